Background: an optimization exercise with open tools, aiming at small area. Do not read the settings as production practice. At most, simulation tests tie the RTL to the original design; equivalence was not proved. Order is by start time. A run may have started before the one above it ended, and the first run may already hold edits. The series may have gaps, and a smaller design here may also do less where the tests do not look. For runs 2 to 5, only the layout was checked, not whether the RTL still works.

===== flow/design.v =====
`default_nettype none
package tnef_pkg;
  localparam logic [31:0] SIGNATURE_WORD = 32'h223E_9F78;
endpackage
`default_nettype wire
`default_nettype none
module tnef_record_deframer_core (
  input  wire logic        clk,
  input  wire logic        rst_n,
  input  wire logic        push,
  output logic             full,
  input  wire logic [7:0]  in_stream_byte,
  input  wire logic        in_restart,
  output logic             empty,
  input  wire logic        pop,
  output logic [1:0]       out_event_kind,
  output logic [31:0]      out_attribute_type,
  output logic [7:0]       out_component,
  output logic [7:0]       out_payload_byte,
  output logic [31:0]      out_record_length,
  output logic             out_last_of_record
);
  localparam logic [2:0] PH_SIG  = 3'd0;
  localparam logic [2:0] PH_KEY  = 3'd1;
  localparam logic [2:0] PH_COMP = 3'd2;
  localparam logic [2:0] PH_TYPE = 3'd3;
  localparam logic [2:0] PH_LEN  = 3'd4;
  localparam logic [2:0] PH_DATA = 3'd5;
  localparam logic [2:0] PH_CSUM = 3'd6;
  localparam logic [2:0] PH_HALT = 3'd7;
  logic [2:0]  phase_r, phase_nxt;
  logic [1:0]  cnt_r, cnt_nxt;
  logic        bad_r, bad_nxt;       
  logic [31:0] left_r;
  logic [15:0] sum_r;
  logic [1:0]  cur_tag_r, wtag;
  logic        cur_used_r;
  logic        take;
  logic [2:0]  eff_phase;
  logic [1:0]  eff_cnt;
  logic [7:0]  b;
  logic [7:0]  sig_byte;
  logic        ev_gen;
  logic [1:0]  ev_kind;
  logic        ev_last;
  assign b         = in_stream_byte;
  assign take      = push & ~full;
  assign eff_phase = in_restart ? PH_SIG : phase_r;
  assign eff_cnt   = in_restart ? 2'd0   : cnt_r;
  always_comb begin
    case (eff_cnt)
      2'd0:    sig_byte = 8'h78;
      2'd1:    sig_byte = 8'h9F;
      2'd2:    sig_byte = 8'h3E;
      default: sig_byte = 8'h22;
    endcase
  end
  always_comb begin
    phase_nxt = eff_phase;
    cnt_nxt   = eff_cnt + 2'd1;
    bad_nxt   = bad_r;
    ev_gen    = 1'b0;
    ev_kind   = 2'd0;
    ev_last   = 1'b0;
    case (eff_phase)
      PH_SIG: begin
        bad_nxt = ((eff_cnt != 2'd0) & bad_r) | (b != sig_byte);
        if (eff_cnt == 2'd3) begin
          if (bad_nxt) begin
            phase_nxt = PH_HALT;
            ev_gen    = 1'b1;
            ev_kind   = 2'd3;
          end else begin
            phase_nxt = PH_KEY;
          end
        end
      end
      PH_KEY: begin
        if (eff_cnt == 2'd1) begin
          cnt_nxt   = 2'd0;
          phase_nxt = PH_COMP;
        end
      end
      PH_COMP: begin
        cnt_nxt   = 2'd0;
        phase_nxt = PH_TYPE;
      end
      PH_TYPE: begin
        if (eff_cnt == 2'd3) phase_nxt = PH_LEN;
      end
      PH_LEN: begin
        if (eff_cnt == 2'd3)
          phase_nxt = ((left_r[23:0] == 24'd0) && (b == 8'd0)) ? PH_COMP : PH_DATA;
      end
      PH_DATA: begin
        cnt_nxt = 2'd0;
        ev_gen  = 1'b1;
        ev_last = (left_r == 32'd1);
        if (ev_last) phase_nxt = PH_CSUM;
      end
      PH_CSUM: begin
        bad_nxt = (b != sum_r[7:0]);
        if (eff_cnt == 2'd1) begin
          ev_gen = 1'b1;
          if (!bad_r && (b == sum_r[15:8])) begin
            phase_nxt = PH_COMP;
            ev_kind   = 2'd1;
          end else begin
            phase_nxt = PH_HALT;
            ev_kind   = 2'd2;
          end
        end
      end
      default: begin
        cnt_nxt = cnt_r;
      end
    endcase
  end
  assign wtag = cur_tag_r + {1'b0, cur_used_r};
  always_ff @(posedge clk) begin
    if (!rst_n) begin
      phase_r    <= PH_SIG;
      cnt_r      <= 2'd0;
      cur_used_r <= 1'b0;
      cur_tag_r  <= 2'd0;
    end else if (take) begin
      phase_r <= phase_nxt;
      cnt_r   <= cnt_nxt;
      if (eff_phase == PH_COMP) begin
        cur_tag_r  <= wtag;
        cur_used_r <= 1'b0;
      end else if (eff_phase == PH_DATA) begin
        cur_used_r <= 1'b1;
      end
    end
  end
  always_ff @(posedge clk) begin
    if (take) begin
      bad_r <= bad_nxt;
      if (eff_phase == PH_DATA) begin
        sum_r <= sum_r + {8'd0, b};
      end else if (eff_phase != PH_CSUM) begin
        sum_r <= 16'd0;
      end
      if (eff_phase == PH_DATA) begin
        left_r <= left_r - 32'd1;
      end else if (eff_phase == PH_LEN) begin
        for (int k = 0; k < 4; k++)
          if (eff_cnt == 2'(k)) left_r[8*k +: 8] <= b;
      end
    end
  end
  logic [7:0]  hcomp_r [4];
  logic [31:0] htype_r [4];
  logic [31:0] hlen_r  [4];
  always_ff @(posedge clk) begin
    if (take) begin
      for (int s = 0; s < 4; s++) begin
        if (eff_phase == PH_COMP && wtag == 2'(s)) hcomp_r[s] <= b;
        for (int k = 0; k < 4; k++) begin
          if (eff_phase == PH_TYPE && cur_tag_r == 2'(s) && eff_cnt == 2'(k)) htype_r[s][8*k +: 8] <= b;
          if (eff_phase == PH_LEN  && cur_tag_r == 2'(s) && eff_cnt == 2'(k)) hlen_r[s][8*k +: 8] <= b;
        end
      end
    end
  end
  logic        wr_en, rd_en;
  logic [1:0]  wr_ptr_r, rd_ptr_r;
  logic [2:0]  count_r;
  logic [1:0]  ekind_r [4];
  logic        elast_r [4];
  logic [7:0]  epay_r  [4];
  logic [1:0]  etag_r  [4];
  assign wr_en = take & ev_gen;
  assign rd_en = pop & ~empty;
  assign full  = count_r[2];
  assign empty = (count_r == 3'd0);
  always_ff @(posedge clk) begin
    if (wr_en) begin
      ekind_r[wr_ptr_r] <= ev_kind;
      elast_r[wr_ptr_r] <= ev_last;
      epay_r[wr_ptr_r]  <= (eff_phase == PH_DATA) ? b : 8'd0;
      etag_r[wr_ptr_r]  <= cur_tag_r;
    end
  end
  always_ff @(posedge clk) begin
    if (!rst_n) begin
      wr_ptr_r <= 2'd0;
      rd_ptr_r <= 2'd0;
      count_r  <= 3'd0;
    end else begin
      if (wr_en) wr_ptr_r <= wr_ptr_r + 2'd1;
      if (rd_en) rd_ptr_r <= rd_ptr_r + 2'd1;
      if (wr_en && !rd_en) count_r <= count_r + 3'd1;
      else if (rd_en && !wr_en) count_r <= count_r - 3'd1;
    end
  end
  logic [1:0] head_tag;
  logic [3:0] hsel;
  assign head_tag = etag_r[rd_ptr_r];
  assign out_event_kind     = ekind_r[rd_ptr_r];
  assign out_last_of_record = elast_r[rd_ptr_r];
  assign out_payload_byte   = epay_r[rd_ptr_r];
  always_comb begin
    for (int s = 0; s < 4; s++)
      hsel[s] = (head_tag == 2'(s)) && (out_event_kind != 2'd3);
    out_component      = '0;
    out_attribute_type = '0;
    out_record_length  = '0;
    for (int s = 0; s < 4; s++) begin
      out_component      = out_component      | ({8{hsel[s]}}  & hcomp_r[s]);
      out_attribute_type = out_attribute_type | ({32{hsel[s]}} & htype_r[s]);
      out_record_length  = out_record_length  | ({32{hsel[s]}} & hlen_r[s]);
    end
  end
endmodule
`default_nettype wire

===== flow/run.sh =====
#!/bin/bash
# synth_recipe.tcl (not shown) runs the flow's synth.tcl, then flattens the netlist and writes it again
# the make line also repeats each setting of config.mk as NAME=value (left out here)
make -C /OpenROAD-flow-scripts/flow DESIGN_CONFIG=/design/flow/config.mk WORK_HOME=/design/flow/orfs CLKGATE_MAP_FILE= SYNTH_SCRIPT=/design/flow/synth_recipe.tcl finish

===== flow/config.mk =====
export PLATFORM = sky130hd
export DESIGN_NAME = tnef_record_deframer_core
export DESIGN_NICKNAME = tnef_record_deframer_core
export VERILOG_FILES = /design/flow/design.v
export SDC_FILE = /design/flow/constraint.sdc
export NUM_CORES = 4
export LEC_CHECK = 0
export CAP_MARGIN = 20
export CORE_MARGIN = 2
export CORE_UTILIZATION = 40
export SLEW_MARGIN = 20

===== flow/constraint.sdc =====
create_clock -name core_clock -period 5.0 [get_ports {clk}]
set_input_delay 1.0000 -clock core_clock [delete_from_list [all_inputs] [get_ports {clk}]]
set_output_delay 1.0000 -clock core_clock [all_outputs]
set_load 0.01 [all_outputs]

==> results of run 1 <==
[cells in the final DEF, fill, tap and decap left out, types with 23 or more instances in the layout]
| cell | instances |
|---|---|
| edfxtp_1 | 389 |
| xnor2_1 | 27 |
| nor2_1 | 82 |
| xor2_1 | 29 |
| buf_4 | 28 |
| nand2_1 | 37 |
| nor3_1 | 25 |
| clkdlybuf4s50_1 | 89 |
| a221o_1 | 72 |
| clkbuf_16 | 42 |
| a22o_1 | 73 |
| a21oi_1 | 42 |
| ha_1 | 23 |
[through the flow]
step                setup slack [ps]  instance area (sq um)
floorplan                       1004                  16580
global placement               313.6                  18320
detailed placement             228.4                  18320
CTS                            117.7                  19600
global route                  -1.203                  19600
finish                         246.5                  19610
[layout make-up]
type,instances,share of cell area [%]
sequential,406,61.31
multi-input combinational,583,22.12
antenna,2,0.02552
clock buffer,47,5.456
inverter,16,0.3063
timing repair buffer,130,6.330
clock inverter,30,1.053
tap,532,3.395
[state kept, by name, indices dropped and copies added (netlist names), 3 cells and up, named ones only]
register and flops:
hlen_r 128, htype_r 128, epay_r 32, hcomp_r 32, left_r 32, sum_r 16, ekind_r 8, etag_r 8
elast_r 4, count_r 3, phase_r 3
[kinds of logic (layout without fill, tap and decap cells)]
family	count (synthesis)	in the layout
flops	406	406
other cells	0	2
fa+ha+maj	25	25
buf+inv	66	223
xor+xnor	56	56
compound gates	237	237
mux	14	14
simple gates	251	251
[worst min-delay path, stage by stage, from the launching register on]
cell and delay (ps):
dfxtp_1 320, nand2_1 50, a21boi_0 60
[how the worst max path moves through the flow]
stage               startpoint               endpoint
finish                register  out_attribute_type[3]
global route          register  out_attribute_type[3]
CTS                   register  out_record_length[31]
detailed placement  in_restart             count_r[2]
global placement    in_restart             count_r[2]
floorplan           in_restart             count_r[2]
[per-layer routing]
metal  vias to the layer above  part of all wire [%]  wire length, microns
li1                       4471                     -                     -
met1                      4947                    44                 16890
met2                       267                    48                 18460
met3                        59                   6.1                  2333
met4                         4                   2.1                   822
met5                         -                 0.055                    21
[timing repair]
action,in CTS,in global routing
hold buffers,0,0
endpoints found under the hold margin,0,0
setup endpoints to repair,0,6
gates resized for setup,0,1
==> flow_summary_export.csv, run 1 <==
group,metric,value,unit
grt,grt-ovfl-total,0,
synthesis,post-synth-top-area-cell,"edfxtp_1",
critical_path,criticalPathCategory,"reg2out",
critical_path,timing.critical_path.slowest_cell_delay,650,ps
hold_path,number_of_cells_on_the_worst_hold_path,2,
synthesis,ys_dominant_reg_cell,"edfxtp_1",
synthesis,ys_seq_elements,406,
grt,groute.usage.overall,17.56,%
critical_path,timing.critical_path.to_type,"output pin",
clock_tree,clock_sinks,406,
sta,clock.fmax,210.4,MHz
finish,sequential_cell_area,12020,sq um
placed_design,placed_cells,1667,
synthesis,syn-instance-count,1055,
synthesis,seq_total_area_yosys,72.49,%
finish,fill_cell_total_of_the_finished_layout,3501,
clock_tree,postCtsSetupBuffers,0,
synthesis,post_synth_mux_area_share,1.826,%
sta,finalWorstPathRequiredPeriod,4754,ps
sta,setup_viol_count_final,0,
critical_path,worst-endpoint-required,4000,ps
sta,hold-worst-slack,484.6,ps
synthesis,post_synth_xor_area_fraction,2.957,%
critical_path,worst_setup_path_start_kind,"register",
route,antenna_violating_nets_post_route,0,
sta,finClkSkew,19.43,ps
floorplanning,die_height,207.6,microns
critical_path,critPathArrivalTime,3750,ps
sta,worst_slew_pin_slew,888.4,ps
clock_tree,numCtsBuffers,42,
sta,layout_worst_path_cycle_share,95.07,%
hold_path,hold_class,"reg2reg",
critical_path,endpoint_of_the_worst_register_to_register_path,"count_r[2]",
route,remaining_drc_errors,0,
clock_tree,h_tree_depth,2,
finish,post_layout_nonfiller_instances,1746,
route,avgViaCountPerCell,5.583,
grt,grt_start_max_net_pins,59,
sta,finalHoldViolations,0,
floorplanning,core_area,40920,sq um
synthesis,synth.cell_area,16580,sq um
placed_design,number_of_buffer_cells_added_on_primary_ports,97,
synthesis,post_synth.cell_area_avg,15.72,sq um
critical_path,r2r_setup_slack,1380,ps
clock_tree,root_buffer,"clkbuf_16",
placed_design,routabilityCongestion,0.8352,
floorplanning,placement_rows,74,
synthesis,synth_edf_count,389,
grt,grt_pass1_vias,9592,
run,max-cap-violations,0,
grt,number_of_antenna_violations_at_the_first_check_in_global_routing,5,
clock_tree,clk_pin_slew,60,ps
status,status,"finished clean",
sta,final.setup.tns,0,ps
route,detail_route.wirelength,38.53,mm
clock_tree,tritoncts,"done",
finish,multiInputGateArea,4338,sq um
synthesis,synth_comb_area_leader,"compound AO/OA/AOI/OAI gates",
critical_path,regToRegStartpoint,"cnt_r[0]",
sta,max_slew_margin,40.56,%
route,avgRoutedWirePerCell,22.07,microns
clock_tree,cts_max_path_buffers,3,
grt,met2_usage,28.93,%
critical_path,critPathMostFrequentCell,"nand2_1",
synthesis,post_synth_most_frequent_cells,"edfxtp_1, nor2_1, a22o_1, a221o_1, clkbuf_1",
hold_path,hold_path.startpoint,"cnt_r[1]",
placed_design,dpl.hpwl,23.78,mm
critical_path,worst-path-buf-inv,2,
clock_tree,clock_insertion_delay_worst_skew,550,ps
synthesis,synth_cell_type_count,57,
synthesis,synth_compound_gate_area_share,11.51,%
sta,grt_setup_unrepaired,"true",
finish,area_delta_synth_final,18.23,%
critical_path,crit_path_cell_trace,"mux4_2 > nand2_1 > nand2_1 > nor2_4 > buf_4 > a221o_1 > clkdlybuf4s50_1",
critical_path,timing.critical_path.depth,7,
critical_path,reg2reg_depth,12,
hold_path,worst_hold_path.endpoint,"cnt_r[1]",
grt,globalRoute.busiestLayer,"met2",
synthesis,yosys_warnings,4,
route,detail_route.first_pass.iterations,5,
floorplanning,pin_count,98,
synthesis,synthSimpleGateAreaFrac,7.718,%
synthesis,synth.net_count,1093,
floorplanning,die-area,43110,sq um
grt,grt_first_pass_wirelength,58.31,mm
finish,post_route_cells_drive_above_1_share,10.56,%
route,num_vias,9748,
synthesis,synth.most_common_cell,"edfxtp_1",
critical_path,cp_slowest_cell,"dfxtp_1",
floorplanning,start_util,40.53,%
synthesis,synth_area_leaders,"edfxtp_1, a221o_1, a22o_1",
synthesis,synth.top_cell.area_share,70.43,%
grt,grt_util_met1,23.84,%
floorplanning,die_x,207.6,microns
route,iteration_0_drc_count_of_the_detailed_router,773,
synthesis,synth_fa_ha_area_share,1.977,%
finish,final_core_util,47.91,%
grt,gr-usage-met3,3.495,%
synthesis,ys_async_sr_fraction,0,%
sta,report.final.slew_viol_count,0,
critical_path,path_delay_family,"buffers and inverters",
critical_path,crit_fanout,20,
finish,final_nets,1217,
Power of run 1 is not shown: the default activity estimate is doubtful for this run.
==> inputs of run 2 (changes only) <==
--- a/flow/design.v
+++ b/flow/design.v
@@ -167,7 +167,7 @@
   logic        wr_en, rd_en;
   logic [1:0]  wr_ptr_r, rd_ptr_r;
   logic [2:0]  count_r;
-  logic [1:0]  ekind_r [4];
+  logic        edata_r [4];    
   logic        elast_r [4];
   logic [7:0]  epay_r  [4];
   logic [1:0]  etag_r  [4];
@@ -177,9 +177,9 @@
   assign empty = (count_r == 3'd0);
   always_ff @(posedge clk) begin
     if (wr_en) begin
-      ekind_r[wr_ptr_r] <= ev_kind;
+      edata_r[wr_ptr_r] <= (eff_phase == PH_DATA);
       elast_r[wr_ptr_r] <= ev_last;
-      epay_r[wr_ptr_r]  <= (eff_phase == PH_DATA) ? b : 8'd0;
+      epay_r[wr_ptr_r]  <= (eff_phase == PH_DATA) ? b : {6'd0, ev_kind};
       etag_r[wr_ptr_r]  <= cur_tag_r;
     end
   end
@@ -197,10 +197,14 @@
   end
   logic [1:0] head_tag;
   logic [3:0] hsel;
-  assign head_tag = etag_r[rd_ptr_r];
-  assign out_event_kind     = ekind_r[rd_ptr_r];
+  logic       head_data;
+  logic [7:0] head_pay;
+  assign head_tag  = etag_r[rd_ptr_r];
+  assign head_data = edata_r[rd_ptr_r];
+  assign head_pay  = epay_r[rd_ptr_r];
+  assign out_event_kind     = head_data ? 2'd0 : head_pay[1:0];
   assign out_last_of_record = elast_r[rd_ptr_r];
-  assign out_payload_byte   = epay_r[rd_ptr_r];
+  assign out_payload_byte   = {head_pay[7:2], head_pay[1:0] & {2{head_data}}};
   always_comb begin
     for (int s = 0; s < 4; s++)
       hsel[s] = (head_tag == 2'(s)) && (out_event_kind != 2'd3);
--- a/flow/config.mk
+++ b/flow/config.mk
@@ -7,5 +7,8 @@
 export LEC_CHECK = 0
 export CAP_MARGIN = 20
 export CORE_MARGIN = 2
-export CORE_UTILIZATION = 40
+export CORE_UTILIZATION = 65
+export CTS_BUF_LIST = sky130_fd_sc_hd__clkbuf_16
+export CTS_CLUSTER_DIAMETER = 60
+export CTS_CLUSTER_SIZE = 30
 export SLEW_MARGIN = 20
==> run 2 against run 1 <==
Via count is 2.7% higher. Die area is 38% lower. Synthesized cell count up 6.9%. Critical path depth grew 2. Final cell count fell by 9.6%. Final area fell by 3.5%. Wire length decreased by 7.9%. First-iteration DRC count grew 34%. Fmax rose by 2.2%. Count of clock-buffer cells in the layout down 21. Area after synthesis is 0.75% lower. Global-route usage up 9.7 points. Critical path type unchanged.
==> flow_summary_export.csv, run 2 <==
group,metric,value,unit
finish,mostFrequentLayoutCell,"edfxtp_1",
critical_path,reg2reg_depth,12,
finish,post_layout_nonfiller_instances,1579,
placed_design,placed_cells,1530,
route,detail_route.wirelength,35.49,mm
sta,finClkSkew,34.54,ps
clock_tree,numCtsBuffers,26,
sta,finalWorstPathRequiredPeriod,4651,ps
hold_path,number_of_cells_on_the_worst_hold_path,2,
synthesis,synth.cell_area,16460,sq um
critical_path,worst_setup_path_start_kind,"register",
synthesis,post-synth-top-area-cell,"edfxtp_1",
route,avgRoutedWirePerCell,22.48,microns
route,iteration_0_drc_count_of_the_detailed_router,1037,
placed_design,dpl.hpwl,21.32,mm
clock_tree,clock_sinks,402,
clock_tree,postCtsSetupBuffers,0,
synthesis,syn-instance-count,1128,
synthesis,ys_dominant_reg_cell,"edfxtp_1",
synthesis,synth.net_count,1166,
finish,final_nets,1266,
clock_tree,clock_insertion_delay_worst_skew,580,ps
clock_tree,root_buffer,"clkbuf_16",
synthesis,synth.most_common_cell,"edfxtp_1",
grt,grt_pass1_vias,9546,
synthesis,ys_async_sr_fraction,0,%
sta,clock.fmax,215.0,MHz
critical_path,regToRegStartpoint,"cnt_r[0]",
grt,groute.usage.overall,27.28,%
critical_path,timing.critical_path.to_type,"output pin",
grt,grt_start_max_net_pins,73,
synthesis,ys_seq_elements,402,
sta,final.setup.tns,0,ps
finish,leading_cell_types_in_the_layout_fill_and_taps_excluded,"edfxtp_1, a22oi_1, nand2_1",
floorplanning,die_height,163.1,microns
finish,post_route_cells_drive_above_1_share,8.494,%
placed_design,pre_cts_slack,440.4,ps
grt,number_of_antenna_violations_at_the_first_check_in_global_routing,1,
route,remaining_drc_errors,0,
floorplanning,placement_rows,58,
hold_path,worst_hold_path.endpoint,"wr_ptr_r[1]",
synthesis,post_synth.cell_area_avg,14.59,sq um
sta,max_slew_margin,35.98,%
synthesis,synth_edf_count,385,
synthesis,seq_total_area_yosys,72.31,%
status,status,"finished clean",
clock_tree,clk_pin_slew,100,ps
floorplanning,die_x,163.1,microns
synthesis,synth_area_leaders,"edfxtp_1, a22oi_1, nand2_1",
floorplanning,die-area,26610,sq um
critical_path,criticalPathCategory,"reg2out",
critical_path,worst-endpoint-required,4000,ps
sta,worst_slew_pin_slew,951.5,ps
route,num_vias,10010,
sta,layout_worst_path_cycle_share,93.01,%
hold_path,hold_path.startpoint,"wr_ptr_r[1]",
sta,setup_viol_count_final,0,
grt,grt_first_pass_wirelength,54.87,mm
critical_path,critPathArrivalTime,3650,ps
run,max-cap-violations,0,
synthesis,synth_cell_type_count,56,
floorplanning,start_util,65.74,%
floorplanning,core_area,25040,sq um
sta,finalHoldViolations,0,
critical_path,endpoint_of_the_worst_register_to_register_path,"count_r[2]",
critical_path,r2r_setup_slack,1450,ps
finish,area_delta_synth_final,14.98,%
floorplanning,pin_count,98,
synthesis,post_synth_most_frequent_cells,"edfxtp_1, a22oi_1, nand2_1, nor2_1, a21oi_1",
route,antenna_violating_nets_post_route,0,
sta,report.final.slew_viol_count,0,
placed_design,placed_cell_area,17880,sq um
route,avgViaCountPerCell,6.338,
synthesis,yosys_warnings,4,
sta,grt_setup_unrepaired,"false",
clock_tree,tritoncts,"done",
finish,layout.cell_area.non_filler,18930,sq um
route,detail_route.first_pass.iterations,5,
grt,grt-ovfl-total,0,
clock_tree,holdBufCountCts,0,
sta,worst_slack,349.3,ps
placed_design,number_of_buffer_cells_added_on_primary_ports,97,
clock_tree,post_cts.resized_instances,0,
synthesis,synth.top_cell.area_share,70.24,%
critical_path,crit_fanout,72,
clock_tree,cts_max_path_buffers,3,
hold_path,hold_class,"reg2reg",
finish,biggestRegsByFlops,"hlen_r: 128 flops, htype_r: 128 flops",
clock_tree,h_tree_depth,1,
placed_design,routabilityCongestion,0.8877,
-- run 2: cell count changes in the layout (fill, tap and decap cells not counted), moves of 5 or more --
cell,previous run,this run
inv_12,0,5
buf_4,28,20
clkinv_2,11,1
xnor2_1,27,38
clkinv_8,1,6
a22o_1,73,0
a221o_1,72,0
a22oi_1,2,145
xor2_1,29,17
nand2_1,37,106
clkbuf_1,5,0
clkbuf_16,42,26
clkinv_1,13,1
-- run 2: per-layer routing --
metal | up-vias | routed length (microns) | track usage [%]
met4 | 2 | 610 | 6.154
met3 | 49 | 2938 | 4.012
met5 | - | 10 | 0
met2 | 446 | 17400 | 44.78
met1 | 4961 | 14530 | 39.51
li1 | 4549 | - | -
-- run 2: critical path, stage by stage (launching register included) --
cell and delay [ps]:
dfxtp_1 560, buf_4 280, mux4_2 580, nand3b_1 220, nand2b_1 210, nor2_4 60
buf_12 240, a22oi_1 240, nand2_1 120, clkdlybuf4s50_1 500
-- run 2: area by class of cell --
cell class                      instances  area (sq um)
Tap cell                              330         412.9
Inverter                               18         67.56
Clock inverter                         22         387.9
Multi-Input combinational cell        659          4322
Fill cell                            1551          6111
Clock buffer                           26         650.6
Timing Repair Buffer                  121          1181
Sequential cell                       402         11900
Antenna cell                            1         2.502
-- run 2: cell families after synthesis --
| family | after synthesis | share of synthesized area, % |
|---|---|---|
| adders and majority gates | 25 | 1.992 |
| xor gates and xnor gates | 55 | 2.927 |
| DFF | 402 | 72.31 |
| buffers and inverters | 67 | 1.604 |
| and+or+nand+nor | 317 | 9.168 |
| AOI/OAI and AO/OA | 246 | 10.25 |
| muxes | 16 | 1.748 |
-- run 2: metrics by stage --
stage	utilization, %	hold slack, ps
2_1_floorplan	-	455.6
3_3_place_gp	71.43	484.2
3_5_place_dp	71.43	501.1
4_1_cts	75.58	517.5
5_1_grt	75.58	547.8
6_report	75.59	515.2
-- run 2: how the worst max path moves through the flow --
stage	end	slack (ps)	cells after the start
2_1_floorplan	count_r[2]	1020	15
3_3_place_gp	count_r[2]	550	14
4_1_cts	out_attribute_type[8]	320	9
3_5_place_dp	count_r[2]	440	14
5_1_grt	out_record_length[26]	130	9
6_report	out_attribute_type[8]	350	9
Power of run 2 is not shown: the default activity estimate is doubtful for this run.
==> inputs of run 3 (changes only) <==
--- a/flow/config.mk
+++ b/flow/config.mk
@@ -8,7 +8,4 @@
 export CAP_MARGIN = 20
 export CORE_MARGIN = 2
 export CORE_UTILIZATION = 65
-export CTS_BUF_LIST = sky130_fd_sc_hd__clkbuf_16
-export CTS_CLUSTER_DIAMETER = 60
-export CTS_CLUSTER_SIZE = 30
 export SLEW_MARGIN = 20
==> run 3 against run 2 <==
Still clean on timing, DRC and antenna. Sequential share of layout area fell by 1.0 points. Count of clock-buffer cells in the layout rose by 26. Die area did not move. Global-route usage rose by 0.26 points. Critical path type unchanged.
==> flow_summary_export.csv, run 3 <==
group,metric,value,unit
clock_tree,numCtsBuffers,39,
critical_path,worst-endpoint-required,4000,ps
placed_design,routabilityCongestion,0.8877,
synthesis,synth.cell_area,16460,sq um
grt,grt_start_max_net_pins,73,
synthesis,yosys_warnings,4,
critical_path,r2r_setup_slack,1410,ps
finish,biggestRegsByFlops,"hlen_r: 128 flops, htype_r: 128 flops",
critical_path,worst_setup_path_start_kind,"register",
clock_tree,tritoncts,"done",
synthesis,ys_async_sr_fraction,0,%
status,status,"finished clean",
grt,groute.usage.overall,27.54,%
clock_tree,h_tree_depth,2,
synthesis,post-synth-top-area-cell,"edfxtp_1",
floorplanning,die_x,163.1,microns
sta,max_slew_margin,30.19,%
synthesis,synth_cell_type_count,56,
finish,post_route_cells_drive_above_1_share,8.969,%
floorplanning,die_height,163.1,microns
route,detail_route.first_pass.iterations,7,
finish,fill_cell_total_of_the_finished_layout,1493,
grt,number_of_antenna_violations_at_the_first_check_in_global_routing,1,
route,topRoutingLayerUsed,"met5",
placed_design,pre_cts_slack,440.4,ps
sta,hold-worst-slack,511.0,ps
clock_tree,post_cts.resized_instances,0,
sta,final.setup.tns,0,ps
finish,layout.cell_area.non_filler,19240,sq um
critical_path,reg2reg_depth,12,
critical_path,endpoint_of_the_worst_register_to_register_path,"count_r[2]",
critical_path,regToRegStartpoint,"cnt_r[0]",
sta,worst_slew_pin_slew,1038,ps
critical_path,timing.critical_path.to_type,"output pin",
synthesis,post_synth_most_frequent_cells,"edfxtp_1, a22oi_1, nand2_1, nor2_1, a21oi_1",
finish,num_antenna_cells,0,
synthesis,ys_dominant_reg_cell,"edfxtp_1",
placed_design,placed_cell_area,17880,sq um
grt,grt-ovfl-total,0,
placed_design,dpl.hpwl,21.32,mm
clock_tree,clk_pin_slew,60,ps
clock_tree,cts_max_path_buffers,3,
floorplanning,pin_count,98,
route,m1WireLength,14.81,mm
clock_tree,root_buffer,"clkbuf_16",
clock_tree,postCtsSetupBuffers,0,
clock_tree,clock_insertion_delay_worst_skew,530,ps
sta,setup_viol_count_final,0,
finish,area_delta_synth_final,16.88,%
floorplanning,core_area,25040,sq um
synthesis,synth.net_count,1166,
sta,finClkSkew,11.31,ps
route,avgViaCountPerCell,6.299,
sta,layout_worst_path_cycle_share,92.95,%
critical_path,setup_crit_end,"out_component[7]",
sta,grt_setup_unrepaired,"false",
hold_path,hold_class,"reg2reg",
route,remaining_drc_errors,0,
sta,worst_slack,352.6,ps
sta,finalWorstPathRequiredPeriod,4647,ps
finish,mostFrequentLayoutCell,"edfxtp_1",
synthesis,post_synth.cell_area_avg,14.59,sq um
floorplanning,die-area,26610,sq um
route,dr_wl_met3,2.829,mm
sta,report.final.slew_viol_count,0,
route,antenna_violating_nets_post_route,0,
synthesis,syn-instance-count,1128,
sta,clock.fmax,215.2,MHz
finish,final_nets,1279,
critical_path,criticalPathCategory,"reg2out",
synthesis,seq_total_area_yosys,72.31,%
critical_path,critPathArrivalTime,3650,ps
placed_design,number_of_buffer_cells_added_on_primary_ports,97,
finish,leading_cell_types_in_the_layout_fill_and_taps_excluded,"edfxtp_1, a22oi_1, nand2_1",
critical_path,crit_fanout,72,
clock_tree,clock_sinks,402,
route,num_vias,10080,
route,detail_route.wirelength,35.63,mm
route,iteration_0_drc_count_of_the_detailed_router,1090,
clock_tree,holdBufCountCts,0,
synthesis,synth.most_common_cell,"edfxtp_1",
route,wl_met2,17.37,mm
synthesis,ys_seq_elements,402,
synthesis,synth_edf_count,385,
route,avgRoutedWirePerCell,22.25,microns
synthesis,synth.top_cell.area_share,70.24,%
grt,grt_first_pass_wirelength,55.01,mm
sta,finalHoldViolations,0,
grt,grt_pass1_vias,9697,
run,max-cap-violations,0,
synthesis,synth_area_leaders,"edfxtp_1, a22oi_1, nand2_1",
floorplanning,placement_rows,58,
floorplanning,start_util,65.74,%
## run 3: worst min path at each step
stage | slack (ps) | depth (start not counted) | to | from
6_report | 510 | 2 | wr_ptr_r[1] | wr_ptr_r[1]
5_1_grt | 540 | 2 | cur_used_r | cur_used_r
4_1_cts | 510 | 2 | cnt_r[1] | cnt_r[1]
3_5_place_dp | 500 | 2 | wr_ptr_r[1] | wr_ptr_r[1]
3_3_place_gp | 480 | 2 | cur_used_r | cur_used_r
2_1_floorplan | 460 | 2 | cur_used_r | cur_used_r
## run 3: through the flow
step / util [%] / std cells
floorplan: - / 1128
global placement: 71.43 / 1530
detailed placement: 71.43 / 1530
CTS: 76.84 / 1601
global route: 76.84 / 1601
finish: 76.84 / 1601
## run 3: area by class of cell
class,instances,area [sq um],area share [%]
flip-flops and latches,402,11900,61.86
well taps,330,412.9,2.146
multi-input cells,659,4322,22.46
repair buffers,121,1181,6.139
clock buffers,52,1097,5.704
inverters,18,67.56,0.3512
clock inverters,19,256.5,1.333
## run 3: worst max-delay path, stage by stage (launching register included)
cell,delay (ps)
dfxtp_1,550
buf_4,280
mux4_2,580
nand3b_1,220
nand2b_1,220
nor2_4,60
buf_12,210
a22oi_1,270
nand2_1,120
clkdlybuf4s50_1,490
## run 3: kinds of logic after synthesis
group / count (synthesis) / synth area share, %
AOI/OAI and AO/OA: 246 / 10.25
xor gates and xnor gates: 55 / 2.927
adders and majority gates: 25 / 1.992
buffers and inverters: 67 / 1.604
DFF: 402 / 72.31
muxes: 16 / 1.748
and+or+nand+nor: 317 / 9.168
## run 3: per-layer routing
metal	up-vias	global-route usage, %
met5	-	0
met4	2	6.959
met3	55	5.053
met2	427	44.55
met1	5013	39.44
li1	4587	-
Power of run 3 is not shown: the default activity estimate is doubtful for this run.
==> inputs of run 4 (changes only) <==
--- a/flow/design.v
+++ b/flow/design.v
@@ -170,7 +170,9 @@
   logic        edata_r [4];    
   logic        elast_r [4];
   logic [7:0]  epay_r  [4];
-  logic [1:0]  etag_r  [4];
+  logic        eadv_r  [4];    
+  logic [1:0]  head_tag_r;     
+  logic [1:0]  head_tag;
   assign wr_en = take & ev_gen;
   assign rd_en = pop & ~empty;
   assign full  = count_r[2];
@@ -180,26 +182,29 @@
       edata_r[wr_ptr_r] <= (eff_phase == PH_DATA);
       elast_r[wr_ptr_r] <= ev_last;
       epay_r[wr_ptr_r]  <= (eff_phase == PH_DATA) ? b : {6'd0, ev_kind};
-      etag_r[wr_ptr_r]  <= cur_tag_r;
+      eadv_r[wr_ptr_r]  <= (eff_phase == PH_DATA) & ~cur_used_r;
     end
   end
   always_ff @(posedge clk) begin
     if (!rst_n) begin
-      wr_ptr_r <= 2'd0;
-      rd_ptr_r <= 2'd0;
+      wr_ptr_r   <= 2'd0;
+      rd_ptr_r   <= 2'd0;
+      head_tag_r <= 2'd3;
       count_r  <= 3'd0;
     end else begin
       if (wr_en) wr_ptr_r <= wr_ptr_r + 2'd1;
-      if (rd_en) rd_ptr_r <= rd_ptr_r + 2'd1;
+      if (rd_en) begin
+        rd_ptr_r   <= rd_ptr_r + 2'd1;
+        head_tag_r <= head_tag;
+      end
       if (wr_en && !rd_en) count_r <= count_r + 3'd1;
       else if (rd_en && !wr_en) count_r <= count_r - 3'd1;
     end
   end
-  logic [1:0] head_tag;
   logic [3:0] hsel;
   logic       head_data;
   logic [7:0] head_pay;
-  assign head_tag  = etag_r[rd_ptr_r];
+  assign head_tag  = head_tag_r + {1'b0, eadv_r[rd_ptr_r]};
   assign head_data = edata_r[rd_ptr_r];
   assign head_pay  = epay_r[rd_ptr_r];
   assign out_event_kind     = head_data ? 2'd0 : head_pay[1:0];
==> flow/flow/run.sh (new file) <==
#!/bin/bash
# Standard layout, with the port buffers inserted as the smallest buffer cell.
set -euo pipefail
bash standard.sh BUFFER_PORTS_ARGS="-buffer_cell sky130_fd_sc_hd__buf_1" finish > standard_flow.log 2>&1
==> flow/standard.sh (new file) <==
#!/bin/bash
# synth_recipe.tcl (not shown) runs the flow's synth.tcl, then flattens the netlist and writes it again
# the make line also repeats each setting of config.mk as NAME=value (left out here)
make -C /OpenROAD-flow-scripts/flow DESIGN_CONFIG=/design/flow/config.mk WORK_HOME=/design/flow/orfs CLKGATE_MAP_FILE= SYNTH_SCRIPT=/design/flow/synth_recipe.tcl "${@:-finish}"
--- a/flow/config.mk
+++ b/flow/config.mk
@@ -8,4 +8,7 @@
 export CAP_MARGIN = 20
 export CORE_MARGIN = 2
 export CORE_UTILIZATION = 65
+export CTS_BUF_LIST = sky130_fd_sc_hd__clkbuf_16
+export CTS_CLUSTER_DIAMETER = 60
+export CTS_CLUSTER_SIZE = 30
 export SLEW_MARGIN = 20
removed: flow/run.sh
==> run 4 against run 3 <==
Still clean. Critical path depth unchanged. Utilization shrank 3.6 points. Register-to-register slack better by 180 ps. Final area decreased by 4.9%. Die area is 0.17% lower. Fmax rose by 6.9%. Final cell count down 1.8%. Sequential share of layout area grew 2.8 points. Wire length decreased by 3.2%. Worst setup slack better by 300 ps. Worst hold slack lost 22 ps. Critical path type unchanged.
==> flow_summary_export.csv, run 4 <==
group,metric,value,unit
status,status,"finished clean",
grt,grt-ovfl-total,0,
sta,grt_setup_unrepaired,"false",
route,antenna_violating_nets_post_route,0,
synthesis,synth.cell_area,16430,sq um
synthesis,synth.top_cell.area_share,69.63,%
synthesis,yosys_warnings,4,
critical_path,worst-endpoint-required,4000,ps
hold_path,hold_path.startpoint,"head_tag_r[0]",
sta,finalHoldViolations,0,
clock_tree,clock_sinks,400,
grt,grt_start_max_net_pins,73,
grt,number_of_antenna_violations_at_the_first_check_in_global_routing,0,
placed_design,dpl.hpwl,21.16,mm
synthesis,post_synth_most_frequent_cells,"edfxtp_1, a22oi_1, nand2_1, nor2_1, clkbuf_1",
critical_path,worst-path-buf-inv,3,
synthesis,synth_area_leaders,"edfxtp_1, a22oi_1, nand2_1",
synthesis,post_synth.cell_area_avg,14.58,sq um
critical_path,regToRegStartpoint,"cnt_r[0]",
grt,grt_pass1_vias,9336,
synthesis,seq_total_area_yosys,71.94,%
critical_path,timing.critical_path.slowest_cell_delay,570,ps
floorplanning,die-area,26570,sq um
sta,final.setup.tns,0,ps
grt,grt_first_pass_wirelength,53.00,mm
clock_tree,postCtsSetupBuffers,0,
run,max-cap-violations,0,
synthesis,syn-instance-count,1127,
finish,area_delta_synth_final,11.28,%
critical_path,path_delay_family,"buffers and inverters",
clock_tree,h_tree_depth,1,
critical_path,criticalPathCategory,"reg2out",
floorplanning,start_util,65.82,%
clock_tree,numCtsBuffers,27,
floorplanning,die_height,163.0,microns
clock_tree,post_cts.resized_instances,0,
placed_design,number_of_buffer_cells_added_on_primary_ports,97,
synthesis,synth_edf_count,381,
clock_tree,clk_pin_slew,90,ps
sta,setup_viol_count_final,0,
critical_path,cp_slowest_cell,"dfxtp_1",
sta,max_slew_margin,39.24,%
clock_tree,cts_max_path_buffers,3,
sta,hold-worst-slack,489.5,ps
finish,post_layout_nonfiller_instances,1572,
hold_path,hold_class,"reg2reg",
critical_path,timing.critical_path.to_type,"output pin",
synthesis,ys_dominant_reg_cell,"edfxtp_1",
floorplanning,die_x,163.0,microns
sta,clock.fmax,230.0,MHz
synthesis,synth_cell_type_count,56,
sta,finalWorstPathRequiredPeriod,4348,ps
route,remaining_drc_errors,0,
placed_design,placed_cells,1524,
finish,final_nets,1260,
floorplanning,core_area,24960,sq um
synthesis,post-synth-top-area-cell,"edfxtp_1",
placed_design,routabilityCongestion,0.8828,
finish,num_antenna_cells,0,
critical_path,critPathArrivalTime,3350,ps
route,num_vias,9691,
synthesis,ys_async_sr_fraction,0,%
route,avgViaCountPerCell,6.165,
synthesis,ys_seq_elements,400,
route,avgRoutedWirePerCell,21.94,microns
critical_path,worst_setup_path_start_kind,"register",
critical_path,crit_path_cell_trace,"buf_4 > mux4_2 > nand3b_1 > nand2_1 > nor2_4 > buf_4 > a22oi_1 > nand2_1 > buf_1",
finish,biggestRegsByFlops,"hlen_r: 128 flops, htype_r: 128 flops",
sta,worst_slew_pin_slew,903.1,ps
clock_tree,clock_insertion_delay_worst_skew,570,ps
route,detail_route.first_pass.iterations,5,
clock_tree,holdBufCountCts,0,
floorplanning,placement_rows,58,
finish,fill_cell_total_of_the_finished_layout,1623,
sta,report.final.slew_viol_count,0,
sta,finClkSkew,18.30,ps
floorplanning,pin_count,98,
route,detail_route.wirelength,34.49,mm
sta,layout_worst_path_cycle_share,86.96,%
synthesis,synth.most_common_cell,"edfxtp_1",
route,iteration_0_drc_count_of_the_detailed_router,979,
finish,post_route_cells_drive_above_1_share,8.696,%
clock_tree,root_buffer,"clkbuf_16",
synthesis,synth.net_count,1164,
finish,mostFrequentLayoutCell,"edfxtp_1",
grt,groute.usage.overall,26.40,%
critical_path,crit_fanout,46,
clock_tree,tritoncts,"done",
finish,final_core_util,73.25,%
finish,leading_cell_types_in_the_layout_fill_and_taps_excluded,"edfxtp_1, a22oi_1, nand2_1",
==> run 4: per-layer routing <==
metal | up-vias | share of wire (%) | global-route usage, %
met5 | - | 0 | 0
met4 | 0 | 2.7 | 8.166
met1 | 4758 | 41 | 37.84
met3 | 61 | 7.1 | 3.591
li1 | 4536 | - | -
met2 | 336 | 49 | 42.93
==> run 4: final cells by class <==
type                       count  area (sq um)  area share, %
timing repair buffer         118         581.8          3.182
inverter                      17         63.81         0.3490
sequential                   400         11820          64.65
clock buffer                  27         675.6          3.695
clock inverter                21         355.3          1.943
multi-input combinational    659          4375          23.93
tap                          330         412.9          2.258
==> run 4: worst paths after layout <==
path / to / slack (ps) / cells after the start
max reg2reg: count_r[2] / 1590 / 16
max: out_record_length[24] / 650 / 9
min reg2reg: head_tag_r[0] / 490 / 2
min: head_tag_r[0] / 490 / 2
==> run 4: kinds of logic (layout without fill, tap and decap cells) <==
kind of cell | after synthesis | after routing | share of synthesized area (%)
flops | 400 | 400 | 71.94
simple gates | 329 | 329 | 9.952
compound gates | 236 | 236 | 9.899
buf+inv | 68 | 183 | 1.614
xor+xnor | 56 | 56 | 2.985
fa+ha+maj | 24 | 24 | 1.919
mux | 14 | 14 | 1.690
==> run 4: metrics by stage <==
stage	instance area [sq um]	setup slack (ps)
after floorplan	16430	769.7
after global placement	17260	810.6
after detailed placement	17260	716.4
after CTS	18290	563.7
after global routing	18290	394.3
final	18290	652.1
==> run 4: worst register-to-register path, stage by stage (launching register included) <==
cell      delay, ps
dfxtp_1         450
nand2b_1        160
inv_1           140
ha_1            170
buf_4           150
nor3_1           60
o211ai_1        160
a221oi_1         80
or2_2           340
a31oi_1         170
buf_4           190
ha_1            190
inv_1            60
fa_1            370
xor2_1          170
or3_1           300
a21boi_0        170
Power of run 4 is not shown: the default activity estimate is doubtful for this run.
==> inputs of run 5 (changes only) <==
==> flow/run.sh (new file) <==
#!/bin/bash
# synth_recipe.tcl (not shown) runs the flow's synth.tcl, then flattens the netlist and writes it again
# the make line also repeats each setting of config.mk as NAME=value (left out here)
make -C /OpenROAD-flow-scripts/flow DESIGN_CONFIG=/design/flow/config.mk WORK_HOME=/design/flow/orfs CLKGATE_MAP_FILE= SYNTH_SCRIPT=/design/flow/synth_recipe.tcl finish
removed: flow/flow/run.sh
removed: flow/standard.sh
==> run 5 against run 4 <==
Still clean on timing, DRC and antenna. Count of clock-buffer cells in the layout decreased by 2. Wire length grew 1.8%. Clock skew barely moved. Fmax fell by 5.3%. Final cell count hardly changed. Area after synthesis is the same. Critical path type unchanged.
==> flow_summary_export.csv, run 5 <==
group,metric,value,unit
status,status,"finished clean",
synthesis,seq_total_area_yosys,71.94,%
clock_tree,root_buffer,"clkbuf_16",
critical_path,critPathArrivalTime,3590,ps
finish,post_route_cells_drive_above_1_share,8.367,%
placed_design,placed_cells,1529,
route,avgRoutedWirePerCell,22.31,microns
finish,leading_cell_types_in_the_layout_fill_and_taps_excluded,"edfxtp_1, a22oi_1, nand2_1",
placed_design,number_of_buffer_cells_added_on_primary_ports,97,
grt,grt_first_pass_wirelength,54.16,mm
critical_path,worst-endpoint-required,4000,ps
placed_design,dpl.hpwl,21.93,mm
finish,biggestRegsByFlops,"hlen_r: 128 flops, htype_r: 128 flops",
synthesis,synth_area_leaders,"edfxtp_1, a22oi_1, nand2_1",
finish,num_antenna_cells,0,
critical_path,crit_path_cell_trace,"mux4_2 > ha_1 > nand2b_1 > nor2_4 > buf_12 > a22oi_1 > nand2_1 > clkdlybuf4s50_1",
clock_tree,post_cts.resized_instances,0,
clock_tree,h_tree_depth,1,
clock_tree,tritoncts,"done",
route,remaining_drc_errors,0,
floorplanning,start_util,65.82,%
synthesis,synth.cell_area,16430,sq um
sta,worst_slew_pin_slew,937.7,ps
synthesis,synth_edf_count,381,
clock_tree,holdBufCountCts,0,
placed_design,routabilityCongestion,0.8698,
clock_tree,clock_insertion_delay_worst_skew,560,ps
synthesis,synth.top_cell.area_share,69.63,%
sta,finalWorstPathRequiredPeriod,4592,ps
route,antenna_violating_nets_post_route,0,
sta,max_slew_margin,36.91,%
clock_tree,cts_max_path_buffers,3,
sta,grt_setup_unrepaired,"false",
clock_tree,clk_pin_slew,100,ps
grt,grt_pass1_vias,9460,
grt,groute.usage.overall,26.89,%
synthesis,post-synth-top-area-cell,"edfxtp_1",
sta,clock.fmax,217.8,MHz
clock_tree,clock_sinks,400,
route,detail_route.wirelength,35.10,mm
finish,area_delta_synth_final,14.28,%
critical_path,timing.critical_path.slowest_cell_delay,680,ps
finish,post_layout_nonfiller_instances,1573,
grt,number_of_antenna_violations_at_the_first_check_in_global_routing,2,
synthesis,ys_async_sr_fraction,0,%
sta,setup_viol_count_final,0,
synthesis,post_synth.cell_area_avg,14.58,sq um
sta,finalHoldViolations,0,
floorplanning,die-area,26570,sq um
route,avgViaCountPerCell,6.281,
route,iteration_0_drc_count_of_the_detailed_router,1239,
clock_tree,postCtsSetupBuffers,0,
synthesis,post_synth_most_frequent_cells,"edfxtp_1, a22oi_1, nand2_1, nor2_1, clkbuf_1",
route,num_vias,9880,
critical_path,worst_setup_path_start_kind,"register",
finish,mostFrequentLayoutCell,"edfxtp_1",
floorplanning,die_x,163.0,microns
hold_path,hold_class,"reg2reg",
hold_path,number_of_cells_on_the_worst_hold_path,2,
floorplanning,core_area,24960,sq um
synthesis,yosys_warnings,4,
critical_path,reg2reg_depth,15,
grt,grt_start_max_net_pins,73,
critical_path,timing.critical_path.to_type,"output pin",
synthesis,ys_seq_elements,400,
synthesis,syn-instance-count,1127,
clock_tree,numCtsBuffers,25,
finish,fill_cell_total_of_the_finished_layout,1578,
run,max-cap-violations,0,
critical_path,criticalPathCategory,"reg2out",
floorplanning,pin_count,98,
sta,finClkSkew,18.10,ps
synthesis,synth_cell_type_count,56,
synthesis,synth.most_common_cell,"edfxtp_1",
grt,grt-ovfl-total,0,
finish,final_nets,1263,
sta,report.final.slew_viol_count,0,
synthesis,ys_dominant_reg_cell,"edfxtp_1",
route,detail_route.first_pass.iterations,6,
critical_path,cp_slowest_cell,"dfxtp_1",
sta,final.setup.tns,0,ps
synthesis,synth.net_count,1164,
floorplanning,die_height,163.0,microns
floorplanning,placement_rows,58,
sta,layout_worst_path_cycle_share,91.84,%
critical_path,crit_fanout,72,
-- run 5: cell types whose count changed in the layout (fill, tap and decap cells not counted), sizes merged --
cell / delta
clkdlybuf4s50: +92
buf: -79
clkbuf: -10
clkinv: -2
bufinv: -1
inv: +1
-- run 5: kinds of logic (layout without fill, tap and decap cells) --
kind of cell / after synthesis / in the layout / synth area share, %
AO/OA/AOI/OAI: 236 / 236 / 9.899
XOR/XNOR: 56 / 56 / 2.985
adder cells (fa/ha/maj): 24 / 24 / 1.919
buffers and inverters: 68 / 184 / 1.614
flip-flops: 400 / 400 / 71.94
multiplexers: 14 / 14 / 1.690
AND/OR/NAND/NOR: 329 / 329 / 9.952
-- run 5: final timing paths --
check,from,to,slack [ps]
max,register,out_component[3],410
min,head_tag_r[0],head_tag_r[0],490
max reg2reg,cnt_r[0],count_r[2],1640
min reg2reg,head_tag_r[0],head_tag_r[0],490
-- run 5: per-stage QoR --
| stage | area [sq um] | hold WS [ps] | util [%] | setup slack [ps] |
|---|---|---|---|---|
| floorplan | 16430 | 447.5 | - | 769.7 |
| global placement | 17880 | 463.5 | 71.61 | 767.6 |
| detailed placement | 17880 | 472.5 | 71.61 | 618.2 |
| CTS | 18780 | 489.4 | 75.23 | 374.4 |
| global route | 18780 | 508.5 | 75.23 | 234.6 |
| finish | 18780 | 486.7 | 75.23 | 407.8 |
-- run 5: worst max-delay path: cells and delay by family (launching register included) --
kind / cells / cell delay (ps)
flip-flops: 1 / 680
AO/OA/AOI/OAI: 1 / 160
buffers and inverters: 2 / 840
multiplexers: 1 / 400
AND/OR/NAND/NOR: 3 / 520
adder cells (fa/ha/maj): 1 / 330
-- run 5: layer usage --
layer	global-route usage (%)	part of all wire [%]	vias up
met5	0	0	-
met4	8.085	2.8	0
met3	3.412	7.2	71
met2	43.41	48	417
met1	39.12	42	4860
li1	-	-	4532
-- run 5: layout make-up --
type | instances | area (sq um) | share of cell area [%]
Clock buffer | 25 | 625.6 | 3.331
Tap cell | 330 | 412.9 | 2.199
Multi-Input combinational cell | 659 | 4375 | 23.30
Timing Repair Buffer | 123 | 1204 | 6.409
Clock inverter | 19 | 276.5 | 1.472
Sequential cell | 400 | 11820 | 62.95
Inverter | 17 | 63.81 | 0.3398
Power of run 5 is not shown: the default activity estimate is doubtful for this run.
==> inputs of run 6 (changes only) <==
--- a/flow/design.v
+++ b/flow/design.v
@@ -90,7 +90,7 @@
       end
       PH_LEN: begin
         if (eff_cnt == 2'd3)
-          phase_nxt = ((left_r[23:0] == 24'd0) && (b == 8'd0)) ? PH_COMP : PH_DATA;
+          phase_nxt = ((left_r[31:8] == 24'd0) && (b == 8'd0)) ? PH_COMP : PH_DATA;
       end
       PH_DATA: begin
         cnt_nxt = 2'd0;
@@ -145,23 +145,17 @@
       if (eff_phase == PH_DATA) begin
         left_r <= left_r - 32'd1;
       end else if (eff_phase == PH_LEN) begin
-        for (int k = 0; k < 4; k++)
-          if (eff_cnt == 2'(k)) left_r[8*k +: 8] <= b;
-      end
-    end
-  end
-  logic [7:0]  hcomp_r [4];
-  logic [31:0] htype_r [4];
-  logic [31:0] hlen_r  [4];
-  always_ff @(posedge clk) begin
-    if (take) begin
-      for (int s = 0; s < 4; s++) begin
-        if (eff_phase == PH_COMP && wtag == 2'(s)) hcomp_r[s] <= b;
-        for (int k = 0; k < 4; k++) begin
-          if (eff_phase == PH_TYPE && cur_tag_r == 2'(s) && eff_cnt == 2'(k)) htype_r[s][8*k +: 8] <= b;
-          if (eff_phase == PH_LEN  && cur_tag_r == 2'(s) && eff_cnt == 2'(k)) hlen_r[s][8*k +: 8] <= b;
-        end
-      end
+        left_r <= {b, left_r[31:8]};
+      end
+    end
+  end
+  logic [71:0] hdr_r [4];
+  logic        hdr_byte;
+  assign hdr_byte = (eff_phase == PH_COMP) || (eff_phase == PH_TYPE) || (eff_phase == PH_LEN);
+  always_ff @(posedge clk) begin
+    for (int s = 0; s < 4; s++) begin
+      if (take && hdr_byte && (((eff_phase == PH_COMP) ? wtag : cur_tag_r) == 2'(s)))
+        hdr_r[s] <= {b, hdr_r[s][71:8]};
     end
   end
   logic        wr_en, rd_en;
@@ -217,9 +211,9 @@
     out_attribute_type = '0;
     out_record_length  = '0;
     for (int s = 0; s < 4; s++) begin
-      out_component      = out_component      | ({8{hsel[s]}}  & hcomp_r[s]);
-      out_attribute_type = out_attribute_type | ({32{hsel[s]}} & htype_r[s]);
-      out_record_length  = out_record_length  | ({32{hsel[s]}} & hlen_r[s]);
+      out_component      = out_component      | ({8{hsel[s]}}  & hdr_r[s][7:0]);
+      out_attribute_type = out_attribute_type | ({32{hsel[s]}} & hdr_r[s][39:8]);
+      out_record_length  = out_record_length  | ({32{hsel[s]}} & hdr_r[s][71:40]);
     end
   end
 endmodule
==> flow/flow/run.sh (new file) <==
#!/bin/bash
# Standard layout, with the port buffers inserted as the smallest buffer cell.
set -euo pipefail
bash standard.sh BUFFER_PORTS_ARGS="-buffer_cell sky130_fd_sc_hd__buf_1" finish > standard_flow.log 2>&1
==> flow/standard.sh (new file) <==
#!/bin/bash
# synth_recipe.tcl (not shown) runs the flow's synth.tcl, then flattens the netlist and writes it again
# the make line also repeats each setting of config.mk as NAME=value (left out here)
make -C /OpenROAD-flow-scripts/flow DESIGN_CONFIG=/design/flow/config.mk WORK_HOME=/design/flow/orfs CLKGATE_MAP_FILE= SYNTH_SCRIPT=/design/flow/synth_recipe.tcl "${@:-finish}"
--- a/flow/config.mk
+++ b/flow/config.mk
@@ -8,7 +8,7 @@
 export CAP_MARGIN = 20
 export CORE_MARGIN = 2
 export CORE_UTILIZATION = 65
-export CTS_BUF_LIST = sky130_fd_sc_hd__clkbuf_16
-export CTS_CLUSTER_DIAMETER = 60
-export CTS_CLUSTER_SIZE = 30
+export CTS_BUF_LIST = sky130_fd_sc_hd__clkbuf_8
+export CTS_CLUSTER_DIAMETER = 50
+export CTS_CLUSTER_SIZE = 20
 export SLEW_MARGIN = 20
removed: flow/run.sh
==> run 6 against run 5 <==
Still clean on timing, DRC and antenna. Area after synthesis down 0.40%. Die area down 0.39%. Final cell count up 0.64%. Sequential cell count unchanged. Final area down 3.9%. Global-route usage down 2.9 points. Worst setup slack better by 35 ps. Critical endpoint is now out_record_length[7]. Largest cell class unchanged.
==> flow_summary_export.csv, run 6 <==
group,metric,value,unit
route,avgRoutedWirePerCell,20.00,microns
clock_tree,clock_sinks,400,
synthesis,synth_cell_type_count,58,
finish,final_core_util,72.33,%
synthesis,post_synth_xor_area_fraction,2.997,%
sta,worst_slew_pin_slew,880.4,ps
clock_tree,h_tree_depth,2,
placed_design,dpl.hpwl,19.41,mm
finish,area_delta_synth_final,10.32,%
critical_path,worst_setup_path_start_kind,"register",
grt,number_of_antenna_violations_at_the_first_check_in_global_routing,0,
finish,biggestRegsByFlops,"hdr_r: 288 flops, epay_r: 32 flops, left_r: 32 flops",
synthesis,synth_area_leaders,"edfxtp_1, a22oi_1, nand2_1",
synthesis,synth.cell_area,16370,sq um
grt,grt_first_pass_wirelength,49.29,mm
floorplanning,die_height,162.7,microns
floorplanning,core_area,24960,sq um
critical_path,timing.critical_path.to_type,"output pin",
synthesis,synth.net_count,1153,
hold_path,hold_class,"reg2reg",
route,detail_route.wirelength,31.65,mm
grt,groute.usage.overall,24.03,%
route,remaining_drc_errors,0,
synthesis,synth_edf_count,381,
clock_tree,root_buffer,"clkbuf_8",
synthesis,ys_dominant_reg_cell,"edfxtp_1",
finish,post_route_cells_drive_above_1_share,9.338,%
clock_tree,holdBufCountCts,0,
placed_design,number_of_buffer_cells_added_on_primary_ports,97,
clock_tree,postCtsSetupBuffers,0,
critical_path,criticalPathCategory,"reg2out",
grt,gr-usage-met3,3.438,%
route,antenna_violating_nets_post_route,0,
finish,multiInputGateArea,4317,sq um
finish,sequential_cell_area,11820,sq um
route,iteration_0_drc_count_of_the_detailed_router,919,
sta,max_slew_margin,41.16,%
route,avgViaCountPerCell,6.017,
synthesis,synthSimpleGateAreaFrac,9.151,%
critical_path,crit_fanout,27,
placed_design,routabilityCongestion,0.8669,
sta,clock.fmax,219.4,MHz
grt,met2_usage,40.29,%
clock_tree,tritoncts,"done",
floorplanning,start_util,65.56,%
grt,globalRoute.busiestLayer,"met2",
status,status,"finished clean",
grt,grt_util_met1,33.53,%
clock_tree,numCtsBuffers,37,
floorplanning,pin_count,98,
sta,grt_setup_unrepaired,"false",
synthesis,post_synth.cell_area_avg,14.65,sq um
sta,finalWorstPathRequiredPeriod,4558,ps
sta,finalHoldViolations,0,
critical_path,worst-endpoint-required,4000,ps
clock_tree,clk_pin_slew,100,ps
synthesis,seq_total_area_yosys,72.23,%
sta,report.final.slew_viol_count,0,
route,detail_route.first_pass.iterations,5,
finish,num_antenna_cells,0,
sta,layout_worst_path_cycle_share,91.15,%
sta,finClkSkew,25.78,ps
synthesis,syn-instance-count,1117,
finish,leading_cell_types_in_the_layout_fill_and_taps_excluded,"edfxtp_1, a22oi_1, nand2_1",
synthesis,synth_comb_area_leader,"compound AO/OA/AOI/OAI gates",
run,max-cap-violations,0,
clock_tree,post_cts.resized_instances,0,
finish,mostFrequentLayoutCell,"edfxtp_1",
critical_path,critPathArrivalTime,3560,ps
sta,worst_slack,442.3,ps
finish,final_nets,1264,
floorplanning,placement_rows,58,
placed_design,pre_cts_slack,909.5,ps
synthesis,ys_async_sr_fraction,0,%
grt,grt-ovfl-total,0,
floorplanning,die_x,162.7,microns
sta,setup_viol_count_final,0,
synthesis,post_synth_most_frequent_cells,"edfxtp_1, a22oi_1, nand2_1, nor2_1, o21ai_0",
synthesis,ys_seq_elements,400,
synthesis,post_synth_mux_area_share,1.712,%
synthesis,yosys_warnings,2,
grt,grt_pass1_vias,9302,
sta,hold-worst-slack,450.2,ps
route,num_vias,9525,
clock_tree,clock_insertion_delay_worst_skew,550,ps
synthesis,synth_compound_gate_area_share,10.25,%
synthesis,synth_fa_ha_area_share,1.850,%
synthesis,post-synth-top-area-cell,"edfxtp_1",
synthesis,synth.top_cell.area_share,69.90,%
finish,largest_register_ff_count,288,
grt,grt_start_max_net_pins,78,
finish,regMostFlops,"hdr_r",
clock_tree,cts_max_path_buffers,3,
finish,fill_cell_total_of_the_finished_layout,1662,
synthesis,synth.most_common_cell,"edfxtp_1",
floorplanning,die-area,26460,sq um
[run 6: cell count changes after synthesis, moves of 4 or more]
cell | before | now
nor2_1 | 85 | 52
or4_1 | 6 | 2
and2_1 | 19 | 13
nand2_1 | 114 | 131
clkbuf_1 | 47 | 22
nand3_1 | 10 | 14
and3_1 | 7 | 12
buf_2 | 2 | 30
o21ai_0 | 18 | 44
nor3_1 | 20 | 16
a21oi_1 | 43 | 19
nand2b_1 | 8 | 12
o21ai_1 | 0 | 5
[run 6: logic make-up (layout without fill, tap and decap cells)]
logic type	after synthesis	in the layout
flops	400	400
buf+inv	69	205
simple gates	310	310
compound gates	245	245
fa+ha+maj	23	23
mux	14	14
xor+xnor	56	56
[run 6: worst paths after layout]
| path | from | end | slack [ps] | depth (start not counted) |
|---|---|---|---|---|
| setup / recovery | register | out_record_length[7] | 440 | 8 |
| hold reg to reg | hdr_r[3][68] | hdr_r[3][60] | 450 | 0 |
| setup reg to reg | cnt_r[0] | count_r[2] | 1640 | 12 |
| hold / removal | hdr_r[3][68] | hdr_r[3][60] | 450 | 0 |
[run 6: per-stage QoR]
| stage | cells | TNS [ps] | instance area [sq um] |
|---|---|---|---|
| 2_1_floorplan | 1117 | -96250 | 16370 |
| 3_3_place_gp | 1519 | 0 | 17290 |
| 3_5_place_dp | 1519 | 0 | 17290 |
| 4_1_cts | 1583 | 0 | 18060 |
| 5_1_grt | 1583 | 0 | 18060 |
| 6_report | 1583 | 0 | 18060 |
[run 6: final cells by class]
class,instances,area share (%)
clock buffer,37,2.820
clock inverter,27,1.400
inverter,17,0.3534
multi-input combinational,648,23.91
sequential,400,65.47
tap,330,2.287
timing repair buffer,124,3.763
[run 6: critical path, cell delays in order (launching register included)]
cell and delay, ps:
dfxtp_1 660, mux4_2 390, ha_1 270, xnor2_1 230, nor2_4 710, buf_4 350
a22oi_1 90, nand2_1 140, buf_1 160
[run 6: metal layers]
metal | wire [microns] | part of all wire (%) | vias to the layer above
li1 | - | - | 4524
met1 | 13630 | 43 | 4691
met2 | 15750 | 50 | 267
met3 | 1631 | 5.2 | 43
met4 | 637 | 2.0 | 0
met5 | 0 | 0 | -
Power of run 6 is not shown: the default activity estimate is doubtful for this run.
==> inputs of run 7 (changes only) <==
--- a/flow/config.mk
+++ b/flow/config.mk
@@ -8,7 +8,7 @@
 export CAP_MARGIN = 20
 export CORE_MARGIN = 2
 export CORE_UTILIZATION = 65
-export CTS_BUF_LIST = sky130_fd_sc_hd__clkbuf_8
-export CTS_CLUSTER_DIAMETER = 50
-export CTS_CLUSTER_SIZE = 20
+export CTS_BUF_LIST = sky130_fd_sc_hd__clkbuf_16
+export CTS_CLUSTER_DIAMETER = 60
+export CTS_CLUSTER_SIZE = 30
 export SLEW_MARGIN = 20
==> run 7 against run 6 <==
Register-to-register slack worse by 20 ps. Sequential share of layout area is 1.0 points lower. Highest routed layer unchanged. Wire length up 0.96%. Worst hold slack got worse by 3.1 ps. First-iteration DRC count fell by 7.8%. Global-route usage grew 0.13 points. Count of clock-buffer cells in the layout shrank 8. Die area did not move. Critical path type unchanged. Via count rose by 0.86%. Non-clock buffer count did not move.
==> flow_summary_export.csv, run 7 <==
group,metric,value,unit
placed_design,placed_cells,1519,
finish,leading_cell_types_in_the_layout_fill_and_taps_excluded,"edfxtp_1, a22oi_1, nand2_1",
finish,fill_cell_total_of_the_finished_layout,1625,
floorplanning,pin_count,98,
floorplanning,start_util,65.56,%
synthesis,synth_compound_gate_area_share,10.25,%
synthesis,post_synth.cell_area_avg,14.65,sq um
finish,mostFrequentLayoutCell,"edfxtp_1",
floorplanning,placement_rows,58,
grt,grt-ovfl-total,0,
clock_tree,root_buffer,"clkbuf_16",
sta,finalHoldViolations,0,
critical_path,endpoint_of_the_worst_register_to_register_path,"count_r[2]",
critical_path,reg2reg_depth,12,
critical_path,regToRegStartpoint,"cnt_r[0]",
status,status,"finished clean",
finish,sequential_cell_area,11820,sq um
finish,post_layout_nonfiller_instances,1571,
placed_design,routabilityCongestion,0.8669,
sta,finalWorstPathRequiredPeriod,4566,ps
finish,final_nets,1255,
floorplanning,die-area,26460,sq um
critical_path,worst-endpoint-required,4000,ps
route,avgRoutedWirePerCell,20.34,microns
floorplanning,core_area,24960,sq um
sta,clock.fmax,219.0,MHz
synthesis,synth_area_leaders,"edfxtp_1, a22oi_1, nand2_1",
synthesis,yosys_warnings,2,
synthesis,synth.net_count,1153,
finish,post_route_cells_drive_above_1_share,8.944,%
synthesis,ys_seq_elements,400,
floorplanning,die_height,162.7,microns
hold_path,hold_class,"reg2reg",
synthesis,ys_async_sr_fraction,0,%
clock_tree,post_cts.resized_instances,0,
clock_tree,clock_sinks,400,
critical_path,r2r_setup_slack,1620,ps
critical_path,crit_fanout,27,
floorplanning,die_x,162.7,microns
clock_tree,holdBufCountCts,0,
route,iteration_0_drc_count_of_the_detailed_router,847,
route,detail_route.wirelength,31.96,mm
clock_tree,clock_insertion_delay_worst_skew,560,ps
synthesis,synthSimpleGateAreaFrac,9.151,%
clock_tree,cts_max_path_buffers,3,
route,antenna_violating_nets_post_route,0,
route,remaining_drc_errors,0,
grt,grt_first_pass_wirelength,50.09,mm
grt,grt_pass1_vias,9349,
synthesis,synth.cell_area,16370,sq um
clock_tree,tritoncts,"done",
sta,layout_worst_path_cycle_share,91.32,%
sta,grt_setup_unrepaired,"false",
sta,setup_viol_count_final,0,
synthesis,synth_comb_area_leader,"compound AO/OA/AOI/OAI gates",
run,max-cap-violations,0,
synthesis,ys_dominant_reg_cell,"edfxtp_1",
route,detail_route.first_pass.iterations,5,
finish,biggestRegsByFlops,"hdr_r: 288 flops, epay_r: 32 flops, left_r: 32 flops",
critical_path,timing.critical_path.to_type,"output pin",
finish,regMostFlops,"hdr_r",
synthesis,synth_edf_count,381,
critical_path,worst_setup_path_start_kind,"register",
grt,groute.usage.overall,24.16,%
sta,worst_slew_pin_slew,883.4,ps
sta,finClkSkew,20.80,ps
sta,max_slew_margin,40.96,%
placed_design,number_of_buffer_cells_added_on_primary_ports,97,
placed_design,dpl.hpwl,19.41,mm
grt,grt_start_max_net_pins,78,
finish,num_antenna_cells,0,
synthesis,post_synth_mux_area_share,1.712,%
grt,number_of_antenna_violations_at_the_first_check_in_global_routing,0,
finish,largest_register_ff_count,288,
clock_tree,h_tree_depth,1,
clock_tree,postCtsSetupBuffers,0,
finish,area_delta_synth_final,12.04,%
sta,report.final.slew_viol_count,0,
synthesis,syn-instance-count,1117,
route,num_vias,9607,
clock_tree,clk_pin_slew,90,ps
synthesis,synth_fa_ha_area_share,1.850,%
synthesis,synth_cell_type_count,58,
critical_path,critPathArrivalTime,3570,ps
synthesis,seq_total_area_yosys,72.23,%
synthesis,synth.most_common_cell,"edfxtp_1",
synthesis,post-synth-top-area-cell,"edfxtp_1",
critical_path,setup_crit_end,"out_attribute_type[19]",
synthesis,synth.top_cell.area_share,69.90,%
synthesis,post_synth_most_frequent_cells,"edfxtp_1, a22oi_1, nand2_1, nor2_1, o21ai_0",
finish,multiInputGateArea,4317,sq um
critical_path,criticalPathCategory,"reg2out",
hold_path,hold_path.startpoint,"hdr_r[0][60]",
route,avgViaCountPerCell,6.115,
synthesis,post_synth_xor_area_fraction,2.997,%
clock_tree,numCtsBuffers,28,
-- run 7: logic make-up (layout without fill, tap and decap cells) --
logic type                 Yosys count  count (layout)
AOI/OAI and AO/OA                  245             245
xor gates and xnor gates            56              56
adders and majority gates           23              23
buffers and inverters               69             193
DFF                                400             400
muxes                               14              14
and+or+nand+nor                    310             310
-- run 7: stage by stage --
| step | instance area [sq um] | util, % | hold WS (ps) | setup WS (ps) | setup TNS (ps) |
|---|---|---|---|---|---|
| 5_1_grt | 18340 | 73.46 | 445.8 | 206.2 | 0 |
| 2_1_floorplan | 16370 | - | 426.8 | -341.2 | -96250 |
| 6_report | 18340 | 73.46 | 447.1 | 434.0 | 0 |
| 3_5_place_dp | 17290 | 69.28 | 432.4 | 909.5 | 0 |
| 3_3_place_gp | 17290 | 69.28 | 427.6 | 999.9 | 0 |
| 4_1_cts | 18340 | 73.46 | 449.1 | 379.4 | 0 |
-- run 7: worst min path at each step --
stage | depth (start not counted) | end
after global routing | 0 | hdr_r[3][31]
after detailed placement | 0 | hdr_r[2][3]
final | 0 | hdr_r[0][52]
after floorplan | 0 | hdr_r[0][0]
after global placement | 0 | hdr_r[1][39]
after CTS | 0 | hdr_r[2][59]
-- run 7: layout make-up --
| type | instances | area share (%) |
|---|---|---|
| timing repair buffer | 124 | 3.705 |
| inverter | 17 | 0.3480 |
| clock inverter | 23 | 1.733 |
| multi-input combinational | 648 | 23.54 |
| sequential | 400 | 64.46 |
| clock buffer | 29 | 3.957 |
| tap | 330 | 2.252 |
-- run 7: worst max-delay path, cell delays in order (launching register included) --
cell	delay (ps)
dfxtp_1	660
mux4_2	390
ha_1	260
xnor2_1	230
nor2_4	700
buf_4	370
a22oi_1	90
nand2_1	120
buf_1	150
-- run 7: metal layers --
layer,up-vias,global-route usage [%],share of wire [%]
met5,-,0,0
met4,0,4.907,1.7
met3,39,3.030,5.1
met2,267,41.53,51
met1,4781,33.87,42
li1,4520,-,-
Power of run 7 is not shown: the default activity estimate is doubtful for this run.
==> inputs of run 8 (changes only) <==
==> flow/flow/run.sh (replaced) <==
#!/bin/bash
# Standard layout, with the port buffers inserted as the smallest buffer cell and
# a clock tree without dummy balancing loads.
set -euo pipefail
bash standard.sh \
  BUFFER_PORTS_ARGS="-buffer_cell sky130_fd_sc_hd__buf_1" \
  CTS_ARGS="-sink_clustering_enable -repair_clock_nets -dont_use_dummy_load -sink_clustering_size 20 -sink_clustering_max_diameter 50 -buf_list sky130_fd_sc_hd__clkbuf_8" \
  finish > standard_flow.log 2>&1
--- a/flow/config.mk
+++ b/flow/config.mk
@@ -7,8 +7,5 @@
 export LEC_CHECK = 0
 export CAP_MARGIN = 20
 export CORE_MARGIN = 2
-export CORE_UTILIZATION = 65
-export CTS_BUF_LIST = sky130_fd_sc_hd__clkbuf_16
-export CTS_CLUSTER_DIAMETER = 60
-export CTS_CLUSTER_SIZE = 30
+export CORE_UTILIZATION = 75
 export SLEW_MARGIN = 20
==> run 8 against run 7 <==
Critical path depth did not move. Worst setup slack better by 90 ps. Fmax increased by 2.0%. Area after synthesis stayed put. Final cell count decreased by 4.3%. Sequential cell count did not move. Worst hold slack lost 24 ps. Largest cell class unchanged. Highest routed layer unchanged.
==> flow_summary_export.csv, run 8 <==
group,metric,value,unit
finish,layout.cell_area.non_filler,17690,sq um
finish,leading_cell_types_in_the_layout_fill_and_taps_excluded,"edfxtp_1, a22oi_1, nand2_1",
floorplanning,die-area,23020,sq um
sta,max_slew_margin,47.55,%
grt,grt_start_max_net_pins,79,
sta,finClkSkew,45.97,ps
synthesis,ys_seq_elements,400,
sta,report.final.slew_viol_count,0,
route,iteration_0_drc_count_of_the_detailed_router,888,
sta,clock.fmax,223.4,MHz
synthesis,ys_async_sr_fraction,0,%
floorplanning,core_area,21620,sq um
clock_tree,clock_insertion_delay_worst_skew,550,ps
placed_design,number_of_buffer_cells_added_on_primary_ports,97,
synthesis,post_synth_mux_area_share,1.712,%
critical_path,worst_setup_path_start_kind,"register",
synthesis,synth_compound_gate_area_share,10.25,%
sta,grt_setup_unrepaired,"false",
clock_tree,tritoncts,"done",
grt,grt_first_pass_wirelength,51.36,mm
synthesis,synth.net_count,1153,
finish,post_route_cells_drive_above_1_share,7.761,%
floorplanning,start_util,75.70,%
placed_design,placed_cell_area,17200,sq um
route,avgViaCountPerCell,6.576,
hold_path,hold_class,"reg2reg",
critical_path,crit_fanout,15,
sta,finalWorstPathRequiredPeriod,4476,ps
synthesis,synth.top_cell.area_share,69.90,%
route,detail_route.first_pass.iterations,7,
finish,fill_cell_total_of_the_finished_layout,1165,
run,max-cap-violations,0,
synthesis,post-synth-top-area-cell,"edfxtp_1",
route,antenna_violating_nets_post_route,0,
critical_path,timing.critical_path.to_type,"output pin",
floorplanning,pin_count,98,
floorplanning,die_x,151.7,microns
clock_tree,h_tree_depth,2,
synthesis,post_synth.cell_area_avg,14.65,sq um
placed_design,dpl.hpwl,20.46,mm
synthesis,post_synth_most_frequent_cells,"edfxtp_1, a22oi_1, nand2_1, nor2_1, o21ai_0",
synthesis,ys_dominant_reg_cell,"edfxtp_1",
synthesis,yosys_warnings,2,
route,remaining_drc_errors,0,
clock_tree,postCtsSetupBuffers,0,
finish,final_core_util,81.84,%
clock_tree,numCtsBuffers,36,
placed_design,routabilityCongestion,0.8400,
clock_tree,clk_pin_slew,90,ps
synthesis,synth_cell_type_count,58,
synthesis,synthSimpleGateAreaFrac,9.151,%
clock_tree,cts_max_path_buffers,3,
critical_path,criticalPathCategory,"reg2out",
clock_tree,clock_sinks,400,
synthesis,synth_fa_ha_area_share,1.850,%
synthesis,post_synth_xor_area_fraction,2.997,%
sta,finalHoldViolations,0,
critical_path,worst-endpoint-required,4000,ps
finish,final_nets,1262,
finish,biggestRegsByFlops,"hdr_r: 288 flops, epay_r: 32 flops, left_r: 32 flops",
sta,worst_slack,524.1,ps
synthesis,synth.cell_area,16370,sq um
critical_path,critPathArrivalTime,3480,ps
placed_design,pre_cts_slack,880.9,ps
floorplanning,placement_rows,54,
grt,groute.usage.overall,29.40,%
grt,grt_pass1_vias,9783,
sta,setup_viol_count_final,0,
finish,largest_register_ff_count,288,
route,num_vias,9890,
status,status,"finished clean",
clock_tree,root_buffer,"clkbuf_8",
finish,regMostFlops,"hdr_r",
route,detail_route.wirelength,32.90,mm
synthesis,synth_edf_count,381,
clock_tree,holdBufCountCts,0,
grt,number_of_antenna_violations_at_the_first_check_in_global_routing,0,
finish,num_antenna_cells,0,
grt,grt-ovfl-total,0,
synthesis,synth_area_leaders,"edfxtp_1, a22oi_1, nand2_1",
floorplanning,die_height,151.7,microns
sta,worst_slew_pin_slew,785.6,ps
sta,layout_worst_path_cycle_share,89.52,%
route,avgRoutedWirePerCell,21.88,microns
finish,area_delta_synth_final,8.111,%
synthesis,seq_total_area_yosys,72.23,%
finish,mostFrequentLayoutCell,"edfxtp_1",
synthesis,syn-instance-count,1117,
synthesis,synth.most_common_cell,"edfxtp_1",
synthesis,synth_comb_area_leader,"compound AO/OA/AOI/OAI gates",
clock_tree,post_cts.resized_instances,0,
[run 8: critical path, cell delays in order (launching register included)]
cell and delay [ps]:
dfxtp_1 680, mux4_2 400, ha_1 320, nand2b_1 260, nor2_4 470, buf_4 320, a22oi_1 120, nand2_1 150
buf_1 170
[run 8: final cells by class]
type                            count  area [sq um]  area share [%]
Sequential cell                   400         11820           66.81
Multi-Input combinational cell    648          4317           24.40
Inverter                           17         63.81          0.3606
Timing Repair Buffer              123         646.9           3.656
Tap cell                          280         350.3           1.980
Clock buffer                       36         495.5           2.800
[run 8: through the flow]
stage,hold WS (ps),setup TNS [ps],std cells
floorplan,426.8,-96250,1117
global placement,428.0,0,1468
detailed placement,433.9,0,1468
CTS,430.3,0,1504
global route,430.7,0,1504
finish,422.9,0,1504
[run 8: kinds of logic after synthesis]
family,after synthesis
flops,400
buf+inv,69
simple gates,310
compound gates,245
mux,14
xor+xnor,56
fa+ha+maj,23
[run 8: worst paths after layout]
kind	start	to	slack (ps)	cells after the start
setup / recovery	register	out_record_length[12]	520	8
setup reg to reg	cnt_r[0]	count_r[2]	1600	12
hold / removal	hdr_r[0][66]	hdr_r[0][58]	420	0
hold reg to reg	hdr_r[0][66]	hdr_r[0][58]	420	0
[run 8: metal layers]
layer,vias to the layer above,global-route usage [%],part of all wire (%)
met3,74,4.940,7.9
li1,4493,-,-
met1,4859,41.89,41
met4,0,10.00,2.6
met2,464,47.18,49
met5,-,0,0
Power of run 8 is not shown: the default activity estimate is doubtful for this run.
==> inputs of run 9 (changes only) <==
--- a/flow/config.mk
+++ b/flow/config.mk
@@ -7,5 +7,5 @@
 export LEC_CHECK = 0
 export CAP_MARGIN = 20
 export CORE_MARGIN = 2
-export CORE_UTILIZATION = 75
+export CORE_UTILIZATION = 65
 export SLEW_MARGIN = 20
==> run 9 against run 8 <==
First-iteration DRC count decreased by 0.23%. Clock skew increased by 2.8 ps. Still clean. Critical path type unchanged. Non-clock buffer count increased by 1.
==> flow_summary_export.csv, run 9 <==
group,metric,value,unit
hold_path,worst_hold_path.endpoint,"hdr_r[3][60]",
clock_tree,postCtsSetupBuffers,0,
grt,met2_usage,40.23,%
route,remaining_drc_errors,0,
clock_tree,post_cts.resized_instances,0,
synthesis,ys_seq_elements,400,
sta,clock.fmax,220.5,MHz
grt,grt_pass1_vias,9304,
critical_path,worst-endpoint-required,4000,ps
floorplanning,pin_count,98,
floorplanning,die_height,162.7,microns
placed_design,dpl.hpwl,19.41,mm
clock_tree,numCtsBuffers,37,
synthesis,post_synth.cell_area_avg,14.65,sq um
critical_path,critPathArrivalTime,3540,ps
synthesis,syn-instance-count,1117,
floorplanning,die-area,26460,sq um
clock_tree,tritoncts,"done",
placed_design,routabilityCongestion,0.8669,
synthesis,synth_edf_count,381,
synthesis,post-synth-top-area-cell,"edfxtp_1",
finish,fill_cell_total_of_the_finished_layout,1697,
route,avgRoutedWirePerCell,20.18,microns
critical_path,timing.critical_path.to_type,"output pin",
hold_path,number_of_cells_on_the_worst_hold_path,0,
critical_path,regToRegStartpoint,"cnt_r[0]",
critical_path,criticalPathCategory,"reg2out",
status,status,"finished clean",
route,num_vias,9501,
clock_tree,clock_sinks,400,
route,avgViaCountPerCell,6.106,
synthesis,synth.net_count,1153,
route,iteration_0_drc_count_of_the_detailed_router,886,
sta,finalHoldViolations,0,
sta,finalWorstPathRequiredPeriod,4536,ps
finish,biggestRegsByFlops,"hdr_r: 288 flops, epay_r: 32 flops, left_r: 32 flops",
synthesis,yosys_warnings,2,
critical_path,reg2reg_depth,12,
sta,layout_worst_path_cycle_share,90.72,%
critical_path,r2r_setup_slack,1680,ps
placed_design,placed_cells,1519,
clock_tree,clk_pin_slew,90,ps
finish,post_route_cells_drive_above_1_share,7.912,%
finish,largest_register_ff_count,288,
synthesis,synth.most_common_cell,"edfxtp_1",
grt,grt_first_pass_wirelength,49.01,mm
grt,grt-ovfl-total,0,
route,detail_route.first_pass.iterations,5,
finish,final_nets,1264,
clock_tree,clock_insertion_delay_worst_skew,550,ps
route,detail_route.wirelength,31.40,mm
placed_design,number_of_buffer_cells_added_on_primary_ports,97,
synthesis,ys_dominant_reg_cell,"edfxtp_1",
clock_tree,cts_max_path_buffers,3,
floorplanning,start_util,65.56,%
finish,leading_cell_types_in_the_layout_fill_and_taps_excluded,"edfxtp_1, a22oi_1, nand2_1",
sta,grt_setup_unrepaired,"false",
route,antenna_violating_nets_post_route,0,
finish,area_delta_synth_final,8.776,%
finish,post_layout_nonfiller_instances,1556,
finish,regMostFlops,"hdr_r",
sta,finClkSkew,48.73,ps
run,max-cap-violations,0,
clock_tree,holdBufCountCts,0,
critical_path,worst_setup_path_start_kind,"register",
sta,setup_viol_count_final,0,
grt,gr-usage-met3,3.616,%
critical_path,endpoint_of_the_worst_register_to_register_path,"count_r[2]",
floorplanning,placement_rows,58,
finish,mostFrequentLayoutCell,"edfxtp_1",
synthesis,post_synth_most_frequent_cells,"edfxtp_1, a22oi_1, nand2_1, nor2_1, o21ai_0",
sta,max_slew_margin,41.56,%
grt,number_of_antenna_violations_at_the_first_check_in_global_routing,0,
clock_tree,root_buffer,"clkbuf_8",
synthesis,synth.top_cell.area_share,69.90,%
clock_tree,h_tree_depth,2,
hold_path,hold_class,"reg2reg",
floorplanning,die_x,162.7,microns
grt,grt_start_max_net_pins,78,
hold_path,hold_path.startpoint,"hdr_r[3][68]",
synthesis,ys_async_sr_fraction,0,%
floorplanning,core_area,24960,sq um
grt,globalRoute.busiestLayer,"met2",
grt,grt_util_met1,32.98,%
sta,worst_slew_pin_slew,874.5,ps
critical_path,crit_fanout,27,
sta,report.final.slew_viol_count,0,
finish,num_antenna_cells,0,
synthesis,synth.cell_area,16370,sq um
synthesis,synth_area_leaders,"edfxtp_1, a22oi_1, nand2_1",
grt,groute.usage.overall,23.90,%
synthesis,seq_total_area_yosys,72.23,%
synthesis,synth_cell_type_count,58,
## run 9: cell families after synthesis
| kind of cell | count (synthesis) | synth area share [%] |
|---|---|---|
| XOR/XNOR | 56 | 2.997 |
| buffers and inverters | 69 | 1.812 |
| flip-flops | 400 | 72.23 |
| AO/OA/AOI/OAI | 245 | 10.25 |
| multiplexers | 14 | 1.712 |
| adder cells (fa/ha/maj) | 23 | 1.850 |
| AND/OR/NAND/NOR | 310 | 9.151 |
## run 9: how the worst max path moves through the flow
stage                           from                endpoint  slack [ps]  cells after the start
final                       register    out_record_length[7]         460                      8
after global routing        register    out_record_length[7]         240                      8
after CTS                   register  out_attribute_type[19]         420                      8
after detailed placement  in_restart              count_r[2]         910                     13
after global placement    in_restart              count_r[2]        1000                     13
after floorplan           in_restart             hdr_r[2][0]        -340                      5
## run 9: final cells by class
type,count,area [sq um],area share [%]
inverters,17,63.81,0.3584
repair buffers,124,679.4,3.816
well taps,330,412.9,2.319
flip-flops and latches,400,11820,66.40
multi-input cells,648,4317,24.25
clock buffers,37,509.2,2.860
## run 9: layer usage
layer	wire length, microns	vias to the layer above
li1	-	4492
met1	13300	4667
met2	15680	295
met3	1737	47
met4	678	0
met5	0	-
## run 9: critical path, cell delays in order (launching register included)
cell and delay, ps:
dfxtp_1 660, mux4_2 390, ha_1 260, xnor2_1 230, nor2_4 690, buf_4 340
a22oi_1 90, nand2_1 140, buf_1 160
## run 9: stage by stage
stage | setup WS [ps] | hold WS [ps] | util [%] | area (sq um) | setup TNS, ps
2_1_floorplan | -341.2 | 426.8 | - | 16370 | -96250
3_3_place_gp | 999.9 | 427.6 | 69.28 | 17290 | 0
3_5_place_dp | 909.5 | 432.4 | 69.28 | 17290 | 0
4_1_cts | 415.5 | 408.9 | 71.32 | 17800 | 0
5_1_grt | 237.3 | 406.1 | 71.32 | 17800 | 0
6_report | 464.1 | 410.4 | 71.32 | 17800 | 0
Power of run 9 is not shown: the default activity estimate is doubtful for this run.
==> inputs of run 10 (changes only) <==
--- a/flow/config.mk
+++ b/flow/config.mk
@@ -5,7 +5,7 @@
 export SDC_FILE = /design/flow/constraint.sdc
 export NUM_CORES = 4
 export LEC_CHECK = 0
-export CAP_MARGIN = 20
+export CAP_MARGIN = 0
 export CORE_MARGIN = 2
-export CORE_UTILIZATION = 65
-export SLEW_MARGIN = 20
+export CORE_UTILIZATION = 70
+export SLEW_MARGIN = 0
==> run 10 against run 9 <==
Wire length increased by 2.1%. Critical path type unchanged. Worst setup slack improved by 120 ps. Final cell count decreased by 1.7%. Die area decreased by 7.0%. Critical endpoint is now out_record_length[19]. Largest cell class unchanged. Sequential share of layout area increased by 0.57 points.
==> flow_summary_export.csv, run 10 <==
group,metric,value,unit
placed_design,routabilityCongestion,0.8472,
grt,grt_start_max_net_pins,79,
finish,post_route_cells_drive_above_1_share,7.231,%
critical_path,crit_path_cell_trace,"mux4_2 > ha_1 > xor2_1 > nor2_4 > buf_4 > a22oi_1 > nand2_1 > buf_1",
critical_path,timing.critical_path.slowest_cell_delay,660,ps
sta,setup_viol_count_final,0,
finish,area_delta_synth_final,7.851,%
floorplanning,core_area,22780,sq um
synthesis,ys_seq_elements,400,
route,detail_route.first_pass.iterations,5,
route,detail_route.wirelength,32.07,mm
clock_tree,clk_pin_slew,100,ps
clock_tree,post_cts.resized_instances,0,
grt,grt_first_pass_wirelength,50.01,mm
sta,grt_setup_unrepaired,"false",
clock_tree,holdBufCountCts,0,
floorplanning,die_x,156.9,microns
critical_path,worst-endpoint-required,4000,ps
route,remaining_drc_errors,0,
sta,layout_worst_path_cycle_share,88.41,%
grt,number_of_antenna_violations_at_the_first_check_in_global_routing,0,
clock_tree,tritoncts,"done",
route,num_vias,9610,
synthesis,synth_edf_count,381,
synthesis,synth_cell_type_count,58,
sta,clock.fmax,226.2,MHz
sta,worst_slew_pin_slew,852.4,ps
critical_path,crit_fanout,22,
finish,leading_cell_types_in_the_layout_fill_and_taps_excluded,"edfxtp_1, a22oi_1, nand2_1",
finish,fill_cell_total_of_the_finished_layout,1397,
finish,largest_register_ff_count,288,
critical_path,critPathArrivalTime,3420,ps
clock_tree,numCtsBuffers,31,
synthesis,synth.top_cell.area_share,69.90,%
synthesis,seq_total_area_yosys,72.23,%
clock_tree,clock_insertion_delay_worst_skew,610,ps
synthesis,post_synth_most_frequent_cells,"edfxtp_1, a22oi_1, nand2_1, nor2_1, o21ai_0",
floorplanning,pin_count,98,
route,dr_wl_met3,2.663,mm
finish,biggestRegsByFlops,"hdr_r: 288 flops, epay_r: 32 flops, left_r: 32 flops",
synthesis,syn-instance-count,1117,
route,wl_met2,14.95,mm
finish,layout.cell_area.non_filler,17650,sq um
floorplanning,placement_rows,55,
synthesis,post-synth-top-area-cell,"edfxtp_1",
sta,hold-worst-slack,412.1,ps
synthesis,synth.most_common_cell,"edfxtp_1",
finish,final_nets,1255,
finish,num_antenna_cells,0,
finish,regMostFlops,"hdr_r",
critical_path,timing.critical_path.to_type,"output pin",
sta,report.final.slew_viol_count,0,
clock_tree,h_tree_depth,1,
placed_design,dpl.hpwl,19.78,mm
clock_tree,root_buffer,"clkbuf_8",
clock_tree,clock_sinks,400,
route,m1WireLength,14.04,mm
clock_tree,cts_max_path_buffers,3,
grt,grt-ovfl-total,0,
floorplanning,die-area,24620,sq um
route,iteration_0_drc_count_of_the_detailed_router,854,
placed_design,number_of_buffer_cells_added_on_primary_ports,97,
critical_path,reg2reg_depth,12,
sta,finClkSkew,61.62,ps
route,antenna_violating_nets_post_route,0,
critical_path,path_delay_family,"simple AND/OR/NAND/NOR gates",
grt,groute.usage.overall,26.32,%
grt,grt_pass1_vias,9390,
floorplanning,start_util,71.85,%
finish,mostFrequentLayoutCell,"edfxtp_1",
synthesis,ys_async_sr_fraction,0,%
synthesis,synth.cell_area,16370,sq um
synthesis,synth_area_leaders,"edfxtp_1, a22oi_1, nand2_1",
status,status,"finished clean",
hold_path,hold_class,"reg2reg",
critical_path,timing.critical_path.depth,8,
critical_path,worst_setup_path_start_kind,"register",
clock_tree,postCtsSetupBuffers,0,
placed_design,placed_cell_area,17230,sq um
synthesis,synth.net_count,1153,
sta,max_slew_margin,43.09,%
sta,finalWorstPathRequiredPeriod,4420,ps
hold_path,number_of_cells_on_the_worst_hold_path,0,
floorplanning,die_height,156.9,microns
route,avgViaCountPerCell,6.281,
critical_path,r2r_setup_slack,1540,ps
synthesis,post_synth.cell_area_avg,14.65,sq um
critical_path,criticalPathCategory,"reg2out",
sta,finalHoldViolations,0,
run,max-cap-violations,0,
critical_path,cp_slowest_cell,"dfxtp_1",
synthesis,yosys_warnings,2,
route,topRoutingLayerUsed,"met4",
critical_path,worst-path-buf-inv,2,
synthesis,ys_dominant_reg_cell,"edfxtp_1",
route,avgRoutedWirePerCell,20.96,microns
run 10: worst register-to-register path: stages (launching register included):
cell      delay (ps)
dfxtp_1          490
nand2b_1         160
ha_1             370
xnor2_1          150
o211a_1          150
a41o_1           320
a31oi_2          410
ha_1             260
inv_1             60
fa_1             370
xor2_1           180
or3_1            310
a21boi_0         170
run 10: stage by stage:
| step | cells | util (%) | setup WS (ps) | TNS [ps] |
|---|---|---|---|---|
| 2_1_floorplan | 1117 | - | -341.2 | -96250 |
| 3_3_place_gp | 1499 | 75.62 | 958.9 | 0 |
| 3_5_place_dp | 1499 | 75.62 | 826.6 | 0 |
| 4_1_cts | 1530 | 77.50 | 547.9 | 0 |
| 5_1_grt | 1530 | 77.50 | 361.5 | 0 |
| 6_report | 1530 | 77.50 | 579.7 | 0 |
run 10: cells by family (layout without fill, tap and decap cells):
group | after synthesis | count (layout) | share of synthesized area, %
buffers and inverters | 69 | 169 | 1.812
DFF | 400 | 400 | 72.23
muxes | 14 | 14 | 1.712
AOI/OAI and AO/OA | 245 | 245 | 10.25
xor gates and xnor gates | 56 | 56 | 2.997
adders and majority gates | 23 | 23 | 1.850
and+or+nand+nor | 310 | 310 | 9.151
run 10: area by class of cell:
type	instances	area, sq um	area share (%)
Tap cell	313	391.6	2.219
Inverter	17	63.81	0.3615
Multi-Input combinational cell	648	4317	24.45
Timing Repair Buffer	121	631.9	3.580
Sequential cell	400	11820	66.97
Clock buffer	31	426.7	2.417
run 10: worst paths after layout:
check                             startpoint                     to
worst max register to register      cnt_r[0]             count_r[2]
worst min register to register  hdr_r[3][34]           hdr_r[3][26]
worst min-delay path            hdr_r[3][34]           hdr_r[3][26]
worst max-delay path                register  out_record_length[19]
run 10: metal layers:
layer / vias to the layer above / global-route usage, %
li1: 4482 / -
met5: - / 0
met1: 4647 / 40.44
met3: 41 / 3.414
met2: 440 / 41.44
met4: 0 / 5.767
Power of run 10 is not shown: the default activity estimate is doubtful for this run.
==> inputs of run 11 (changes only) <==
==> flow/flow/run.sh (replaced) <==
#!/bin/bash
# Standard layout, with the port buffers inserted as the smallest buffer cell and
# a clock tree without dummy balancing loads.
set -euo pipefail
bash standard.sh \
  BUFFER_PORTS_ARGS="-buffer_cell sky130_fd_sc_hd__buf_1" \
  CTS_ARGS="-sink_clustering_enable -repair_clock_nets -dont_use_dummy_load -sink_clustering_size 16 -sink_clustering_max_diameter 40 -buf_list {sky130_fd_sc_hd__clkbuf_4 sky130_fd_sc_hd__clkbuf_8}" \
  finish > standard_flow.log 2>&1
==> run 11 against run 10 <==
Worst hold slack gained 7.9 ps. Worst setup slack gained 39 ps. Fmax grew 0.88%. Final cell count grew 0.59%. Final area grew 0.70%. Critical path depth is the same. Non-clock buffer count is the same. Sequential cell count is the same. Sequential share of layout area shrank 0.47 points. Wire length grew 0.60%. First-iteration DRC count shrank 1.8%. Clock skew shrank 25 ps. Critical endpoint is now out_record_length[12]. Largest cell class unchanged.
==> flow_summary_export.csv, run 11 <==
group,metric,value,unit
finish,regMostFlops,"hdr_r",
floorplanning,die-area,24620,sq um
critical_path,timing.critical_path.slowest_cell_delay,650,ps
grt,met2_usage,42.50,%
clock_tree,tritoncts,"done",
critical_path,worst-path-buf-inv,2,
finish,post_route_cells_drive_above_1_share,7.912,%
route,antenna_violating_nets_post_route,0,
finish,final_nets,1264,
placed_design,routabilityCongestion,0.8472,
placed_design,number_of_buffer_cells_added_on_primary_ports,97,
synthesis,synth_edf_count,381,
synthesis,syn-instance-count,1117,
sta,final.setup.tns,0,ps
critical_path,cp_slowest_cell,"dfxtp_1",
synthesis,synth_cell_type_count,58,
synthesis,ys_async_sr_fraction,0,%
sta,worst_slew_pin_slew,871.6,ps
synthesis,synth_area_leaders,"edfxtp_1, a22oi_1, nand2_1",
clock_tree,h_tree_depth,2,
sta,setup_viol_count_final,0,
floorplanning,start_util,71.85,%
synthesis,seq_total_area_yosys,72.23,%
critical_path,path_delay_family,"simple AND/OR/NAND/NOR gates",
floorplanning,core_area,22780,sq um
critical_path,criticalPathCategory,"reg2out",
sta,grt_setup_unrepaired,"false",
grt,grt-ovfl-total,0,
route,remaining_drc_errors,0,
grt,number_of_antenna_violations_at_the_first_check_in_global_routing,0,
synthesis,post-synth-top-area-cell,"edfxtp_1",
finish,mostFrequentLayoutCell,"edfxtp_1",
floorplanning,die_height,156.9,microns
synthesis,post_synth.cell_area_avg,14.65,sq um
grt,gr-usage-met3,3.992,%
floorplanning,placement_rows,55,
route,detail_route.first_pass.iterations,6,
clock_tree,holdBufCountCts,0,
route,avgRoutedWirePerCell,20.97,microns
route,num_vias,9623,
route,avgViaCountPerCell,6.253,
clock_tree,numCtsBuffers,40,
synthesis,synth.net_count,1153,
sta,finClkSkew,37.09,ps
critical_path,crit_path_cell_trace,"mux4_2 > ha_1 > xor2_1 > nor2_4 > buf_4 > a22oi_1 > nand2_1 > buf_1",
finish,leading_cell_types_in_the_layout_fill_and_taps_excluded,"edfxtp_1, a22oi_1, nand2_1",
critical_path,timing.critical_path.to_type,"output pin",
clock_tree,clock_sinks,400,
synthesis,synth.most_common_cell,"edfxtp_1",
status,status,"finished clean",
grt,globalRoute.busiestLayer,"met2",
clock_tree,root_buffer,"clkbuf_8",
grt,grt_first_pass_wirelength,50.63,mm
sta,layout_worst_path_cycle_share,87.63,%
critical_path,worst_setup_path_start_kind,"register",
clock_tree,clk_pin_slew,90,ps
finish,num_antenna_cells,0,
clock_tree,cts_max_path_buffers,3,
floorplanning,pin_count,98,
finish,area_delta_synth_final,8.608,%
hold_path,hold_class,"reg2reg",
route,detail_route.wirelength,32.27,mm
clock_tree,post_cts.resized_instances,0,
route,iteration_0_drc_count_of_the_detailed_router,839,
critical_path,critPathArrivalTime,3380,ps
synthesis,synth.cell_area,16370,sq um
grt,grt_pass1_vias,9542,
critical_path,crit_fanout,22,
floorplanning,die_x,156.9,microns
synthesis,yosys_warnings,2,
clock_tree,clock_insertion_delay_worst_skew,550,ps
critical_path,worst-endpoint-required,4000,ps
sta,report.final.slew_viol_count,0,
placed_design,dpl.hpwl,19.78,mm
grt,groute.usage.overall,26.82,%
run,max-cap-violations,0,
synthesis,synth.top_cell.area_share,69.90,%
clock_tree,postCtsSetupBuffers,0,
synthesis,ys_seq_elements,400,
finish,largest_register_ff_count,288,
sta,finalHoldViolations,0,
sta,max_slew_margin,41.82,%
sta,finalWorstPathRequiredPeriod,4382,ps
synthesis,post_synth_most_frequent_cells,"edfxtp_1, a22oi_1, nand2_1, nor2_1, o21ai_0",
finish,biggestRegsByFlops,"hdr_r: 288 flops, epay_r: 32 flops, left_r: 32 flops",
synthesis,ys_dominant_reg_cell,"edfxtp_1",
grt,grt_start_max_net_pins,79,
grt,grt_util_met1,40.18,%
sta,clock.fmax,228.2,MHz
-- run 11: area by class of cell --
cell class	count	area, sq um
clock buffers	40	550.5
multi-input cells	648	4317
fillers	1368	5002
repair buffers	121	631.9
flip-flops and latches	400	11820
inverters	17	63.81
well taps	313	391.6
-- run 11: per-layer routing --
| metal | wire length [microns] | share of wire [%] | vias up |
|---|---|---|---|
| li1 | - | - | 4498 |
| met1 | 14350 | 44 | 4678 |
| met2 | 15260 | 47 | 401 |
| met3 | 2162 | 6.7 | 46 |
| met4 | 492 | 1.5 | 0 |
| met5 | 0 | 0 | - |
-- run 11: path summary, 6_finish.rpt --
path                 from                    end  slack (ps)  depth (start not counted)
max              register  out_record_length[12]         620                          8
min          hdr_r[2][31]           hdr_r[2][23]         420                          0
max reg2reg      cnt_r[0]             count_r[2]        1530                         12
min reg2reg  hdr_r[2][31]           hdr_r[2][23]         420                          0
-- run 11: cell families (layout without fill, tap and decap cells) --
group | after synthesis | count (layout) | synth area share, %
adder cells (fa/ha/maj) | 23 | 23 | 1.850
AND/OR/NAND/NOR | 310 | 310 | 9.151
buffers and inverters | 69 | 178 | 1.812
AO/OA/AOI/OAI | 245 | 245 | 10.25
XOR/XNOR | 56 | 56 | 2.997
multiplexers | 14 | 14 | 1.712
flip-flops | 400 | 400 | 72.23
-- run 11: metrics by stage --
stage | area (sq um) | hold WS (ps) | std cells | worst slack (ps) | utilization, %
floorplan | 16370 | 426.8 | 1117 | -341.2 | -
global placement | 17230 | 428.4 | 1499 | 958.9 | 75.62
detailed placement | 17230 | 433.5 | 1499 | 826.6 | 75.62
CTS | 17780 | 417.6 | 1539 | 594.1 | 78.04
global route | 17780 | 439.5 | 1539 | 404.7 | 78.04
finish | 17780 | 420.0 | 1539 | 618.4 | 78.04
Power of run 11 is not shown: the default activity estimate is doubtful for this run.
==> inputs of run 12 (changes only) <==
==> flow/flow/run.sh (replaced) <==
#!/bin/bash
# 1. the standard synthesis, unchanged.
# 2. Its combinational logic re-mapped by ABC with an area-oriented script; the
#    registers (cells, instance names) are left exactly as the standard synthesis made them.
# 3. the standard layout of that netlist, with the smallest buffer cell on the
#    ports and a clock tree without dummy balancing loads.
set -euo pipefail
HERE=$(pwd)
RES=$HERE/orfs/results/$FLOW_PLATFORM/tnef_record_deframer_core/base
LIB=$FLOW_HOME/platforms/$FLOW_PLATFORM/lib/sky130_fd_sc_hd__tt_025C_1v80.lib
YOSYS=${YOSYS_EXE:-$(command -v yosys || echo "$FLOW_HOME/../tools/install/yosys/bin/yosys")}
KNOBS=(
  BUFFER_PORTS_ARGS="-buffer_cell sky130_fd_sc_hd__buf_1"
  CTS_ARGS="-sink_clustering_enable -repair_clock_nets -dont_use_dummy_load -sink_clustering_size 20 -sink_clustering_max_diameter 50 -buf_list sky130_fd_sc_hd__clkbuf_8"
)

bash standard.sh "${KNOBS[@]}" synth > standard_synth.log 2>&1
cp "$RES/1_2_yosys.v" "$HERE/1_2_yosys_standard.v"

sed -e "s#@LIB@#$LIB#g" -e "s#@IN@#$HERE/1_2_yosys_standard.v#" -e "s#@OUT@#$HERE/1_2_yosys_remap.v#" \
    -e "s#@TOP@#$FLOW_TOP#g" -e "s#@ABC@#$HERE/flow/abc_area.script#" flow/remap.ys > "$HERE/remap_run.ys"
"$YOSYS" -l "$HERE/remap.log" -q "$HERE/remap_run.ys" > /dev/null 2>&1

cp "$HERE/1_2_yosys_remap.v" "$RES/1_2_yosys.v"
rm -f "$RES/1_synth.odb" "$RES/1_synth.sdc"
bash standard.sh "${KNOBS[@]}" finish > standard_flow.log 2>&1
==> flow/flow/abc_area.script (new file) <==
&get -n
&st
&dch
&nf -R 1000
&put
==> flow/flow/remap.ys (new file) <==
# Re-map the combinational logic of the standard synthesis netlist for area.
# The registers stay as they are: same cells, same instance names, same nets.
read_liberty -ignore_miss_func @LIB@
setattr -mod -set keep_hierarchy 1 sky130_fd_sc_hd__edfxtp_1 sky130_fd_sc_hd__dfxtp_1
read_verilog @IN@
hierarchy -top @TOP@
flatten
hierarchy -top @TOP@
blackbox sky130_fd_sc_hd__edfxtp_1 sky130_fd_sc_hd__dfxtp_1
rename -hide w:*.*
opt_clean -purge
abc -script @ABC@ -liberty @LIB@ -dont_use sky130_fd_sc_hd__lpflow_bleeder_1 -dont_use sky130_fd_sc_hd__lpflow_clkbufkapwr_1 -dont_use sky130_fd_sc_hd__lpflow_clkbufkapwr_16 -dont_use sky130_fd_sc_hd__lpflow_clkbufkapwr_2 -dont_use sky130_fd_sc_hd__lpflow_clkbufkapwr_4 -dont_use sky130_fd_sc_hd__lpflow_clkbufkapwr_8 -dont_use sky130_fd_sc_hd__lpflow_clkinvkapwr_1 -dont_use sky130_fd_sc_hd__lpflow_clkinvkapwr_16 -dont_use sky130_fd_sc_hd__lpflow_clkinvkapwr_2 -dont_use sky130_fd_sc_hd__lpflow_clkinvkapwr_4 -dont_use sky130_fd_sc_hd__lpflow_clkinvkapwr_8 -dont_use sky130_fd_sc_hd__lpflow_decapkapwr_12 -dont_use sky130_fd_sc_hd__lpflow_decapkapwr_3 -dont_use sky130_fd_sc_hd__lpflow_decapkapwr_4 -dont_use sky130_fd_sc_hd__lpflow_decapkapwr_6 -dont_use sky130_fd_sc_hd__lpflow_decapkapwr_8 -dont_use sky130_fd_sc_hd__lpflow_inputiso0n_1 -dont_use sky130_fd_sc_hd__lpflow_inputiso0p_1 -dont_use sky130_fd_sc_hd__lpflow_inputiso1n_1 -dont_use sky130_fd_sc_hd__lpflow_inputiso1p_1 -dont_use sky130_fd_sc_hd__lpflow_inputisolatch_1 -dont_use sky130_fd_sc_hd__lpflow_isobufsrc_1 -dont_use sky130_fd_sc_hd__lpflow_isobufsrc_16 -dont_use sky130_fd_sc_hd__lpflow_isobufsrc_2 -dont_use sky130_fd_sc_hd__lpflow_isobufsrc_4 -dont_use sky130_fd_sc_hd__lpflow_isobufsrc_8 -dont_use sky130_fd_sc_hd__lpflow_isobufsrckapwr_16 -dont_use sky130_fd_sc_hd__lpflow_lsbuf_lh_hl_isowell_tap_1 -dont_use sky130_fd_sc_hd__lpflow_lsbuf_lh_hl_isowell_tap_2 -dont_use sky130_fd_sc_hd__lpflow_lsbuf_lh_hl_isowell_tap_4 -dont_use sky130_fd_sc_hd__lpflow_lsbuf_lh_isowell_4 -dont_use sky130_fd_sc_hd__lpflow_lsbuf_lh_isowell_tap_1 -dont_use sky130_fd_sc_hd__lpflow_lsbuf_lh_isowell_tap_2 -dont_use sky130_fd_sc_hd__lpflow_lsbuf_lh_isowell_tap_4 -dont_use sky130_fd_sc_hd__probe_p_8 -dont_use sky130_fd_sc_hd__probec_p_8 
read_liberty -lib -overwrite @LIB@
splitnets
opt_clean -purge
hilomap -singleton -hicell sky130_fd_sc_hd__conb_1 HI -locell sky130_fd_sc_hd__conb_1 LO
insbuf -buf sky130_fd_sc_hd__buf_4 A X
stat -liberty @LIB@
check -assert
write_verilog -noattr -nohex -nodec @OUT@
==> run 12 against run 11 <==
Die area is 5.2% lower. Utilization is 0.22 points higher. Wire length is 6.7% lower. Synthesized cell count is 9.3% lower. Register-to-register slack worse by 280 ps. First-iteration DRC count is 40% higher. Sequential cell count stayed put. Final area is 4.2% lower. Sequential share of layout area is 2.9 points higher. Critical path type unchanged.
==> flow_summary_export.csv, run 12 <==
group,metric,value,unit
synthesis,post_synth.cell_area_avg,15.29,sq um
finish,regMostFlops,"hdr_r",
sta,clock.fmax,219.4,MHz
sta,worst_slew_pin_slew,875.3,ps
grt,number_of_antenna_violations_at_the_first_check_in_global_routing,0,
critical_path,criticalPathCategory,"reg2out",
finish,post_route_cells_drive_above_1_share,6.997,%
critical_path,critPathArrivalTime,3560,ps
clock_tree,tritoncts,"done",
floorplanning,pin_count,98,
floorplanning,core_area,21760,sq um
synthesis,yosys_warnings,2,
critical_path,endpoint_of_the_worst_register_to_register_path,"sum_r[15]",
grt,grt_pass1_vias,9269,
grt,groute.usage.overall,25.82,%
hold_path,hold_path.startpoint,"hdr_r[0][18]",
critical_path,regToRegStartpoint,"sum_r[1]",
route,detail_route.first_pass.iterations,7,
clock_tree,clock_sinks,400,
clock_tree,numCtsBuffers,36,
clock_tree,clk_pin_slew,110,ps
finish,post_layout_nonfiller_instances,1452,
clock_tree,holdBufCountCts,0,
critical_path,reg2reg_depth,16,
finish,num_antenna_cells,0,
route,iteration_0_drc_count_of_the_detailed_router,1175,
hold_path,worst_hold_path.endpoint,"hdr_r[0][10]",
floorplanning,placement_rows,54,
finish,leading_cell_types_in_the_layout_fill_and_taps_excluded,"edfxtp_1, nand2_1, buf_1",
route,detail_route.wirelength,30.09,mm
clock_tree,post_cts.resized_instances,0,
hold_path,hold_class,"reg2reg",
placed_design,placed_cells,1416,
route,avgViaCountPerCell,6.436,
finish,area_delta_synth_final,9.920,%
placed_design,routabilityCongestion,0.8671,
sta,grt_setup_unrepaired,"false",
finish,mostFrequentLayoutCell,"edfxtp_1",
critical_path,worst_setup_path_start_kind,"register",
route,avgRoutedWirePerCell,20.72,microns
floorplanning,start_util,71.19,%
sta,max_slew_margin,41.64,%
route,antenna_violating_nets_post_route,0,
sta,finClkSkew,62.94,ps
finish,biggestRegsByFlops,"hdr_r: 288 flops, epay_r: 32 flops, left_r: 32 flops",
route,remaining_drc_errors,0,
finish,largest_register_ff_count,288,
critical_path,timing.critical_path.to_type,"output pin",
route,num_vias,9345,
clock_tree,postCtsSetupBuffers,0,
synthesis,synth.net_count,1026,
synthesis,synth.cell_area,15490,sq um
clock_tree,clock_insertion_delay_worst_skew,560,ps
sta,hold-worst-slack,420.0,ps
sta,final.setup.tns,0,ps
grt,grt-ovfl-total,0,
grt,grt_first_pass_wirelength,47.64,mm
critical_path,worst-endpoint-required,4000,ps
floorplanning,die-area,23330,sq um
status,status,"finished clean",
hold_path,number_of_cells_on_the_worst_hold_path,0,
finish,final_core_util,78.26,%
sta,finalHoldViolations,0,
run,max-cap-violations,0,
placed_design,dpl.hpwl,17.80,mm
sta,finalWorstPathRequiredPeriod,4557,ps
synthesis,syn-instance-count,1013,
clock_tree,cts_max_path_buffers,3,
finish,final_nets,1187,
placed_design,number_of_buffer_cells_added_on_primary_ports,97,
clock_tree,h_tree_depth,2,
floorplanning,die_height,152.8,microns
sta,layout_worst_path_cycle_share,91.14,%
sta,report.final.slew_viol_count,0,
sta,setup_viol_count_final,0,
critical_path,r2r_setup_slack,1250,ps
clock_tree,root_buffer,"clkbuf_8",
critical_path,crit_fanout,72,
floorplanning,die_x,152.8,microns
grt,grt_start_max_net_pins,73,
[run 12: stage by stage]
stage                     instance area [sq um]  setup slack [ps]
final                                     17030             442.9
after CTS                                 17030             421.1
after floorplan                           15500            -374.2
after detailed placement                  16530             580.2
after global placement                    16530             718.1
after global routing                      17030             234.4
[run 12: worst max-delay path, cell delays in order, from the launching register on]
cell,delay [ps]
dfxtp_1,660
mux4_2,430
xor2_1,380
nand2_1,160
nor2_4,100
buf_4,670
a222oi_1,260
nand2_1,120
buf_1,210
[run 12: area by class of cell]
cell class | count | area, sq um
sequential | 400 | 11820
timing repair buffer | 123 | 634.4
multi-input combinational | 610 | 3712
clock buffer | 36 | 495.5
fill | 1260 | 4731
inverter | 3 | 11.26
tap | 280 | 350.3
[run 12: worst max-delay path by stage]
stage | from | to | cells past startpoint
after floorplan | push | hdr_r[1][0] | 5
after global placement | in_stream_byte[1] | sum_r[15] | 17
after detailed placement | in_stream_byte[1] | sum_r[15] | 17
after CTS | register | out_record_length[15] | 8
after global routing | register | out_record_length[15] | 8
final | register | out_record_length[15] | 8
[run 12: per-layer routing]
layer / vias up / GRT usage, % / part of all wire [%]
met5: - / 0 / 0
met4: 0 / 9.303 / 3.0
met3: 64 / 3.811 / 7.2
met2: 420 / 43.05 / 49
met1: 4514 / 35.57 / 40
li1: 4347 / - / -
Power of run 12 is not shown: the default activity estimate is doubtful for this run.
==> inputs of run 13 (changes only) <==
--- a/flow/flow/run.sh
+++ b/flow/flow/run.sh
@@ -11,7 +11,7 @@
 YOSYS=${YOSYS_EXE:-$(command -v yosys || echo "$FLOW_HOME/../tools/install/yosys/bin/yosys")}
 KNOBS=(
   BUFFER_PORTS_ARGS="-buffer_cell sky130_fd_sc_hd__buf_1"
-  CTS_ARGS="-sink_clustering_enable -repair_clock_nets -dont_use_dummy_load -sink_clustering_size 20 -sink_clustering_max_diameter 50 -buf_list sky130_fd_sc_hd__clkbuf_8"
+  CTS_ARGS="-sink_clustering_enable -repair_clock_nets -dont_use_dummy_load -sink_clustering_size 24 -sink_clustering_max_diameter 45 -buf_list sky130_fd_sc_hd__clkbuf_8"
 )
 
 bash standard.sh "${KNOBS[@]}" synth > standard_synth.log 2>&1
==> run 13 against run 12 <==
Still clean. Area after synthesis did not move. Via count shrank 0.34%. Fmax is 0.34% lower. Utilization unchanged. Wire length fell by 2.0%.
==> flow_summary_export.csv, run 13 <==
group,metric,value,unit
route,iteration_0_drc_count_of_the_detailed_router,1045,
placed_design,placed_cell_area,16530,sq um
clock_tree,cts_max_path_buffers,3,
sta,finClkSkew,60.85,ps
placed_design,routabilityCongestion,0.8671,
grt,grt_start_max_net_pins,73,
critical_path,critPathArrivalTime,3570,ps
floorplanning,die_height,152.8,microns
synthesis,yosys_warnings,2,
finish,biggestRegsByFlops,"hdr_r: 288 flops, epay_r: 32 flops, left_r: 32 flops",
sta,finalHoldViolations,0,
finish,largest_register_ff_count,288,
critical_path,timing.critical_path.depth,8,
floorplanning,placement_rows,54,
sta,report.final.slew_viol_count,0,
floorplanning,start_util,71.19,%
route,detail_route.first_pass.iterations,8,
status,status,"finished clean",
critical_path,worst-path-buf-inv,2,
sta,worst_slew_pin_slew,863.4,ps
sta,final.setup.tns,0,ps
critical_path,worst_setup_path_start_kind,"register",
critical_path,cp_slowest_cell,"dfxtp_1",
route,avgRoutedWirePerCell,20.31,microns
grt,grt-ovfl-total,0,
critical_path,timing.critical_path.slowest_cell_delay,670,ps
clock_tree,post_cts.resized_instances,0,
route,remaining_drc_errors,0,
sta,finalWorstPathRequiredPeriod,4573,ps
floorplanning,die-area,23330,sq um
placed_design,number_of_buffer_cells_added_on_primary_ports,97,
finish,regMostFlops,"hdr_r",
hold_path,worst_hold_path.endpoint,"hdr_r[0][52]",
finish,num_antenna_cells,0,
route,num_vias,9313,
finish,area_delta_synth_final,9.920,%
floorplanning,core_area,21760,sq um
hold_path,hold_path.startpoint,"hdr_r[0][60]",
route,detail_route.wirelength,29.49,mm
clock_tree,clock_insertion_delay_worst_skew,550,ps
sta,grt_setup_unrepaired,"false",
critical_path,timing.critical_path.to_type,"output pin",
critical_path,endpoint_of_the_worst_register_to_register_path,"sum_r[15]",
critical_path,critPathMostFrequentCell,"nand2_1",
sta,clock.fmax,218.7,MHz
grt,grt_first_pass_wirelength,47.18,mm
critical_path,reg2reg_depth,16,
synthesis,synth.cell_area,15490,sq um
finish,leading_cell_types_in_the_layout_fill_and_taps_excluded,"edfxtp_1, nand2_1, buf_1",
grt,grt_pass1_vias,9358,
finish,final_nets,1187,
placed_design,dpl.hpwl,17.80,mm
clock_tree,clk_pin_slew,100,ps
clock_tree,numCtsBuffers,36,
synthesis,synth.net_count,1026,
critical_path,regToRegStartpoint,"sum_r[1]",
clock_tree,holdBufCountCts,0,
clock_tree,postCtsSetupBuffers,0,
clock_tree,tritoncts,"done",
critical_path,crit_fanout,72,
route,antenna_violating_nets_post_route,0,
critical_path,r2r_setup_slack,1300,ps
route,avgViaCountPerCell,6.414,
clock_tree,clock_sinks,400,
finish,mostFrequentLayoutCell,"edfxtp_1",
floorplanning,die_x,152.8,microns
hold_path,hold_class,"reg2reg",
critical_path,criticalPathCategory,"reg2out",
sta,max_slew_margin,42.44,%
clock_tree,root_buffer,"clkbuf_8",
grt,groute.usage.overall,25.43,%
sta,layout_worst_path_cycle_share,91.45,%
clock_tree,h_tree_depth,2,
finish,layout.cell_area.non_filler,17030,sq um
sta,setup_viol_count_final,0,
finish,post_route_cells_drive_above_1_share,6.997,%
hold_path,number_of_cells_on_the_worst_hold_path,0,
run,max-cap-violations,0,
finish,fill_cell_total_of_the_finished_layout,1270,
synthesis,syn-instance-count,1013,
critical_path,worst-endpoint-required,4000,ps
floorplanning,pin_count,98,
grt,number_of_antenna_violations_at_the_first_check_in_global_routing,0,
critical_path,path_delay_family,"buffers and inverters",
critical_path,crit_path_cell_trace,"mux4_2 > xor2_1 > nand2_1 > nor2_4 > buf_4 > a222oi_1 > nand2_1 > buf_1",
synthesis,post_synth.cell_area_avg,15.29,sq um
run 13: metrics by stage:
step,instances,hold slack (ps),worst slack [ps],util [%]
final,1452,409.6,427.3,78.26
after global routing,1452,423.2,220.1,78.26
after CTS,1452,415.5,409.6,78.26
after detailed placement,1416,431.2,580.2,75.98
after global placement,1416,426.0,718.1,75.98
after floorplan,1013,425.2,-374.2,-
run 13: layout make-up:
class	instances	area, sq um	area share, %
well taps	280	350.3	2.058
flip-flops and latches	400	11820	69.43
repair buffers	123	634.4	3.726
inverters	3	11.26	0.06614
clock buffers	36	495.5	2.910
multi-input cells	610	3712	21.80
run 13: routing by layer:
metal	vias to the layer above	global-route usage, %	wire length [microns]
met5	-	0	0
met4	0	9.480	889
met3	60	3.385	2092
met2	408	42.52	14490
met1	4500	35.04	12010
li1	4345	-	-
run 13: how the worst max path moves through the flow:
stage,from,endpoint
after floorplan,push,hdr_r[1][0]
after global placement,in_stream_byte[1],sum_r[15]
after detailed placement,in_stream_byte[1],sum_r[15]
after CTS,register,out_record_length[15]
after global routing,register,out_record_length[15]
final,register,out_record_length[15]
run 13: worst reg2reg max path, stage by stage, from the launching register on:
cell      delay [ps]
edfxtp_1         420
xor2_1           190
nand3_1          100
nand2_1           90
maj3_1           400
a22o_1           220
and2_0           190
o21a_1           220
a221o_1          260
o21ai_0          110
o21ai_0          150
and3_1           220
and2_0           230
and3_1           260
and3_1           210
o21ai_0          150
a21oi_1           60
Power of run 13 is not shown: the default activity estimate is doubtful for this run.
==> inputs of run 14 (changes only) <==
--- a/flow/flow/run.sh
+++ b/flow/flow/run.sh
@@ -11,7 +11,7 @@
 YOSYS=${YOSYS_EXE:-$(command -v yosys || echo "$FLOW_HOME/../tools/install/yosys/bin/yosys")}
 KNOBS=(
   BUFFER_PORTS_ARGS="-buffer_cell sky130_fd_sc_hd__buf_1"
-  CTS_ARGS="-sink_clustering_enable -repair_clock_nets -dont_use_dummy_load -sink_clustering_size 24 -sink_clustering_max_diameter 45 -buf_list sky130_fd_sc_hd__clkbuf_8"
+  CTS_ARGS="-sink_clustering_enable -repair_clock_nets -dont_use_dummy_load -sink_clustering_size 20 -sink_clustering_max_diameter 50 -buf_list sky130_fd_sc_hd__clkbuf_8"
 )
 
 bash standard.sh "${KNOBS[@]}" synth > standard_synth.log 2>&1
--- a/flow/config.mk
+++ b/flow/config.mk
@@ -8,4 +8,5 @@
 export CAP_MARGIN = 0
 export CORE_MARGIN = 2
 export CORE_UTILIZATION = 70
+export GPL_TIMING_DRIVEN = 0
 export SLEW_MARGIN = 0
==> run 14 against run 13 <==
Synthesized cell count stayed put. Via count is 0.92% higher. Utilization is 0.46 points higher. Critical endpoint is now out_attribute_type[12]. Fmax is 4.1% lower. Still clean on timing, DRC and antenna.
==> flow_summary_export.csv, run 14 <==
group,metric,value,unit
placed_design,placed_cells,1403,
floorplanning,die-area,23330,sq um
floorplanning,die_height,152.8,microns
clock_tree,holdBufCountCts,0,
sta,clock.fmax,209.7,MHz
hold_path,hold_path.startpoint,"hdr_r[0][58]",
grt,grt-ovfl-total,0,
route,remaining_drc_errors,0,
critical_path,reg2reg_depth,16,
sta,setup_viol_count_final,0,
critical_path,regToRegStartpoint,"sum_r[1]",
route,num_vias,9399,
finish,regMostFlops,"hdr_r",
grt,grt_first_pass_wirelength,47.11,mm
critical_path,cp_slowest_cell,"mux4_2",
sta,finClkSkew,69.31,ps
finish,post_route_cells_drive_above_1_share,7.033,%
critical_path,worst_setup_path_start_kind,"register",
finish,multiInputGateArea,3791,sq um
clock_tree,clock_insertion_delay_worst_skew,540,ps
status,status,"finished clean",
route,detail_route.first_pass.iterations,9,
sta,layout_worst_path_cycle_share,95.38,%
critical_path,crit_fanout,36,
critical_path,timing.critical_path.slowest_cell_delay,620,ps
synthesis,syn-instance-count,1013,
critical_path,critPathArrivalTime,3770,ps
critical_path,timing.critical_path.to_type,"output pin",
floorplanning,start_util,71.19,%
route,avgViaCountPerCell,6.500,
finish,biggestRegsByFlops,"hdr_r: 288 flops, epay_r: 32 flops, left_r: 32 flops",
finish,largest_register_ff_count,288,
sta,report.final.slew_viol_count,0,
placed_design,number_of_buffer_cells_added_on_primary_ports,97,
finish,leading_cell_types_in_the_layout_fill_and_taps_excluded,"edfxtp_1, nand2_1, buf_1",
synthesis,yosys_warnings,2,
sta,grt_setup_unrepaired,"false",
synthesis,post_synth.cell_area_avg,15.29,sq um
clock_tree,tritoncts,"done",
clock_tree,root_buffer,"clkbuf_8",
hold_path,hold_class,"reg2reg",
clock_tree,h_tree_depth,2,
sta,worst_slew_pin_slew,1327,ps
finish,fill_cell_total_of_the_finished_layout,1205,
critical_path,r2r_setup_slack,1080,ps
finish,mostFrequentLayoutCell,"edfxtp_1",
grt,grt_start_max_net_pins,50,
floorplanning,pin_count,98,
critical_path,criticalPathCategory,"reg2out",
critical_path,endpoint_of_the_worst_register_to_register_path,"sum_r[15]",
finish,post_layout_nonfiller_instances,1446,
finish,num_antenna_cells,0,
grt,number_of_antenna_violations_at_the_first_check_in_global_routing,0,
route,detail_route.wirelength,30.23,mm
clock_tree,cts_max_path_buffers,3,
floorplanning,core_area,21760,sq um
finish,sequential_cell_area,11820,sq um
clock_tree,numCtsBuffers,35,
sta,finalHoldViolations,0,
hold_path,worst_hold_path.endpoint,"hdr_r[0][50]",
floorplanning,die_x,152.8,microns
route,iteration_0_drc_count_of_the_detailed_router,1114,
finish,area_delta_synth_final,10.57,%
sta,worst_slack,231.0,ps
clock_tree,clk_pin_slew,110,ps
synthesis,synth.net_count,1026,
route,antenna_violating_nets_post_route,0,
floorplanning,placement_rows,54,
placed_design,pre_cts_slack,-133.2,ps
grt,groute.usage.overall,25.62,%
critical_path,worst-endpoint-required,4000,ps
placed_design,dpl.hpwl,17.66,mm
hold_path,number_of_cells_on_the_worst_hold_path,0,
clock_tree,clock_sinks,400,
placed_design,routabilityCongestion,0.9214,
finish,final_nets,1181,
critical_path,crit_path_cell_trace,"mux4_2 > xor2_2 > nand2b_1 > nor2b_4 > buf_12 > a222oi_1 > nand2_1 > buf_1",
route,avgRoutedWirePerCell,20.91,microns
sta,finalWorstPathRequiredPeriod,4769,ps
synthesis,synth.cell_area,15490,sq um
grt,grt_pass1_vias,9230,
sta,max_slew_margin,11.21,%
run,max-cap-violations,0,
run 14: cell types whose count changed in the layout (fill, tap and decap cells not counted), sizes merged:
cell,change
clkbuf,-1
and3,+1
buf,-8
inv,+1
clkinv,-1
nor2b,+1
nor2,+1
run 14: critical path, delay by kind of cell, from the launching register on:
kind,cells,cell delay (ps)
simple gates,3,780
mux,1,620
flops,1,610
xor+xnor,1,450
compound gates,1,390
buf+inv,2,360
run 14: how the worst max path moves through the flow:
stage	start	end	slack, ps
2_1_floorplan	push	hdr_r[1][0]	-370
3_3_place_gp	in_restart	hdr_r[1][3]	-2620
3_5_place_dp	in_restart	left_r[23]	-130
4_1_cts	register	out_record_length[31]	9
5_1_grt	register	out_record_length[12]	40
6_report	register	out_attribute_type[12]	230
run 14: final cells by class:
cell class,instances,area share [%]
Multi-Input combinational cell,613,22.14
Inverter,3,0.06576
Tap cell,280,2.046
Clock buffer,35,2.813
Sequential cell,400,69.04
Timing Repair Buffer,115,3.902
run 14: what timing repair did:
item,in CTS,in global routing
pin swaps,2,0
cloned,3,0
setup buffers,0,5
hold endpoints to repair,0,0
endpoints found under the setup margin,72,59
gates resized for setup,3,4
run 14: per-stage QoR:
step / utilization (%) / hold WS [ps] / TNS (ps) / area, sq um
CTS: 78.42 / 423.2 / 0 / 17060
global route: 78.72 / 425.7 / 0 / 17130
global placement: 74.52 / 427.4 / -692590 / 16210
floorplan: - / 425.2 / -80140 / 15500
finish: 78.72 / 426.5 / 0 / 17130
detailed placement: 76.02 / 432.6 / -1694 / 16540
run 14: routing by layer:
metal / share of wire, % / routed length, microns / up-vias / global-route usage [%]
li1: - / - / 4338 / -
met1: 41 / 12470 / 4599 / 36.39
met2: 48 / 14660 / 409 / 42.32
met3: 7.9 / 2399 / 53 / 3.726
met4: 2.3 / 704 / 0 / 7.848
met5: 0 / 0 / - / 0
Power of run 14 is not shown: the default activity estimate is doubtful for this run.
==> inputs of run 15 (changes only) <==
--- a/flow/config.mk
+++ b/flow/config.mk
@@ -8,5 +8,6 @@
 export CAP_MARGIN = 0
 export CORE_MARGIN = 2
 export CORE_UTILIZATION = 70
+export GPL_ROUTABILITY_DRIVEN = 0
 export GPL_TIMING_DRIVEN = 0
 export SLEW_MARGIN = 0
==> run 15 against run 14 <==
Count of clock-buffer cells in the layout is the same. Final area did not move. Sequential cell count unchanged. Worst hold slack stayed put. Synthesized cell count is the same. Worst setup slack unchanged. Still clean on timing, DRC and antenna. Global-route usage unchanged. Utilization unchanged. Non-clock buffer count unchanged.
==> flow_summary_export.csv, run 15 <==
group,metric,value,unit
placed_design,number_of_buffer_cells_added_on_primary_ports,97,
critical_path,crit_fanout,36,
grt,grt_start_max_net_pins,50,
critical_path,worst_setup_path_start_kind,"register",
placed_design,dpl.hpwl,17.66,mm
run,max-cap-violations,0,
synthesis,synth.net_count,1026,
critical_path,timing.critical_path.slowest_cell_delay,620,ps
sta,setup_viol_count_final,0,
finish,mostFrequentLayoutCell,"edfxtp_1",
route,num_vias,9399,
finish,biggestRegsByFlops,"hdr_r: 288 flops, epay_r: 32 flops, left_r: 32 flops",
route,remaining_drc_errors,0,
hold_path,hold_path.startpoint,"hdr_r[0][58]",
route,antenna_violating_nets_post_route,0,
grt,grt_first_pass_wirelength,47.11,mm
hold_path,hold_class,"reg2reg",
grt,groute.usage.overall,25.62,%
finish,leading_cell_types_in_the_layout_fill_and_taps_excluded,"edfxtp_1, nand2_1, buf_1",
critical_path,regToRegStartpoint,"sum_r[1]",
clock_tree,clk_pin_slew,110,ps
route,avgRoutedWirePerCell,20.91,microns
clock_tree,root_buffer,"clkbuf_8",
finish,post_route_cells_drive_above_1_share,7.033,%
synthesis,syn-instance-count,1013,
sta,final.setup.tns,0,ps
sta,worst_slew_pin_slew,1327,ps
sta,grt_setup_unrepaired,"false",
critical_path,critPathArrivalTime,3770,ps
critical_path,crit_path_cell_trace,"mux4_2 > xor2_2 > nand2b_1 > nor2b_4 > buf_12 > a222oi_1 > nand2_1 > buf_1",
floorplanning,die_x,152.8,microns
placed_design,pre_cts_slack,-133.2,ps
sta,finalWorstPathRequiredPeriod,4769,ps
grt,grt_pass1_vias,9230,
sta,finClkSkew,69.31,ps
clock_tree,h_tree_depth,2,
critical_path,criticalPathCategory,"reg2out",
finish,largest_register_ff_count,288,
critical_path,worst-endpoint-required,4000,ps
floorplanning,pin_count,98,
synthesis,yosys_warnings,2,
finish,num_antenna_cells,0,
synthesis,synth.cell_area,15490,sq um
floorplanning,core_area,21760,sq um
critical_path,timing.critical_path.to_type,"output pin",
route,iteration_0_drc_count_of_the_detailed_router,1114,
floorplanning,placement_rows,54,
clock_tree,tritoncts,"done",
sta,report.final.slew_viol_count,0,
floorplanning,die_height,152.8,microns
sta,max_slew_margin,11.21,%
clock_tree,clock_insertion_delay_worst_skew,540,ps
status,status,"finished clean",
route,avgViaCountPerCell,6.500,
sta,finalHoldViolations,0,
finish,regMostFlops,"hdr_r",
sta,worst_slack,231.0,ps
floorplanning,die-area,23330,sq um
clock_tree,numCtsBuffers,35,
finish,area_delta_synth_final,10.57,%
grt,grt-ovfl-total,0,
clock_tree,cts_max_path_buffers,3,
sta,clock.fmax,209.7,MHz
critical_path,cp_slowest_cell,"mux4_2",
finish,final_nets,1181,
sta,layout_worst_path_cycle_share,95.38,%
floorplanning,start_util,71.19,%
route,detail_route.wirelength,30.23,mm
route,detail_route.first_pass.iterations,9,
synthesis,post_synth.cell_area_avg,15.29,sq um
grt,number_of_antenna_violations_at_the_first_check_in_global_routing,0,
clock_tree,clock_sinks,400,
==> run 15: worst max-delay path: cells and delay by family, from the launching register on <==
family	cells	cell delay, ps
xor gates and xnor gates	1	450
muxes	1	620
and+or+nand+nor	3	780
buffers and inverters	2	360
AOI/OAI and AO/OA	1	390
DFF	1	610
==> run 15: layer usage <==
layer	vias to the layer above	part of all wire [%]	GRT usage (%)
met2	409	48	42.32
met5	-	0	0
met3	53	7.9	3.726
met1	4599	41	36.39
met4	0	2.3	7.848
li1	4338	-	-
==> run 15: path summary, 6_finish.rpt <==
path	endpoint	slack [ps]	cells after the start
min reg2reg	hdr_r[0][50]	430	0
max	out_attribute_type[12]	230	8
max reg2reg	sum_r[15]	1080	16
min	hdr_r[0][50]	430	0
==> run 15: area by class of cell <==
type | count | area [sq um]
Sequential cell | 400 | 11820
Fill cell | 1205 | 4631
Multi-Input combinational cell | 613 | 3791
Timing Repair Buffer | 115 | 668.1
Clock buffer | 35 | 481.7
Tap cell | 280 | 350.3
Inverter | 3 | 11.26
==> run 15: metrics by stage <==
step	util (%)	area, sq um	cells	hold slack, ps
2_1_floorplan	-	15500	1013	425.2
3_3_place_gp	74.52	16210	1390	427.4
3_5_place_dp	76.02	16540	1403	432.6
4_1_cts	78.42	17060	1441	423.2
5_1_grt	78.72	17130	1446	425.7
6_report	78.72	17130	1446	426.5
==> run 15: timing repair <==
action,CTS,global route
setup endpoints to repair,72,59
setup buffers,0,5
hold buffers,0,0
gates resized for setup,3,4
gates cloned,3,0
hold endpoints to repair,0,0
pin swaps,2,0
Power of run 15 is not shown: the default activity estimate is doubtful for this run.
==> inputs of run 16 (changes only) <==
==> flow/flow/abc_area.script (replaced) <==
&get -n
&st
&deepsyn -T 60
&dch -f
&nf -R 1000
&put
--- a/flow/config.mk
+++ b/flow/config.mk
@@ -8,6 +8,4 @@
 export CAP_MARGIN = 0
 export CORE_MARGIN = 2
 export CORE_UTILIZATION = 70
-export GPL_ROUTABILITY_DRIVEN = 0
-export GPL_TIMING_DRIVEN = 0
 export SLEW_MARGIN = 0
==> run 16 against run 15 <==
Final cell count grew 1.6%. Critical path type unchanged. Fmax rose by 1.0%. Sequential cell count unchanged. Critical endpoint is now out_attribute_type[30]. Still clean on timing, DRC and antenna. Register-to-register slack got worse by 700 ps. Worst setup slack improved by 49 ps. Area after synthesis is 1.1% lower.
==> flow_summary_export.csv, run 16 <==
group,metric,value,unit
finish,biggestRegsByFlops,"hdr_r: 288 flops, epay_r: 32 flops, left_r: 32 flops",
grt,number_of_antenna_violations_at_the_first_check_in_global_routing,0,
grt,groute.usage.overall,25.73,%
floorplanning,die_height,151.9,microns
sta,clock.fmax,211.9,MHz
critical_path,worst-endpoint-required,4000,ps
placed_design,routabilityCongestion,0.8276,
grt,globalRoute.busiestLayer,"met2",
grt,grt-ovfl-total,0,
route,antenna_violating_nets_post_route,0,
placed_design,number_of_buffer_cells_added_on_primary_ports,97,
finish,regMostFlops,"hdr_r",
critical_path,timing.critical_path.to_type,"output pin",
run,max-cap-violations,0,
sta,layout_worst_path_cycle_share,94.39,%
critical_path,crit_path_cell_trace,"or2_0 > o22a_1 > o221ai_1 > or3_1 > and3_2 > buf_4 > a222oi_1 > nand2_1 > buf_1",
grt,grt_start_max_net_pins,73,
clock_tree,root_buffer,"clkbuf_8",
synthesis,post_synth.cell_area_avg,14.97,sq um
clock_tree,clock_sinks,400,
placed_design,placed_cells,1435,
sta,finalHoldViolations,0,
sta,setup_viol_count_final,0,
synthesis,yosys_warnings,2,
sta,grt_setup_unrepaired,"false",
critical_path,worst-path-buf-inv,2,
grt,gr-usage-met3,3.679,%
finish,final_core_util,78.41,%
route,iteration_0_drc_count_of_the_detailed_router,1084,
critical_path,cp_slowest_cell,"and3_2",
finish,post_layout_nonfiller_instances,1469,
finish,largest_register_ff_count,288,
sta,finalWorstPathRequiredPeriod,4720,ps
floorplanning,pin_count,98,
critical_path,path_delay_family,"simple AND/OR/NAND/NOR gates",
route,remaining_drc_errors,0,
floorplanning,placement_rows,54,
finish,post_route_cells_drive_above_1_share,6.728,%
sta,max_slew_margin,50.89,%
synthesis,synth.cell_area,15310,sq um
critical_path,criticalPathCategory,"reg2out",
route,detail_route.wirelength,29.79,mm
grt,grt_pass1_vias,9285,
floorplanning,core_area,21620,sq um
sta,worst_slew_pin_slew,736.7,ps
clock_tree,cts_max_path_buffers,3,
finish,layout.cell_area.non_filler,16950,sq um
finish,area_delta_synth_final,10.72,%
critical_path,timing.critical_path.slowest_cell_delay,500,ps
clock_tree,clk_pin_slew,90,ps
synthesis,syn-instance-count,1023,
placed_design,dpl.hpwl,18.08,mm
status,status,"finished clean",
grt,met2_usage,43.61,%
finish,leading_cell_types_in_the_layout_fill_and_taps_excluded,"edfxtp_1, nand2_1, buf_1",
route,num_vias,9396,
finish,mostFrequentLayoutCell,"edfxtp_1",
clock_tree,clock_insertion_delay_worst_skew,530,ps
critical_path,r2r_setup_slack,380,ps
sta,finClkSkew,40.56,ps
route,detail_route.first_pass.iterations,11,
hold_path,hold_class,"reg2reg",
clock_tree,h_tree_depth,2,
sta,report.final.slew_viol_count,0,
clock_tree,tritoncts,"done",
grt,grt_first_pass_wirelength,47.44,mm
clock_tree,holdBufCountCts,0,
critical_path,critPathArrivalTime,3720,ps
critical_path,crit_fanout,31,
route,avgViaCountPerCell,6.396,
placed_design,placed_cell_area,16460,sq um
finish,final_nets,1204,
finish,num_antenna_cells,0,
route,avgRoutedWirePerCell,20.28,microns
critical_path,worst_setup_path_start_kind,"register",
clock_tree,numCtsBuffers,34,
grt,grt_util_met1,36.06,%
floorplanning,die-area,23070,sq um
synthesis,synth.net_count,1036,
floorplanning,start_util,70.82,%
floorplanning,die_x,151.9,microns
## run 16: cell count changes in the layout (fill, tap and decap cells not counted), moves of 4 or more
| cell | before | now |
|---|---|---|
| nor2_1 | 55 | 78 |
| mux4_2 | 11 | 0 |
| nand4_1 | 1 | 6 |
| buf_4 | 5 | 25 |
| and3_1 | 15 | 11 |
| nor4_1 | 9 | 5 |
| nand2_1 | 197 | 189 |
| o21a_1 | 5 | 0 |
| clkinv_1 | 2 | 15 |
| o22ai_1 | 1 | 17 |
| nor2_4 | 8 | 3 |
| a21oi_1 | 34 | 28 |
| nor3_1 | 18 | 13 |
## run 16: what timing repair did
| action | 4_1_cts | 5_1_grt |
|---|---|---|
| endpoints found under the setup margin | 0 | 2 |
| setup buffers | 0 | 0 |
| resized for setup | 0 | 4 |
## run 16: area by class of cell
| type | count | area [sq um] |
|---|---|---|
| Sequential cell | 400 | 11820 |
| Fill cell | 1256 | 4668 |
| Multi-Input combinational cell | 608 | 3505 |
| Timing Repair Buffer | 132 | 752.0 |
| Clock buffer | 34 | 467.9 |
| Tap cell | 280 | 350.3 |
| Inverter | 15 | 56.30 |
## run 16: path summary, 6_finish.rpt
path | depth (start not counted) | start | to
worst max-delay path | 9 | register | out_attribute_type[30]
worst min-delay path | 0 | hdr_r[0][60] | hdr_r[0][52]
worst max register to register | 16 | left_r[3] | left_r[31]
worst min register to register | 0 | hdr_r[0][60] | hdr_r[0][52]
## run 16: layer usage
| metal | vias up | share of wire (%) |
|---|---|---|
| met5 | - | 0 |
| met3 | 52 | 8.1 |
| met4 | 0 | 2.0 |
| met2 | 427 | 50 |
| li1 | 4367 | - |
| met1 | 4550 | 40 |
## run 16: per-stage QoR
stage / worst slack [ps] / TNS [ps] / hold slack [ps]
6_report: 280.3 / 0 / 403.9
5_1_grt: 11.88 / 0 / 422.8
4_1_cts: 122.6 / 0 / 406.5
3_5_place_dp: 109.9 / 0 / 431.4
3_3_place_gp: 352.6 / 0 / 426.8
2_1_floorplan: -253.8 / -28360 / 411.5
## run 16: worst reg2reg max path, delay by kind of cell (launching register included)
family | cells | cell delay (ps)
buffers and inverters | 1 | 160
AND/OR/NAND/NOR | 13 | 3530
flip-flops | 1 | 450
AO/OA/AOI/OAI | 1 | 80
XOR/XNOR | 1 | 140
Power of run 16 is not shown: the default activity estimate is doubtful for this run.
==> inputs of run 17 (changes only) <==
--- a/flow/design.v
+++ b/flow/design.v
@@ -159,7 +159,7 @@
     end
   end
   logic        wr_en, rd_en;
-  logic [1:0]  wr_ptr_r, rd_ptr_r;
+  logic [1:0]  wr_ptr, rd_ptr_r;
   logic [2:0]  count_r;
   logic        edata_r [4];    
   logic        elast_r [4];
@@ -168,25 +168,24 @@
   logic [1:0]  head_tag_r;     
   logic [1:0]  head_tag;
   assign wr_en = take & ev_gen;
+  assign wr_ptr = rd_ptr_r + count_r[1:0];
   assign rd_en = pop & ~empty;
   assign full  = count_r[2];
   assign empty = (count_r == 3'd0);
   always_ff @(posedge clk) begin
     if (wr_en) begin
-      edata_r[wr_ptr_r] <= (eff_phase == PH_DATA);
-      elast_r[wr_ptr_r] <= ev_last;
-      epay_r[wr_ptr_r]  <= (eff_phase == PH_DATA) ? b : {6'd0, ev_kind};
-      eadv_r[wr_ptr_r]  <= (eff_phase == PH_DATA) & ~cur_used_r;
+      edata_r[wr_ptr] <= (eff_phase == PH_DATA);
+      elast_r[wr_ptr] <= ev_last;
+      epay_r[wr_ptr]  <= (eff_phase == PH_DATA) ? b : {6'd0, ev_kind};
+      eadv_r[wr_ptr]  <= (eff_phase == PH_DATA) & ~cur_used_r;
     end
   end
   always_ff @(posedge clk) begin
     if (!rst_n) begin
-      wr_ptr_r   <= 2'd0;
       rd_ptr_r   <= 2'd0;
       head_tag_r <= 2'd3;
       count_r  <= 3'd0;
     end else begin
-      if (wr_en) wr_ptr_r <= wr_ptr_r + 2'd1;
       if (rd_en) begin
         rd_ptr_r   <= rd_ptr_r + 2'd1;
         head_tag_r <= head_tag;
--- a/flow/flow/run.sh
+++ b/flow/flow/run.sh
@@ -11,7 +11,7 @@
 YOSYS=${YOSYS_EXE:-$(command -v yosys || echo "$FLOW_HOME/../tools/install/yosys/bin/yosys")}
 KNOBS=(
   BUFFER_PORTS_ARGS="-buffer_cell sky130_fd_sc_hd__buf_1"
-  CTS_ARGS="-sink_clustering_enable -repair_clock_nets -dont_use_dummy_load -sink_clustering_size 20 -sink_clustering_max_diameter 50 -buf_list sky130_fd_sc_hd__clkbuf_8"
+  CTS_ARGS="-sink_clustering_enable -repair_clock_nets -dont_use_dummy_load -sink_clustering_size 35 -sink_clustering_max_diameter 70 -buf_list sky130_fd_sc_hd__clkbuf_16"
 )
 
 bash standard.sh "${KNOBS[@]}" synth > standard_synth.log 2>&1
==> run 17 against run 16 <==
Critical path type unchanged. Fmax is 1.3% higher. Utilization is 1.0 points lower. Wire length is 2.4% lower. Critical endpoint is now out_record_length[7]. Global-route usage is 0.71 points lower. Final area is 1.3% lower. Critical path depth stayed put. Clock skew is 17 ps higher. Final cell count is 1.6% lower. Worst hold slack better by 21 ps. Die area is 0.26% lower. Sequential share of layout area is 0.68 points higher. Sequential cell count is 2 lower.
==> flow_summary_export.csv, run 17 <==
group,metric,value,unit
grt,grt_start_max_net_pins,73,
critical_path,r2r_setup_slack,410,ps
clock_tree,numCtsBuffers,16,
critical_path,setup_crit_end,"out_record_length[7]",
critical_path,critPathArrivalTime,3660,ps
finish,num_antenna_cells,0,
clock_tree,cts_max_path_buffers,3,
synthesis,yosys_warnings,2,
finish,leading_cell_types_in_the_layout_fill_and_taps_excluded,"edfxtp_1, nand2_1, buf_1",
clock_tree,root_buffer,"clkbuf_16",
route,remaining_drc_errors,0,
critical_path,reg2reg_depth,18,
synthesis,syn-instance-count,1024,
finish,largest_register_ff_count,288,
sta,finClkSkew,57.84,ps
finish,post_layout_nonfiller_instances,1445,
sta,worst_slew_pin_slew,1083,ps
route,avgRoutedWirePerCell,20.11,microns
synthesis,post_synth.cell_area_avg,14.91,sq um
sta,layout_worst_path_cycle_share,93.18,%
critical_path,regToRegStartpoint,"left_r[2]",
sta,finalWorstPathRequiredPeriod,4659,ps
clock_tree,clock_insertion_delay_worst_skew,520,ps
floorplanning,placement_rows,54,
critical_path,timing.critical_path.to_type,"output pin",
placed_design,number_of_buffer_cells_added_on_primary_ports,97,
critical_path,worst_setup_path_start_kind,"register",
sta,report.final.slew_viol_count,0,
sta,final.setup.tns,0,ps
run,max-cap-violations,0,
finish,regMostFlops,"hdr_r",
sta,grt_setup_unrepaired,"false",
clock_tree,h_tree_depth,1,
floorplanning,die_height,151.7,microns
route,iteration_0_drc_count_of_the_detailed_router,1061,
status,status,"finished clean",
finish,fill_cell_total_of_the_finished_layout,1291,
route,antenna_violating_nets_post_route,0,
placed_design,routabilityCongestion,0.8750,
critical_path,endpoint_of_the_worst_register_to_register_path,"left_r[30]",
route,detail_route.wirelength,29.07,mm
clock_tree,holdBufCountCts,0,
hold_path,hold_class,"reg2reg",
sta,setup_viol_count_final,0,
sta,clock.fmax,214.6,MHz
finish,area_delta_synth_final,9.579,%
grt,grt_pass1_vias,8737,
sta,max_slew_margin,27.34,%
floorplanning,die-area,23010,sq um
finish,multiInputGateArea,3500,sq um
placed_design,placed_cells,1427,
sta,finalHoldViolations,0,
floorplanning,pin_count,98,
grt,groute.usage.overall,25.02,%
critical_path,worst-endpoint-required,4000,ps
route,detail_route.first_pass.iterations,6,
clock_tree,tritoncts,"done",
placed_design,dpl.hpwl,17.26,mm
finish,sequential_cell_area,11780,sq um
synthesis,synth.cell_area,15270,sq um
critical_path,criticalPathCategory,"reg2out",
route,avgViaCountPerCell,6.388,
critical_path,crit_fanout,72,
floorplanning,start_util,70.63,%
route,num_vias,9231,
floorplanning,core_area,21620,sq um
finish,biggestRegsByFlops,"hdr_r: 288 flops, epay_r: 32 flops, left_r: 32 flops",
clock_tree,clk_pin_slew,110,ps
grt,grt_first_pass_wirelength,44.54,mm
synthesis,synth.net_count,1037,
grt,number_of_antenna_violations_at_the_first_check_in_global_routing,0,
finish,mostFrequentLayoutCell,"edfxtp_1",
clock_tree,clock_sinks,398,
finish,post_route_cells_drive_above_1_share,4.807,%
finish,final_nets,1180,
floorplanning,die_x,151.7,microns
grt,grt-ovfl-total,0,
==> run 17: layer usage <==
| layer | vias to the layer above | global-route usage [%] | part of all wire (%) |
|---|---|---|---|
| li1 | 4313 | - | - |
| met3 | 31 | 2.305 | 6.5 |
| met2 | 355 | 42.14 | 50 |
| met5 | - | 0 | 0 |
| met1 | 4532 | 35.84 | 42 |
| met4 | 0 | 6.852 | 1.7 |
==> run 17: how the worst min path moves through the flow <==
stage / startpoint / endpoint / slack (ps) / depth (start not counted)
floorplan: hdr_r[0][22] / hdr_r[0][14] / 430 / 0
global placement: hdr_r[0][12] / hdr_r[0][4] / 430 / 0
detailed placement: hdr_r[3][13] / hdr_r[3][5] / 430 / 0
CTS: hdr_r[2][70] / hdr_r[2][62] / 430 / 0
global route: hdr_r[3][70] / hdr_r[3][62] / 440 / 0
finish: hdr_r[2][70] / hdr_r[2][62] / 420 / 0
==> run 17: cell type report <==
type	count	share of cell area (%)
clock buffers	16	2.393
inverters	17	0.3814
flip-flops and latches	398	70.41
multi-input cells	609	20.92
repair buffers	125	3.806
well taps	280	2.094
==> run 17: per-stage QoR <==
step	hold WS, ps	worst slack [ps]	utilization (%)	area, sq um
detailed placement	431.8	57.79	75.36	16290
global route	441.5	15.78	77.39	16730
floorplan	425.2	418.0	-	15290
global placement	426.9	339.1	75.36	16290
CTS	426.4	101.4	77.22	16690
finish	424.8	341.1	77.39	16730
==> run 17: timing repair <==
action	in CTS	in global routing
hold endpoints to repair	0	0
resized for setup	0	5
setup buffers	0	2
setup endpoints to repair	0	4
==> run 17: critical path, stage by stage (launching register included) <==
cell and delay [ps]:
dfxtp_1 450, nor2_1 190, a222oi_1 340, a21boi_0 450, or3_1 240, and3_2 180
buf_4 680, a222oi_1 260, nand2_1 180, buf_1 160
Power of run 17 is not shown: the default activity estimate is doubtful for this run.
==> inputs of run 18 (changes only) <==
--- a/flow/flow/run.sh
+++ b/flow/flow/run.sh
@@ -11,7 +11,7 @@
 YOSYS=${YOSYS_EXE:-$(command -v yosys || echo "$FLOW_HOME/../tools/install/yosys/bin/yosys")}
 KNOBS=(
   BUFFER_PORTS_ARGS="-buffer_cell sky130_fd_sc_hd__buf_1"
-  CTS_ARGS="-sink_clustering_enable -repair_clock_nets -dont_use_dummy_load -sink_clustering_size 35 -sink_clustering_max_diameter 70 -buf_list sky130_fd_sc_hd__clkbuf_16"
+  CTS_ARGS="-sink_clustering_enable -repair_clock_nets -dont_use_dummy_load -sink_clustering_size 20 -sink_clustering_max_diameter 50 -buf_list sky130_fd_sc_hd__clkbuf_8"
 )
 
 bash standard.sh "${KNOBS[@]}" synth > standard_synth.log 2>&1
==> run 18 against run 17 <==
Sequential share of layout area is 0.13 points lower. Worst hold slack better by 2.5 ps. Via count hardly changed. Worst setup slack better by 52 ps. Critical path depth is 9 higher. Count of clock-buffer cells in the layout is 14 higher. Fmax is 1.1% higher. Final area is 0.19% higher. Sequential cell count stayed put. Synthesized cell count stayed put. Utilization is 0.14 points higher. Die area stayed put. Highest routed layer unchanged.
==> flow_summary_export.csv, run 18 <==
group,metric,value,unit
clock_tree,clock_insertion_delay_worst_skew,600,ps
route,remaining_drc_errors,0,
placed_design,number_of_buffer_cells_added_on_primary_ports,97,
sta,finalHoldViolations,0,
finish,area_delta_synth_final,9.784,%
grt,grt-ovfl-total,0,
grt,groute.usage.overall,24.99,%
sta,finalWorstPathRequiredPeriod,4607,ps
critical_path,cp_slowest_cell,"edfxtp_1",
finish,leading_cell_types_in_the_layout_fill_and_taps_excluded,"edfxtp_1, nand2_1, buf_1",
finish,post_route_cells_drive_above_1_share,6.186,%
route,detail_route.first_pass.iterations,9,
finish,regMostFlops,"hdr_r",
synthesis,syn-instance-count,1024,
floorplanning,die-area,23010,sq um
clock_tree,holdBufCountCts,0,
grt,gr-usage-met3,2.725,%
grt,globalRoute.busiestLayer,"met2",
floorplanning,die_x,151.7,microns
route,num_vias,9234,
grt,grt_util_met1,35.62,%
sta,max_slew_margin,27.25,%
sta,finClkSkew,46.93,ps
route,iteration_0_drc_count_of_the_detailed_router,1000,
critical_path,worst_setup_path_start_kind,"register",
synthesis,synth.cell_area,15270,sq um
critical_path,r2r_setup_slack,390,ps
clock_tree,root_buffer,"clkbuf_8",
critical_path,criticalPathCategory,"reg2reg",
floorplanning,core_area,21620,sq um
finish,largest_register_ff_count,288,
grt,grt_first_pass_wirelength,44.59,mm
floorplanning,start_util,70.63,%
sta,worst_slack,392.8,ps
sta,worst_slew_pin_slew,1085,ps
floorplanning,pin_count,98,
synthesis,yosys_warnings,2,
sta,clock.fmax,217.1,MHz
finish,num_antenna_cells,0,
floorplanning,die_height,151.7,microns
clock_tree,cts_max_path_buffers,3,
grt,grt_start_max_net_pins,73,
grt,number_of_antenna_violations_at_the_first_check_in_global_routing,0,
clock_tree,clk_pin_slew,110,ps
critical_path,worst-endpoint-required,5300,ps
clock_tree,clock_sinks,398,
grt,grt_pass1_vias,8792,
sta,report.final.slew_viol_count,0,
sta,layout_worst_path_cycle_share,92.14,%
synthesis,post_synth.cell_area_avg,14.91,sq um
clock_tree,tritoncts,"done",
route,avgRoutedWirePerCell,19.97,microns
placed_design,placed_cell_area,16290,sq um
clock_tree,h_tree_depth,1,
critical_path,critPathArrivalTime,4910,ps
critical_path,crit_path_cell_trace,"nor4_4 > nand2b_1 > or3_1 > nor2_2 > nand2_1 > nor2_2 > nand2_1 > or2_0 > or3_4 > nor2_2 > nand2_1 > or3_1 > or2_0 > nor2_2 > nand2_1 > o31a_1 > o21ai_0 > o21ai_0",
sta,grt_setup_unrepaired,"false",
run,max-cap-violations,0,
placed_design,routabilityCongestion,0.8750,
placed_design,pre_cts_slack,57.79,ps
critical_path,crit_fanout,5,
critical_path,worst-path-buf-inv,0,
placed_design,dpl.hpwl,17.26,mm
synthesis,synth.net_count,1037,
grt,met2_usage,41.94,%
critical_path,path_delay_family,"simple AND/OR/NAND/NOR gates",
finish,layout.cell_area.non_filler,16760,sq um
finish,mostFrequentLayoutCell,"edfxtp_1",
finish,final_nets,1195,
critical_path,timing.critical_path.slowest_cell_delay,490,ps
sta,final.setup.tns,0,ps
status,status,"finished clean",
finish,biggestRegsByFlops,"hdr_r: 288 flops, epay_r: 32 flops, left_r: 32 flops",
route,avgViaCountPerCell,6.325,
critical_path,timing.critical_path.to_type,"register",
floorplanning,placement_rows,54,
route,antenna_violating_nets_post_route,0,
sta,setup_viol_count_final,0,
hold_path,hold_class,"reg2reg",
clock_tree,numCtsBuffers,30,
route,detail_route.wirelength,29.16,mm
run 18: routing by layer:
metal | vias up | part of all wire (%)
li1 | 4339 | -
met1 | 4470 | 42
met2 | 385 | 49
met3 | 40 | 7.4
met4 | 0 | 1.9
met5 | - | 0
run 18: stage by stage:
| stage | hold slack, ps | util (%) | std cells |
|---|---|---|---|
| floorplan | 425.2 | - | 1024 |
| global placement | 426.9 | 75.36 | 1427 |
| detailed placement | 431.8 | 75.36 | 1427 |
| CTS | 429.3 | 77.30 | 1457 |
| global route | 433.2 | 77.53 | 1460 |
| finish | 427.2 | 77.53 | 1460 |
run 18: final cells by class:
cell class / count / area (sq um)
Clock buffer: 30 / 412.9
Tap cell: 280 / 350.3
Sequential cell: 398 / 11780
Multi-Input combinational cell: 609 / 3507
Timing Repair Buffer: 126 / 648.1
Fill cell: 1304 / 4857
Inverter: 17 / 63.81
run 18: final timing paths:
kind	start	to	depth (start not counted)
worst min register to register	hdr_r[3][67]	hdr_r[3][59]	0
worst max register to register	left_r[2]	left_r[30]	18
worst min-delay path	hdr_r[3][67]	hdr_r[3][59]	0
worst max-delay path	left_r[2]	left_r[30]	18
run 18: repair_timing:
action | in CTS | in global routing
endpoints found under the setup margin | 1 | 17
gates resized for setup | 1 | 7
cloned | 0 | 0
setup buffers | 0 | 3
pin swaps | 0 | 0
Power of run 18 is not shown: the default activity estimate is doubtful for this run.
==> inputs of run 19 (changes only) <==
--- a/flow/flow/run.sh
+++ b/flow/flow/run.sh
@@ -11,7 +11,7 @@
 YOSYS=${YOSYS_EXE:-$(command -v yosys || echo "$FLOW_HOME/../tools/install/yosys/bin/yosys")}
 KNOBS=(
   BUFFER_PORTS_ARGS="-buffer_cell sky130_fd_sc_hd__buf_1"
-  CTS_ARGS="-sink_clustering_enable -repair_clock_nets -dont_use_dummy_load -sink_clustering_size 20 -sink_clustering_max_diameter 50 -buf_list sky130_fd_sc_hd__clkbuf_8"
+  CTS_ARGS="-sink_clustering_enable -repair_clock_nets -dont_use_dummy_load -sink_clustering_size 12 -sink_clustering_max_diameter 35 -buf_list sky130_fd_sc_hd__clkbuf_4"
 )
 
 bash standard.sh "${KNOBS[@]}" synth > standard_synth.log 2>&1
--- a/flow/config.mk
+++ b/flow/config.mk
@@ -7,5 +7,5 @@
 export LEC_CHECK = 0
 export CAP_MARGIN = 0
 export CORE_MARGIN = 2
-export CORE_UTILIZATION = 70
+export CORE_UTILIZATION = 78
 export SLEW_MARGIN = 0
==> run 19 against run 18 <==
Count of clock-buffer cells in the layout is 16 higher. Register-to-register slack hardly changed. Final area is 0.56% lower. Final cell count is the same. Critical path type is now reg2out.
==> flow_summary_export.csv, run 19 <==
group,metric,value,unit
critical_path,setup_crit_end,"out_attribute_type[4]",
run,max-cap-violations,0,
sta,finalHoldViolations,0,
grt,groute.usage.overall,29.42,%
clock_tree,holdBufCountCts,0,
grt,globalRoute.busiestLayer,"met2",
floorplanning,placement_rows,51,
sta,final.setup.tns,0,ps
synthesis,post_synth.cell_area_avg,14.91,sq um
critical_path,reg2reg_depth,18,
grt,number_of_antenna_violations_at_the_first_check_in_global_routing,1,
grt,grt_first_pass_wirelength,46.66,mm
finish,leading_cell_types_in_the_layout_fill_and_taps_excluded,"edfxtp_1, nand2_1, buf_1",
critical_path,timing.critical_path.to_type,"output pin",
finish,final_nets,1209,
clock_tree,root_buffer,"clkbuf_4",
sta,grt_setup_unrepaired,"false",
grt,grt-ovfl-total,0,
floorplanning,core_area,19330,sq um
route,detail_route.first_pass.iterations,8,
grt,grt_pass1_vias,9570,
clock_tree,clock_insertion_delay_worst_skew,660,ps
finish,post_route_cells_drive_above_1_share,7.286,%
route,remaining_drc_errors,0,
critical_path,r2r_setup_slack,380,ps
sta,report.final.slew_viol_count,0,
critical_path,critPathArrivalTime,3680,ps
critical_path,regToRegStartpoint,"left_r[2]",
route,avgRoutedWirePerCell,20.73,microns
sta,finClkSkew,70.24,ps
floorplanning,pin_count,98,
synthesis,synth.net_count,1037,
sta,layout_worst_path_cycle_share,93.60,%
route,iteration_0_drc_count_of_the_detailed_router,1144,
floorplanning,die_height,143.9,microns
grt,grt_util_met1,38.26,%
critical_path,worst-endpoint-required,4000,ps
critical_path,worst_setup_path_start_kind,"register",
hold_path,hold_class,"reg2reg",
finish,mostFrequentLayoutCell,"edfxtp_1",
finish,largest_register_ff_count,288,
clock_tree,h_tree_depth,2,
clock_tree,numCtsBuffers,46,
placed_design,routabilityCongestion,0.9699,
sta,setup_viol_count_final,0,
clock_tree,cts_max_path_buffers,3,
grt,grt_start_max_net_pins,73,
finish,regMostFlops,"hdr_r",
route,num_vias,9588,
critical_path,crit_fanout,36,
route,avgViaCountPerCell,6.567,
finish,biggestRegsByFlops,"hdr_r: 288 flops, epay_r: 32 flops, left_r: 32 flops",
sta,finalWorstPathRequiredPeriod,4680,ps
grt,gr-usage-met3,5.531,%
sta,clock.fmax,213.7,MHz
critical_path,criticalPathCategory,"reg2out",
placed_design,number_of_buffer_cells_added_on_primary_ports,97,
clock_tree,postCtsSetupBuffers,0,
sta,worst_slew_pin_slew,1096,ps
sta,max_slew_margin,26.45,%
route,antenna_violating_nets_post_route,0,
floorplanning,start_util,78.97,%
synthesis,synth.cell_area,15270,sq um
synthesis,yosys_warnings,2,
clock_tree,clock_sinks,398,
route,detail_route.wirelength,30.26,mm
floorplanning,die_x,143.9,microns
clock_tree,clk_pin_slew,110,ps
placed_design,dpl.hpwl,18.16,mm
synthesis,syn-instance-count,1024,
floorplanning,die-area,20710,sq um
finish,area_delta_synth_final,9.169,%
grt,met2_usage,50.25,%
critical_path,endpoint_of_the_worst_register_to_register_path,"left_r[30]",
clock_tree,tritoncts,"done",
status,status,"finished clean",
clock_tree,post_cts.resized_instances,0,
run 19: per-stage QoR:
stage	hold WS (ps)	instance area, sq um	utilization, %	instances	worst slack (ps)
after floorplan	425.2	15290	-	1024	418.0
after global placement	426.7	16280	84.22	1413	349.9
after detailed placement	431.8	16280	84.22	1413	166.9
after CTS	400.4	16630	86.00	1459	92.01
after global routing	405.1	16670	86.22	1460	22.17
final	401.0	16670	86.22	1460	319.9
run 19: metal layers:
layer	up-vias	share of wire, %
li1	4383	-
met1	4598	38
met2	540	50
met3	67	9.0
met4	0	2.7
met5	-	0
run 19: worst min-delay path by stage:
stage	from	end	slack (ps)	cells past startpoint
after floorplan	hdr_r[0][22]	hdr_r[0][14]	430	0
after global placement	hdr_r[3][11]	hdr_r[3][3]	430	0
after detailed placement	hdr_r[0][21]	hdr_r[0][13]	430	0
after CTS	hdr_r[3][36]	hdr_r[3][28]	400	0
after global routing	hdr_r[1][36]	hdr_r[1][28]	410	0
final	hdr_r[1][36]	hdr_r[1][28]	400	0
run 19: critical path: stages, from the launching register on:
cell and delay (ps):
dfxtp_1 380, and2_0 330, a222oi_1 420, nand2_1 160
or3_1 400, and3_4 350, buf_4 280, a222oi_1 440
nand2_1 120, buf_1 150
run 19: layout make-up:
type                            instances  area [sq um]
Antenna cell                            1         2.502
Timing Repair Buffer                  124         629.4
Sequential cell                       398         11780
Inverter                               17         63.81
Multi-Input combinational cell        609          3516
Fill cell                             928          2665
Tap cell                              265         331.6
Clock buffer                           46         345.3
Power of run 19 is not shown: the default activity estimate is doubtful for this run.
==> inputs of run 20 (changes only) <==
--- a/flow/design.v
+++ b/flow/design.v
@@ -142,19 +142,27 @@
       end else if (eff_phase != PH_CSUM) begin
         sum_r <= 16'd0;
       end
-      if (eff_phase == PH_DATA) begin
-        left_r <= left_r - 32'd1;
-      end else if (eff_phase == PH_LEN) begin
-        left_r <= {b, left_r[31:8]};
-      end
+    end
+  end
+  logic [31:0] left_shift;
+  logic [31:0] low_zero;
+  assign left_shift = {b, left_r[31:8]};
+  always_comb begin
+    low_zero[0] = 1'b1;
+    for (int i = 1; i < 32; i++) low_zero[i] = low_zero[i-1] & ~left_r[i-1];
+  end
+  always_ff @(posedge clk) begin
+    for (int i = 0; i < 32; i++) begin
+      if (take && ((eff_phase != PH_DATA) || low_zero[i]))
+        left_r[i] <= (eff_phase == PH_DATA) ? ~left_r[i] : left_shift[i];
     end
   end
   logic [71:0] hdr_r [4];
   logic        hdr_byte;
-  assign hdr_byte = (eff_phase == PH_COMP) || (eff_phase == PH_TYPE) || (eff_phase == PH_LEN);
+  assign hdr_byte = (eff_phase != PH_DATA) && (eff_phase != PH_CSUM) && (eff_phase != PH_HALT);
   always_ff @(posedge clk) begin
     for (int s = 0; s < 4; s++) begin
-      if (take && hdr_byte && (((eff_phase == PH_COMP) ? wtag : cur_tag_r) == 2'(s)))
+      if (take && hdr_byte && (wtag == 2'(s)))
         hdr_r[s] <= {b, hdr_r[s][71:8]};
     end
   end
--- a/flow/flow/run.sh
+++ b/flow/flow/run.sh
@@ -11,7 +11,7 @@
 YOSYS=${YOSYS_EXE:-$(command -v yosys || echo "$FLOW_HOME/../tools/install/yosys/bin/yosys")}
 KNOBS=(
   BUFFER_PORTS_ARGS="-buffer_cell sky130_fd_sc_hd__buf_1"
-  CTS_ARGS="-sink_clustering_enable -repair_clock_nets -dont_use_dummy_load -sink_clustering_size 12 -sink_clustering_max_diameter 35 -buf_list sky130_fd_sc_hd__clkbuf_4"
+  CTS_ARGS="-sink_clustering_enable -repair_clock_nets -dont_use_dummy_load -sink_clustering_size 20 -sink_clustering_max_diameter 50 -buf_list sky130_fd_sc_hd__clkbuf_8"
 )
 
 bash standard.sh "${KNOBS[@]}" synth > standard_synth.log 2>&1
--- a/flow/config.mk
+++ b/flow/config.mk
@@ -7,5 +7,5 @@
 export LEC_CHECK = 0
 export CAP_MARGIN = 0
 export CORE_MARGIN = 2
-export CORE_UTILIZATION = 78
+export CORE_UTILIZATION = 70
 export SLEW_MARGIN = 0
==> run 20 against run 19 <==
Via count is 3.5% lower. Sequential share of layout area hardly changed. Wire length shrank 0.16%. Area after synthesis is 1.0% lower. Final area hardly changed. Global-route usage decreased by 2.7 points. Critical path depth increased by 1. Non-clock buffer count did not move. Die area increased by 10%. Final cell count is 2.5% lower. Worst hold slack improved by 18 ps.
==> flow_summary_export.csv, run 20 <==
group,metric,value,unit
placed_design,placed_cells,1388,
finish,biggestRegsByFlops,"hdr_r: 288 flops, epay_r: 32 flops, left_r: 32 flops",
sta,finalWorstPathRequiredPeriod,4660,ps
sta,report.final.slew_viol_count,0,
clock_tree,h_tree_depth,2,
grt,gr-usage-met3,4.157,%
grt,grt_util_met1,36.06,%
finish,mostFrequentLayoutCell,"edfxtp_1",
placed_design,pre_cts_slack,777.2,ps
route,antenna_violating_nets_post_route,0,
critical_path,critPathArrivalTime,3660,ps
clock_tree,post_cts.resized_instances,0,
clock_tree,numCtsBuffers,34,
clock_tree,clk_pin_slew,100,ps
floorplanning,die_height,150.9,microns
placed_design,number_of_buffer_cells_added_on_primary_ports,97,
floorplanning,pin_count,98,
critical_path,criticalPathCategory,"reg2out",
hold_path,worst_hold_path.endpoint,"hdr_r[0][61]",
critical_path,regToRegStartpoint,"sum_r[1]",
clock_tree,tritoncts,"done",
finish,regMostFlops,"hdr_r",
grt,grt_pass1_vias,9244,
finish,largest_register_ff_count,288,
floorplanning,core_area,21090,sq um
route,num_vias,9252,
critical_path,crit_fanout,35,
grt,grt_start_max_net_pins,109,
synthesis,synth.net_count,1002,
grt,grt-ovfl-total,0,
route,detail_route.first_pass.iterations,10,
critical_path,reg2reg_depth,15,
floorplanning,placement_rows,53,
grt,met2_usage,45.75,%
critical_path,endpoint_of_the_worst_register_to_register_path,"sum_r[15]",
clock_tree,holdBufCountCts,0,
sta,hold-worst-slack,418.5,ps
sta,worst_slew_pin_slew,1016,ps
hold_path,hold_path.startpoint,"hdr_r[0][69]",
sta,setup_viol_count_final,0,
sta,grt_setup_unrepaired,"false",
sta,worst_slack,339.8,ps
route,avgRoutedWirePerCell,21.23,microns
run,max-cap-violations,0,
finish,post_layout_nonfiller_instances,1423,
sta,layout_worst_path_cycle_share,93.20,%
floorplanning,die-area,22780,sq um
hold_path,number_of_cells_on_the_worst_hold_path,0,
grt,groute.usage.overall,26.72,%
route,detail_route.wirelength,30.21,mm
floorplanning,start_util,71.67,%
finish,leading_cell_types_in_the_layout_fill_and_taps_excluded,"edfxtp_1, nand2_1, buf_1",
clock_tree,root_buffer,"clkbuf_8",
finish,final_nets,1163,
sta,finClkSkew,65.98,ps
grt,globalRoute.busiestLayer,"met2",
grt,grt_first_pass_wirelength,46.73,mm
placed_design,dpl.hpwl,18.29,mm
critical_path,worst-endpoint-required,4000,ps
synthesis,post_synth.cell_area_avg,15.28,sq um
critical_path,worst_setup_path_start_kind,"register",
synthesis,yosys_warnings,2,
hold_path,hold_class,"reg2reg",
route,avgViaCountPerCell,6.502,
floorplanning,die_x,150.9,microns
synthesis,synth.cell_area,15110,sq um
critical_path,r2r_setup_slack,1590,ps
clock_tree,clock_insertion_delay_worst_skew,550,ps
grt,number_of_antenna_violations_at_the_first_check_in_global_routing,0,
finish,post_route_cells_drive_above_1_share,6.707,%
clock_tree,clock_sinks,398,
sta,max_slew_margin,32.27,%
route,iteration_0_drc_count_of_the_detailed_router,1064,
sta,finalHoldViolations,0,
placed_design,routabilityCongestion,0.9177,
sta,final.setup.tns,0,ps
clock_tree,cts_max_path_buffers,3,
status,status,"finished clean",
synthesis,syn-instance-count,989,
route,remaining_drc_errors,0,
critical_path,timing.critical_path.to_type,"output pin",
finish,area_delta_synth_final,10.22,%
finish,num_antenna_cells,0,
sta,clock.fmax,214.6,MHz
clock_tree,postCtsSetupBuffers,0,
==> run 20: critical path, stage by stage (launching register included) <==
cell	delay, ps
dfxtp_1	370
nor2b_1	370
buf_4	230
a222oi_1	110
a21boi_0	190
or3_1	420
and3_2	450
buf_12	280
a222oi_1	380
nand2_1	140
buf_1	150
==> run 20: stage by stage <==
stage	area [sq um]	utilization [%]
2_1_floorplan	15160	-
3_3_place_gp	16180	76.75
3_5_place_dp	16180	76.75
4_1_cts	16650	78.97
5_1_grt	16660	79.00
6_report	16660	79.00
==> run 20: worst max-delay path by stage <==
stage / from / to / slack, ps
floorplan: in_restart / hdr_r[2][0] / -3140
CTS: register / out_record_length[2] / 180
detailed placement: register / out_record_length[2] / 780
finish: register / out_attribute_type[31] / 340
global placement: in_stream_byte[1] / sum_r[15] / 950
global route: register / out_attribute_type[31] / 80
==> run 20: area by class of cell <==
class,instances,area [sq um]
clock buffers,34,467.9
inverters,13,50.05
well taps,275,344.1
multi-input cells,579,3373
repair buffers,124,641.9
flip-flops and latches,398,11780
fillers,1181,4429
==> run 20: layer usage <==
metal	share of wire (%)	up-vias
li1	-	4259
met1	40	4498
met2	50	428
met3	7.5	67
met4	2.5	0
met5	0	-
Power of run 20 is not shown: the default activity estimate is doubtful for this run.
==> inputs of run 21 (changes only) <==
--- a/flow/flow/run.sh
+++ b/flow/flow/run.sh
@@ -11,7 +11,7 @@
 YOSYS=${YOSYS_EXE:-$(command -v yosys || echo "$FLOW_HOME/../tools/install/yosys/bin/yosys")}
 KNOBS=(
   BUFFER_PORTS_ARGS="-buffer_cell sky130_fd_sc_hd__buf_1"
-  CTS_ARGS="-sink_clustering_enable -repair_clock_nets -dont_use_dummy_load -sink_clustering_size 20 -sink_clustering_max_diameter 50 -buf_list sky130_fd_sc_hd__clkbuf_8"
+  CTS_ARGS="-sink_clustering_enable -repair_clock_nets -dont_use_dummy_load -sink_clustering_size 12 -sink_clustering_max_diameter 35 -buf_list sky130_fd_sc_hd__clkbuf_4"
 )
 
 bash standard.sh "${KNOBS[@]}" synth > standard_synth.log 2>&1
--- a/flow/config.mk
+++ b/flow/config.mk
@@ -7,5 +7,5 @@
 export LEC_CHECK = 0
 export CAP_MARGIN = 0
 export CORE_MARGIN = 2
-export CORE_UTILIZATION = 70
+export CORE_UTILIZATION = 78
 export SLEW_MARGIN = 0
==> run 21 against run 20 <==
Register-to-register slack got worse by 60 ps. Sequential share of layout area rose by 0.51 points. Synthesized cell count did not move. Utilization rose by 8.8 points. Fmax fell by 4.3%. Critical path depth did not move.
==> flow_summary_export.csv, run 21 <==
group,metric,value,unit
critical_path,worst-endpoint-required,4000,ps
grt,grt_first_pass_wirelength,47.58,mm
finish,largest_register_ff_count,288,
sta,setup_viol_count_final,0,
synthesis,yosys_warnings,2,
finish,leading_cell_types_in_the_layout_fill_and_taps_excluded,"edfxtp_1, nand2_1, buf_1",
synthesis,synth.net_count,1002,
critical_path,path_delay_family,"simple AND/OR/NAND/NOR gates",
sta,layout_worst_path_cycle_share,97.39,%
synthesis,post_synth.cell_area_avg,15.28,sq um
status,status,"finished clean",
run,max-cap-violations,0,
floorplanning,start_util,80.26,%
grt,grt_pass1_vias,9620,
synthesis,synth.cell_area,15110,sq um
hold_path,number_of_cells_on_the_worst_hold_path,0,
synthesis,syn-instance-count,989,
grt,grt-ovfl-total,0,
clock_tree,clk_pin_slew,120,ps
clock_tree,clock_sinks,398,
floorplanning,die_x,143.2,microns
sta,finClkSkew,71.37,ps
critical_path,cp_slowest_cell,"a222oi_1",
placed_design,number_of_buffer_cells_added_on_primary_ports,97,
finish,biggestRegsByFlops,"hdr_r: 288 flops, epay_r: 32 flops, left_r: 32 flops",
clock_tree,h_tree_depth,2,
floorplanning,core_area,18830,sq um
route,antenna_violating_nets_post_route,0,
sta,max_slew_margin,30.80,%
grt,groute.usage.overall,30.41,%
placed_design,routabilityCongestion,0.9086,
sta,finalWorstPathRequiredPeriod,4869,ps
critical_path,worst_setup_path_start_kind,"register",
sta,clock.fmax,205.4,MHz
finish,mostFrequentLayoutCell,"edfxtp_1",
clock_tree,numCtsBuffers,44,
critical_path,criticalPathCategory,"reg2out",
clock_tree,postCtsSetupBuffers,0,
hold_path,hold_class,"reg2reg",
route,detail_route.first_pass.iterations,9,
placed_design,placed_cell_area,16160,sq um
clock_tree,clock_insertion_delay_worst_skew,680,ps
sta,worst_slew_pin_slew,1038,ps
critical_path,crit_fanout,33,
sta,report.final.slew_viol_count,0,
floorplanning,placement_rows,50,
critical_path,critPathArrivalTime,3870,ps
route,avgRoutedWirePerCell,21.82,microns
grt,grt_start_max_net_pins,109,
route,avgViaCountPerCell,6.688,
floorplanning,die_height,143.2,microns
finish,regMostFlops,"hdr_r",
clock_tree,tritoncts,"done",
route,detail_route.wirelength,31.08,mm
floorplanning,die-area,20500,sq um
critical_path,timing.critical_path.slowest_cell_delay,510,ps
finish,layout.cell_area.non_filler,16540,sq um
finish,post_route_cells_drive_above_1_share,8.169,%
clock_tree,root_buffer,"clkbuf_4",
finish,final_nets,1178,
route,iteration_0_drc_count_of_the_detailed_router,1423,
critical_path,timing.critical_path.to_type,"output pin",
finish,area_delta_synth_final,9.430,%
sta,finalHoldViolations,0,
route,remaining_drc_errors,0,
clock_tree,holdBufCountCts,0,
placed_design,dpl.hpwl,18.30,mm
critical_path,crit_path_cell_trace,"nor2_2 > a222oi_1 > a21boi_0 > or3_1 > nand2_1 > nor2_4 > buf_4 > a222oi_1 > nand2_1 > buf_1",
critical_path,timing.critical_path.depth,10,
floorplanning,pin_count,98,
critical_path,reg2reg_depth,15,
grt,number_of_antenna_violations_at_the_first_check_in_global_routing,1,
route,num_vias,9524,
clock_tree,cts_max_path_buffers,3,
critical_path,worst-path-buf-inv,2,
[run 21: per-stage QoR]
step,TNS [ps],hold slack [ps],util (%),worst slack (ps),instances
final,0,415.2,87.83,130.7,1424
after global routing,-1.239,431.0,87.83,-1.239,1424
after CTS,0,416.1,87.62,48.10,1420
after detailed placement,0,431.2,85.79,322.7,1375
after global placement,0,426.0,85.79,527.4,1375
after floorplan,-423400,425.2,-,-3136,989
[run 21: layout make-up]
type                    count  area (sq um)
diodes                      1         2.502
repair buffers            126         631.9
clock buffers              44         330.3
inverters                  13         50.05
well taps                 260         325.3
multi-input cells         582          3417
flip-flops and latches    398         11780
fillers                   829          2292
[run 21: final timing paths]
path                                   start                     end  slack, ps
worst max-delay path                register  out_attribute_type[23]        130
worst min-delay path            hdr_r[3][45]            hdr_r[3][37]        420
worst max register to register      sum_r[1]               sum_r[15]       1530
worst min register to register  hdr_r[3][45]            hdr_r[3][37]        420
[run 21: timing repair]
action                                  4_1_cts  5_1_grt
pin swaps                                     1        2
gates resized for setup                       3        3
cloned                                        1        3
endpoints found under the setup margin       61       58
[run 21: worst register-to-register path, delay by kind of cell, from the launching register on]
family	cells	cell delay [ps]
AND/OR/NAND/NOR	9	1620
AO/OA/AOI/OAI	4	640
flip-flops	1	430
adder cells (fa/ha/maj)	1	400
XOR/XNOR	1	230
[run 21: per-layer routing]
layer / wire length [microns] / vias to the layer above / track usage [%]
li1: - / 4318 / -
met2: 15730 / 627 / 50.21
met3: 3374 / 63 / 5.366
met5: 0 / - / 0
met4: 766 / 0 / 13.86
met1: 11200 / 4516 / 40.38
Power of run 21 is not shown: the default activity estimate is doubtful for this run.
==> inputs of run 22 (changes only) <==
--- a/flow/flow/run.sh
+++ b/flow/flow/run.sh
@@ -11,7 +11,7 @@
 YOSYS=${YOSYS_EXE:-$(command -v yosys || echo "$FLOW_HOME/../tools/install/yosys/bin/yosys")}
 KNOBS=(
   BUFFER_PORTS_ARGS="-buffer_cell sky130_fd_sc_hd__buf_1"
-  CTS_ARGS="-sink_clustering_enable -repair_clock_nets -dont_use_dummy_load -sink_clustering_size 12 -sink_clustering_max_diameter 35 -buf_list sky130_fd_sc_hd__clkbuf_4"
+  CTS_ARGS="-sink_clustering_enable -repair_clock_nets -dont_use_dummy_load -sink_clustering_size 20 -sink_clustering_max_diameter 50 -buf_list sky130_fd_sc_hd__clkbuf_8"
 )
 
 bash standard.sh "${KNOBS[@]}" synth > standard_synth.log 2>&1
==> run 22 against run 21 <==
Highest routed layer unchanged. Sequential share of layout area decreased by 0.36 points. Global-route usage decreased by 0.16 points. Area after synthesis unchanged. First-iteration DRC count decreased by 11%. Count of clock-buffer cells in the layout decreased by 13. Wire length decreased by 1.6%. Largest cell class unchanged.
==> flow_summary_export.csv, run 22 <==
group,metric,value,unit
placed_design,routabilityCongestion,0.9086,
sta,report.final.slew_viol_count,0,
finish,num_antenna_cells,0,
clock_tree,numCtsBuffers,31,
synthesis,syn-instance-count,989,
finish,largest_register_ff_count,288,
sta,hold-worst-slack,418.1,ps
route,avgViaCountPerCell,6.719,
route,avgRoutedWirePerCell,21.73,microns
sta,finalHoldViolations,0,
sta,finClkSkew,67.32,ps
synthesis,synth.cell_area,15110,sq um
grt,grt-ovfl-total,0,
critical_path,worst_setup_path_start_kind,"register",
synthesis,post_synth.cell_area_avg,15.28,sq um
grt,groute.usage.overall,30.25,%
floorplanning,die_x,143.2,microns
run,max-cap-violations,0,
floorplanning,placement_rows,50,
clock_tree,h_tree_depth,1,
clock_tree,tritoncts,"done",
clock_tree,clock_sinks,398,
critical_path,timing.critical_path.to_type,"output pin",
clock_tree,holdBufCountCts,0,
floorplanning,pin_count,98,
finish,area_delta_synth_final,9.992,%
floorplanning,core_area,18830,sq um
clock_tree,cts_max_path_buffers,3,
sta,finalWorstPathRequiredPeriod,4784,ps
sta,worst_slew_pin_slew,1042,ps
clock_tree,clk_pin_slew,110,ps
floorplanning,die-area,20500,sq um
critical_path,worst-endpoint-required,4000,ps
finish,final_nets,1163,
finish,post_route_cells_drive_above_1_share,6.969,%
hold_path,hold_class,"reg2reg",
route,iteration_0_drc_count_of_the_detailed_router,1260,
critical_path,critPathArrivalTime,3780,ps
synthesis,synth.net_count,1002,
finish,leading_cell_types_in_the_layout_fill_and_taps_excluded,"edfxtp_1, nand2_1, buf_1",
clock_tree,root_buffer,"clkbuf_8",
grt,grt_pass1_vias,9464,
finish,biggestRegsByFlops,"hdr_r: 288 flops, epay_r: 32 flops, left_r: 32 flops",
finish,layout.cell_area.non_filler,16620,sq um
placed_design,dpl.hpwl,18.30,mm
sta,clock.fmax,209.0,MHz
status,status,"finished clean",
route,detail_route.wirelength,30.59,mm
sta,setup_viol_count_final,0,
critical_path,crit_fanout,23,
critical_path,criticalPathCategory,"reg2out",
finish,regMostFlops,"hdr_r",
sta,max_slew_margin,30.53,%
route,num_vias,9460,
route,detail_route.first_pass.iterations,6,
synthesis,yosys_warnings,2,
floorplanning,die_height,143.2,microns
route,antenna_violating_nets_post_route,0,
clock_tree,clock_insertion_delay_worst_skew,600,ps
sta,layout_worst_path_cycle_share,95.67,%
grt,number_of_antenna_violations_at_the_first_check_in_global_routing,0,
grt,grt_start_max_net_pins,109,
placed_design,placed_cell_area,16160,sq um
grt,grt_first_pass_wirelength,47.58,mm
finish,mostFrequentLayoutCell,"edfxtp_1",
route,remaining_drc_errors,0,
placed_design,number_of_buffer_cells_added_on_primary_ports,97,
floorplanning,start_util,80.26,%
-- run 22: final timing paths --
kind	slack, ps	endpoint	from	cells past startpoint
max	220	out_record_length[10]	register	10
min	420	hdr_r[1][54]	hdr_r[1][62]	0
max reg2reg	1550	sum_r[15]	sum_r[1]	15
min reg2reg	420	hdr_r[1][54]	hdr_r[1][62]	0
-- run 22: repair_timing --
| item | in CTS | in global routing |
|---|---|---|
| pin swaps | 1 | 2 |
| setup buffers | 0 | 0 |
| setup endpoints to repair | 38 | 65 |
| gates resized for setup | 1 | 7 |
| gates cloned | 1 | 1 |
-- run 22: per-stage QoR --
step                      cells  TNS (ps)  utilization [%]  worst slack (ps)
after CTS                  1407         0            88.11             15.22
after detailed placement   1375         0            85.79             322.7
after global routing       1408    -48.68            88.28            -18.71
after floorplan             989   -423400                -             -3136
final                      1408         0            88.28             216.3
after global placement     1375         0            85.79             527.4
-- run 22: worst max-delay path, stage by stage (launching register included) --
cell and delay (ps):
dfxtp_1 470, nor2b_4 120, a222oi_1 320, a21boi_0 390
or3_1 220, nand2b_1 240, nor2_4 630, buf_4 360
a222oi_1 130, nand2_1 130, buf_1 170
-- run 22: cell type report --
type,instances,area (sq um)
fill,797,2207
clock buffer,31,426.7
sequential,398,11780
timing repair buffer,126,635.6
inverter,13,50.05
tap,260,325.3
multi-input combinational,580,3405
-- run 22: layer usage --
metal	up-vias	part of all wire, %	track usage, %	routed length [microns]
met5	-	0	0	0
met4	0	3.3	12.71	1014
met3	85	9.9	4.829	3039
met2	592	50	50.39	15370
met1	4525	37	40.62	11170
li1	4258	-	-	-
Power of run 22 is not shown: the default activity estimate is doubtful for this run.
==> inputs of run 23 (changes only) <==
--- a/flow/flow/run.sh
+++ b/flow/flow/run.sh
@@ -11,7 +11,7 @@
 YOSYS=${YOSYS_EXE:-$(command -v yosys || echo "$FLOW_HOME/../tools/install/yosys/bin/yosys")}
 KNOBS=(
   BUFFER_PORTS_ARGS="-buffer_cell sky130_fd_sc_hd__buf_1"
-  CTS_ARGS="-sink_clustering_enable -repair_clock_nets -dont_use_dummy_load -sink_clustering_size 20 -sink_clustering_max_diameter 50 -buf_list sky130_fd_sc_hd__clkbuf_8"
+  CTS_ARGS="-sink_clustering_enable -repair_clock_nets -dont_use_dummy_load -sink_clustering_size 10 -sink_clustering_max_diameter 30 -buf_list sky130_fd_sc_hd__clkbuf_4"
 )
 
 bash standard.sh "${KNOBS[@]}" synth > standard_synth.log 2>&1
==> run 23 against run 22 <==
Global-route usage rose by 0.56 points. Critical endpoint is now out_attribute_type[23]. Largest cell class unchanged. Final area barely moved. First-iteration DRC count rose by 12%. Worst hold slack got worse by 2.8 ps.
==> flow_summary_export.csv, run 23 <==
group,metric,value,unit
status,status,"finished clean",
route,antenna_violating_nets_post_route,0,
grt,grt-ovfl-total,0,
finish,fill_cell_total_of_the_finished_layout,823,
critical_path,endpoint_of_the_worst_register_to_register_path,"sum_r[15]",
hold_path,hold_class,"reg2reg",
critical_path,r2r_setup_slack,1480,ps
sta,report.final.slew_viol_count,0,
clock_tree,clk_pin_slew,110,ps
clock_tree,clock_insertion_delay_worst_skew,700,ps
route,remaining_drc_errors,0,
critical_path,critPathArrivalTime,3810,ps
floorplanning,placement_rows,50,
route,iteration_0_drc_count_of_the_detailed_router,1408,
grt,grt_start_max_net_pins,109,
floorplanning,pin_count,98,
critical_path,reg2reg_depth,15,
grt,grt_first_pass_wirelength,48.06,mm
finish,biggestRegsByFlops,"hdr_r: 288 flops, epay_r: 32 flops, left_r: 32 flops",
finish,mostFrequentLayoutCell,"edfxtp_1",
sta,finalWorstPathRequiredPeriod,4814,ps
route,detail_route.wirelength,31.38,mm
critical_path,regToRegStartpoint,"sum_r[1]",
critical_path,setup_crit_end,"out_attribute_type[23]",
sta,setup_viol_count_final,0,
synthesis,syn-instance-count,989,
route,avgViaCountPerCell,6.726,
clock_tree,postCtsSetupBuffers,0,
sta,worst_slew_pin_slew,1042,ps
sta,finClkSkew,83.21,ps
clock_tree,tritoncts,"done",
clock_tree,numCtsBuffers,53,
grt,groute.usage.overall,30.81,%
finish,area_delta_synth_final,9.893,%
synthesis,synth.net_count,1002,
route,num_vias,9639,
critical_path,worst_setup_path_start_kind,"register",
route,avgRoutedWirePerCell,21.90,microns
grt,grt_pass1_vias,9578,
sta,layout_worst_path_cycle_share,96.28,%
clock_tree,root_buffer,"clkbuf_4",
grt,number_of_antenna_violations_at_the_first_check_in_global_routing,1,
sta,finalHoldViolations,0,
floorplanning,start_util,80.26,%
floorplanning,die-area,20500,sq um
finish,regMostFlops,"hdr_r",
finish,post_route_cells_drive_above_1_share,8.959,%
placed_design,routabilityCongestion,0.9086,
sta,max_slew_margin,30.50,%
finish,leading_cell_types_in_the_layout_fill_and_taps_excluded,"edfxtp_1, nand2_1, buf_1",
placed_design,dpl.hpwl,18.30,mm
synthesis,yosys_warnings,2,
clock_tree,cts_max_path_buffers,3,
critical_path,worst-endpoint-required,4000,ps
finish,final_nets,1187,
clock_tree,h_tree_depth,2,
floorplanning,die_height,143.2,microns
sta,clock.fmax,207.7,MHz
synthesis,post_synth.cell_area_avg,15.28,sq um
critical_path,timing.critical_path.to_type,"output pin",
clock_tree,clock_sinks,398,
synthesis,synth.cell_area,15110,sq um
floorplanning,die_x,143.2,microns
sta,final.setup.tns,0,ps
floorplanning,core_area,18830,sq um
placed_design,number_of_buffer_cells_added_on_primary_ports,97,
critical_path,criticalPathCategory,"reg2out",
run,max-cap-violations,0,
finish,largest_register_ff_count,288,
route,detail_route.first_pass.iterations,8,
finish,layout.cell_area.non_filler,16610,sq um
placed_design,placed_cell_area,16160,sq um
critical_path,crit_fanout,33,
==> run 23: cell types whose count changed in the layout (fill, tap and decap cells not counted) <==
cell      delta
a21boi_1     -1
diode_2      +1
buf_4        +1
a21boi_0     +1
nor2_2       +2
buf_6        -1
clkbuf_8    -31
clkbuf_4    +53
nand2b_2     +1
nand2b_1     -1
==> run 23: worst min-delay path by stage <==
stage                     depth (start not counted)          from  slack, ps            to
after floorplan                                   0  hdr_r[0][23]        430  hdr_r[0][15]
after detailed placement                          0  hdr_r[1][17]        430   hdr_r[1][9]
final                                             0  hdr_r[1][24]        420  hdr_r[1][16]
after CTS                                         0  hdr_r[3][32]        420  hdr_r[3][24]
after global placement                            0  hdr_r[1][28]        430  hdr_r[1][20]
after global routing                              0  hdr_r[3][32]        410  hdr_r[3][24]
==> run 23: metal layers <==
layer / GRT usage [%] / share of wire (%) / up-vias
li1: - / - / 4327
met1: 41.15 / 36 / 4532
met2: 50.09 / 49 / 683
met3: 6.405 / 12 / 97
met4: 13.71 / 3.2 / 0
met5: 0 / 0 / -
==> run 23: what timing repair did <==
| item | CTS | global route |
|---|---|---|
| resized for setup | 2 | 5 |
| setup endpoints to repair | 51 | 60 |
| cloned | 1 | 3 |
| pin swaps | 1 | 2 |
| hold buffers | 0 | 0 |
==> run 23: area by class of cell <==
class,count,area (sq um),area share [%]
Timing Repair Buffer,126,631.9,3.804
Sequential cell,398,11780,70.94
Multi-Input combinational cell,582,3420,20.59
Clock buffer,53,397.9,2.396
Tap cell,260,325.3,1.959
Antenna cell,1,2.502,0.01507
Inverter,13,50.05,0.3013
==> run 23: stage by stage <==
step	hold WS (ps)	worst slack, ps	std cells	util, %
final	415.3	186.0	1433	88.20
after global routing	411.1	-35.25	1433	88.20
after CTS	423.9	42.14	1429	87.97
after detailed placement	431.2	322.7	1375	85.79
after global placement	426.0	527.4	1375	85.79
after floorplan	425.2	-3136	989	-
==> run 23: worst max-delay path, cell delays in order (launching register included) <==
cell	delay [ps]
dfxtp_1	450
nor2b_4	360
a222oi_1	160
a21boi_0	210
or3_1	460
nand2_1	300
nor2_4	140
buf_4	300
a222oi_1	470
nand2_1	140
buf_1	150
Power of run 23 is not shown: the default activity estimate is doubtful for this run.
==> inputs of run 24 (changes only) <==
==> flow/flow/abc_area.script (replaced) <==
&get -n
&st
&deepsyn -T 60
&dch -f
&nf -R 1000
&put
&get -n
&st
&deepsyn -T 60
&dch -f
&nf -R 1000
&put
==> run 24 against run 23 <==
Critical endpoint is now out_attribute_type[1]. Critical path depth is the same. Fmax grew 1.8%. Count of clock-buffer cells in the layout is the same. Critical path type unchanged.
==> flow_summary_export.csv, run 24 <==
group,metric,value,unit
placed_design,dpl.hpwl,18.22,mm
floorplanning,core_area,18830,sq um
floorplanning,pin_count,98,
grt,grt_pass1_vias,9575,
grt,grt_start_max_net_pins,109,
finish,largest_register_ff_count,288,
placed_design,pre_cts_slack,396.8,ps
synthesis,post_synth.cell_area_avg,15.24,sq um
finish,area_delta_synth_final,9.476,%
grt,groute.usage.overall,29.78,%
sta,grt_setup_unrepaired,"false",
floorplanning,start_util,80.22,%
finish,mostFrequentLayoutCell,"edfxtp_1",
clock_tree,numCtsBuffers,53,
status,status,"finished clean",
clock_tree,clock_insertion_delay_worst_skew,690,ps
critical_path,critPathArrivalTime,3730,ps
critical_path,worst-endpoint-required,4000,ps
route,detail_route.first_pass.iterations,9,
clock_tree,h_tree_depth,2,
sta,finClkSkew,53.79,ps
critical_path,timing.critical_path.to_type,"output pin",
clock_tree,postCtsSetupBuffers,0,
synthesis,synth.net_count,1004,
clock_tree,clock_sinks,398,
grt,grt-ovfl-total,0,
critical_path,criticalPathCategory,"reg2out",
grt,globalRoute.busiestLayer,"met2",
finish,post_route_cells_drive_above_1_share,7.784,%
placed_design,placed_cells,1376,
route,antenna_violating_nets_post_route,0,
floorplanning,die-area,20490,sq um
floorplanning,die_height,143.2,microns
route,detail_route.wirelength,30.17,mm
placed_design,routabilityCongestion,0.8974,
finish,post_layout_nonfiller_instances,1430,
sta,final.setup.tns,0,ps
clock_tree,tritoncts,"done",
grt,grt_first_pass_wirelength,46.61,mm
grt,gr-usage-met3,4.728,%
critical_path,worst_setup_path_start_kind,"register",
grt,number_of_antenna_violations_at_the_first_check_in_global_routing,1,
clock_tree,cts_max_path_buffers,3,
sta,setup_viol_count_final,0,
route,avgRoutedWirePerCell,21.10,microns
critical_path,crit_fanout,30,
synthesis,syn-instance-count,991,
sta,clock.fmax,211.6,MHz
grt,met2_usage,51.05,%
floorplanning,placement_rows,50,
run,max-cap-violations,0,
sta,worst_slack,273.3,ps
route,remaining_drc_errors,0,
floorplanning,die_x,143.2,microns
finish,fill_cell_total_of_the_finished_layout,820,
synthesis,synth.cell_area,15110,sq um
sta,max_slew_margin,38.34,%
hold_path,hold_class,"reg2reg",
route,num_vias,9486,
finish,regMostFlops,"hdr_r",
sta,worst_slew_pin_slew,924.9,ps
clock_tree,root_buffer,"clkbuf_4",
synthesis,yosys_warnings,2,
sta,layout_worst_path_cycle_share,94.53,%
clock_tree,clk_pin_slew,100,ps
finish,biggestRegsByFlops,"hdr_r: 288 flops, epay_r: 32 flops, left_r: 32 flops",
finish,final_nets,1184,
grt,grt_util_met1,36.93,%
sta,finalHoldViolations,0,
sta,finalWorstPathRequiredPeriod,4727,ps
route,avgViaCountPerCell,6.634,
placed_design,number_of_buffer_cells_added_on_primary_ports,97,
sta,report.final.slew_viol_count,0,
finish,leading_cell_types_in_the_layout_fill_and_taps_excluded,"edfxtp_1, nand2_1, buf_1",
critical_path,r2r_setup_slack,1020,ps
route,iteration_0_drc_count_of_the_detailed_router,1157,
[run 24: cell count changes in the layout (fill, tap and decap cells not counted), sizes merged, moves of 2 or more]
cell,previous run,this run
xnor2,7,15
a21boi,19,17
nand2,187,190
nand3,13,8
xor2,11,6
o21ai,21,23
o21a,7,5
nor2b,9,4
nor2,77,79
nand2b,7,5
clkinv,13,15
a21oi,57,62
[run 24: metal layers]
| layer | up-vias | share of wire (%) |
|---|---|---|
| met5 | - | 0 |
| met2 | 576 | 51 |
| met1 | 4495 | 36 |
| li1 | 4308 | - |
| met4 | 0 | 4.2 |
| met3 | 107 | 9.4 |
[run 24: critical path: stages (launching register included)]
cell	delay [ps]
dfxtp_1	380
nor2b_1	400
buf_4	240
a222oi_1	100
a21boi_0	190
or3_1	450
and3_4	300
buf_4	230
a222oi_1	450
nand2_1	140
buf_1	150
[run 24: stage by stage]
| step | util, % | cell area [sq um] | hold slack (ps) |
|---|---|---|---|
| 2_1_floorplan | - | 15140 | 425.2 |
| 3_3_place_gp | 85.63 | 16130 | 426.5 |
| 3_5_place_dp | 85.63 | 16130 | 432.6 |
| 4_1_cts | 87.77 | 16530 | 420.4 |
| 5_1_grt | 87.82 | 16540 | 437.0 |
| 6_report | 87.82 | 16540 | 419.0 |
[run 24: worst paths after layout]
check | startpoint | end | cells after the start
setup / recovery | register | out_attribute_type[1] | 10
setup reg to reg | sum_r[1] | sum_r[15] | 18
hold / removal | hdr_r[0][36] | hdr_r[0][28] | 0
hold reg to reg | hdr_r[0][36] | hdr_r[0][28] | 0
[run 24: area by class of cell]
type                       instances  area [sq um]  share of cell area, %
antenna                            1         2.502                0.01513
sequential                       398         11780                  71.24
tap                              260         325.3                  1.967
timing repair buffer             125         624.3                  3.775
multi-input combinational        578          3348                  20.25
inverter                          15         57.56                 0.3480
clock buffer                      53         397.9                  2.406
[run 24: what timing repair did]
action                     4_1_cts  5_1_grt
hold endpoints to repair         0        0
hold buffers                     0        0
cloned                           0        0
setup endpoints to repair        1        9
gates resized for setup          1        2
Power of run 24 is not shown: the default activity estimate is doubtful for this run.
==> inputs of run 25 (changes only) <==
--- a/flow/flow/run.sh
+++ b/flow/flow/run.sh
@@ -11,7 +11,7 @@
 YOSYS=${YOSYS_EXE:-$(command -v yosys || echo "$FLOW_HOME/../tools/install/yosys/bin/yosys")}
 KNOBS=(
   BUFFER_PORTS_ARGS="-buffer_cell sky130_fd_sc_hd__buf_1"
-  CTS_ARGS="-sink_clustering_enable -repair_clock_nets -dont_use_dummy_load -sink_clustering_size 10 -sink_clustering_max_diameter 30 -buf_list sky130_fd_sc_hd__clkbuf_4"
+  CTS_ARGS="-sink_clustering_enable -repair_clock_nets -dont_use_dummy_load -sink_clustering_size 11 -sink_clustering_max_diameter 32 -buf_list sky130_fd_sc_hd__clkbuf_4"
 )
 
 bash standard.sh "${KNOBS[@]}" synth > standard_synth.log 2>&1
==> run 25 against run 24 <==
Global-route usage increased by 0.91 points. First-iteration DRC count is 0.86% higher. Via count is 0.46% higher. Still clean on timing, DRC and antenna. Area after synthesis stayed put. Utilization shrank 0.16 points. Worst hold slack better by 15 ps. Non-clock buffer count unchanged. Final cell count fell by 0.28%. Wire length is 2.9% higher. Count of clock-buffer cells in the layout fell by 4. Highest routed layer unchanged.
==> flow_summary_export.csv, run 25 <==
group,metric,value,unit
sta,max_slew_margin,38.66,%
route,detail_route.first_pass.iterations,8,
floorplanning,start_util,80.22,%
sta,finalHoldViolations,0,
finish,final_nets,1180,
floorplanning,placement_rows,50,
critical_path,crit_fanout,72,
finish,layout.cell_area.non_filler,16510,sq um
grt,grt_start_max_net_pins,109,
clock_tree,h_tree_depth,2,
run,max-cap-violations,0,
status,status,"finished clean",
sta,finalWorstPathRequiredPeriod,4748,ps
floorplanning,pin_count,98,
finish,regMostFlops,"hdr_r",
placed_design,routabilityCongestion,0.8974,
floorplanning,die_height,143.2,microns
synthesis,yosys_warnings,2,
route,num_vias,9530,
sta,worst_slew_pin_slew,920.2,ps
route,avgViaCountPerCell,6.683,
clock_tree,numCtsBuffers,49,
critical_path,worst-endpoint-required,4000,ps
finish,mostFrequentLayoutCell,"edfxtp_1",
critical_path,cp_slowest_cell,"and2_0",
finish,leading_cell_types_in_the_layout_fill_and_taps_excluded,"edfxtp_1, nand2_1, buf_1",
sta,layout_worst_path_cycle_share,94.96,%
route,antenna_violating_nets_post_route,0,
route,detail_route.wirelength,31.05,mm
clock_tree,clk_pin_slew,120,ps
route,remaining_drc_errors,0,
sta,finClkSkew,49.85,ps
sta,grt_setup_unrepaired,"false",
critical_path,worst_setup_path_start_kind,"register",
floorplanning,die-area,20490,sq um
finish,area_delta_synth_final,9.277,%
clock_tree,clock_insertion_delay_worst_skew,680,ps
sta,setup_viol_count_final,0,
critical_path,timing.critical_path.to_type,"output pin",
synthesis,synth.net_count,1004,
clock_tree,root_buffer,"clkbuf_4",
finish,biggestRegsByFlops,"hdr_r: 288 flops, epay_r: 32 flops, left_r: 32 flops",
grt,grt_first_pass_wirelength,47.69,mm
floorplanning,core_area,18830,sq um
critical_path,criticalPathCategory,"reg2out",
grt,grt_pass1_vias,9531,
finish,post_route_cells_drive_above_1_share,7.468,%
clock_tree,clock_sinks,398,
critical_path,timing.critical_path.slowest_cell_delay,580,ps
route,iteration_0_drc_count_of_the_detailed_router,1167,
hold_path,hold_class,"reg2reg",
synthesis,post_synth.cell_area_avg,15.24,sq um
route,avgRoutedWirePerCell,21.77,microns
grt,number_of_antenna_violations_at_the_first_check_in_global_routing,1,
grt,groute.usage.overall,30.69,%
floorplanning,die_x,143.2,microns
sta,report.final.slew_viol_count,0,
finish,largest_register_ff_count,288,
sta,clock.fmax,210.6,MHz
placed_design,number_of_buffer_cells_added_on_primary_ports,97,
synthesis,synth.cell_area,15110,sq um
critical_path,critPathArrivalTime,3750,ps
clock_tree,tritoncts,"done",
placed_design,dpl.hpwl,18.22,mm
synthesis,syn-instance-count,991,
grt,grt-ovfl-total,0,
finish,fill_cell_total_of_the_finished_layout,812,
placed_design,placed_cell_area,16130,sq um
critical_path,crit_path_cell_trace,"and2_0 > a222oi_1 > a21boi_0 > or3_1 > nand2_1 > nor2_4 > buf_12 > a222oi_1 > nand2_1 > buf_1",
clock_tree,cts_max_path_buffers,3,
==> run 25: what timing repair did <==
action	4_1_cts	5_1_grt
cloned	0	0
pin swaps	0	0
endpoints found under the setup margin	2	6
gates resized for setup	1	2
setup buffers	0	0
hold buffers	0	0
==> run 25: worst max-delay path: cells and delay by family (launching register included) <==
kind,cells,cell delay (ps)
simple gates,5,1380
compound gates,3,910
flops,1,380
buf+inv,2,380
==> run 25: routing by layer <==
metal	GRT usage (%)	share of wire (%)	vias to the layer above
li1	-	-	4296
met1	38.35	35	4505
met2	52.61	51	625
met3	5.466	9.6	104
met4	14.90	4.1	0
met5	0	0	-
==> run 25: final timing paths <==
check               startpoint               endpoint  slack (ps)  cells after the start
setup / recovery      register  out_record_length[22]         250                     10
hold / removal    hdr_r[2][36]           hdr_r[2][28]         430                      0
setup reg to reg      sum_r[1]              sum_r[15]        1020                     18
hold reg to reg   hdr_r[2][36]           hdr_r[2][28]         430                      0
==> run 25: area by class of cell <==
| cell class | count | area (sq um) | share of cell area, % |
|---|---|---|---|
| flip-flops and latches | 398 | 11780 | 71.37 |
| clock buffers | 49 | 367.9 | 2.228 |
| inverters | 15 | 57.56 | 0.3487 |
| well taps | 260 | 325.3 | 1.971 |
| diodes | 1 | 2.502 | 0.01516 |
| repair buffers | 125 | 624.3 | 3.782 |
| multi-input cells | 578 | 3348 | 20.28 |
==> run 25: stage by stage <==
step           hold slack, ps  utilization (%)  setup slack, ps  std cells  setup TNS [ps]
4_1_cts                 437.8            87.61            172.2       1425               0
5_1_grt                 453.3            87.66            78.18       1426               0
2_1_floorplan           425.2                -            -1031        991         -262340
3_3_place_gp            426.5            85.63            568.0       1376               0
6_report                434.2            87.66            252.1       1426               0
3_5_place_dp            432.6            85.63            396.8       1376               0
Power of run 25 is not shown: the default activity estimate is doubtful for this run.

==> re-timing with driven ports <==
Ports are ideal in the flow. The routed layouts listed here were re-timed in OpenROAD.
Step 1, drivers: a clkbuf_16 drives clk and a buf_2 each remaining input, both assumed.
Step 2 also shifts input and output timing later by t, the mid clock arrival at the registers, as if the neighbouring blocks saw the same clock.
Three values: ideal ports, drivers, drivers and shift; two values: the first two.
run	t, ns	slack for setup (ns)	worst setup path at the end
run 1	0.600	0.246 / 0.188 / 0.129	input to register
run 2	0.616	0.349 / 0.298 / 0.335	input to register
run 3	0.573	0.353 / 0.302 / 0.313	input to register
run 4	0.609	0.652 / 0.601 / 0.633	input to register
run 5	0.593	0.408 / 0.361 / 0.533	input to register
run 6	0.588	0.442 / 0.393 / 0.910	input to register
run 7	0.599	0.434 / 0.386 / 0.912	input to register
run 8	0.573	0.524 / 0.482 / 0.815	input to register
run 9	0.579	0.464 / 0.414 / 0.927	input to register
run 10	0.620	0.580 / 0.537 / 0.722	input to register
run 11	0.572	0.618 / 0.576 / 0.716	input to register
run 12	0.575	0.443 / 0.399 / 0.525	input to register
run 13	0.564	0.427 / 0.385 / 0.580	input to register
run 14	0.552	0.231 / 0.186 / -0.118	input to register
run 15	0.552	0.231 / 0.186 / -0.118	input to register
run 16	0.563	0.280 / 0.236 / 0.385	register to register
run 17	0.538	0.341 / 0.293 / 0.270	input to register
run 18	0.619	0.393 / 0.393 / 0.304	input to register
run 19	0.670	0.320 / 0.277 / 0.234	input to register
run 20	0.559	0.340 / 0.300 / 0.808	input to register
run 21	0.686	0.131 / 0.094 / 0.780	register to output
run 22	0.611	0.216 / 0.176 / 0.786	register to output
run 23	0.703	0.186 / 0.145 / 0.779	input to register
run 24	0.711	0.273 / 0.229 / 0.348	input to register
run 25	0.703	0.252 / 0.206 / 0.351	input to register
Met with ideal ports but missed after step 2: setup timing in run 14 and run 15.
